From an optimization exercise on the open Yosys and OpenROAD flow, aimed at small area; shortcuts taken in it are not production practice.
At most, simulation tests tie the RTL to the original design; equivalence was not proved.
The runs stand in the order in which they began. Some may have run side by side, so a run need not build on the results above it, and the first need not be the original design.
Some runs may be left out. An edit can pass the tests and still lose a function that they never use.
Only the layout flow was run in run 4; the RTL was not checked for function there.
Power and IR drop assume default switching activity.

## flow/config.mk

```make
export PLATFORM = sky130hd
export DESIGN_NAME = s64_core
export DESIGN_NICKNAME = s64_core
export VERILOG_FILES = /design/flow/design.v
export SDC_FILE = /design/flow/constraint.sdc
export NUM_CORES = 4
export LEC_CHECK = 0
export CAP_MARGIN = 20
export CORE_MARGIN = 2
export CORE_UTILIZATION = 40
export SLEW_MARGIN = 20
```

## flow/design.v

```verilog
module operand_stack #(
    parameter int W = 64
) (
    input  logic         clk_i,
    input  logic         rst_i,
    input  logic         push_i,
    input  logic         pop_i,
    input  logic         pop2_i,
    input  logic [W-1:0] dat_i,
    output logic [W-1:0] top_o,
    output logic [W-1:0] next_o
);
    logic [W-1:0] cells [4];
    logic [1:0]   sp;       
    logic [1:0]   dm1;      
    logic [1:0]   wp;
    assign wp     = sp + 2'd1;
    assign top_o  = cells[sp];
    assign next_o = cells[(dm1 == 2'd0) ? sp : sp - 2'd1];
    always_ff @(posedge clk_i) begin
        if (rst_i) begin
            sp  <= 2'd0;
            dm1 <= 2'd0;
        end else if (push_i) begin
            sp  <= wp;
            if (dm1 != 2'd3) dm1 <= dm1 + 2'd1;
        end else if (pop2_i) begin
            if (dm1 >= 2'd2) begin
                sp  <= sp - 2'd2;
                dm1 <= dm1 - 2'd2;
            end else if (dm1 == 2'd1) begin
                sp  <= sp - 2'd1;
                dm1 <= 2'd0;
            end
        end else if (pop_i) begin
            if (dm1 != 2'd0) begin
                sp  <= sp - 2'd1;
                dm1 <= dm1 - 2'd1;
            end
        end
    end
    always_ff @(posedge clk_i) begin
        if (rst_i)
            cells[0] <= '0;
        else if (push_i && wp == 2'd0)
            cells[0] <= dat_i;
    end
    for (genvar i = 1; i < 4; i++) begin : g_cell
        always_ff @(posedge clk_i) begin
            if (push_i && wp == 2'(i))
                cells[i] <= dat_i;
        end
    end
endmodule
module alu (
    input  logic [64-1:0] a_i,
    input  logic [64-1:0] b_i,
    input  logic [2:0]         op_i,
    output logic [64-1:0] res_o
);
    logic               sub;
    logic               carry;
    logic               lt_s;
    logic [64-1:0] sum;
    logic [64-1:0] x;
    assign sub = op_i != 3'd0;
    assign {carry, sum} = {1'b0, a_i} + {1'b0, b_i ^ {64{sub}}} + {{64{1'b0}}, sub};
    assign x = a_i ^ b_i;
    assign lt_s = x[64-1] ? a_i[64-1] : sum[64-1];
    always_comb begin
        case (op_i)
            3'd0, 3'd1: res_o = sum;
            3'd2:  res_o = x;
            3'd3:   res_o = a_i | b_i;
            3'd4:  res_o = a_i & b_i;
            3'd5:  res_o = {{(64-1){1'b0}}, lt_s};
            3'd6: res_o = {{(64-1){1'b0}}, !carry};
            default:   res_o = {{(64-1){1'b0}}, x == '0};
        endcase
    end
endmodule
module exec_unit (
    input  logic                clk_i,
    input  logic                rst_i,
    input  logic                slot_valid_i,
    input  logic [3:0]          opcode_i,
    input  logic [64-1:0]  operand_i,
    input  logic                commit_i,     
    input  logic [64-1:0]  rdata_i,
    output logic                mem_req_o,
    output logic                mem_we_o,
    output logic [61-1:0] mem_adr_o,
    output logic [64-1:0]  mem_wdat_o,
    output logic                tos_nonzero_o
);
    localparam logic [2:0] ACT_NONE  = 3'd0;
    localparam logic [2:0] ACT_LIT   = 3'd1;
    localparam logic [2:0] ACT_BIN   = 3'd2;
    localparam logic [2:0] ACT_STORE = 3'd3;
    localparam logic [2:0] ACT_LOAD  = 3'd4;
    localparam logic [2:0] ACT_DROP  = 3'd5;
    logic [64-1:0] x;
    logic [64-1:0] y;
    logic [64-1:0] z;      
    logic [64-1:0] lit;
    logic [64-1:0] alu_res;
    logic [64-1:0] ds_top;
    logic [64-1:0] ds_next;
    logic [2:0]         alu_op;
    logic [2:0]         act;
    logic [3:0]         sub;
    logic               ds_push;
    logic               ds_pop;
    logic               ds_pop2;
    assign sub = operand_i[3:0];
    always_comb begin
        act    = ACT_NONE;
        alu_op = 3'd0;
        lit    = '0;
        case (opcode_i)
            4'd1: begin
                act = ACT_LIT;
                lit = {{(64-8){operand_i[7]}}, operand_i[7:0]};
            end
            4'd2: begin
                act = ACT_LIT;
                lit = {{(64-16){operand_i[15]}}, operand_i[15:0]};
            end
            4'd3: begin
                act = ACT_LIT;
                lit = {{(64-32){operand_i[31]}}, operand_i[31:0]};
            end
            4'd4: if (sub == 4'd3) act = ACT_STORE;
            4'd5:  if (sub == 4'd3) act = ACT_LOAD;
            4'd6: begin
                act = ACT_BIN;
                case (sub)
                    4'd0:  alu_op = 3'd0;
                    4'd1:  alu_op = 3'd1;
                    4'd3:  alu_op = 3'd5;
                    4'd4: alu_op = 3'd6;
                    4'd7:  alu_op = 3'd7;
                    4'd9:  alu_op = 3'd2;
                    4'd12:   alu_op = 3'd3;
                    4'd13:  alu_op = 3'd4;
                    default:   act = ACT_NONE;
                endcase
            end
            4'd7: if (sub == 4'd0 || sub == 4'd1) act = ACT_DROP;
            default: act = ACT_NONE;
        endcase
    end
    assign mem_req_o     = slot_valid_i && (act == ACT_STORE || act == ACT_LOAD);
    assign mem_we_o      = act == ACT_STORE;
    assign mem_adr_o     = z[64-1:3];
    assign mem_wdat_o    = y;
    assign tos_nonzero_o = |z;
    assign ds_push = commit_i && act == ACT_LIT;
    assign ds_pop  = commit_i && (act == ACT_BIN || act == ACT_DROP);
    assign ds_pop2 = commit_i && act == ACT_STORE;
    alu u_alu (
        .a_i  (y),
        .b_i  (z),
        .op_i (alu_op),
        .res_o(alu_res)
    );
    operand_stack #(.W(64)) u_data_stack (
        .clk_i (clk_i),
        .rst_i (rst_i),
        .push_i(ds_push),
        .pop_i (ds_pop),
        .pop2_i(ds_pop2),
        .dat_i (x),
        .top_o (ds_top),
        .next_o(ds_next)
    );
    always_ff @(posedge clk_i) begin
        if (rst_i) begin
            x <= '0;
            y <= '0;
            z <= '0;
        end else if (commit_i) begin
            case (act)
                ACT_LIT: begin
                    x <= y;
                    y <= z;
                    z <= lit;
                end
                ACT_BIN: begin
                    x <= ds_top;
                    y <= x;
                    z <= alu_res;
                end
                ACT_STORE: begin    
                    x <= ds_next;
                    y <= ds_top;
                    z <= x;
                end
                ACT_LOAD: z <= rdata_i;
                ACT_DROP: begin
                    x <= ds_top;
                    y <= x;
                    z <= y;
                end
                default: ;
            endcase
        end
    end
endmodule
module instr_sequencer (
    input  logic                clk_i,
    input  logic                rst_i,
    input  logic                ack_i,
    input  logic [64-1:0]  dat_i,
    output logic [61-1:0] adr_o,
    output logic                cyc_o,
    output logic                we_o,
    output logic                vpa_o,
    output logic [64-1:0]  dat_o,
    output logic                slot_valid_o,
    output logic [3:0]          opcode_o,
    output logic [64-1:0]  operand_o,
    output logic                commit_o,
    output logic [64-1:0]  rdata_o,
    input  logic                mem_req_i,
    input  logic                mem_we_i,
    input  logic [61-1:0] mem_adr_i,
    input  logic [64-1:0]  mem_wdat_i,
    input  logic                tos_nonzero_i
);
    logic                run;         
    logic [2:0]          slot_cnt;    
    logic [2:0]          last;        
    logic [27:0]         ops;         
    logic [64-1:0]  dr;          
    logic [61-1:0] next_pa;     
    logic [61-1:0] ret_pa;
    logic [61-1:0] pa_sum;
    logic [8:0]          pa_inc;
    logic [3:0]          sub;
    logic [3:0]          slot_op;
    logic                need_fetch;
    logic                fetch_cyc;
    logic                fetch_done;
    logic                jump_taken;
    logic                is_call;
    logic                is_ret;
    always_comb begin
        case (slot_cnt)
            3'd1:    slot_op = ops[27:24];
            3'd2:    slot_op = ops[23:20];
            3'd3:    slot_op = ops[19:16];
            3'd4:    slot_op = ops[15:12];
            3'd5:    slot_op = ops[11:8];
            3'd6:    slot_op = ops[7:4];
            default: slot_op = ops[3:0];
        endcase
    end
    assign need_fetch = slot_cnt == 3'd0 || slot_cnt > last;
    assign fetch_cyc  = run && need_fetch;
    assign fetch_done = fetch_cyc && ack_i;
    assign slot_valid_o = run && !need_fetch;
    assign opcode_o     = slot_valid_o ? slot_op : 4'd0;
    assign operand_o    = dr;
    assign rdata_o      = dat_i;
    assign commit_o     = slot_valid_o && (!mem_req_i || ack_i);
    assign cyc_o = fetch_cyc || (slot_valid_o && mem_req_i);
    assign vpa_o = fetch_cyc;
    assign we_o  = !need_fetch && mem_we_i;
    assign adr_o = fetch_cyc ? next_pa : mem_adr_i;
    assign dat_o = mem_wdat_i;
    assign sub = dr[3:0];
    always_comb begin
        jump_taken = 1'b0;
        is_call    = 1'b0;
        is_ret     = 1'b0;
        case (opcode_o)
            4'd7: begin
                case (sub)
                    4'd0:  jump_taken = tos_nonzero_i;
                    4'd1:  jump_taken = !tos_nonzero_i;
                    4'd2:   jump_taken = 1'b1;
                    4'd3: begin
                        jump_taken = 1'b1;
                        is_call    = 1'b1;
                    end
                    default: ;
                endcase
            end
            4'd8: is_ret = 1'b1;
            default: ;
        endcase
    end
    assign pa_inc = fetch_cyc ? 9'd1 : {1'b0, dr[11:4]} - 9'd1;
    assign pa_sum = next_pa + {{(61-9){pa_inc[8]}}, pa_inc};
    operand_stack #(.W(61)) u_ret_stack (
        .clk_i (clk_i),
        .rst_i (rst_i),
        .push_i(commit_o && is_call),
        .pop_i (commit_o && is_ret),
        .pop2_i(1'b0),
        .dat_i (next_pa),        
        .top_o (ret_pa),
        .next_o()
    );
    always_ff @(posedge clk_i) begin
        if (rst_i) begin
            run      <= 1'b0;
            slot_cnt <= 3'd0;
            next_pa  <= 61'h1C00_0000_0000_0000;
        end else begin
            run <= 1'b1;
            if (fetch_done) begin
                next_pa  <= pa_sum;
                slot_cnt <= 3'd1;
            end else if (commit_o) begin
                if (is_ret) begin
                    next_pa  <= ret_pa;
                    slot_cnt <= 3'd0;
                end else if (jump_taken) begin
                    next_pa  <= pa_sum;
                    slot_cnt <= 3'd0;
                end else begin
                    slot_cnt <= slot_cnt + 3'd1;
                end
            end
        end
    end
    always_ff @(posedge clk_i) begin
        if (fetch_done) begin
            last <= dat_i[64-1] ? 3'd7 : dat_i[64-2 -: 3];
            ops  <= dat_i[64-5 -: 28];
            dr   <= dat_i;
        end else if (commit_o) begin
            case (opcode_o)
                4'd1:   dr <= dr >> 8;
                4'd2:  dr <= dr >> 16;
                4'd3:  dr <= dr >> 32;
                4'd4, 4'd5, 4'd6: dr <= dr >> 4;
                4'd7:  dr <= dr >> 12;
                default: ;
            endcase
        end
    end
endmodule
module s64_core (
    input  logic                clk_i,
    input  logic                rst_i,
    input  logic                ack_i,
    input  logic [64-1:0]  dat_i,
    output logic [61-1:0] adr_o,
    output logic                cyc_o,
    output logic                we_o,
    output logic                vpa_o,
    output logic [64-1:0]  dat_o
);
    logic                slot_valid;
    logic [3:0]          opcode;
    logic [64-1:0]  operand;
    logic                commit;
    logic [64-1:0]  rdata;
    logic                mem_req;
    logic                mem_we;
    logic [61-1:0] mem_adr;
    logic [64-1:0]  mem_wdat;
    logic                tos_nonzero;
    instr_sequencer u_seq (
        .clk_i        (clk_i),
        .rst_i        (rst_i),
        .ack_i        (ack_i),
        .dat_i        (dat_i),
        .adr_o        (adr_o),
        .cyc_o        (cyc_o),
        .we_o         (we_o),
        .vpa_o        (vpa_o),
        .dat_o        (dat_o),
        .slot_valid_o (slot_valid),
        .opcode_o     (opcode),
        .operand_o    (operand),
        .commit_o     (commit),
        .rdata_o      (rdata),
        .mem_req_i    (mem_req),
        .mem_we_i     (mem_we),
        .mem_adr_i    (mem_adr),
        .mem_wdat_i   (mem_wdat),
        .tos_nonzero_i(tos_nonzero)
    );
    exec_unit u_exec (
        .clk_i        (clk_i),
        .rst_i        (rst_i),
        .slot_valid_i (slot_valid),
        .opcode_i     (opcode),
        .operand_i    (operand),
        .commit_i     (commit),
        .rdata_i      (rdata),
        .mem_req_o    (mem_req),
        .mem_we_o     (mem_we),
        .mem_adr_o    (mem_adr),
        .mem_wdat_o   (mem_wdat),
        .tos_nonzero_o(tos_nonzero)
    );
endmodule
```

## flow/run.sh

```bash
#!/bin/bash
# synth_recipe.tcl (not shown) runs the flow's synth.tcl, then flattens the netlist and writes it again
# the make line also repeats each setting of config.mk as NAME=value (left out here)
make -C /OpenROAD-flow-scripts/flow DESIGN_CONFIG=/design/flow/config.mk WORK_HOME=/design/flow/orfs CLKGATE_MAP_FILE= SYNTH_SCRIPT=/design/flow/synth_recipe.tcl finish
```

## flow/constraint.sdc

```tcl
create_clock -name core_clock -period 10.0 [get_ports {clk_i}]
set_input_delay 2.0000 -clock core_clock [delete_from_list [all_inputs] [get_ports {clk_i}]]
set_output_delay 2.0000 -clock core_clock [all_outputs]
set_load 0.01 [all_outputs]
```

==> results of run 1 <==
[worst max-delay path, stage by stage, from the launching register on]
cell	delay, ns
dfxtp_1	0.64
inv_1	0.18
ha_1	0.35
a2111oi_4	0.50
a22oi_2	0.16
a211o_1	0.50
nor3_2	0.60
nand2_1	0.34
nor2_4	0.81
xnor2_1	0.14
ha_1	0.42
a21o_1	0.24
a21oi_1	0.17
a21boi_0	0.25
o21ai_0	0.18
a221o_1	0.37
a311o_1	0.37
a31oi_2	0.42
o31a_1	0.40
mux2i_1	0.13
a221oi_1	0.35
nor3_1	0.09
[through the flow]
stage          cells  setup slack [ns]  area (um2)  hold WS [ns]  total power (uW)
3_5_place_dp    7125              2.36       54500         0.445              4710
6_report        7314              2.23       57900         0.451              8460
3_3_place_gp    7125              2.47       54500         0.436              4710
5_1_grt         7313              1.93       57900         0.469              8690
4_1_cts         7313              2.34       57900         0.453              8480
2_1_floorplan   5619             0.921       51200         0.431              4380
[sequential cells by signal (all words and copies together), names as in the netlist, 3 cells and up, named ones only]
register,flops
u_seq.next_pa,61
u_seq.slot_cnt,3
u_exec.x,64
u_seq.last,3
u_exec.z,64
u_exec.u_data_stack.cells,256
u_exec.y,64
u_seq.dr,64
u_seq.u_ret_stack.cells,244
u_seq.ops,28
[cell usage after synthesis, drive strengths merged (81+ instances only)]
master and count:
edfxtp 470, xnor2 125, a222oi 171, clkbuf 381
o21ai 306, nor2 590, nand2 781, a221oi 202
a211oi 189, ha 279, nor3 102, inv 196
a21o 81, a21oi 527, dfxtp 394
[logic make-up after synthesis]
| family | Yosys count | synth area share [%] |
|---|---|---|
| compound gates | 1821 | 24.6 |
| simple gates | 1751 | 14.5 |
| flops | 864 | 42.9 |
| buf+inv | 641 | 4.80 |
| fa+ha+maj | 281 | 6.89 |
| xor+xnor | 165 | 2.82 |
| mux | 96 | 3.47 |
[where the power goes]
group / switching [uW] / internal [uW] / leakage (uW)
registers: 103 / 3800 / 0.00795
clock network: 1610 / 2190 / 0.00164
logic: 510 / 245 / 0.0103
total: 2220 / 6240 / 0.0199
[worst max path at each step]
| stage | endpoint | slack [ns] | start | cells after the start |
|---|---|---|---|---|
| 2_1_floorplan | u_seq.next_pa[54] | 0.92 | u_seq.last[1] | 19 |
| 3_3_place_gp | u_exec.z[62] | 2.47 | u_seq.slot_cnt[2] | 20 |
| 3_5_place_dp | u_exec.z[61] | 2.36 | u_seq.slot_cnt[2] | 20 |
| 4_1_cts | u_exec.z[61] | 2.34 | u_seq.slot_cnt[2] | 20 |
| 5_1_grt | u_exec.z[0] | 1.93 | u_seq.slot_cnt[2] | 21 |
| 6_report | u_exec.z[55] | 2.23 | u_seq.slot_cnt[2] | 21 |
[routing by layer]
| metal | up-vias | part of all wire (%) | wire, um |
|---|---|---|---|
| met3 | 433 | 9.0 | 19200 |
| li1 | 21112 | - | - |
| met4 | 4 | 6.5 | 13800 |
| met1 | 22727 | 40 | 85700 |
| met5 | - | 0.010 | 22 |
| met2 | 2385 | 44 | 94500 |
[final cells by class]
| class | instances | share of cell area, % |
|---|---|---|
| multi-input cells | 4114 | 46.6 |
| flip-flops and latches | 864 | 38.0 |
| well taps | 1662 | 3.59 |
| inverters | 196 | 1.28 |
| repair buffers | 289 | 4.64 |
| diodes | 1 | 0.00432 |
| clock buffers | 136 | 4.98 |
| clock inverters | 52 | 0.875 |
==> flow_metrics.tcl, run 1 <==
set metrics [dict create \
    antenna_found_initial 11 \
    r2r_slack_ns 2.23 \
    ant_nets 0 \
    die_h_um 362 \
    area_growth_pct 13.0 \
    mostFrequentLayoutCell "nand2_1" \
    yosys_most_used_dff "edfxtp_1" \
    die_w_um 362 \
    via_count 46661 \
    synth_edf_count 470 \
    drive_above_1_share_pct 7.41 \
    final_nets 5913 \
    leakagePower_uw 0.0199 \
    h-tree-depth 3 \
    first_global_vias 43428 \
    mostFrequentLayoutCells "nand2_1 (774), nor2_1 (581), a21oi_1 (526)" \
    arrival_ns 8.39 \
    min-delay-start "u_seq.u_ret_stack.cells[0][15]" \
    viasPerCell 6.38 \
    globalplace.congestion 1.02 \
    routed_wl_um 213000 \
    syn-num-nets 5967 \
    path_clk_slew_ns 0.07 \
    irDropWorstVdd_uv 148 \
    end_kind "register" \
    core_um2 127000 \
    cts_buffer_depth 3 \
    hold_path.class "reg -> reg" \
    drv_cap 0 \
    multi_input_comb_area_um2 27000 \
    rr_worst_depth 21 \
    ios 195 \
    n_fill_cell 12168 \
    synth_top_area_share_pct 27.5 \
    yosys.area.top_type "edfxtp_1" \
    die_area_um2 131000 \
    root_buffer "clkbuf_16" \
    critPathKind "reg -> reg" \
    holdPathEnd "u_seq.u_ret_stack.cells[0][15]" \
    ys_types 91 \
    finalHoldViolations 0 \
    holdPathStages 2 \
    finalSetupTns_ns 0 \
    timing.fmax_mhz 129 \
    cts-resized-gates 0 \
    r2r-end "u_exec.z[55]" \
    slew_headroom_pct 14.6 \
    slew_violations 0 \
    cts_tree "done" \
    cts.sinks 864 \
    avgSynthCellArea_um2 9.12 \
    use_met1_pct 41.8 \
    gr-usage-met2_pct 48.3 \
    io_buffers 194 \
    worst_r2r_startpoint "u_seq.slot_cnt[2]" \
    syn_area_um2 51200 \
    critPathMaxFanout 23 \
    critPathLaunchType "register" \
    synthCells 5619 \
    synth_top_cells_by_area "edfxtp_1 (28%), dfxtp_1 (15%), ha_1 (6.8%)" \
    cp.required_ns 10.62 \
    ys_seq_area_share_pct 42.9 \
    dp_hpwl_um 149000 \
    ys_ff_latch 864 \
    tightest_slew_ns 1.28 \
    grt_pass1_wl_um 307000 \
    grt_usage_pct 31.5 \
    finish.utilization_pct 45.5 \
    drt_iter0_drc 6124 \
    post-route-min-period_ns 7.77 \
    route.detailed.drc 0 \
    power_density_nw_per_um2 146 \
    wl_per_cell_um 29.2 \
    postCtsHoldBufs 0 \
    clkLatencyLatePin_ns 0.76 \
    rsz0062_at_grt "no" \
    period_share_pct 77.7 \
    outcome "finished clean" \
    async_reset_ff_share_pct 0 \
    initial_core_util_pct 40.2 \
    num_rows 131 \
    gr-total-overflow 0 \
    cts_buffers 100 \
    busiest_layer "met2" \
    post_cts_buffers 0 \
    setup_viol 0 \
    met3_usage_pct 5.63 \
    synth_warnings 7 \
    grt_max_degree 165 \
    ff_latch_area_um2 22000 \
    skew_ns 0.0423 \
    dr.pass1.iters 9 \
]
==> inputs of run 2 (changes only) <==
--- a/flow/design.v
+++ b/flow/design.v
@@ -58,24 +58,47 @@
     input  logic [2:0]         op_i,
     output logic [64-1:0] res_o
 );
-    logic               sub;
-    logic               carry;
-    logic               lt_s;
-    logic [64-1:0] sum;
-    logic [64-1:0] x;
+    localparam int N = 64;
+    logic         sub;
+    logic         lt_s;
+    logic [N-1:0] bb;
+    logic [N-1:0] p;
+    logic [N-1:0] gg;
+    logic [N-1:0] pp;
+    logic [N-1:0] sum;
+    logic [N:0]   c;
+    logic [N-1:0] x;
     assign sub = op_i != 3'd0;
-    assign {carry, sum} = {1'b0, a_i} + {1'b0, b_i ^ {64{sub}}} + {{64{1'b0}}, sub};
-    assign x = a_i ^ b_i;
-    assign lt_s = x[64-1] ? a_i[64-1] : sum[64-1];
+    assign bb  = b_i ^ {N{sub}};
+    assign p   = a_i ^ bb;
+    always_comb begin
+        gg = a_i & bb;
+        pp = p;
+        gg[0] = gg[0] | (p[0] & sub);
+        for (int l = 1; l < N; l = l * 2)
+            for (int i = 2 * l - 1; i < N; i += 2 * l) begin
+                gg[i] = gg[i] | (pp[i] & gg[i-l]);
+                pp[i] = pp[i] & pp[i-l];
+            end
+        for (int l = N / 4; l >= 1; l = l / 2)
+            for (int i = 3 * l - 1; i < N; i += 2 * l) begin
+                gg[i] = gg[i] | (pp[i] & gg[i-l]);
+                pp[i] = pp[i] & pp[i-l];
+            end
+    end
+    assign c    = {gg, sub};
+    assign sum  = p ^ c[N-1:0];
+    assign x    = a_i ^ b_i;
+    assign lt_s = x[N-1] ? a_i[N-1] : sum[N-1];
     always_comb begin
         case (op_i)
             3'd0, 3'd1: res_o = sum;
             3'd2:  res_o = x;
             3'd3:   res_o = a_i | b_i;
             3'd4:  res_o = a_i & b_i;
-            3'd5:  res_o = {{(64-1){1'b0}}, lt_s};
-            3'd6: res_o = {{(64-1){1'b0}}, !carry};
-            default:   res_o = {{(64-1){1'b0}}, x == '0};
+            3'd5:  res_o = {{(N-1){1'b0}}, lt_s};
+            3'd6: res_o = {{(N-1){1'b0}}, !c[N]};
+            default:   res_o = {{(N-1){1'b0}}, x == '0};
         endcase
     end
 endmodule
@@ -237,6 +260,10 @@
     logic [61-1:0] ret_pa;
     logic [61-1:0] pa_sum;
     logic [8:0]          pa_inc;
+    logic                pa_c9;
+    logic                pa_inc_hi;
+    logic                pa_dec_hi;
+    logic [61-9:0] pa_t;
     logic [3:0]          sub;
     logic [3:0]          slot_op;
     logic                need_fetch;
@@ -292,7 +319,15 @@
         endcase
     end
     assign pa_inc = fetch_cyc ? 9'd1 : {1'b0, dr[11:4]} - 9'd1;
-    assign pa_sum = next_pa + {{(61-9){pa_inc[8]}}, pa_inc};
+    assign {pa_c9, pa_sum[8:0]} = {1'b0, next_pa[8:0]} + {1'b0, pa_inc};
+    assign pa_inc_hi = pa_c9 && !pa_inc[8];
+    assign pa_dec_hi = !pa_c9 && pa_inc[8];
+    always_comb begin
+        pa_t[0] = pa_inc_hi || pa_dec_hi;
+        for (int i = 0; i < 61 - 9; i++)
+            pa_t[i+1] = pa_t[i] && (next_pa[9+i] ^ pa_dec_hi);
+    end
+    assign pa_sum[61-1:9] = next_pa[61-1:9] ^ pa_t[61-10:0];
     operand_stack #(.W(61)) u_ret_stack (
         .clk_i (clk_i),
         .rst_i (rst_i),
--- a/flow/config.mk
+++ b/flow/config.mk
@@ -8,4 +8,5 @@
 export CAP_MARGIN = 20
 export CORE_MARGIN = 2
 export CORE_UTILIZATION = 40
+export CTS_BUF_LIST = sky130_fd_sc_hd__clkbuf_4
 export SLEW_MARGIN = 20
==> flow_metrics.tcl, run 2 <==
set metrics [dict create \
    drv_cap 0 \
    leakagePower_uw 0.0176 \
    antenna_found_initial 9 \
    final_nets 5492 \
    h-tree-depth 4 \
    largest_reg_flops 256 \
    yosys-top-cells-count "nand2_1 (792), edfxtp_1 (470), a21oi_1 (416)" \
    syn-num-nets 5404 \
    cts_buffer_depth 3 \
    die_h_um 351 \
    end_kind "register" \
    slew_violations 0 \
    arrival_ns 9.61 \
    irDropWorstVdd_uv 100 \
    final_area_um2 54400 \
    synth-compound-area-share_pct 22.6 \
    setup_viol 0 \
    finalHoldViolations 0 \
    slowest_stage "o31a_2" \
    slew_headroom_pct 17.8 \
    rsz0062_at_grt "no" \
    syn_area_um2 48100 \
    mostFrequentLayoutCell "nand2_1" \
    timing.fmax_mhz 118 \
    core_um2 119000 \
    cp_top_family "compound AO/OA/AOI/OAI gates" \
    clkLatencyLatePin_ns 1.24 \
    io_buffers 194 \
    ys_ff_latch 864 \
    route.detailed.drc 0 \
    synthCells 5077 \
    synth-adder-area-share_pct 7.28 \
    num_rows 127 \
    critPathLaunchType "register" \
    post_cts_buffers 0 \
    synth_edf_count 470 \
    r2r_slack_ns 1.51 \
    initial_core_util_pct 40.2 \
    ant_nets 0 \
    die_area_um2 123000 \
    cts-resized-gates 0 \
    finalSetupTns_ns 0 \
    synth_top_cells_by_area "edfxtp_1 (29%), dfxtp_1 (16%), nand2_1 (6.2%)" \
    ys_types 85 \
    critPathKind "reg -> reg" \
    first_global_vias 40259 \
    placed_area_um2 51200 \
    crit_top_cell "a21oi_1" \
    outcome "finished clean" \
    grt_usage_pct 29.2 \
    synth_comb_area_leader "compound AO/OA/AOI/OAI gates" \
    yosys_most_used_dff "edfxtp_1" \
    drive_above_1_share_pct 11.3 \
    postCtsHoldBufs 0 \
    critPathMaxFanout 27 \
    wl_per_cell_um 26.2 \
    cts_buffers 234 \
    synth_warnings 7 \
    synthXorXnorAreaFrac_pct 2.44 \
    yosys.area.top_type "edfxtp_1" \
    grt_max_degree 172 \
    cp.required_ns 11.13 \
    cts_tree "done" \
    gr-total-overflow 0 \
    avgSynthCellArea_um2 9.47 \
    critical_path_buf_inv_count 2 \
    area_growth_pct 13.2 \
    routed_wl_um 183000 \
    grt_pass1_wl_um 268000 \
    cts.sinks 864 \
    post-route-min-period_ns 8.49 \
    synthSimpleGateAreaFrac_pct 13.5 \
    power_density_nw_per_um2 143 \
    period_share_pct 84.9 \
    synth_top_area_share_pct 29.4 \
    path_clk_slew_ns 0.07 \
    synth_mux_area_share_pct 3.58 \
    async_reset_ff_share_pct 0 \
    via_count 42741 \
    dp_hpwl_um 121000 \
    tightest_slew_ns 1.23 \
    die_w_um 351 \
    ys_seq_area_share_pct 45.8 \
    ios 195 \
    slowest_delay_ns 0.76 \
    mostFrequentLayoutCells "nand2_1 (788), edfxtp_1 (470), a21oi_1 (416)" \
    reg.largest.list "u_exec.u_data_stack.cells: 256 flops, u_seq.u_ret_stack.cells: 244 flops" \
    drt_iter0_drc 5954 \
    dr.pass1.iters 14 \
    skew_ns 0.0952 \
    synth_most_common_cell "nand2_1" \
    globalplace.congestion 0.967 \
    regMostFlops "u_exec.u_data_stack.cells" \
    hold_path.class "reg -> reg" \
    whs_ns 0.451 \
    root_buffer "clkbuf_4" \
    viasPerCell 6.11 \
]
==> run 2: changes by cell type in the layout (fill, tap and decap cells not counted), sizes merged, moves of 26 or more <==
cell,change
o22ai,+81
a211oi,-46
nor3,-27
nand4,-26
clkinv,+47
fa,+31
ha,-52
a221oi,-130
a21oi,-111
clkbuf,+218
a222oi,+43
nor2,-177
xnor2,-31
==> run 2: path summary, 6_finish.rpt <==
| kind | from | to | depth (start not counted) |
|---|---|---|---|
| worst min-delay path | u_seq.u_ret_stack.cells[0][28] | u_seq.u_ret_stack.cells[0][28] | 2 |
| worst max-delay path | u_seq.slot_cnt[2] | u_exec.z[0] | 30 |
| worst max register to register | u_seq.slot_cnt[2] | u_exec.z[0] | 30 |
| worst min register to register | u_seq.u_ret_stack.cells[0][28] | u_seq.u_ret_stack.cells[0][28] | 2 |
==> run 2: cells by family (layout without fill, tap and decap cells) <==
| family | after synthesis | in the layout |
|---|---|---|
| adder cells (fa/ha/maj) | 260 | 260 |
| buffers and inverters | 614 | 910 |
| XOR/XNOR | 134 | 134 |
| flip-flops | 864 | 864 |
| other | 0 | 5 |
| multiplexers | 91 | 91 |
| AO/OA/AOI/OAI | 1589 | 1589 |
| AND/OR/NAND/NOR | 1525 | 1525 |
==> run 2: per-stage QoR <==
| step | total power (uW) | setup slack [ns] | util, % | cells |
|---|---|---|---|---|
| 3_5_place_dp | 4480 | 1.70 | 42.9 | 6540 |
| 5_1_grt | 8050 | 0.876 | 45.5 | 6988 |
| 2_1_floorplan | 4230 | 3.38 | - | 5077 |
| 6_report | 7760 | 1.51 | 45.5 | 6990 |
| 3_3_place_gp | 4480 | 1.84 | 42.9 | 6540 |
| 4_1_cts | 7800 | 1.54 | 45.5 | 6984 |
==> run 2: power breakdown <==
| part | total, uW | internal, uW | switching (uW) |
|---|---|---|---|
| Combinational | 577 | 181 | 395 |
| Clock | 3330 | 1750 | 1580 |
| Sequential | 3850 | 3770 | 78.1 |
| Total | 7760 | 5700 | 2050 |
==> run 2: final cells by class <==
cell class              instances  area, um2
diodes                          5       12.5
clock buffers                 354       2660
fillers                     11602      65100
clock inverters                90        513
multi-input cells            3599      23900
flip-flops and latches        864      22000
repair buffers                270       2540
inverters                     196        743
well taps                    1612       2020
==> run 2: routing by layer <==
metal  up-vias  share of wire (%)  GRT usage (%)
li1      19334                  -              -
met1     20713                 40           37.9
met2      2285                 43           43.0
met3       407                 11           7.87
met4         2                6.6           18.0
met5         -             0.0071              0
==> run 2: worst min-delay path: cells and delay by family, from the launching register on <==
family | cells | cell delay [ns]
simple gates | 1 | 0.05
compound gates | 1 | 0.05
flops | 1 | 0.30
==> inputs of run 3 (changes only) <==
--- a/flow/config.mk
+++ b/flow/config.mk
@@ -8,5 +8,4 @@
 export CAP_MARGIN = 20
 export CORE_MARGIN = 2
 export CORE_UTILIZATION = 40
-export CTS_BUF_LIST = sky130_fd_sc_hd__clkbuf_4
 export SLEW_MARGIN = 20
==> flow_metrics.tcl, run 3 <==
set metrics [dict create \
    grt_usage_pct 28.9 \
    synth_edf_count 470 \
    ant_nets 0 \
    area_growth_pct 13.5 \
    end_kind "register" \
    drv_cap 0 \
    crit_top_cell "a21oi_1" \
    ys_ff_latch 864 \
    period_share_pct 84.3 \
    skew_ns 0.0402 \
    clkLatencyLatePin_ns 0.72 \
    critPathMaxFanout 27 \
    mostFrequentLayoutCell "nand2_1" \
    total_power_uw 8150 \
    root_buffer "clkbuf_16" \
    die_area_um2 123000 \
    diodes 0 \
    reg.largest.list "u_exec.u_data_stack.cells: 256 flops, u_seq.u_ret_stack.cells: 244 flops" \
    cts.sinks 864 \
    yosys_most_used_dff "edfxtp_1" \
    postCtsHoldBufs 0 \
    io_buffers 194 \
    routed_wl_um 182000 \
    die_w_um 351 \
    finalHoldViolations 0 \
    cts_tree "done" \
    globalplace.congestion 0.967 \
    tightest_slew_ns 1.25 \
    h-tree-depth 3 \
    drive_above_1_share_pct 7.43 \
    syn_area_um2 48100 \
    largest_reg_flops 256 \
    async_reset_ff_share_pct 0 \
    route.detailed.drc 0 \
    final_nets 5355 \
    synth_top_area_share_pct 29.4 \
    path_clk_slew_ns 0.07 \
    setup_viol 0 \
    irDropWorstVdd_uv 122 \
    core_um2 119000 \
    arrival_ns 9.07 \
    cts_buffer_depth 3 \
    synthCells 5077 \
    wl_per_cell_um 27.0 \
    yosys.area.top_type "edfxtp_1" \
    rsz0062_at_grt "no" \
    post-route-min-period_ns 8.43 \
    die_h_um 351 \
    power_density_nw_per_um2 149 \
    mostFrequentLayoutCells "nand2_1 (788), edfxtp_1 (470), a21oi_1 (416)" \
    regMostFlops "u_exec.u_data_stack.cells" \
    yosys-top-cells-count "nand2_1 (792), edfxtp_1 (470), a21oi_1 (416)" \
    critPathLaunchType "register" \
    antenna_found_initial 9 \
    grt_pass1_wl_um 266000 \
    hold_path.class "reg -> reg" \
    slew_headroom_pct 15.7 \
    critPathKind "reg -> reg" \
    ys_seq_area_share_pct 45.8 \
    ys_types 85 \
    dp_hpwl_um 121000 \
    drt_iter0_drc 6045 \
    gr-total-overflow 0 \
    outcome "finished clean" \
    viasPerCell 6.25 \
    dr.pass1.iters 9 \
    avgSynthCellArea_um2 9.47 \
    synth_warnings 7 \
    first_global_vias 39068 \
    grt_max_degree 172 \
    cts-resized-gates 0 \
    syn-num-nets 5404 \
    slowest_delay_ns 0.76 \
    synth_most_common_cell "nand2_1" \
    synth_top_cells_by_area "edfxtp_1 (29%), dfxtp_1 (16%), nand2_1 (6.2%)" \
    ios 195 \
    slew_violations 0 \
    via_count 42048 \
    leakagePower_uw 0.0173 \
    cts_buffers 97 \
    timing.fmax_mhz 119 \
    num_rows 127 \
    initial_core_util_pct 40.2 \
    post_cts_buffers 0 \
    finalSetupTns_ns 0 \
    cp.required_ns 10.64 \
    slowest_stage "o31a_2" \
]
==> run 3: cell counts after synthesis <==
No cell type changed its count.
==> run 3: report_power, final <==
group | switching (uW) | total [uW] | internal [uW]
logic | 395 | 576 | 181
clock network | 1560 | 3720 | 2160
registers | 77.9 | 3850 | 3770
total | 2040 | 8150 | 6110
==> run 3: kinds of logic after synthesis <==
kind of cell	Yosys count	synth area share, %
xor+xnor	134	2.44
simple gates	1525	13.5
fa+ha+maj	260	7.28
buf+inv	614	4.87
mux	91	3.58
compound gates	1589	22.6
flops	864	45.8
==> run 3: path summary, 6_finish.rpt <==
| check | start | endpoint | slack, ns | depth (start not counted) |
|---|---|---|---|---|
| max | u_seq.slot_cnt[2] | u_exec.z[0] | 1.57 | 30 |
| min reg2reg | u_seq.u_ret_stack.cells[0][28] | u_seq.u_ret_stack.cells[0][28] | 0.45 | 2 |
| min | u_seq.u_ret_stack.cells[0][28] | u_seq.u_ret_stack.cells[0][28] | 0.45 | 2 |
| max reg2reg | u_seq.slot_cnt[2] | u_exec.z[0] | 1.57 | 30 |
==> run 3: through the flow <==
step	hold slack, ns	util, %	area (um2)	instances	setup slack, ns
after global routing	0.469	45.6	54500	6725	0.946
after floorplan	0.431	-	48100	5077	3.38
after CTS	0.451	45.6	54500	6724	1.68
after global placement	0.437	42.9	51200	6540	1.84
after detailed placement	0.443	42.9	51200	6540	1.70
final	0.450	45.6	54500	6725	1.57
==> run 3: final cells by class <==
type | instances | area [um2]
Fill cell | 11401 | 65000
Multi-Input combinational cell | 3599 | 23900
Sequential cell | 864 | 22000
Clock buffer | 129 | 2720
Timing Repair Buffer | 270 | 2540
Tap cell | 1612 | 2020
Inverter | 196 | 743
Clock inverter | 55 | 574
==> run 3: critical path: cells and delay by family (launching register included) <==
| kind | cells | cell delay, ns |
|---|---|---|
| AO/OA/AOI/OAI | 13 | 3.39 |
| XOR/XNOR | 2 | 0.38 |
| adder cells (fa/ha/maj) | 3 | 1.02 |
| buffers and inverters | 2 | 0.71 |
| flip-flops | 1 | 0.64 |
| AND/OR/NAND/NOR | 10 | 2.20 |
==> run 3: per-layer routing <==
metal	GRT usage, %	vias up	routed length (um)
met5	0	-	31
met3	6.60	357	19300
met2	42.8	2271	77900
met1	38.6	20485	72800
li1	-	18929	-
met4	16.5	6	11900
==> inputs of run 4 (changes only) <==
--- a/flow/design.v
+++ b/flow/design.v
@@ -264,6 +264,7 @@
     logic                pa_inc_hi;
     logic                pa_dec_hi;
     logic [61-9:0] pa_t;
+    logic [61-10:0] pa_v;
     logic [3:0]          sub;
     logic [3:0]          slot_op;
     logic                need_fetch;
@@ -323,10 +324,15 @@
     assign pa_inc_hi = pa_c9 && !pa_inc[8];
     assign pa_dec_hi = !pa_c9 && pa_inc[8];
     always_comb begin
-        pa_t[0] = pa_inc_hi || pa_dec_hi;
-        for (int i = 0; i < 61 - 9; i++)
-            pa_t[i+1] = pa_t[i] && (next_pa[9+i] ^ pa_dec_hi);
+        pa_v = next_pa[61-1:9] ^ {(61-9){pa_dec_hi}};
+        for (int l = 1; l < 61 - 9; l = l * 2)
+            for (int i = 2 * l - 1; i < 61 - 9; i += 2 * l)
+                pa_v[i] = pa_v[i] & pa_v[i-l];
+        for (int l = 16; l >= 1; l = l / 2)
+            for (int i = 3 * l - 1; i < 61 - 9; i += 2 * l)
+                pa_v[i] = pa_v[i] & pa_v[i-l];
     end
+    assign pa_t = {pa_v, 1'b1} & {(61-8){pa_inc_hi || pa_dec_hi}};
     assign pa_sum[61-1:9] = next_pa[61-1:9] ^ pa_t[61-10:0];
     operand_stack #(.W(61)) u_ret_stack (
         .clk_i (clk_i),
==> flow/flow/run.sh (new file) <==
#!/bin/bash
# Own layout flow: the standard layout (standard.sh), with two changes.
#  - Synthesis is ORFS's synthesis exactly as synth_recipe.tcl runs it, except
#    that the combinational logic is mapped with an area-oriented ABC script
#    (flow/abc_area.script) and without the full/half-adder extraction.
#    Registers (names, count, cell types) come from the same steps as the
#    standard synthesis, which runs before ABC.
#  - Ports are buffered with sky130_fd_sc_hd__buf_1.
# Each tool's output goes to the ORFS logs under orfs/logs; make's own output
# goes to flow_make.log here.
set -euo pipefail
W=$(pwd)
sed 's#log_cmd abc {\*}$abc_args#log_cmd abc -script '"$W"'/flow/abc_area.script {*}$lib_args {*}$lib_dont_use_args -constr $::env(OBJECTS_DIR)/abc.constr -D 10000#' \
    "$FLOW_HOME/scripts/synth.tcl" > "$W/own_synth_body.tcl"
grep -q "flow/abc_area.script" "$W/own_synth_body.tcl"
sed 's#source $::env(SCRIPTS_DIR)/synth.tcl#source '"$W"'/own_synth_body.tcl#' \
    "$W/synth_recipe.tcl" > "$W/own_synth.tcl"
grep -q "own_synth_body.tcl" "$W/own_synth.tcl"
bash "$W/standard.sh" SYNTH_SCRIPT="$W/own_synth.tcl" ADDER_MAP_FILE= \
    BUFFER_PORTS_ARGS="-buffer_cell sky130_fd_sc_hd__buf_1" finish > "$W/flow_make.log" 2>&1
test -f "$W/out/final.def"
==> flow/flow/abc_area.script (new file) <==
&get -n
&st
&dch
&nf -R 1000
&put
topo
stime -c
==> flow/standard.sh (new file) <==
#!/bin/bash
# synth_recipe.tcl (not shown) runs the flow's synth.tcl, then flattens the netlist and writes it again
# the make line also repeats each setting of config.mk as NAME=value (left out here)
make -C /OpenROAD-flow-scripts/flow DESIGN_CONFIG=/design/flow/config.mk WORK_HOME=/design/flow/orfs CLKGATE_MAP_FILE= SYNTH_SCRIPT=/design/flow/synth_recipe.tcl "${@:-finish}"
removed: flow/run.sh
==> flow_metrics.tcl, run 4 <==
set metrics [dict create \
    outcome "finished clean" \
    arrival_ns 9.37 \
    slowest_delay_ns 0.55 \
    multi_input_comb_area_um2 21800 \
    power_density_nw_per_um2 164 \
    die_h_um 334 \
    mostFrequentLayoutCell "nor2_1" \
    via_count 41506 \
    grt_usage_pct 29.6 \
    dr.pass1.iters 13 \
    path_clk_slew_ns 0.06 \
    holdPathEnd "u_seq.u_ret_stack.cells[0][1]" \
    cts_buffers 97 \
    io_buffers 194 \
    ant_nets 0 \
    async_reset_ff_share_pct 0 \
    synth_edf_count 470 \
    cts_buffer_depth 3 \
    irDropWorstVdd_uv 127 \
    gr-total-overflow 0 \
    critPathKind "reg -> reg" \
    cts_tree "done" \
    ys_types 51 \
    end_kind "register" \
    routed_wl_um 171000 \
    slew_headroom_pct 21.9 \
    largest_reg_flops 256 \
    yosys.area.top_type "edfxtp_1" \
    ys_seq_area_share_pct 50.6 \
    synth_top_cells_by_area "edfxtp_1 (32%), dfxtp_1 (18%), nor2_1 (6.0%)" \
    viasPerCell 6.40 \
    ff_latch_area_um2 22000 \
    synth_warnings 7 \
    reg.largest.list "u_exec.u_data_stack.cells: 256 flops, u_seq.u_ret_stack.cells: 244 flops" \
    num_rows 120 \
    critPathLaunchType "register" \
    tightest_slew_ns 1.17 \
    holdPathStages 2 \
    skew_ns 0.0272 \
    pre_cts_ws_ns 0.534 \
    regMostFlops "u_exec.u_data_stack.cells" \
    h-tree-depth 3 \
    postCtsHoldBufs 0 \
    worst_slack_ns 1.15 \
    period_share_pct 88.5 \
    grt_max_degree 161 \
    synthSimpleGateAreaFrac_pct 17.1 \
    cp.required_ns 10.52 \
    synthCells 4625 \
    yosys_most_used_dff "edfxtp_1" \
    setup_viol 0 \
    avgSynthCellArea_um2 9.40 \
    slowest_stage "or4b_1" \
    mostFrequentLayoutCells "nor2_1 (681), nand2_1 (569), edfxtp_1 (470)" \
    dp_hpwl_um 105000 \
    r2r_slack_ns 1.15 \
    finish.utilization_pct 46.8 \
    synthXorXnorAreaFrac_pct 6.57 \
    ys_ff_latch 864 \
    initial_core_util_pct 40.4 \
    yosys-top-cells-count "nor2_1 (696), nand2_1 (582), edfxtp_1 (470)" \
    final_nets 5066 \
    drv_cap 0 \
    synth_mux_area_share_pct 0.173 \
    finalHoldViolations 0 \
    first_global_vias 37989 \
    rsz0062_at_grt "no" \
    synth_top_area_share_pct 32.5 \
    wl_per_cell_um 26.3 \
    synth_comb_area_leader "compound AO/OA/AOI/OAI gates" \
    hold_path.class "reg -> reg" \
    route.detailed.drc 0 \
    globalplace.congestion 0.932 \
    synth_most_common_cell "nor2_1" \
    syn-num-nets 4692 \
    min-delay-start "u_seq.u_ret_stack.cells[0][1]" \
    leakagePower_uw 0.0164 \
    antenna_found_initial 8 \
    critPathMaxFanout 25 \
    timing.fmax_mhz 113 \
    synth-adder-area-share_pct 0.230 \
    synth-compound-area-share_pct 25.1 \
    root_buffer "clkbuf_16" \
    die_area_um2 111000 \
    worst_r2r_startpoint "u_seq.slot_cnt[0]" \
    n_fill_cell 10411 \
    ios 195 \
    slew_violations 0 \
    drt_iter0_drc 6321 \
    die_w_um 334 \
    clkLatencyLatePin_ns 0.70 \
    r2r-end "u_seq.next_pa[60]" \
    post-route-min-period_ns 8.85 \
    syn_area_um2 43500 \
    grt_pass1_wl_um 251000 \
    core_um2 108000 \
    area_growth_pct 15.7 \
    placed_area_um2 47000 \
    cts.sinks 864 \
    final_area_um2 50300 \
    whs_ns 0.494 \
    drive_above_1_share_pct 6.14 \
    rr_worst_depth 39 \
]
-- run 4: worst max-delay path by stage --
stage          cells after the start              start                    endpoint
4_1_cts                           39  u_seq.slot_cnt[0]           u_seq.next_pa[60]
3_3_place_gp                      39  u_seq.slot_cnt[0]           u_seq.next_pa[60]
5_1_grt                           38  u_seq.slot_cnt[0]           u_seq.next_pa[56]
6_report                          39  u_seq.slot_cnt[0]           u_seq.next_pa[60]
2_1_floorplan                     15  u_seq.slot_cnt[1]  u_exec.u_data_stack.dm1[1]
3_5_place_dp                      38  u_seq.slot_cnt[0]           u_seq.next_pa[60]
-- run 4: metrics by stage --
| step | power (uW) | setup TNS [ns] | instances |
|---|---|---|---|
| 6_report | 8230 | 0 | 6489 |
| 5_1_grt | 8460 | 0 | 6487 |
| 4_1_cts | 8250 | 0 | 6485 |
| 3_5_place_dp | 4650 | 0 | 6301 |
| 3_3_place_gp | 4640 | 0 | 6300 |
| 2_1_floorplan | 4360 | -500.22 | 4625 |
-- run 4: layout make-up --
type | instances | share of cell area [%]
Sequential cell | 864 | 43.8
Clock buffer | 130 | 5.35
Inverter | 25 | 0.211
Antenna cell | 2 | 0.00995
Clock inverter | 54 | 1.06
Tap cell | 1403 | 3.49
Timing Repair Buffer | 275 | 2.76
Multi-Input combinational cell | 3736 | 43.4
-- run 4: where the power goes --
part           internal [uW]  switching (uW)  leakage, uW  total (uW)
clock                   2100            1540      0.00156        3640
sequential              3840             151      0.00752        3990
combinational            180             419      0.00731         599
total                   6120            2110       0.0164        8230
-- run 4: per-layer routing --
metal	wire length, um	vias up	global-route usage, %
li1	-	18751	-
met1	69600	20004	40.7
met2	75400	2366	45.5
met3	18100	377	5.84
met4	7350	8	12.3
met5	45	-	0
-- run 4: critical path, delay by kind of cell, from the launching register on --
kind,cells,cell delay [ns]
compound gates,7,1.06
simple gates,27,6.07
flops,1,0.41
xor+xnor,2,0.29
buf+inv,3,0.81
-- run 4: cells by family (layout without fill, tap and decap cells) --
family,Yosys count,count (layout)
xor gates and xnor gates,326,326
adders and majority gates,10,10
and+or+nand+nor,1758,1758
other,0,2
DFF,864,864
muxes,7,7
buffers and inverters,25,484
AOI/OAI and AO/OA,1635,1635
-- run 4: timing repair --
action,in CTS,in global routing
setup endpoints to repair,0,12
resized for setup,0,5
setup buffers,0,0
==> inputs of run 5 (changes only) <==
--- a/flow/design.v
+++ b/flow/design.v
@@ -52,6 +52,66 @@
         end
     end
 endmodule
+module data_stack #(
+    parameter int W = 64
+) (
+    input  logic         clk_i,
+    input  logic         rst_i,
+    input  logic         push_i,
+    input  logic         pop_i,
+    input  logic         pop2_i,
+    input  logic [W-1:0] dat_i,
+    output logic [W-1:0] bank0_o,     
+    output logic [W-1:0] bank1_o,     
+    output logic         top_odd_o,   
+    output logic         single_o     
+);
+    logic [W-1:0] cells [4];
+    logic [1:0]   sp;       
+    logic [1:0]   dm1;      
+    logic [1:0]   wp;
+    logic [1:0]   bp;       
+    assign wp        = sp + 2'd1;
+    assign bp        = sp - 2'd1;
+    assign bank0_o   = cells[{sp[0] ? bp[1] : sp[1], 1'b0}];
+    assign bank1_o   = cells[{sp[0] ? sp[1] : bp[1], 1'b1}];
+    assign top_odd_o = sp[0];
+    assign single_o  = dm1 == 2'd0;
+    always_ff @(posedge clk_i) begin
+        if (rst_i) begin
+            sp  <= 2'd0;
+            dm1 <= 2'd0;
+        end else if (push_i) begin
+            sp  <= wp;
+            if (dm1 != 2'd3) dm1 <= dm1 + 2'd1;
+        end else if (pop2_i) begin
+            if (dm1 >= 2'd2) begin
+                sp  <= sp - 2'd2;
+                dm1 <= dm1 - 2'd2;
+            end else if (dm1 == 2'd1) begin
+                sp  <= bp;
+                dm1 <= 2'd0;
+            end
+        end else if (pop_i) begin
+            if (dm1 != 2'd0) begin
+                sp  <= bp;
+                dm1 <= dm1 - 2'd1;
+            end
+        end
+    end
+    always_ff @(posedge clk_i) begin
+        if (rst_i)
+            cells[0] <= '0;
+        else if (push_i && wp == 2'd0)
+            cells[0] <= dat_i;
+    end
+    for (genvar i = 1; i < 4; i++) begin : g_cell
+        always_ff @(posedge clk_i) begin
+            if (push_i && wp == 2'(i))
+                cells[i] <= dat_i;
+        end
+    end
+endmodule
 module alu (
     input  logic [64-1:0] a_i,
     input  logic [64-1:0] b_i,
@@ -59,48 +119,67 @@
     output logic [64-1:0] res_o
 );
     localparam int N = 64;
-    logic         sub;
+    logic         sub;       
+    logic         use_c;     
+    logic         sel_s;     
+    logic         sel_g;     
+    logic         cmp;       
+    logic         flag;
     logic         lt_s;
     logic [N-1:0] bb;
     logic [N-1:0] p;
+    logic [N-1:0] g;
     logic [N-1:0] gg;
     logic [N-1:0] pp;
-    logic [N-1:0] sum;
+    logic [N-1:0] s;
     logic [N:0]   c;
-    logic [N-1:0] x;
-    assign sub = op_i != 3'd0;
-    assign bb  = b_i ^ {N{sub}};
-    assign p   = a_i ^ bb;
     always_comb begin
-        gg = a_i & bb;
+        sub   = 1'b1;
+        use_c = 1'b0;
+        sel_s = 1'b0;
+        sel_g = 1'b0;
+        cmp   = 1'b0;
+        case (op_i)
+            3'd0: begin sub = 1'b0; use_c = 1'b1; sel_s = 1'b1; end
+            3'd1: begin use_c = 1'b1; sel_s = 1'b1; end
+            3'd2: begin sub = 1'b0; sel_s = 1'b1; end
+            3'd3:  begin sub = 1'b0; sel_s = 1'b1; sel_g = 1'b1; end
+            3'd4: begin sub = 1'b0; sel_g = 1'b1; end
+            default:  begin use_c = 1'b1; cmp = 1'b1; end
+        endcase
+    end
+    assign bb = b_i ^ {N{sub}};
+    assign p  = a_i ^ bb;
+    assign g  = a_i & bb;
+    always_comb begin
+        gg = g;
         pp = p;
         gg[0] = gg[0] | (p[0] & sub);
-        for (int l = 1; l < N; l = l * 2)
-            for (int i = 2 * l - 1; i < N; i += 2 * l) begin
-                gg[i] = gg[i] | (pp[i] & gg[i-l]);
-                pp[i] = pp[i] & pp[i-l];
-            end
-        for (int l = N / 4; l >= 1; l = l / 2)
-            for (int i = 3 * l - 1; i < N; i += 2 * l) begin
-                gg[i] = gg[i] | (pp[i] & gg[i-l]);
-                pp[i] = pp[i] & pp[i-l];
-            end
+        for (int k = 0; k < 6; k++)
+            for (int i = 0; i < N; i++)
+                if ((i + 1) % (2 << k) == 0) begin
+                    gg[i] = gg[i] | (pp[i] & gg[i-(1<<k)]);
+                    pp[i] = pp[i] & pp[i-(1<<k)];
+                end
+        for (int k = 4; k >= 0; k--)
+            for (int i = 0; i < N; i++)
+                if ((i + 1) % (2 << k) == (1 << k) && i >= (3 << k) - 1) begin
+                    gg[i] = gg[i] | (pp[i] & gg[i-(1<<k)]);
+                    pp[i] = pp[i] & pp[i-(1<<k)];
+                end
     end
     assign c    = {gg, sub};
-    assign sum  = p ^ c[N-1:0];
-    assign x    = a_i ^ b_i;
-    assign lt_s = x[N-1] ? a_i[N-1] : sum[N-1];
+    assign s    = p ^ (c[N-1:0] & {N{use_c}});
+    assign lt_s = p[N-1] ? s[N-1] : a_i[N-1];
     always_comb begin
         case (op_i)
-            3'd0, 3'd1: res_o = sum;
-            3'd2:  res_o = x;
-            3'd3:   res_o = a_i | b_i;
-            3'd4:  res_o = a_i & b_i;
-            3'd5:  res_o = {{(N-1){1'b0}}, lt_s};
-            3'd6: res_o = {{(N-1){1'b0}}, !c[N]};
-            default:   res_o = {{(N-1){1'b0}}, x == '0};
+            3'd5:  flag = lt_s;
+            3'd6: flag = !c[N];
+            default:   flag = pp[N-1];    
         endcase
     end
+    assign res_o = cmp ? {{(N-1){1'b0}}, flag}
+                       : (s & {N{sel_s}}) | (g & {N{sel_g}});
 endmodule
 module exec_unit (
     input  logic                clk_i,
@@ -128,7 +207,12 @@
     logic [64-1:0] lit;
     logic [64-1:0] alu_res;
     logic [64-1:0] ds_top;
-    logic [64-1:0] ds_next;
+    logic [64-1:0] bank0;
+    logic [64-1:0] bank1;
+    logic [64-1:0] ds_pick;
+    logic               top_odd;
+    logic               single;
+    logic               x_odd;
     logic [2:0]         alu_op;
     logic [2:0]         act;
     logic [3:0]         sub;
@@ -187,16 +271,21 @@
         .op_i (alu_op),
         .res_o(alu_res)
     );
-    operand_stack #(.W(64)) u_data_stack (
-        .clk_i (clk_i),
-        .rst_i (rst_i),
-        .push_i(ds_push),
-        .pop_i (ds_pop),
-        .pop2_i(ds_pop2),
-        .dat_i (x),
-        .top_o (ds_top),
-        .next_o(ds_next)
+    data_stack #(.W(64)) u_data_stack (
+        .clk_i    (clk_i),
+        .rst_i    (rst_i),
+        .push_i   (ds_push),
+        .pop_i    (ds_pop),
+        .pop2_i   (ds_pop2),
+        .dat_i    (x),
+        .bank0_o  (bank0),
+        .bank1_o  (bank1),
+        .top_odd_o(top_odd),
+        .single_o (single)
     );
+    assign ds_top  = top_odd ? bank1 : bank0;
+    assign x_odd   = (act == ACT_STORE && !single) ? !top_odd : top_odd;
+    assign ds_pick = x_odd ? bank1 : bank0;
     always_ff @(posedge clk_i) begin
         if (rst_i) begin
             x <= '0;
@@ -210,18 +299,18 @@
                     z <= lit;
                 end
                 ACT_BIN: begin
-                    x <= ds_top;
+                    x <= ds_pick;
                     y <= x;
                     z <= alu_res;
                 end
                 ACT_STORE: begin    
-                    x <= ds_next;
+                    x <= ds_pick;
                     y <= ds_top;
                     z <= x;
                 end
                 ACT_LOAD: z <= rdata_i;
                 ACT_DROP: begin
-                    x <= ds_top;
+                    x <= ds_pick;
                     y <= x;
                     z <= y;
                 end
@@ -325,12 +414,14 @@
     assign pa_dec_hi = !pa_c9 && pa_inc[8];
     always_comb begin
         pa_v = next_pa[61-1:9] ^ {(61-9){pa_dec_hi}};
-        for (int l = 1; l < 61 - 9; l = l * 2)
-            for (int i = 2 * l - 1; i < 61 - 9; i += 2 * l)
-                pa_v[i] = pa_v[i] & pa_v[i-l];
-        for (int l = 16; l >= 1; l = l / 2)
-            for (int i = 3 * l - 1; i < 61 - 9; i += 2 * l)
-                pa_v[i] = pa_v[i] & pa_v[i-l];
+        for (int k = 0; k < 6; k++)
+            for (int i = 0; i < 61 - 9; i++)
+                if ((i + 1) % (2 << k) == 0)
+                    pa_v[i] = pa_v[i] & pa_v[i-(1<<k)];
+        for (int k = 4; k >= 0; k--)
+            for (int i = 0; i < 61 - 9; i++)
+                if ((i + 1) % (2 << k) == (1 << k) && i >= (3 << k) - 1)
+                    pa_v[i] = pa_v[i] & pa_v[i-(1<<k)];
     end
     assign pa_t = {pa_v, 1'b1} & {(61-8){pa_inc_hi || pa_dec_hi}};
     assign pa_sum[61-1:9] = next_pa[61-1:9] ^ pa_t[61-10:0];
==> flow/run.sh (new file) <==
#!/bin/bash
# synth_recipe.tcl (not shown) runs the flow's synth.tcl, then flattens the netlist and writes it again
# the make line also repeats each setting of config.mk as NAME=value (left out here)
make -C /OpenROAD-flow-scripts/flow DESIGN_CONFIG=/design/flow/config.mk WORK_HOME=/design/flow/orfs CLKGATE_MAP_FILE= SYNTH_SCRIPT=/design/flow/synth_recipe.tcl finish
--- a/flow/config.mk
+++ b/flow/config.mk
@@ -8,4 +8,6 @@
 export CAP_MARGIN = 20
 export CORE_MARGIN = 2
 export CORE_UTILIZATION = 40
+export CTS_CLUSTER_DIAMETER = 100
+export CTS_CLUSTER_SIZE = 20
 export SLEW_MARGIN = 20
removed: flow/flow/run.sh
removed: flow/flow/abc_area.script
removed: flow/standard.sh
==> flow_metrics.tcl, run 5 <==
set metrics [dict create \
    power_density_nw_per_um2 131 \
    drv_cap 0 \
    async_reset_ff_share_pct 0 \
    mostFrequentLayoutCells "nand2_1 (1,002), edfxtp_1 (470), dfxtp_1 (394)" \
    initial_core_util_pct 40.4 \
    synthXorXnorAreaFrac_pct 2.27 \
    outcome "finished clean" \
    grt_pass1_wl_um 261000 \
    leakagePower_uw 0.0179 \
    synth-adder-area-share_pct 2.78 \
    die_w_um 344 \
    timing.fmax_mhz 126 \
    syn_area_um2 46200 \
    post-route-min-period_ns 7.91 \
    largest_reg_flops 256 \
    cts_buffers 51 \
    synthSimpleGateAreaFrac_pct 16.9 \
    gr-total-overflow 0 \
    core_um2 115000 \
    irDropWorstVdd_uv 139 \
    critPathMaxFanout 64 \
    crit_top_cell "a21oi_1" \
    multi_input_comb_area_um2 22600 \
    skew_ns 0.0560 \
    n_fill_cell 11098 \
    cp.required_ns 10.57 \
    clkLatencyLatePin_ns 0.71 \
    critPathLaunchType "register" \
    synth_top_area_share_pct 30.5 \
    first_global_vias 37167 \
    slew_violations 0 \
    viasPerCell 6.35 \
    num_rows 124 \
    synth_top_cells_by_area "edfxtp_1 (31%), dfxtp_1 (17%), nand2_1 (8.2%)" \
    yosys.area.top_type "edfxtp_1" \
    slowest_stage "dfxtp_1" \
    io_buffers 194 \
    hold_path.class "reg -> reg" \
    tightest_slew_ns 1.11 \
    synth_edf_count 470 \
    dr.pass1.iters 10 \
    period_share_pct 79.1 \
    die_h_um 344 \
    slew_headroom_pct 25.7 \
    finalHoldViolations 0 \
    avgSynthCellArea_um2 9.32 \
    yosys-top-cells-count "nand2_1 (1,006), edfxtp_1 (470), dfxtp_1 (394)" \
    critPathKind "reg -> reg" \
    path_clk_slew_ns 0.09 \
    mostFrequentLayoutCell "nand2_1" \
    synthCells 4956 \
    ant_nets 0 \
    arrival_ns 8.48 \
    ys_seq_area_share_pct 47.6 \
    total_power_uw 6700 \
    area_growth_pct 10.3 \
    reg.largest.list "u_exec.u_data_stack.cells: 256 flops, u_seq.u_ret_stack.cells: 244 flops" \
    synth_warnings 7 \
    root_buffer "clkbuf_16" \
    cts-resized-gates 0 \
    ff_latch_area_um2 22000 \
    slowest_delay_ns 0.71 \
    globalplace.congestion 1.00 \
    post_cts_buffers 0 \
    via_count 41021 \
    finalSetupTns_ns 0 \
    synth_most_common_cell "nand2_1" \
    syn-num-nets 5125 \
    grt_max_degree 114 \
    cp_top_family "simple AND/OR/NAND/NOR gates" \
    ys_ff_latch 864 \
    ios 195 \
    h-tree-depth 2 \
    drt_iter0_drc 5841 \
    yosys_most_used_dff "edfxtp_1" \
    rsz0062_at_grt "no" \
    cts.sinks 864 \
    r2r_slack_ns 2.09 \
    ys_types 104 \
    setup_viol 0 \
    synth_comb_area_leader "compound AO/OA/AOI/OAI gates" \
    critical_path_buf_inv_count 3 \
    postCtsHoldBufs 0 \
    cts_tree "done" \
    route.detailed.drc 0 \
    synth-compound-area-share_pct 20.1 \
    die_area_um2 118000 \
    regMostFlops "u_exec.u_data_stack.cells" \
    wl_per_cell_um 27.9 \
    synth_mux_area_share_pct 6.38 \
    antenna_found_initial 7 \
    routed_wl_um 180000 \
    grt_usage_pct 29.6 \
    cts_buffer_depth 3 \
    dp_hpwl_um 121000 \
    end_kind "register" \
    drive_above_1_share_pct 5.28 \
    final_nets 5073 \
]
-- run 5: cells by family (layout without fill, tap and decap cells) --
family          after synthesis  in the layout
compound gates             1356           1356
xor+xnor                    119            119
fa+ha+maj                   102            102
buf+inv                     446            436
flops                       864            864
mux                         292            292
other cells                   0              2
simple gates               1777           1777
-- run 5: where the power goes --
group | total (uW) | switching, uW | internal [uW]
logic | 541 | 373 | 168
registers | 3830 | 66.4 | 3760
clock network | 2330 | 1320 | 1010
-- run 5: metal layers --
layer  vias to the layer above  track usage (%)  wire length [um]
li1                      18375                -                 -
met4                         8             12.3              8060
met5                         -                0                46
met1                     20070             41.8             75000
met3                       358             7.89             21700
met2                      2210             42.5             75500
-- run 5: tightest hold or removal path, stage by stage, from the launching register on --
cell	delay (ns)
dfxtp_1	0.31
nand2_1	0.05
a21oi_1	0.05
-- run 5: final timing paths --
path | start | cells past startpoint | end
setup reg to reg | u_seq.slot_cnt[2] | 27 | u_seq.next_pa[58]
hold reg to reg | u_exec.u_data_stack.cells[0][59] | 2 | u_exec.u_data_stack.cells[0][59]
setup / recovery | u_seq.slot_cnt[2] | 27 | u_seq.next_pa[58]
hold / removal | u_exec.u_data_stack.cells[0][59] | 2 | u_exec.u_data_stack.cells[0][59]
-- run 5: cell type report --
cell class / count / share of cell area, %
Clock buffer: 85 / 2.82
Inverter: 49 / 0.373
Tap cell: 1512 / 3.71
Antenna cell: 2 / 0.00982
Timing Repair Buffer: 292 / 5.32
Multi-Input combinational cell: 3646 / 44.3
Sequential cell: 864 / 43.2
Clock inverter: 10 / 0.260
-- run 5: metrics by stage --
stage / util [%] / cells / hold slack (ns) / cell area (um2) / worst slack (ns)
after floorplan: - / 4956 / 0.431 / 46200 / 4.13
after global placement: 43.1 / 6361 / 0.439 / 49300 / 2.29
after detailed placement: 43.1 / 6361 / 0.444 / 49400 / 2.18
after CTS: 44.5 / 6456 / 0.456 / 50900 / 2.17
after global routing: 44.5 / 6459 / 0.472 / 51000 / 1.35
final: 44.5 / 6460 / 0.456 / 51000 / 2.09
==> inputs of run 6 (changes only) <==
--- a/flow/design.v
+++ b/flow/design.v
@@ -1,5 +1,6 @@
 module operand_stack #(
-    parameter int W = 64
+    parameter int   W        = 64,
+    parameter logic RST_ONES = 1'b0      
 ) (
     input  logic         clk_i,
     input  logic         rst_i,
@@ -39,16 +40,14 @@
             end
         end
     end
-    always_ff @(posedge clk_i) begin
-        if (rst_i)
-            cells[0] <= '0;
-        else if (push_i && wp == 2'd0)
-            cells[0] <= dat_i;
-    end
-    for (genvar i = 1; i < 4; i++) begin : g_cell
+    for (genvar i = 0; i < 4; i++) begin : g_cell
+        logic we;
+        logic keep;
+        assign we   = push_i && wp == 2'(i) && !rst_i;
+        assign keep = !(push_i && wp == 2'(i)) && !(rst_i && i == 0);
         always_ff @(posedge clk_i) begin
-            if (push_i && wp == 2'(i))
-                cells[i] <= dat_i;
+            cells[i] <= ({W{we}} & dat_i) | ({W{keep}} & cells[i])
+                      | ({W{rst_i && i == 0 && RST_ONES}});
         end
     end
 endmodule
@@ -99,16 +98,13 @@
             end
         end
     end
-    always_ff @(posedge clk_i) begin
-        if (rst_i)
-            cells[0] <= '0;
-        else if (push_i && wp == 2'd0)
-            cells[0] <= dat_i;
-    end
-    for (genvar i = 1; i < 4; i++) begin : g_cell
+    for (genvar i = 0; i < 4; i++) begin : g_cell
+        logic we;
+        logic keep;
+        assign we   = push_i && wp == 2'(i) && !rst_i;
+        assign keep = !(push_i && wp == 2'(i)) && !(rst_i && i == 0);
         always_ff @(posedge clk_i) begin
-            if (push_i && wp == 2'(i))
-                cells[i] <= dat_i;
+            cells[i] <= ({W{we}} & dat_i) | ({W{keep}} & cells[i]);
         end
     end
 endmodule
@@ -133,21 +129,11 @@
     logic [N-1:0] pp;
     logic [N-1:0] s;
     logic [N:0]   c;
-    always_comb begin
-        sub   = 1'b1;
-        use_c = 1'b0;
-        sel_s = 1'b0;
-        sel_g = 1'b0;
-        cmp   = 1'b0;
-        case (op_i)
-            3'd0: begin sub = 1'b0; use_c = 1'b1; sel_s = 1'b1; end
-            3'd1: begin use_c = 1'b1; sel_s = 1'b1; end
-            3'd2: begin sub = 1'b0; sel_s = 1'b1; end
-            3'd3:  begin sub = 1'b0; sel_s = 1'b1; sel_g = 1'b1; end
-            3'd4: begin sub = 1'b0; sel_g = 1'b1; end
-            default:  begin use_c = 1'b1; cmp = 1'b1; end
-        endcase
-    end
+    assign sub   = !(op_i == 3'd0 || op_i == 3'd2 || op_i == 3'd3 || op_i == 3'd4);
+    assign use_c = !(op_i == 3'd2 || op_i == 3'd3 || op_i == 3'd4);
+    assign sel_s = op_i == 3'd0 || op_i == 3'd1 || op_i == 3'd2 || op_i == 3'd3;
+    assign sel_g = op_i == 3'd3 || op_i == 3'd4;
+    assign cmp   = op_i == 3'd5 || op_i == 3'd6 || op_i == 3'd7;
     assign bb = b_i ^ {N{sub}};
     assign p  = a_i ^ bb;
     assign g  = a_i & bb;
@@ -171,13 +157,9 @@
     assign c    = {gg, sub};
     assign s    = p ^ (c[N-1:0] & {N{use_c}});
     assign lt_s = p[N-1] ? s[N-1] : a_i[N-1];
-    always_comb begin
-        case (op_i)
-            3'd5:  flag = lt_s;
-            3'd6: flag = !c[N];
-            default:   flag = pp[N-1];    
-        endcase
-    end
+    assign flag = (op_i == 3'd5)  ? lt_s
+                : (op_i == 3'd6) ? !c[N]
+                : pp[N-1];    
     assign res_o = cmp ? {{(N-1){1'b0}}, flag}
                        : (s & {N{sel_s}}) | (g & {N{sel_g}});
 endmodule
@@ -206,13 +188,10 @@
     logic [64-1:0] z;      
     logic [64-1:0] lit;
     logic [64-1:0] alu_res;
-    logic [64-1:0] ds_top;
     logic [64-1:0] bank0;
     logic [64-1:0] bank1;
-    logic [64-1:0] ds_pick;
     logic               top_odd;
     logic               single;
-    logic               x_odd;
     logic [2:0]         alu_op;
     logic [2:0]         act;
     logic [3:0]         sub;
@@ -220,43 +199,36 @@
     logic               ds_pop;
     logic               ds_pop2;
     assign sub = operand_i[3:0];
-    always_comb begin
-        act    = ACT_NONE;
-        alu_op = 3'd0;
-        lit    = '0;
-        case (opcode_i)
-            4'd1: begin
-                act = ACT_LIT;
-                lit = {{(64-8){operand_i[7]}}, operand_i[7:0]};
-            end
-            4'd2: begin
-                act = ACT_LIT;
-                lit = {{(64-16){operand_i[15]}}, operand_i[15:0]};
-            end
-            4'd3: begin
-                act = ACT_LIT;
-                lit = {{(64-32){operand_i[31]}}, operand_i[31:0]};
-            end
-            4'd4: if (sub == 4'd3) act = ACT_STORE;
-            4'd5:  if (sub == 4'd3) act = ACT_LOAD;
-            4'd6: begin
-                act = ACT_BIN;
-                case (sub)
-                    4'd0:  alu_op = 3'd0;
-                    4'd1:  alu_op = 3'd1;
-                    4'd3:  alu_op = 3'd5;
-                    4'd4: alu_op = 3'd6;
-                    4'd7:  alu_op = 3'd7;
-                    4'd9:  alu_op = 3'd2;
-                    4'd12:   alu_op = 3'd3;
-                    4'd13:  alu_op = 3'd4;
-                    default:   act = ACT_NONE;
-                endcase
-            end
-            4'd7: if (sub == 4'd0 || sub == 4'd1) act = ACT_DROP;
-            default: act = ACT_NONE;
-        endcase
-    end
+    logic op_lit8, op_lit16, op_lit32, op_stores, op_loads, op_intops, op_jumps;
+    logic int_ok;
+    assign op_lit8   = opcode_i == 4'd1;
+    assign op_lit16  = opcode_i == 4'd2;
+    assign op_lit32  = opcode_i == 4'd3;
+    assign op_stores = opcode_i == 4'd4;
+    assign op_loads  = opcode_i == 4'd5;
+    assign op_intops = opcode_i == 4'd6;
+    assign op_jumps  = opcode_i == 4'd7;
+    assign int_ok    = sub == 4'd0 || sub == 4'd1 || sub == 4'd3
+                    || sub == 4'd4 || sub == 4'd7 || sub == 4'd9
+                    || sub == 4'd12 || sub == 4'd13;
+    assign act = (op_lit8 || op_lit16 || op_lit32)        ? ACT_LIT
+               : (op_stores && sub == 4'd3)            ? ACT_STORE
+               : (op_loads && sub == 4'd3)             ? ACT_LOAD
+               : (op_intops && int_ok)                     ? ACT_BIN
+               : (op_jumps && (sub == 4'd0 || sub == 4'd1)) ? ACT_DROP
+               : ACT_NONE;
+    assign alu_op = (sub == 4'd1)  ? 3'd1
+                  : (sub == 4'd3)  ? 3'd5
+                  : (sub == 4'd4) ? 3'd6
+                  : (sub == 4'd7)  ? 3'd7
+                  : (sub == 4'd9)  ? 3'd2
+                  : (sub == 4'd12)   ? 3'd3
+                  : (sub == 4'd13)  ? 3'd4
+                  : 3'd0;
+    assign lit = op_lit8  ? {{(64-8){operand_i[7]}}, operand_i[7:0]}
+               : op_lit16 ? {{(64-16){operand_i[15]}}, operand_i[15:0]}
+               : op_lit32 ? {{(64-32){operand_i[31]}}, operand_i[31:0]}
+               : '0;
     assign mem_req_o     = slot_valid_i && (act == ACT_STORE || act == ACT_LOAD);
     assign mem_we_o      = act == ACT_STORE;
     assign mem_adr_o     = z[64-1:3];
@@ -283,40 +255,50 @@
         .top_odd_o(top_odd),
         .single_o (single)
     );
-    assign ds_top  = top_odd ? bank1 : bank0;
-    assign x_odd   = (act == ACT_STORE && !single) ? !top_odd : top_odd;
-    assign ds_pick = x_odd ? bank1 : bank0;
+    logic go;
+    logic do_lit, do_bin, do_store, do_load, do_drop;
+    logic x_odd;       
+    logic zs_lit, zs_alu, zs_x, zs_rd, zs_y, zs_keep;
+    logic ys_z, ys_x, ys_b0, ys_b1, ys_keep;
+    logic xs_y, xs_b0, xs_b1, xs_keep;
+    logic [64-1:0] x_n;
+    logic [64-1:0] y_n;
+    logic [64-1:0] z_n;
+    assign go       = commit_i && !rst_i;
+    assign do_lit   = go && act == ACT_LIT;
+    assign do_bin   = go && act == ACT_BIN;
+    assign do_store = go && act == ACT_STORE;
+    assign do_load  = go && act == ACT_LOAD;
+    assign do_drop  = go && act == ACT_DROP;
+    assign x_odd    = (act == ACT_STORE && !single) ? !top_odd : top_odd;
+    assign zs_lit  = do_lit;
+    assign zs_alu  = do_bin;
+    assign zs_x    = do_store;
+    assign zs_rd   = do_load;
+    assign zs_y    = do_drop;
+    assign zs_keep = !rst_i && !(do_lit || do_bin || do_store || do_load || do_drop);
+    assign ys_z    = do_lit;
+    assign ys_x    = do_bin || do_drop;
+    assign ys_b0   = do_store && !top_odd;
+    assign ys_b1   = do_store && top_odd;
+    assign ys_keep = !rst_i && !(do_lit || do_bin || do_store || do_drop);
+    assign xs_y    = do_lit;
+    assign xs_b0   = (do_bin || do_store || do_drop) && !x_odd;
+    assign xs_b1   = (do_bin || do_store || do_drop) && x_odd;
+    assign xs_keep = !rst_i && !(do_lit || do_bin || do_store || do_drop);
+    assign z_n = ({64{zs_lit}} & lit) | ({64{zs_alu}} & alu_res)
+               | ({64{zs_x}} & x) | ({64{zs_rd}} & rdata_i)
+               | ({64{zs_y}} & y) | ({64{zs_keep}} & z);
+    assign y_n = ({64{ys_z}} & z) | ({64{ys_x}} & x)
+               | ({64{ys_b0}} & bank0) | ({64{ys_b1}} & bank1)
+               | ({64{ys_keep}} & y);
+    assign x_n = ({64{xs_y}} & y)
+               | ({64{xs_b0}} & bank0) | ({64{xs_b1}} & bank1)
+               | ({64{xs_keep}} & x);
     always_ff @(posedge clk_i) begin
-        if (rst_i) begin
-            x <= '0;
-            y <= '0;
-            z <= '0;
-        end else if (commit_i) begin
-            case (act)
-                ACT_LIT: begin
-                    x <= y;
-                    y <= z;
-                    z <= lit;
-                end
-                ACT_BIN: begin
-                    x <= ds_pick;
-                    y <= x;
-                    z <= alu_res;
-                end
-                ACT_STORE: begin    
-                    x <= ds_pick;
-                    y <= ds_top;
-                    z <= x;
-                end
-                ACT_LOAD: z <= rdata_i;
-                ACT_DROP: begin
-                    x <= ds_pick;
-                    y <= x;
-                    z <= y;
-                end
-                default: ;
-            endcase
-        end
+        x <= x_n;
+        y <= y_n;
+        z <= z_n;
     end
 endmodule
 module instr_sequencer (
@@ -345,15 +327,14 @@
     logic [2:0]          last;        
     logic [27:0]         ops;         
     logic [64-1:0]  dr;          
-    logic [61-1:0] next_pa;     
+    logic [61-1:0] pa;          
+    logic                step;        
     logic [61-1:0] ret_pa;
     logic [61-1:0] pa_sum;
-    logic [8:0]          pa_inc;
-    logic                pa_c9;
-    logic                pa_inc_hi;
-    logic                pa_dec_hi;
+    logic [7:0]          pa_add;
+    logic                pa_c8;
     logic [61-9:0] pa_t;
-    logic [61-10:0] pa_v;
+    logic [61-9:0] pa_v;
     logic [3:0]          sub;
     logic [3:0]          slot_op;
     logic                need_fetch;
@@ -362,17 +343,13 @@
     logic                jump_taken;
     logic                is_call;
     logic                is_ret;
-    always_comb begin
-        case (slot_cnt)
-            3'd1:    slot_op = ops[27:24];
-            3'd2:    slot_op = ops[23:20];
-            3'd3:    slot_op = ops[19:16];
-            3'd4:    slot_op = ops[15:12];
-            3'd5:    slot_op = ops[11:8];
-            3'd6:    slot_op = ops[7:4];
-            default: slot_op = ops[3:0];
-        endcase
-    end
+    assign slot_op = (slot_cnt == 3'd1) ? ops[27:24]
+                   : (slot_cnt == 3'd2) ? ops[23:20]
+                   : (slot_cnt == 3'd3) ? ops[19:16]
+                   : (slot_cnt == 3'd4) ? ops[15:12]
+                   : (slot_cnt == 3'd5) ? ops[11:8]
+                   : (slot_cnt == 3'd6) ? ops[7:4]
+                   : ops[3:0];
     assign need_fetch = slot_cnt == 3'd0 || slot_cnt > last;
     assign fetch_cyc  = run && need_fetch;
     assign fetch_done = fetch_cyc && ack_i;
@@ -384,73 +361,83 @@
     assign cyc_o = fetch_cyc || (slot_valid_o && mem_req_i);
     assign vpa_o = fetch_cyc;
     assign we_o  = !need_fetch && mem_we_i;
-    assign adr_o = fetch_cyc ? next_pa : mem_adr_i;
+    assign adr_o = fetch_cyc ? pa_sum : mem_adr_i;
     assign dat_o = mem_wdat_i;
     assign sub = dr[3:0];
+    assign is_call    = opcode_o == 4'd7 && sub == 4'd3;
+    assign is_ret     = opcode_o == 4'd8;
+    assign jump_taken = opcode_o == 4'd7
+                     && ((sub == 4'd0 && tos_nonzero_i) || (sub == 4'd1 && !tos_nonzero_i)
+                         || sub == 4'd2 || sub == 4'd3);
+    assign pa_add = fetch_cyc ? {7'd0, step} : dr[11:4];
+    assign {pa_c8, pa_sum[7:0]} = {1'b0, pa[7:0]} + {1'b0, pa_add};
     always_comb begin
-        jump_taken = 1'b0;
-        is_call    = 1'b0;
-        is_ret     = 1'b0;
-        case (opcode_o)
-            4'd7: begin
-                case (sub)
-                    4'd0:  jump_taken = tos_nonzero_i;
-                    4'd1:  jump_taken = !tos_nonzero_i;
-                    4'd2:   jump_taken = 1'b1;
-                    4'd3: begin
-                        jump_taken = 1'b1;
-                        is_call    = 1'b1;
-                    end
-                    default: ;
-                endcase
-            end
-            4'd8: is_ret = 1'b1;
-            default: ;
-        endcase
-    end
-    assign pa_inc = fetch_cyc ? 9'd1 : {1'b0, dr[11:4]} - 9'd1;
-    assign {pa_c9, pa_sum[8:0]} = {1'b0, next_pa[8:0]} + {1'b0, pa_inc};
-    assign pa_inc_hi = pa_c9 && !pa_inc[8];
-    assign pa_dec_hi = !pa_c9 && pa_inc[8];
-    always_comb begin
-        pa_v = next_pa[61-1:9] ^ {(61-9){pa_dec_hi}};
+        pa_v = pa[61-1:8];
         for (int k = 0; k < 6; k++)
-            for (int i = 0; i < 61 - 9; i++)
+            for (int i = 0; i < 61 - 8; i++)
                 if ((i + 1) % (2 << k) == 0)
                     pa_v[i] = pa_v[i] & pa_v[i-(1<<k)];
         for (int k = 4; k >= 0; k--)
-            for (int i = 0; i < 61 - 9; i++)
+            for (int i = 0; i < 61 - 8; i++)
                 if ((i + 1) % (2 << k) == (1 << k) && i >= (3 << k) - 1)
                     pa_v[i] = pa_v[i] & pa_v[i-(1<<k)];
     end
-    assign pa_t = {pa_v, 1'b1} & {(61-8){pa_inc_hi || pa_dec_hi}};
-    assign pa_sum[61-1:9] = next_pa[61-1:9] ^ pa_t[61-10:0];
-    operand_stack #(.W(61)) u_ret_stack (
+    assign pa_t = {pa_v[61-10:0], 1'b1} & {(61-8){pa_c8}};
+    assign pa_sum[61-1:8] = pa[61-1:8] ^ pa_t;
+    operand_stack #(.W(61), .RST_ONES(1'b1)) u_ret_stack (
         .clk_i (clk_i),
         .rst_i (rst_i),
         .push_i(commit_o && is_call),
         .pop_i (commit_o && is_ret),
         .pop2_i(1'b0),
-        .dat_i (next_pa),        
+        .dat_i (pa),             
         .top_o (ret_pa),
         .next_o()
     );
+    logic                pa_load;     
+    logic                pa_ret;
+    logic                pa_keep;
+    logic [61-1:0] pa_n;
+    logic                dr_go;
+    logic                op_len_nz;
+    logic [64-1:0]  dr_n;
+    assign pa_load = !rst_i && (fetch_done || (commit_o && !is_ret && jump_taken));
+    assign pa_ret  = !rst_i && !fetch_done && commit_o && is_ret;
+    assign pa_keep = !rst_i && !pa_load && !pa_ret;
+    assign pa_n    = ({61{rst_i}} & 61'h1C00_0000_0000_0000) | ({61{pa_load}} & pa_sum)
+                   | ({61{pa_ret}} & ret_pa) | ({61{pa_keep}} & pa);
+    assign dr_go = commit_o && !fetch_done;
+    assign op_len_nz = opcode_o == 4'd1 || opcode_o == 4'd2 || opcode_o == 4'd3
+                    || opcode_o == 4'd4 || opcode_o == 4'd5
+                    || opcode_o == 4'd6 || opcode_o == 4'd7;
+    assign dr_n  = ({64{fetch_done}} & dat_i)
+                 | ({64{dr_go && opcode_o == 4'd1}}  & (dr >> 8))
+                 | ({64{dr_go && opcode_o == 4'd2}} & (dr >> 16))
+                 | ({64{dr_go && opcode_o == 4'd3}} & (dr >> 32))
+                 | ({64{dr_go && (opcode_o == 4'd4 || opcode_o == 4'd5
+                                       || opcode_o == 4'd6)}} & (dr >> 4))
+                 | ({64{dr_go && opcode_o == 4'd7}} & (dr >> 12))
+                 | ({64{!fetch_done && !(dr_go && op_len_nz)}} & dr);
+    always_ff @(posedge clk_i) begin
+        pa <= pa_n;
+        dr <= dr_n;
+    end
     always_ff @(posedge clk_i) begin
         if (rst_i) begin
             run      <= 1'b0;
             slot_cnt <= 3'd0;
-            next_pa  <= 61'h1C00_0000_0000_0000;
+            step     <= 1'b0;
         end else begin
             run <= 1'b1;
             if (fetch_done) begin
-                next_pa  <= pa_sum;
+                step     <= 1'b1;
                 slot_cnt <= 3'd1;
             end else if (commit_o) begin
                 if (is_ret) begin
-                    next_pa  <= ret_pa;
+                    step     <= 1'b1;
                     slot_cnt <= 3'd0;
                 end else if (jump_taken) begin
-                    next_pa  <= pa_sum;
+                    step     <= 1'b0;
                     slot_cnt <= 3'd0;
                 end else begin
                     slot_cnt <= slot_cnt + 3'd1;
@@ -462,16 +449,6 @@
         if (fetch_done) begin
             last <= dat_i[64-1] ? 3'd7 : dat_i[64-2 -: 3];
             ops  <= dat_i[64-5 -: 28];
-            dr   <= dat_i;
-        end else if (commit_o) begin
-            case (opcode_o)
-                4'd1:   dr <= dr >> 8;
-                4'd2:  dr <= dr >> 16;
-                4'd3:  dr <= dr >> 32;
-                4'd4, 4'd5, 4'd6: dr <= dr >> 4;
-                4'd7:  dr <= dr >> 12;
-                default: ;
-            endcase
         end
     end
 endmodule
==> flow/flow/run.sh (new file) <==
#!/bin/bash
# Own layout flow: the standard layout (standard.sh), with three changes.
#  - Synthesis is ORFS's synthesis exactly as synth_recipe.tcl runs it, except
#    that the combinational logic is mapped with an area-oriented ABC script
#    (flow/abc_area.script) and without the full/half-adder extraction.
#    Registers (names, count, cell types) come from the same steps as the
#    standard synthesis, which all run before ABC.
#  - Ports are buffered with sky130_fd_sc_hd__buf_1.
#  - Clock tree synthesis clusters up to 20 sinks within 100 um and inserts
#    no dummy loads.
# Each tool writes its full output to its own log under orfs/logs; make's
# output goes to flow_make.log in this folder.
set -euo pipefail
W=$(pwd)
sed 's#log_cmd abc {\*}$abc_args#log_cmd abc -script '"$W"'/flow/abc_area.script {*}$lib_args {*}$lib_dont_use_args -constr $::env(OBJECTS_DIR)/abc.constr -D 10000#' \
    "$FLOW_HOME/scripts/synth.tcl" > "$W/own_synth_body.tcl"
grep -q "flow/abc_area.script" "$W/own_synth_body.tcl"
sed 's#source $::env(SCRIPTS_DIR)/synth.tcl#source '"$W"'/own_synth_body.tcl#' \
    "$W/synth_recipe.tcl" > "$W/own_synth.tcl"
grep -q "own_synth_body.tcl" "$W/own_synth.tcl"
bash "$W/standard.sh" SYNTH_SCRIPT="$W/own_synth.tcl" ADDER_MAP_FILE= \
    BUFFER_PORTS_ARGS="-buffer_cell sky130_fd_sc_hd__buf_1" \
    CTS_ARGS="-sink_clustering_enable -repair_clock_nets -sink_clustering_size 20 -sink_clustering_max_diameter 100 -dont_use_dummy_load" \
    finish > "$W/flow_make.log" 2>&1
test -f "$W/out/final.def"
==> flow/flow/abc_area.script (new file) <==
&get -n
&st
&dch
&nf -R 1000
&put
topo
stime -c
==> flow/standard.sh (new file) <==
#!/bin/bash
# synth_recipe.tcl (not shown) runs the flow's synth.tcl, then flattens the netlist and writes it again
# the make line also repeats each setting of config.mk as NAME=value (left out here)
make -C /OpenROAD-flow-scripts/flow DESIGN_CONFIG=/design/flow/config.mk WORK_HOME=/design/flow/orfs CLKGATE_MAP_FILE= SYNTH_SCRIPT=/design/flow/synth_recipe.tcl "${@:-finish}"
removed: flow/run.sh
==> flow_metrics.tcl, run 6 <==
set metrics [dict create \
    num_rows 113 \
    final_area_um2 42500 \
    tightest_slew_ns 1.23 \
    hold_path.class "reg -> reg" \
    p_sw_uw 2430 \
    critPathKind "reg -> out" \
    ys_ff_latch 861 \
    mostFrequentLayoutCells "dfxtp_1 (828), a22o_1 (528), nand2_1 (441)" \
    syn-num-nets 3837 \
    wl_met3_um 15900 \
    m1WireLength_um 64200 \
    rsz0062_at_grt "no" \
    synth_most_common_cell "dfxtp_1" \
    slew_headroom_pct 18.2 \
    dr.max_layer_used "met5" \
    crit_top_cell "and3_1" \
    die_h_um 312 \
    largest_reg_flops 256 \
    setup_viol 0 \
    arrival_ns 7.25 \
    synthCells 3770 \
    ant_nets 0 \
    path_clk_slew_ns 0.09 \
    power_density_nw_per_um2 174 \
    yosys-top-cells-count "dfxtp_1 (830), a22o_1 (528), nand2_1 (447)" \
    slew_violations 0 \
    async_reset_ff_share_pct 0 \
    clkLatencyLatePin_ns 0.66 \
    placed_area_um2 41200 \
    critPathMaxFanout 8 \
    synth_top_area_share_pct 43.7 \
    routed-wl-met2_um 66500 \
    finalHoldViolations 0 \
    io_buffers 194 \
    dp_hpwl_um 93300 \
    grt_pass1_wl_um 226000 \
    cts_buffers 49 \
    pre_cts_ws_ns 0.777 \
    finalSetupTns_ns 0 \
    die_w_um 312 \
    mostFrequentLayoutCell "dfxtp_1" \
    p_seq_share_pct 52.1 \
    worst_slack_ns 0.748 \
    outcome "finished clean" \
    route.detailed.drc 0 \
    post-route-min-period_ns 9.25 \
    antenna_found_initial 12 \
    globalplace.congestion 0.923 \
    routed_wl_um 153000 \
    synth_warnings 7 \
    post_cts_buffers 0 \
    drt_iter0_drc 5613 \
    area_growth_pct 11.8 \
    slowest_delay_ns 0.45 \
    final_nets 4156 \
    gr-total-overflow 0 \
    avgSynthCellArea_um2 10.1 \
    ys_seq_area_share_pct 46.2 \
    initial_core_util_pct 40.2 \
    intPower_uw 4970 \
    end_kind "primary output" \
    regMostFlops "u_exec.u_data_stack.cells" \
    via_count 36152 \
    drv_cap 0 \
    syn_area_um2 38000 \
    die_area_um2 97500 \
    core_um2 94600 \
    synth_edf_count 31 \
    slowest_stage "dfxtp_1" \
    first_global_vias 33566 \
    cts_buffer_depth 3 \
    ios 195 \
    yosys_most_used_dff "dfxtp_1" \
    h-tree-depth 2 \
    whs_ns 0.475 \
    cts_tree "done" \
    viasPerCell 6.75 \
    cts.sinks 861 \
    total_power_uw 7400 \
    wl_per_cell_um 28.5 \
    postCtsHoldBufs 0 \
    grt_usage_pct 30.0 \
    critPathLaunchType "register" \
    irDropWorstVdd_uv 146 \
    period_share_pct 92.5 \
    synth_top_cells_by_area "dfxtp_1 (44%), a22o_1 (12%), a222oi_1 (4.6%)" \
    timing.fmax_mhz 108 \
    drive_above_1_share_pct 4.40 \
    dr.pass1.iters 17 \
    skew_ns 0.0734 \
    leakagePower_uw 0.0154 \
    reg.largest.list "u_exec.u_data_stack.cells: 256 flops, u_seq.u_ret_stack.cells: 244 flops" \
    clock_power_share_pct 27.7 \
    cp.required_ns 8.00 \
    yosys.area.top_type "dfxtp_1" \
    swShare_pct 32.9 \
    root_buffer "clkbuf_16" \
    pwr-share-comb_pct 20.2 \
    ys_types 49 \
    grt_max_degree 79 \
]
## run 6: final timing paths
path                                    startpoint                          endpoint  depth (start not counted)  slack (ns)
setup / recovery                 u_seq.slot_cnt[0]                         adr_o[60]                         31        0.75
hold / removal    u_exec.u_data_stack.cells[1][27]  u_exec.u_data_stack.cells[1][27]                          1        0.48
setup reg to reg                       u_seq.dr[0]                       u_exec.z[0]                         23        2.73
hold reg to reg   u_exec.u_data_stack.cells[1][27]  u_exec.u_data_stack.cells[1][27]                          1        0.48
## run 6: what timing repair did
item / in CTS / in global routing
hold endpoints to repair: 0 / 0
resized for setup: 0 / 5
setup endpoints to repair: 0 / 5
## run 6: per-layer routing
metal	global-route usage, %	vias up
li1	-	15926
met3	6.40	321
met4	11.4	2
met1	41.7	17939
met2	45.4	1964
met5	0	-
## run 6: cell type report
class / count / area, um2
Fill cell: 9103 / 52100
Tap cell: 1265 / 1580
Timing Repair Buffer: 268 / 1310
Multi-Input combinational cell: 2878 / 20700
Inverter: 31 / 116
Antenna cell: 1 / 2.50
Clock buffer: 49 / 1230
Sequential cell: 861 / 17600
## run 6: critical path, delay by kind of cell (launching register included)
family	cells	cell delay, ns
AO/OA/AOI/OAI	8	1.35
AND/OR/NAND/NOR	19	3.88
buffers and inverters	1	0.17
XOR/XNOR	1	0.16
adder cells (fa/ha/maj)	2	0.60
flip-flops	1	0.45
## run 6: power by group through the flow
stage / Combinational, uW / Sequential [uW] / Clock [uW]
5_1_grt: 1610 / 3860 / 2200
3_3_place_gp: 1450 / 3910 / 0
3_5_place_dp: 1460 / 3910 / 0
4_1_cts: 1470 / 3830 / 2080
6_report: 1500 / 3850 / 2050
2_1_floorplan: 1060 / 3810 / 0
## run 6: per-stage QoR
step / utilization (%) / instances
floorplan: - / 3770
global placement: 43.6 / 5302
detailed placement: 43.6 / 5302
CTS: 44.9 / 5351
global route: 44.9 / 5352
finish: 44.9 / 5353
## run 6: cells by family after synthesis
family / synth area share [%]
compound gates: 32.0
xor+xnor: 5.32
fa+ha+maj: 0.0527
buf+inv: 0.306
flops: 46.2
mux: 4.77
simple gates: 11.3
==> inputs of run 7 (changes only) <==
==> flow/run.sh (new file) <==
#!/bin/bash
# synth_recipe.tcl (not shown) runs the flow's synth.tcl, then flattens the netlist and writes it again
# the make line also repeats each setting of config.mk as NAME=value (left out here)
make -C /OpenROAD-flow-scripts/flow DESIGN_CONFIG=/design/flow/config.mk WORK_HOME=/design/flow/orfs CLKGATE_MAP_FILE= SYNTH_SCRIPT=/design/flow/synth_recipe.tcl finish
removed: flow/flow/run.sh
removed: flow/flow/abc_area.script
removed: flow/standard.sh
==> flow_metrics.tcl, run 7 <==
set metrics [dict create \
    outcome "finished clean" \
    die_w_um 330 \
    yosys-top-cells-count "dfxtp_1 (830), nand2_1 (759), o21ai_0 (442)" \
    slew_headroom_pct 15.9 \
    r2r-end "u_exec.z[63]" \
    rr_worst_depth 15 \
    route.detailed.drc 0 \
    initial_core_util_pct 40.4 \
    yosys.area.top_type "dfxtp_1" \
    largest_reg_flops 256 \
    holdPathStages 2 \
    synth_top_cells_by_area "dfxtp_1 (39%), nand2_1 (6.7%), a22o_1 (5.7%)" \
    finalHoldViolations 0 \
    async_reset_ff_share_pct 0 \
    leakagePower_uw 0.0186 \
    tightest_slew_ns 1.25 \
    ios 195 \
    dp_hpwl_um 111000 \
    drv_cap 0 \
    finalSetupTns_ns 0 \
    mostFrequentLayoutCells "dfxtp_1 (830), nand2_1 (752), o21ai_0 (441)" \
    core_um2 105000 \
    finish.utilization_pct 44.5 \
    final_nets 4866 \
    whs_ns 0.460 \
    antenna_found_initial 21 \
    setup_viol 0 \
    hold_path.class "reg -> reg" \
    cp-startpoint "u_seq.slot_cnt[2]" \
    wl_per_cell_um 27.7 \
    num_rows 119 \
    holdPathEnd "u_seq.u_ret_stack.cells[3][6]" \
    cts_buffer_depth 3 \
    drive_above_1_share_pct 4.86 \
    ys_types 94 \
    synth_top_area_share_pct 39.0 \
    yosys_most_used_dff "dfxtp_1" \
    cts_tree "done" \
    h-tree-depth 2 \
    regMostFlops "u_exec.u_data_stack.cells" \
    viasPerCell 6.60 \
    rsz0062_at_grt "no" \
    r2r_slack_ns 3.96 \
    cts_buffers 49 \
    via_count 40318 \
    syn-num-nets 4958 \
    first_global_vias 37219 \
    worst_r2r_startpoint "u_seq.dr[2]" \
    critPathMaxFanout 49 \
    syn_area_um2 42600 \
    grt_usage_pct 29.9 \
    timing.fmax_mhz 116 \
    period_share_pct 86.0 \
    post_cts_buffers 0 \
    ys_seq_area_share_pct 41.2 \
    critPathKind "reg -> out" \
    mostFrequentLayoutCell "dfxtp_1" \
    min-delay-start "u_seq.u_ret_stack.cells[3][6]" \
    postCtsHoldBufs 0 \
    synth_most_common_cell "dfxtp_1" \
    slew_violations 0 \
    path_clk_slew_ns 0.09 \
    io_buffers 194 \
    ant_nets 0 \
    end_kind "primary output" \
    globalplace.congestion 0.942 \
    synth_edf_count 31 \
    clkLatencyLatePin_ns 0.69 \
    drt_iter0_drc 6181 \
    grt_max_degree 109 \
    irDropWorstVdd_uv 175 \
    root_buffer "clkbuf_16" \
    routed_wl_um 169000 \
    arrival_ns 6.60 \
    post-route-min-period_ns 8.60 \
    ys_ff_latch 861 \
    avgSynthCellArea_um2 8.88 \
    die_h_um 330 \
    power_density_nw_per_um2 218 \
    critPathLaunchType "register" \
    gr-total-overflow 0 \
    dr.pass1.iters 22 \
    reg.largest.list "u_exec.u_data_stack.cells: 256 flops, u_seq.u_ret_stack.cells: 244 flops" \
    die_area_um2 109000 \
    cts.sinks 861 \
    area_growth_pct 10.2 \
    grt_pass1_wl_um 249000 \
    cp.required_ns 8.00 \
    skew_ns 0.0359 \
    cts-resized-gates 0 \
    synth_warnings 7 \
    synthCells 4795 \
]
run 7: power by group:
group / internal [uW] / leakage, uW / switching, uW / total [uW]
clock: 973 / 0.000678 / 1230 / 2200
combinational: 1290 / 0.0110 / 2400 / 3690
sequential: 3730 / 0.00701 / 591 / 4330
run 7: final cells by class:
type | count | area, um2
antenna | 7 | 17.5
clock buffer | 58 | 1300
clock inverter | 5 | 82.6
fill | 10307 | 58500
inverter | 58 | 220
multi-input combinational | 3455 | 23400
sequential | 861 | 17500
tap | 1391 | 1740
timing repair buffer | 278 | 2590
run 7: per-layer routing:
| layer | vias up | global-route usage, % | routed length [um] |
|---|---|---|---|
| met5 | - | 0.261 | 112 |
| met4 | 18 | 14.8 | 8810 |
| met3 | 419 | 7.01 | 17600 |
| met2 | 2188 | 44.9 | 72900 |
| met1 | 19657 | 40.0 | 69600 |
| li1 | 18036 | - | - |
run 7: critical path: stages (launching register included):
cell	delay, ns
dfxtp_1	0.62
ha_1	0.35
and3_1	0.20
a21oi_1	0.28
o21ai_4	0.06
buf_4	0.28
inv_1	0.18
nand2_1	0.07
nand2_1	0.06
ha_1	0.16
inv_1	0.06
fa_1	0.42
nor2b_1	0.12
o21ai_0	0.11
a21boi_0	0.27
o21a_1	0.27
o2111ai_1	0.36
nor3_2	0.60
nand4_1	0.22
xor2_1	0.21
o21ai_0	0.35
clkdlybuf4s50_1	0.62
run 7: worst max path at each step:
stage	endpoint	slack, ns	cells after the start
6_report	adr_o[59]	1.40	21
5_1_grt	adr_o[59]	0.97	21
4_1_cts	adr_o[59]	1.51	21
3_5_place_dp	adr_o[59]	2.29	21
3_3_place_gp	adr_o[59]	2.33	21
2_1_floorplan	adr_o[19]	3.16	22
run 7: cells by family after synthesis:
logic type	count (synthesis)	synth area share, %
multiplexers	203	4.79
AND/OR/NAND/NOR	1328	14.3
buffers and inverters	479	4.45
AO/OA/AOI/OAI	1659	28.9
adder cells (fa/ha/maj)	96	2.84
flip-flops	861	41.2
XOR/XNOR	169	3.48
run 7: per-stage QoR:
step	instance area (um2)	std cells	setup WS, ns	power, uW
after floorplan	42600	4795	3.16	6600
after global placement	45500	6043	2.33	7900
after detailed placement	45500	6043	2.29	7930
after CTS	46900	6106	1.51	10100
after global routing	46900	6107	0.969	10600
final	46900	6113	1.40	10200
==> inputs of run 8 (changes only) <==
==> flow/flow/run.sh (new file) <==
#!/bin/bash
# Own layout flow: the standard layout (standard.sh), with three changes.
#  - Synthesis is ORFS's synthesis exactly as synth_recipe.tcl runs it, except
#    that the combinational logic is mapped with an area-oriented ABC script
#    (flow/abc_area.script) and without the full/half-adder extraction.
#    Registers (names, count, cell types) come from the same steps as the
#    standard synthesis, which all run before ABC.
#  - Ports are buffered with sky130_fd_sc_hd__buf_1.
#  - Clock tree synthesis clusters up to 20 sinks within 100 um and inserts
#    no dummy loads.
# Each tool writes its full output to its own log under orfs/logs; make's
# output goes to flow_make.log in this folder.
set -euo pipefail
W=$(pwd)
sed 's#log_cmd abc {\*}$abc_args#log_cmd abc -script '"$W"'/flow/abc_area.script {*}$lib_args {*}$lib_dont_use_args -constr $::env(OBJECTS_DIR)/abc.constr -D 10000#' \
    "$FLOW_HOME/scripts/synth.tcl" > "$W/own_synth_body.tcl"
grep -q "flow/abc_area.script" "$W/own_synth_body.tcl"
sed 's#source $::env(SCRIPTS_DIR)/synth.tcl#source '"$W"'/own_synth_body.tcl#' \
    "$W/synth_recipe.tcl" > "$W/own_synth.tcl"
grep -q "own_synth_body.tcl" "$W/own_synth.tcl"
bash "$W/standard.sh" SYNTH_SCRIPT="$W/own_synth.tcl" ADDER_MAP_FILE= \
    BUFFER_PORTS_ARGS="-buffer_cell sky130_fd_sc_hd__buf_1" \
    CTS_ARGS="-sink_clustering_enable -repair_clock_nets -sink_clustering_size 20 -sink_clustering_max_diameter 100 -dont_use_dummy_load" \
    finish > "$W/flow_make.log" 2>&1
test -f "$W/out/final.def"
==> flow/flow/abc_area.script (new file) <==
&get -n
&st
&dch -f
&nf -R 1000
&put
topo
stime -c
==> flow/standard.sh (new file) <==
#!/bin/bash
# synth_recipe.tcl (not shown) runs the flow's synth.tcl, then flattens the netlist and writes it again
# the make line also repeats each setting of config.mk as NAME=value (left out here)
make -C /OpenROAD-flow-scripts/flow DESIGN_CONFIG=/design/flow/config.mk WORK_HOME=/design/flow/orfs CLKGATE_MAP_FILE= SYNTH_SCRIPT=/design/flow/synth_recipe.tcl "${@:-finish}"
--- a/flow/config.mk
+++ b/flow/config.mk
@@ -7,7 +7,8 @@
 export LEC_CHECK = 0
 export CAP_MARGIN = 20
 export CORE_MARGIN = 2
-export CORE_UTILIZATION = 40
+export CORE_UTILIZATION = 60
 export CTS_CLUSTER_DIAMETER = 100
 export CTS_CLUSTER_SIZE = 20
+export PLACE_DENSITY = 0.7
 export SLEW_MARGIN = 20
removed: flow/run.sh
==> flow_metrics.tcl, run 8 <==
set metrics [dict create \
    path_clk_slew_ns 0.09 \
    cp.required_ns 8.00 \
    synth_top_area_share_pct 44.0 \
    synth_top_cells_by_area "dfxtp_1 (44%), a22o_1 (11%), a222oi_1 (6.5%)" \
    critical_path_buf_inv_count 2 \
    h-tree-depth 2 \
    reg.largest.list "u_exec.u_data_stack.cells: 256 flops, u_seq.u_ret_stack.cells: 244 flops" \
    hold_path.class "reg -> reg" \
    yosys-top-cells-count "dfxtp_1 (830), nand2_1 (527), a22o_1 (454)" \
    area_growth_pct 10.4 \
    skew_ns 0.0564 \
    yosys.area.top_type "dfxtp_1" \
    slowest_stage "dfxtp_1" \
    drive_above_1_share_pct 4.28 \
    ant_nets 0 \
    syn_area_um2 37800 \
    mostFrequentLayoutCell "dfxtp_1" \
    dpl.cell_count 4999 \
    cts_buffer_depth 3 \
    arrival_ns 7.38 \
    tightest_slew_ns 1.22 \
    avgSynthCellArea_um2 9.72 \
    worst_r2r_startpoint "u_seq.dr[3]" \
    route.detailed.drc 0 \
    leakagePower_uw 0.0149 \
    slew_headroom_pct 18.8 \
    wl_per_cell_um 28.1 \
    synth_edf_count 31 \
    pre_cts_ws_ns 0.562 \
    post_cts_buffers 0 \
    slowest_delay_ns 0.45 \
    ys_types 48 \
    grt_pass1_wl_um 209000 \
    largest_reg_flops 256 \
    post-route-min-period_ns 9.38 \
    cts_tree "done" \
    core_um2 62600 \
    finalSetupTns_ns 0 \
    antenna_found_initial 4 \
    die_h_um 255 \
    worst_slack_ns 0.623 \
    ios 195 \
    num_rows 92 \
    timing.fmax_mhz 107 \
    first_global_vias 33133 \
    die_w_um 255 \
    cp_top_family "simple AND/OR/NAND/NOR gates" \
    period_share_pct 93.8 \
    cp-startpoint "u_seq.slot_cnt[1]" \
    die_area_um2 65000 \
    viasPerCell 7.31 \
    initial_core_util_pct 60.3 \
    syn-num-nets 3955 \
    grt_max_degree 99 \
    slew_violations 0 \
    mostFrequentLayoutCells "dfxtp_1 (828), nand2_1 (518), a22o_1 (454)" \
    end_kind "primary output" \
    cts.sinks 861 \
    power_density_nw_per_um2 189 \
    routed_wl_um 142000 \
    setup_viol 0 \
    dr.pass1.iters 14 \
    gr-total-overflow 0 \
    via_count 36924 \
    rsz0062_at_grt "no" \
    holdPathStages 1 \
    globalplace.congestion 0.965 \
    crit_top_cell "and3_1" \
    holdPathEnd "u_exec.u_data_stack.cells[1][47]" \
    async_reset_ff_share_pct 0 \
    irDropWorstVdd_uv 171 \
    drv_cap 0 \
    critPathMaxFanout 6 \
    dp_hpwl_um 85300 \
    critPathKind "reg -> out" \
    ys_ff_latch 861 \
    rr_worst_depth 29 \
    synth_most_common_cell "dfxtp_1" \
    finalHoldViolations 0 \
    min-delay-start "u_exec.u_data_stack.cells[1][47]" \
    ys_seq_area_share_pct 46.4 \
    r2r_slack_ns 2.15 \
    grt_usage_pct 41.9 \
    outcome "finished clean" \
    drt_iter0_drc 7258 \
    yosys_most_used_dff "dfxtp_1" \
    synth_warnings 7 \
    synthCells 3888 \
    final_nets 4271 \
    cts_buffers 49 \
    root_buffer "clkbuf_16" \
    critPathLaunchType "register" \
    final_cells 5050 \
    clkLatencyLatePin_ns 0.64 \
    r2r-end "u_exec.z[0]" \
    io_buffers 194 \
    postCtsHoldBufs 0 \
    regMostFlops "u_exec.u_data_stack.cells" \
]
[run 8: worst max path at each step]
stage                   endpoint  slack, ns  cells after the start
finish                 adr_o[60]       0.62                     30
global route           adr_o[60]      0.005                     31
CTS                    adr_o[60]       0.04                     31
detailed placement     adr_o[60]       0.56                     31
global placement       adr_o[60]       0.70                     31
floorplan           u_exec.z[63]       0.06                     27
[run 8: where the power goes]
part | total, uW | internal, uW | switching (uW)
logic | 2010 | 702 | 1310
registers | 3860 | 3580 | 282
clock network | 2010 | 870 | 1140
total | 7880 | 5150 | 2730
[run 8: timing repair]
action                                  in CTS  in global routing
gates resized for setup                      1                 12
endpoints found under the setup margin       1                  6
cloned                                       0                  0
[run 8: per-layer routing]
metal | global-route usage, % | vias up | part of all wire, %
met2 | 62.2 | 2585 | 42
met1 | 58.1 | 17748 | 39
li1 | - | 16150 | -
met5 | 0 | - | 0.020
met3 | 10.1 | 437 | 14
met4 | 17.9 | 4 | 4.7
[run 8: stage by stage]
stage	total power [uW]	hold slack, ns	instance area, um2	util [%]
after floorplan	5320	0.442	37800	-
after global placement	5830	0.454	40400	64.6
after detailed placement	5860	0.460	40400	64.6
after CTS	7800	0.476	41700	66.5
after global routing	8160	0.490	41700	66.6
final	7880	0.476	41700	66.6
[run 8: cells by family (layout without fill, tap and decap cells)]
| logic type | Yosys count | after routing | synth area share, % |
|---|---|---|---|
| xor gates and xnor gates | 228 | 228 | 5.28 |
| and+or+nand+nor | 940 | 940 | 10.8 |
| DFF | 861 | 861 | 46.4 |
| adders and majority gates | 7 | 7 | 0.185 |
| buffers and inverters | 83 | 397 | 0.824 |
| AOI/OAI and AO/OA | 1633 | 1633 | 32.6 |
| other | 0 | 2 | 0 |
| muxes | 136 | 136 | 3.79 |
[run 8: final cells by class]
type                       instances  area (um2)
fill                            5385       20900
tap                              846        1060
multi-input combinational       2944       20300
timing repair buffer             265        1280
clock buffer                      49        1230
sequential                       861       17600
inverter                          83         312
antenna                            2        5.00
==> inputs of run 9 (changes only) <==
--- a/flow/design.v
+++ b/flow/design.v
@@ -8,16 +8,22 @@
     input  logic         pop_i,
     input  logic         pop2_i,
     input  logic [W-1:0] dat_i,
-    output logic [W-1:0] top_o,
-    output logic [W-1:0] next_o
+    output logic [W-1:0] cell0_o,
+    output logic [W-1:0] cell1_o,
+    output logic [W-1:0] cell2_o,
+    output logic [W-1:0] cell3_o,
+    output logic [1:0]   top_o        
 );
     logic [W-1:0] cells [4];
     logic [1:0]   sp;       
     logic [1:0]   dm1;      
     logic [1:0]   wp;
     assign wp     = sp + 2'd1;
-    assign top_o  = cells[sp];
-    assign next_o = cells[(dm1 == 2'd0) ? sp : sp - 2'd1];
+    assign cell0_o = cells[0];
+    assign cell1_o = cells[1];
+    assign cell2_o = cells[2];
+    assign cell3_o = cells[3];
+    assign top_o   = sp;
     always_ff @(posedge clk_i) begin
         if (rst_i) begin
             sp  <= 2'd0;
@@ -60,10 +66,12 @@
     input  logic         pop_i,
     input  logic         pop2_i,
     input  logic [W-1:0] dat_i,
-    output logic [W-1:0] bank0_o,     
-    output logic [W-1:0] bank1_o,     
-    output logic         top_odd_o,   
-    output logic         single_o     
+    output logic [W-1:0] cell0_o,
+    output logic [W-1:0] cell1_o,
+    output logic [W-1:0] cell2_o,
+    output logic [W-1:0] cell3_o,
+    output logic [1:0]   top_o,       
+    output logic [1:0]   below_o      
 );
     logic [W-1:0] cells [4];
     logic [1:0]   sp;       
@@ -72,10 +80,12 @@
     logic [1:0]   bp;       
     assign wp        = sp + 2'd1;
     assign bp        = sp - 2'd1;
-    assign bank0_o   = cells[{sp[0] ? bp[1] : sp[1], 1'b0}];
-    assign bank1_o   = cells[{sp[0] ? sp[1] : bp[1], 1'b1}];
-    assign top_odd_o = sp[0];
-    assign single_o  = dm1 == 2'd0;
+    assign cell0_o = cells[0];
+    assign cell1_o = cells[1];
+    assign cell2_o = cells[2];
+    assign cell3_o = cells[3];
+    assign top_o   = sp;
+    assign below_o = (dm1 == 2'd0) ? sp : bp;
     always_ff @(posedge clk_i) begin
         if (rst_i) begin
             sp  <= 2'd0;
@@ -188,10 +198,12 @@
     logic [64-1:0] z;      
     logic [64-1:0] lit;
     logic [64-1:0] alu_res;
-    logic [64-1:0] bank0;
-    logic [64-1:0] bank1;
-    logic               top_odd;
-    logic               single;
+    logic [64-1:0] c0;
+    logic [64-1:0] c1;
+    logic [64-1:0] c2;
+    logic [64-1:0] c3;
+    logic [1:0]         ds_top;
+    logic [1:0]         ds_below;
     logic [2:0]         alu_op;
     logic [2:0]         act;
     logic [3:0]         sub;
@@ -250,17 +262,21 @@
         .pop_i    (ds_pop),
         .pop2_i   (ds_pop2),
         .dat_i    (x),
-        .bank0_o  (bank0),
-        .bank1_o  (bank1),
-        .top_odd_o(top_odd),
-        .single_o (single)
+        .cell0_o  (c0),
+        .cell1_o  (c1),
+        .cell2_o  (c2),
+        .cell3_o  (c3),
+        .top_o    (ds_top),
+        .below_o  (ds_below)
     );
     logic go;
     logic do_lit, do_bin, do_store, do_load, do_drop;
-    logic x_odd;       
+    logic [1:0] x_cell;    
     logic zs_lit, zs_alu, zs_x, zs_rd, zs_y, zs_keep;
-    logic ys_z, ys_x, ys_b0, ys_b1, ys_keep;
-    logic xs_y, xs_b0, xs_b1, xs_keep;
+    logic ys_z, ys_x, ys_keep;
+    logic xs_y, xs_keep;
+    logic [3:0] ys_c;
+    logic [3:0] xs_c;
     logic [64-1:0] x_n;
     logic [64-1:0] y_n;
     logic [64-1:0] z_n;
@@ -270,7 +286,7 @@
     assign do_store = go && act == ACT_STORE;
     assign do_load  = go && act == ACT_LOAD;
     assign do_drop  = go && act == ACT_DROP;
-    assign x_odd    = (act == ACT_STORE && !single) ? !top_odd : top_odd;
+    assign x_cell   = (act == ACT_STORE) ? ds_below : ds_top;
     assign zs_lit  = do_lit;
     assign zs_alu  = do_bin;
     assign zs_x    = do_store;
@@ -279,21 +295,23 @@
     assign zs_keep = !rst_i && !(do_lit || do_bin || do_store || do_load || do_drop);
     assign ys_z    = do_lit;
     assign ys_x    = do_bin || do_drop;
-    assign ys_b0   = do_store && !top_odd;
-    assign ys_b1   = do_store && top_odd;
+    for (genvar i = 0; i < 4; i++) begin : g_sel
+        assign ys_c[i] = do_store && ds_top == 2'(i);
+        assign xs_c[i] = (do_bin || do_store || do_drop) && x_cell == 2'(i);
+    end
     assign ys_keep = !rst_i && !(do_lit || do_bin || do_store || do_drop);
     assign xs_y    = do_lit;
-    assign xs_b0   = (do_bin || do_store || do_drop) && !x_odd;
-    assign xs_b1   = (do_bin || do_store || do_drop) && x_odd;
     assign xs_keep = !rst_i && !(do_lit || do_bin || do_store || do_drop);
     assign z_n = ({64{zs_lit}} & lit) | ({64{zs_alu}} & alu_res)
                | ({64{zs_x}} & x) | ({64{zs_rd}} & rdata_i)
                | ({64{zs_y}} & y) | ({64{zs_keep}} & z);
     assign y_n = ({64{ys_z}} & z) | ({64{ys_x}} & x)
-               | ({64{ys_b0}} & bank0) | ({64{ys_b1}} & bank1)
+               | ({64{ys_c[0]}} & c0) | ({64{ys_c[1]}} & c1)
+               | ({64{ys_c[2]}} & c2) | ({64{ys_c[3]}} & c3)
                | ({64{ys_keep}} & y);
     assign x_n = ({64{xs_y}} & y)
-               | ({64{xs_b0}} & bank0) | ({64{xs_b1}} & bank1)
+               | ({64{xs_c[0]}} & c0) | ({64{xs_c[1]}} & c1)
+               | ({64{xs_c[2]}} & c2) | ({64{xs_c[3]}} & c3)
                | ({64{xs_keep}} & x);
     always_ff @(posedge clk_i) begin
         x <= x_n;
@@ -329,7 +347,11 @@
     logic [64-1:0]  dr;          
     logic [61-1:0] pa;          
     logic                step;        
-    logic [61-1:0] ret_pa;
+    logic [61-1:0] rc0;
+    logic [61-1:0] rc1;
+    logic [61-1:0] rc2;
+    logic [61-1:0] rc3;
+    logic [1:0]          ret_top;
     logic [61-1:0] pa_sum;
     logic [7:0]          pa_add;
     logic                pa_c8;
@@ -391,8 +413,11 @@
         .pop_i (commit_o && is_ret),
         .pop2_i(1'b0),
         .dat_i (pa),             
-        .top_o (ret_pa),
-        .next_o()
+        .cell0_o(rc0),
+        .cell1_o(rc1),
+        .cell2_o(rc2),
+        .cell3_o(rc3),
+        .top_o (ret_top)
     );
     logic                pa_load;     
     logic                pa_ret;
@@ -405,7 +430,11 @@
     assign pa_ret  = !rst_i && !fetch_done && commit_o && is_ret;
     assign pa_keep = !rst_i && !pa_load && !pa_ret;
     assign pa_n    = ({61{rst_i}} & 61'h1C00_0000_0000_0000) | ({61{pa_load}} & pa_sum)
-                   | ({61{pa_ret}} & ret_pa) | ({61{pa_keep}} & pa);
+                   | ({61{pa_ret && ret_top == 2'd0}} & rc0)
+                   | ({61{pa_ret && ret_top == 2'd1}} & rc1)
+                   | ({61{pa_ret && ret_top == 2'd2}} & rc2)
+                   | ({61{pa_ret && ret_top == 2'd3}} & rc3)
+                   | ({61{pa_keep}} & pa);
     assign dr_go = commit_o && !fetch_done;
     assign op_len_nz = opcode_o == 4'd1 || opcode_o == 4'd2 || opcode_o == 4'd3
                     || opcode_o == 4'd4 || opcode_o == 4'd5
--- a/flow/config.mk
+++ b/flow/config.mk
@@ -7,8 +7,7 @@
 export LEC_CHECK = 0
 export CAP_MARGIN = 20
 export CORE_MARGIN = 2
-export CORE_UTILIZATION = 60
+export CORE_UTILIZATION = 40
 export CTS_CLUSTER_DIAMETER = 100
 export CTS_CLUSTER_SIZE = 20
-export PLACE_DENSITY = 0.7
 export SLEW_MARGIN = 20
==> flow_metrics.tcl, run 9 <==
set metrics [dict create \
    end_kind "primary output" \
    drv_cap 0 \
    grt_pass1_wl_um 223000 \
    antenna_found_initial 2 \
    yosys.area.top_type "dfxtp_1" \
    cp_top_family "simple AND/OR/NAND/NOR gates" \
    dr.pass1.iters 13 \
    drive_above_1_share_pct 4.30 \
    via_count 36347 \
    hold_path.class "reg -> reg" \
    power_density_nw_per_um2 179 \
    crit_top_cell "nand3_1" \
    synth_top_area_share_pct 44.9 \
    grt_usage_pct 30.4 \
    min-delay-start "u_seq.u_ret_stack.cells[0][33]" \
    first_global_vias 34036 \
    critPathMaxFanout 6 \
    r2r_slack_ns 2.50 \
    pre_cts_ws_ns 0.913 \
    initial_core_util_pct 40.4 \
    ant_nets 0 \
    irDropWorstVdd_uv 116 \
    drt_iter0_drc 7002 \
    tightest_slew_ns 1.21 \
    largest_reg_flops 256 \
    gr-total-overflow 0 \
    cp.required_ns 8.00 \
    skew_ns 0.0527 \
    root_buffer "clkbuf_16" \
    core_um2 91700 \
    io_buffers 194 \
    routed_wl_um 150000 \
    worst_slack_ns 0.778 \
    ys_ff_latch 861 \
    final_cells 5259 \
    slew_headroom_pct 19.5 \
    synth_most_common_cell "dfxtp_1" \
    synth_warnings 7 \
    whs_ns 0.460 \
    grt_max_degree 99 \
    dpl.cell_count 5208 \
    finalHoldViolations 0 \
    rsz0062_at_grt "no" \
    cp-startpoint "u_seq.slot_cnt[1]" \
    viasPerCell 6.91 \
    post_cts_buffers 0 \
    arrival_ns 7.22 \
    outcome "finished clean" \
    yosys-top-cells-count "dfxtp_1 (830), nand2_1 (569), a22o_1 (453)" \
    mostFrequentLayoutCells "dfxtp_1 (829), nand2_1 (565), a22o_1 (453)" \
    syn-num-nets 3824 \
    path_clk_slew_ns 0.09 \
    critPathLaunchType "register" \
    wl_per_cell_um 28.6 \
    synth_edf_count 31 \
    dp_hpwl_um 91400 \
    cts_buffer_depth 3 \
    syn_area_um2 37000 \
    synth_top_cells_by_area "dfxtp_1 (45%), a222oi_1 (11%), a22o_1 (11%)" \
    slew_violations 0 \
    die_w_um 308 \
    period_share_pct 92.2 \
    ys_seq_area_share_pct 47.4 \
    critPathKind "reg -> out" \
    postCtsHoldBufs 0 \
    mostFrequentLayoutCell "dfxtp_1" \
    num_rows 111 \
    placed_area_um2 40100 \
    die_h_um 308 \
    async_reset_ff_share_pct 0 \
    timing.fmax_mhz 108 \
    final_nets 4141 \
    yosys_most_used_dff "dfxtp_1" \
    die_area_um2 95000 \
    area_growth_pct 11.7 \
    cts_tree "done" \
    slowest_stage "dfxtp_1" \
    ios 195 \
    clkLatencyLatePin_ns 0.64 \
    post-route-min-period_ns 9.22 \
    ys_types 50 \
    route.detailed.drc 0 \
    slowest_delay_ns 0.43 \
    h-tree-depth 2 \
    worst_r2r_startpoint "u_seq.dr[2]" \
    regMostFlops "u_exec.u_data_stack.cells" \
    globalplace.congestion 0.910 \
    critical_path_buf_inv_count 2 \
    avgSynthCellArea_um2 9.86 \
    setup_viol 0 \
    leakagePower_uw 0.0147 \
    cts.sinks 861 \
    cts_buffers 49 \
    reg.largest.list "u_exec.u_data_stack.cells: 256 flops, u_seq.u_ret_stack.cells: 244 flops" \
    final_area_um2 41400 \
    synthCells 3757 \
]
==> run 9: cell count changes after synthesis, sizes merged, moves of 20 or more <==
| cell | delta |
|---|---|
| and3 | +20 |
| nand2 | +42 |
| a21oi | -92 |
| nand3 | +90 |
| clkinv | -56 |
| o211ai | -36 |
| o21ai | -95 |
| mux2i | -72 |
| mux2 | -57 |
| a222oi | +177 |
==> run 9: per-layer routing <==
| metal | up-vias | global-route usage [%] | wire (um) | share of wire [%] |
|---|---|---|---|---|
| li1 | 16057 | - | - | - |
| met1 | 17747 | 41.7 | 61500 | 41 |
| met2 | 2248 | 46.1 | 65600 | 44 |
| met3 | 293 | 5.19 | 15500 | 10 |
| met4 | 2 | 15.3 | 7660 | 5.1 |
| met5 | - | 0 | 13 | 0.0087 |
==> run 9: power breakdown <==
group          total, uW  switching (uW)  internal, uW
Clock               2040            1170           871
Combinational       1490             966           521
Sequential          3860             282          3580
==> run 9: worst min-delay path: cells and delay by family, from the launching register on <==
family	cells	cell delay [ns]
AND/OR/NAND/NOR	2	0.10
flip-flops	1	0.33
==> run 9: final cells by class <==
| type | count | area (um2) |
|---|---|---|
| antenna | 1 | 2.50 |
| clock buffer | 49 | 1230 |
| sequential | 861 | 17500 |
| inverter | 27 | 104 |
| multi-input combinational | 2869 | 19700 |
| fill | 8866 | 50300 |
| tap | 1186 | 1480 |
| timing repair buffer | 266 | 1300 |
==> run 9: path summary, 6_finish.rpt <==
path,endpoint,cells after the start
max,adr_o[60],29
min,u_seq.pa[33],2
max reg2reg,u_exec.z[0],23
min reg2reg,u_seq.pa[33],2
==> run 9: stage by stage <==
| step | setup TNS [ns] | total power, uW | utilization (%) |
|---|---|---|---|
| final | 0 | 7390 | 45.1 |
| after detailed placement | 0 | 5370 | 43.7 |
| after global routing | 0 | 7670 | 45.1 |
| after global placement | 0 | 5360 | 43.7 |
| after floorplan | -475.41 | 4900 | - |
| after CTS | 0 | 7360 | 45.1 |
==> run 9: what timing repair did <==
item	CTS	global route
gates resized for setup	0	9
hold endpoints to repair	0	0
setup endpoints to repair	0	8
==> run 9: kinds of logic after synthesis <==
logic type	Yosys count	synth area share [%]
AOI/OAI and AO/OA	1529	33.5
xor gates and xnor gates	231	5.46
adders and majority gates	5	0.135
buffers and inverters	27	0.274
DFF	861	47.4
muxes	7	0.189
and+or+nand+nor	1097	13.1
==> inputs of run 10 (changes only) <==
--- a/flow/config.mk
+++ b/flow/config.mk
@@ -5,9 +5,9 @@
 export SDC_FILE = /design/flow/constraint.sdc
 export NUM_CORES = 4
 export LEC_CHECK = 0
-export CAP_MARGIN = 20
+export CAP_MARGIN = 5
 export CORE_MARGIN = 2
 export CORE_UTILIZATION = 40
 export CTS_CLUSTER_DIAMETER = 100
 export CTS_CLUSTER_SIZE = 20
-export SLEW_MARGIN = 20
+export SLEW_MARGIN = 5
==> flow_metrics.tcl, run 10 <==
set metrics [dict create \
    synth_warnings 7 \
    final_nets 4140 \
    skew_ns 0.0551 \
    swShare_pct 32.7 \
    irDropWorstVdd_uv 117 \
    mostFrequentLayoutCell "dfxtp_1" \
    via_count 36500 \
    clock_power_share_pct 27.6 \
    hold_path.class "reg -> reg" \
    crit_top_cell "nand3_1" \
    pre_cts_ws_ns 0.913 \
    globalplace.congestion 0.910 \
    critPathMaxFanout 6 \
    post_cts_buffers 0 \
    cts_buffers 49 \
    path_clk_slew_ns 0.09 \
    dp_hpwl_um 91400 \
    ys_types 50 \
    die_w_um 308 \
    critPathLaunchType "register" \
    mostFrequentLayoutCells "dfxtp_1 (829), nand2_1 (565), a22o_1 (453)" \
    root_buffer "clkbuf_16" \
    area_growth_pct 11.6 \
    syn-num-nets 3824 \
    routed_wl_um 150000 \
    wl_per_cell_um 28.6 \
    intPower_uw 4970 \
    arrival_ns 7.20 \
    synth_most_common_cell "dfxtp_1" \
    synth_top_cells_by_area "dfxtp_1 (45%), a222oi_1 (11%), a22o_1 (11%)" \
    cts.sinks 861 \
    largest_reg_flops 256 \
    ios 195 \
    power_density_nw_per_um2 179 \
    route.detailed.drc 0 \
    async_reset_ff_share_pct 0 \
    syn_area_um2 37000 \
    avgSynthCellArea_um2 9.86 \
    period_share_pct 92.0 \
    first_global_vias 34036 \
    dr.pass1.iters 13 \
    initial_core_util_pct 40.4 \
    antenna_found_initial 2 \
    slew_headroom_pct 15.9 \
    postCtsHoldBufs 0 \
    slowest_stage "dfxtp_1" \
    regMostFlops "u_exec.u_data_stack.cells" \
    critPathKind "reg -> out" \
    cp.required_ns 8.00 \
    pwr-share-comb_pct 20.1 \
    drv_cap 0 \
    p_seq_share_pct 52.3 \
    yosys-top-cells-count "dfxtp_1 (830), nand2_1 (569), a22o_1 (453)" \
    h-tree-depth 2 \
    yosys.area.top_type "dfxtp_1" \
    io_buffers 194 \
    outcome "finished clean" \
    gr-total-overflow 0 \
    critical_path_buf_inv_count 2 \
    synth_top_area_share_pct 44.9 \
    ys_ff_latch 861 \
    ys_seq_area_share_pct 47.4 \
    cts_buffer_depth 3 \
    reg.largest.list "u_exec.u_data_stack.cells: 256 flops, u_seq.u_ret_stack.cells: 244 flops" \
    grt_pass1_wl_um 223000 \
    die_h_um 308 \
    grt_max_degree 99 \
    p_sw_uw 2420 \
    synth_edf_count 31 \
    total_power_uw 7380 \
    finalSetupTns_ns 0 \
    rsz0062_at_grt "no" \
    drt_iter0_drc 6961 \
    cts_tree "done" \
    setup_viol 0 \
    grt_usage_pct 30.4 \
    leakagePower_uw 0.0147 \
    core_um2 91700 \
    finalHoldViolations 0 \
    yosys_most_used_dff "dfxtp_1" \
    r2r_slack_ns 2.55 \
    timing.fmax_mhz 109 \
    ant_nets 0 \
    synthCells 3757 \
    cts-resized-gates 0 \
    end_kind "primary output" \
    viasPerCell 6.94 \
    die_area_um2 95000 \
    post-route-min-period_ns 9.20 \
    clkLatencyLatePin_ns 0.64 \
    drive_above_1_share_pct 4.27 \
    worst_slack_ns 0.797 \
    cp_top_family "simple AND/OR/NAND/NOR gates" \
    tightest_slew_ns 1.25 \
    num_rows 111 \
    slew_violations 0 \
    slowest_delay_ns 0.43 \
]
-- run 10: cell counts after synthesis --
No cell type changed its count.
-- run 10: stage by stage --
stage | hold slack (ns) | cells | util, % | cell area (um2)
3_5_place_dp | 0.439 | 5208 | 43.7 | 40100
2_1_floorplan | 0.426 | 3757 | - | 37100
3_3_place_gp | 0.434 | 5208 | 43.7 | 40100
6_report | 0.461 | 5259 | 45.1 | 41300
4_1_cts | 0.461 | 5257 | 45.1 | 41300
5_1_grt | 0.487 | 5258 | 45.1 | 41300
-- run 10: routing by layer --
| layer | up-vias | track usage [%] | part of all wire [%] |
|---|---|---|---|
| li1 | 16065 | - | - |
| met5 | - | 0 | 0.0086 |
| met3 | 307 | 5.19 | 10 |
| met2 | 2234 | 46.1 | 44 |
| met1 | 17892 | 41.7 | 41 |
| met4 | 2 | 15.3 | 5.2 |
-- run 10: worst paths after layout --
path / cells after the start / endpoint / start
worst min register to register: 2 / u_seq.pa[33] / u_seq.u_ret_stack.cells[0][33]
worst max register to register: 23 / u_exec.z[0] / u_seq.dr[2]
worst min-delay path: 2 / u_seq.pa[33] / u_seq.u_ret_stack.cells[0][33]
worst max-delay path: 29 / adr_o[60] / u_seq.slot_cnt[1]
-- run 10: area by class of cell --
type	instances	area [um2]
Sequential cell	861	17500
Timing Repair Buffer	265	1270
Antenna cell	2	5.00
Inverter	27	104
Tap cell	1186	1480
Fill cell	8869	50300
Clock buffer	49	1230
Multi-Input combinational cell	2869	19700
-- run 10: power by group through the flow --
stage | registers [uW] | logic (uW) | clock network, uW
floorplan | 3800 | 1100 | 0
global route | 3870 | 1610 | 2180
CTS | 3840 | 1460 | 2060
global placement | 3920 | 1440 | 0
finish | 3860 | 1480 | 2040
detailed placement | 3920 | 1450 | 0
-- run 10: kinds of logic (layout without fill, tap and decap cells) --
| kind of cell | count (synthesis) | count (layout) | synth area share (%) |
|---|---|---|---|
| and+or+nand+nor | 1097 | 1097 | 13.1 |
| adders and majority gates | 5 | 5 | 0.135 |
| DFF | 861 | 861 | 47.4 |
| other | 0 | 2 | 0 |
| xor gates and xnor gates | 231 | 231 | 5.46 |
| AOI/OAI and AO/OA | 1529 | 1529 | 33.5 |
| muxes | 7 | 7 | 0.189 |
| buffers and inverters | 27 | 341 | 0.274 |
-- run 10: worst register-to-register path, cell delays in order (launching register included) --
cell	delay [ns]
dfxtp_1	0.61
nand2b_1	0.12
or3_1	0.37
o21ai_0	0.20
a21oi_4	0.03
buf_4	0.31
xnor2_1	0.24
xnor2_1	0.32
o21ai_0	0.23
a31oi_1	0.39
o2111ai_1	0.31
a211oi_1	0.80
o21ai_0	0.47
a211oi_1	0.66
nor3_1	0.12
nor4_1	0.73
o21ai_0	0.35
a21oi_1	0.25
o21ai_0	0.14
nand2_1	0.10
a21o_1	0.14
o21ba_1	0.18
a21oi_1	0.09
o21ai_0	0.19
==> inputs of run 11 (changes only) <==
==> flow/run.sh (new file) <==
#!/bin/bash
# synth_recipe.tcl (not shown) runs the flow's synth.tcl, then flattens the netlist and writes it again
# the make line also repeats each setting of config.mk as NAME=value (left out here)
make -C /OpenROAD-flow-scripts/flow DESIGN_CONFIG=/design/flow/config.mk WORK_HOME=/design/flow/orfs CLKGATE_MAP_FILE= SYNTH_SCRIPT=/design/flow/synth_recipe.tcl finish
--- a/flow/config.mk
+++ b/flow/config.mk
@@ -5,9 +5,9 @@
 export SDC_FILE = /design/flow/constraint.sdc
 export NUM_CORES = 4
 export LEC_CHECK = 0
-export CAP_MARGIN = 5
+export CAP_MARGIN = 20
 export CORE_MARGIN = 2
 export CORE_UTILIZATION = 40
 export CTS_CLUSTER_DIAMETER = 100
 export CTS_CLUSTER_SIZE = 20
-export SLEW_MARGIN = 5
+export SLEW_MARGIN = 20
removed: flow/flow/run.sh
removed: flow/flow/abc_area.script
removed: flow/standard.sh
==> flow_metrics.tcl, run 11 <==
set metrics [dict create \
    ys_seq_area_share_pct 42.4 \
    skew_ns 0.0521 \
    regMostFlops "u_exec.u_data_stack.cells" \
    die_h_um 326 \
    holdPathEnd "u_seq.u_ret_stack.cells[3][54]" \
    synth_most_common_cell "dfxtp_1" \
    cp.required_ns 8.00 \
    synth_edf_count 31 \
    slew_violations 0 \
    final_area_um2 45600 \
    dr.pass1.iters 13 \
    drt_iter0_drc 6780 \
    clkLatencyLatePin_ns 0.67 \
    num_rows 117 \
    first_global_vias 36785 \
    cp-startpoint "u_seq.slot_cnt[2]" \
    ys_types 94 \
    avgSynthCellArea_um2 9.12 \
    die_area_um2 106000 \
    critPathMaxFanout 50 \
    route.detailed.drc 0 \
    grt_max_degree 107 \
    initial_core_util_pct 40.5 \
    finalSetupTns_ns 0 \
    via_count 39251 \
    timing.fmax_mhz 106 \
    setup_viol 0 \
    outcome "finished clean" \
    arrival_ns 7.45 \
    placed_area_um2 44100 \
    synth_warnings 7 \
    ys_ff_latch 861 \
    root_buffer "clkbuf_16" \
    rsz0062_at_grt "no" \
    end_kind "primary output" \
    reg.largest.list "u_exec.u_data_stack.cells: 256 flops, u_seq.u_ret_stack.cells: 244 flops" \
    final_nets 4612 \
    mostFrequentLayoutCell "dfxtp_1" \
    drive_above_1_share_pct 5.02 \
    io_buffers 194 \
    ant_nets 0 \
    cts-resized-gates 0 \
    async_reset_ff_share_pct 0 \
    worst_slack_ns 0.548 \
    r2r-end "u_exec.x[10]" \
    viasPerCell 6.73 \
    yosys.area.top_type "dfxtp_1" \
    leakagePower_uw 0.0178 \
    holdPathStages 2 \
    hold_path.class "reg -> reg" \
    irDropWorstVdd_uv 143 \
    tightest_slew_ns 1.25 \
    synthCells 4534 \
    power_density_nw_per_um2 187 \
    wl_per_cell_um 28.9 \
    core_um2 102000 \
    cts_buffer_depth 3 \
    finalHoldViolations 0 \
    worst_r2r_startpoint "u_seq.slot_cnt[2]" \
    min-delay-start "u_seq.u_ret_stack.cells[3][54]" \
    globalplace.congestion 0.932 \
    area_growth_pct 10.3 \
    post_cts_buffers 0 \
    die_w_um 326 \
    period_share_pct 94.5 \
    critPathLaunchType "register" \
    routed_wl_um 168000 \
    syn-num-nets 4695 \
    path_clk_slew_ns 0.09 \
    h-tree-depth 2 \
    finish.utilization_pct 44.6 \
    yosys-top-cells-count "dfxtp_1 (830), nand2_1 (731), a22o_1 (375)" \
    gr-total-overflow 0 \
    synth_top_area_share_pct 40.2 \
    synth_top_cells_by_area "dfxtp_1 (40%), a22o_1 (7.9%), nand2_1 (6.6%)" \
    r2r_slack_ns 4.05 \
    pre_cts_ws_ns 1.25 \
    dp_hpwl_um 106000 \
    drv_cap 0 \
    cts_tree "done" \
    antenna_found_initial 3 \
    largest_reg_flops 256 \
    post-route-min-period_ns 9.45 \
    cts_buffers 49 \
    yosys_most_used_dff "dfxtp_1" \
    postCtsHoldBufs 0 \
    ios 195 \
    rr_worst_depth 13 \
    mostFrequentLayoutCells "dfxtp_1 (830), nand2_1 (722), a22o_1 (375)" \
    grt_usage_pct 30.2 \
    grt_pass1_wl_um 247000 \
    slew_headroom_pct 16.7 \
    syn_area_um2 41400 \
    critPathKind "reg -> out" \
    cts.sinks 861 \
]
run 11: cell types whose count changed after synthesis, sizes merged, moves of 44 or more:
cell	previous run	this run
a222oi	422	264
xor2	97	53
ha	0	93
clkbuf	0	265
buf	0	143
nand3	201	92
a221oi	15	116
o21ai	179	361
a221o	19	79
inv	0	55
a22o	453	375
nand2	569	732
a22oi	110	183
run 11: area by class of cell:
type / count / area (um2)
repair buffers: 274 / 2630
multi-input cells: 3208 / 22100
inverters: 57 / 215
diodes: 1 / 2.50
clock buffers: 59 / 1320
well taps: 1368 / 1710
fillers: 10085 / 56600
flip-flops and latches: 861 / 17500
clock inverters: 5 / 81.3
run 11: worst max path at each step:
stage / depth (start not counted) / slack [ns] / to
final: 21 / 0.55 / adr_o[60]
after global routing: 21 / 0.14 / adr_o[60]
after CTS: 21 / 0.53 / adr_o[60]
after detailed placement: 21 / 1.25 / adr_o[60]
after global placement: 21 / 1.19 / adr_o[60]
after floorplan: 24 / 3.21 / adr_o[31]
run 11: cells by family (layout without fill, tap and decap cells):
logic type	Yosys count	after routing	share of synthesized area (%)
AOI/OAI and AO/OA	1760	1760	33.3
DFF	861	861	42.4
and+or+nand+nor	1168	1168	12.7
xor gates and xnor gates	170	170	3.60
other	0	1	0
adders and majority gates	94	94	2.86
buffers and inverters	465	395	4.75
muxes	16	16	0.417
run 11: per-layer routing:
metal | wire, um | up-vias | global-route usage, %
met5 | 17 | - | 0
met4 | 7630 | 2 | 13.1
met3 | 19800 | 404 | 7.45
met2 | 72700 | 2469 | 45.9
met1 | 68100 | 18988 | 40.7
li1 | - | 17388 | -
run 11: critical path, stage by stage, from the launching register on:
cell             delay [ns]
dfxtp_1                0.72
ha_1                   0.37
nand3_1                0.11
o21ai_0                0.14
o21ai_0                0.38
nand2_4                0.34
inv_1                  0.17
nand2_1                0.07
nand2_1                0.06
ha_1                   0.16
inv_1                  0.06
fa_1                   0.43
nor2b_1                0.17
o2111ai_1              0.15
a31oi_1                0.52
and4_1                 0.50
nand4_1                0.28
nor2_1                 0.37
nand4_1                0.16
xor2_1                 0.22
o21ai_0                0.71
clkdlybuf4s50_1        0.69
run 11: report_power, final:
group	internal [uW]	switching, uW
Clock	981	1210
Combinational	878	1430
Sequential	3640	392
run 11: metrics by stage:
stage                     std cells  hold slack (ns)  power (uW)
final                          5833            0.458        8530
after global routing           5832            0.480        8850
after CTS                      5828            0.462        8470
after floorplan                4534            0.424        5550
after global placement         5764            0.434        6300
after detailed placement       5764            0.443        6320
==> inputs of run 12 (changes only) <==
==> flow/flow/run.sh (new file) <==
#!/bin/bash
# Own layout flow: the standard layout (standard.sh), with three changes.
#  - Synthesis is ORFS's synthesis exactly as synth_recipe.tcl runs it, except
#    that the combinational logic is mapped with an area-oriented ABC script
#    (flow/abc_area.script) and without the full/half-adder extraction.
#    Registers (names, count, cell types) come from the same steps as the
#    standard synthesis, which all run before ABC.
#  - Ports are buffered with sky130_fd_sc_hd__buf_1.
#  - Clock tree synthesis clusters up to 26 sinks within 100 um and inserts
#    no dummy loads.
# Each tool writes its full output to its own log under orfs/logs; make's
# output goes to flow_make.log in this folder.
set -euo pipefail
W=$(pwd)
sed 's#log_cmd abc {\*}$abc_args#log_cmd abc -script '"$W"'/flow/abc_area.script {*}$lib_args {*}$lib_dont_use_args -constr $::env(OBJECTS_DIR)/abc.constr -D 10000#' \
    "$FLOW_HOME/scripts/synth.tcl" > "$W/own_synth_body.tcl"
grep -q "flow/abc_area.script" "$W/own_synth_body.tcl"
sed 's#source $::env(SCRIPTS_DIR)/synth.tcl#source '"$W"'/own_synth_body.tcl#' \
    "$W/synth_recipe.tcl" > "$W/own_synth.tcl"
grep -q "own_synth_body.tcl" "$W/own_synth.tcl"
bash "$W/standard.sh" SYNTH_SCRIPT="$W/own_synth.tcl" ADDER_MAP_FILE= \
    BUFFER_PORTS_ARGS="-buffer_cell sky130_fd_sc_hd__buf_1" \
    CTS_ARGS="-sink_clustering_enable -repair_clock_nets -sink_clustering_size 26 -sink_clustering_max_diameter 100 -dont_use_dummy_load" \
    finish > "$W/flow_make.log" 2>&1
test -f "$W/out/final.def"
==> flow/flow/abc_area.script (new file) <==
&get -n
&st
&dch -f
&nf -R 1000
&put
topo
stime -c
==> flow/standard.sh (new file) <==
#!/bin/bash
# synth_recipe.tcl (not shown) runs the flow's synth.tcl, then flattens the netlist and writes it again
# the make line also repeats each setting of config.mk as NAME=value (left out here)
make -C /OpenROAD-flow-scripts/flow DESIGN_CONFIG=/design/flow/config.mk WORK_HOME=/design/flow/orfs CLKGATE_MAP_FILE= SYNTH_SCRIPT=/design/flow/synth_recipe.tcl "${@:-finish}"
--- a/flow/config.mk
+++ b/flow/config.mk
@@ -9,5 +9,5 @@
 export CORE_MARGIN = 2
 export CORE_UTILIZATION = 40
 export CTS_CLUSTER_DIAMETER = 100
-export CTS_CLUSTER_SIZE = 20
+export CTS_CLUSTER_SIZE = 26
 export SLEW_MARGIN = 20
removed: flow/run.sh
==> flow_metrics.tcl, run 12 <==
set metrics [dict create \
    wl_per_cell_um 28.6 \
    yosys-top-cells-count "dfxtp_1 (830), nand2_1 (569), a22o_1 (453)" \
    path_clk_slew_ns 0.12 \
    finalHoldViolations 0 \
    avgSynthCellArea_um2 9.86 \
    setup_viol 0 \
    drv_cap 0 \
    arrival_ns 7.20 \
    ios 195 \
    initial_core_util_pct 40.4 \
    cp.required_ns 8.00 \
    critPathMaxFanout 6 \
    grt_usage_pct 30.4 \
    synth_top_area_share_pct 44.9 \
    total_power_uw 7180 \
    routed_wl_um 150000 \
    irDropWorstVdd_uv 112 \
    yosys.area.top_type "dfxtp_1" \
    synth_warnings 7 \
    n_fill_cell 8900 \
    io_buffers 194 \
    whs_ns 0.463 \
    syn-num-nets 3824 \
    leakagePower_uw 0.0146 \
    ant_nets 0 \
    async_reset_ff_share_pct 0 \
    synthCells 3757 \
    synth_edf_count 31 \
    outcome "finished clean" \
    reg.largest.list "u_exec.u_data_stack.cells: 256 flops, u_seq.u_ret_stack.cells: 244 flops" \
    final_nets 4132 \
    drive_above_1_share_pct 4.09 \
    gr-total-overflow 0 \
    first_global_vias 33972 \
    cts_buffers 39 \
    h-tree-depth 2 \
    power_density_nw_per_um2 175 \
    largest_reg_flops 256 \
    slowest_stage "dfxtp_1" \
    cts-resized-gates 0 \
    slowest_delay_ns 0.42 \
    slew_headroom_pct 20.9 \
    grt_max_degree 99 \
    post_cts_buffers 0 \
    finalSetupTns_ns 0 \
    synth_top_cells_by_area "dfxtp_1 (45%), a222oi_1 (11%), a22o_1 (11%)" \
    timing.fmax_mhz 109 \
    antenna_found_initial 3 \
    cts.sinks 861 \
    syn_area_um2 37000 \
    multi_input_comb_area_um2 19700 \
    ys_ff_latch 861 \
    dp_hpwl_um 91400 \
    mostFrequentLayoutCells "dfxtp_1 (829), nand2_1 (565), a22o_1 (453)" \
    critPathLaunchType "register" \
    cts_buffer_depth 3 \
    end_kind "primary output" \
    hold_path.class "reg -> reg" \
    critPathKind "reg -> out" \
    regMostFlops "u_exec.u_data_stack.cells" \
    clkLatencyLatePin_ns 0.64 \
    ys_types 50 \
    skew_ns 0.0519 \
    globalplace.congestion 0.910 \
    cts_tree "done" \
    yosys_most_used_dff "dfxtp_1" \
    route.detailed.drc 0 \
    area_growth_pct 11.1 \
    finish.utilization_pct 44.9 \
    postCtsHoldBufs 0 \
    root_buffer "clkbuf_16" \
    post-route-min-period_ns 9.20 \
    die_area_um2 95000 \
    viasPerCell 6.92 \
    die_w_um 308 \
    mostFrequentLayoutCell "dfxtp_1" \
    die_h_um 308 \
    num_rows 111 \
    ys_seq_area_share_pct 47.4 \
    via_count 36313 \
    slew_violations 0 \
    tightest_slew_ns 1.19 \
    core_um2 91700 \
    dr.pass1.iters 11 \
    ff_latch_area_um2 17500 \
    period_share_pct 92.0 \
    drt_iter0_drc 7067 \
    grt_pass1_wl_um 223000 \
    synth_most_common_cell "dfxtp_1" \
    crit_top_cell "nand3_1" \
    rsz0062_at_grt "no" \
]
run 12: cells by family after synthesis:
family / after synthesis / share of synthesized area, %
fa+ha+maj: 5 / 0.135
mux: 7 / 0.189
buf+inv: 27 / 0.274
simple gates: 1097 / 13.1
xor+xnor: 231 / 5.46
compound gates: 1529 / 33.5
flops: 861 / 47.4
run 12: final cells by class:
| cell class | count | share of cell area [%] |
|---|---|---|
| multi-input combinational | 2869 | 47.9 |
| sequential | 861 | 42.7 |
| tap | 1186 | 3.61 |
| timing repair buffer | 267 | 3.22 |
| clock buffer | 39 | 2.37 |
| inverter | 27 | 0.252 |
| antenna | 2 | 0.0122 |
run 12: per-stage QoR:
step	setup WS [ns]	std cells	cell area (um2)
after detailed placement	0.913	5208	40100
after global placement	0.951	5208	40100
after CTS	0.165	5247	41100
final	0.797	5251	41100
after global routing	0.0353	5250	41100
after floorplan	-3.99	3757	37100
run 12: final timing paths:
path	to	cells past startpoint	from	slack (ns)
worst max-delay path	adr_o[60]	29	u_seq.slot_cnt[1]	0.80
worst min-delay path	u_seq.pa[33]	2	u_seq.u_ret_stack.cells[0][33]	0.46
worst max register to register	u_exec.z[61]	23	u_seq.dr[2]	2.56
worst min register to register	u_seq.pa[33]	2	u_seq.u_ret_stack.cells[0][33]	0.46
run 12: metal layers:
layer	track usage (%)	up-vias	share of wire (%)
met5	0	-	0.0087
met4	15.0	2	5.0
met3	5.29	281	10
met2	46.2	2204	44
met1	41.5	17788	41
li1	-	16038	-
run 12: power by group:
group	internal, uW	leakage, uW	switching (uW)	total [uW]
clock network	706	0.000481	1130	1840
logic	522	0.00709	966	1490
registers	3580	0.00700	282	3860
total	4810	0.0146	2380	7180
run 12: worst max-delay path, delay by kind of cell (launching register included):
kind | cells | cell delay [ns]
AOI/OAI and AO/OA | 7 | 1.47
xor gates and xnor gates | 1 | 0.17
adders and majority gates | 2 | 0.78
buffers and inverters | 2 | 0.30
DFF | 1 | 0.42
muxes | 1 | 0.16
and+or+nand+nor | 16 | 3.25
==> inputs of run 13 (changes only) <==
--- a/flow/flow/run.sh
+++ b/flow/flow/run.sh
@@ -6,7 +6,7 @@
 #    Registers (names, count, cell types) come from the same steps as the
 #    standard synthesis, which all run before ABC.
 #  - Ports are buffered with sky130_fd_sc_hd__buf_1.
-#  - Clock tree synthesis clusters up to 26 sinks within 100 um and inserts
+#  - Clock tree synthesis clusters up to 24 sinks within 100 um and inserts
 #    no dummy loads.
 # Each tool writes its full output to its own log under orfs/logs; make's
 # output goes to flow_make.log in this folder.
@@ -20,6 +20,6 @@
 grep -q "own_synth_body.tcl" "$W/own_synth.tcl"
 bash "$W/standard.sh" SYNTH_SCRIPT="$W/own_synth.tcl" ADDER_MAP_FILE= \
     BUFFER_PORTS_ARGS="-buffer_cell sky130_fd_sc_hd__buf_1" \
-    CTS_ARGS="-sink_clustering_enable -repair_clock_nets -sink_clustering_size 26 -sink_clustering_max_diameter 100 -dont_use_dummy_load" \
+    CTS_ARGS="-sink_clustering_enable -repair_clock_nets -sink_clustering_size 24 -sink_clustering_max_diameter 100 -dont_use_dummy_load" \
     finish > "$W/flow_make.log" 2>&1
 test -f "$W/out/final.def"
--- a/flow/config.mk
+++ b/flow/config.mk
@@ -9,5 +9,5 @@
 export CORE_MARGIN = 2
 export CORE_UTILIZATION = 40
 export CTS_CLUSTER_DIAMETER = 100
-export CTS_CLUSTER_SIZE = 26
+export CTS_CLUSTER_SIZE = 24
 export SLEW_MARGIN = 20
==> flow_metrics.tcl, run 13 <==
set metrics [dict create \
    outcome "finished clean" \
    tightest_slew_ns 1.22 \
    core_um2 91700 \
    end_kind "primary output" \
    synth_top_cells_by_area "dfxtp_1 (45%), a222oi_1 (11%), a22o_1 (11%)" \
    first_global_vias 34047 \
    drv_cap 0 \
    arrival_ns 7.15 \
    final_cells 5253 \
    cp.required_ns 8.00 \
    area_growth_pct 11.3 \
    avgSynthCellArea_um2 9.86 \
    num_rows 111 \
    antenna_found_initial 2 \
    period_share_pct 91.5 \
    hold_path.class "reg -> reg" \
    crit_top_cell "nand3_1" \
    grt_usage_pct 30.4 \
    gr-total-overflow 0 \
    die_area_um2 95000 \
    ys_types 50 \
    syn-num-nets 3824 \
    final_nets 4135 \
    whs_ns 0.463 \
    mostFrequentLayoutCells "dfxtp_1 (829), nand2_1 (565), a22o_1 (453)" \
    synthCells 3757 \
    initial_core_util_pct 40.4 \
    wl_per_cell_um 28.5 \
    pre_cts_ws_ns 0.913 \
    regMostFlops "u_exec.u_data_stack.cells" \
    synth_most_common_cell "dfxtp_1" \
    ys_seq_area_share_pct 47.4 \
    routed_wl_um 150000 \
    via_count 36509 \
    dpl.cell_count 5208 \
    die_w_um 308 \
    post_cts_buffers 0 \
    irDropWorstVdd_uv 113 \
    viasPerCell 6.95 \
    yosys_most_used_dff "dfxtp_1" \
    dr.pass1.iters 14 \
    clkLatencyLatePin_ns 0.62 \
    dp_hpwl_um 91400 \
    ys_ff_latch 861 \
    setup_viol 0 \
    worst_slack_ns 0.853 \
    rsz0062_at_grt "no" \
    io_buffers 194 \
    finalHoldViolations 0 \
    leakagePower_uw 0.0146 \
    die_h_um 308 \
    critical_path_buf_inv_count 1 \
    async_reset_ff_share_pct 0 \
    synth_edf_count 31 \
    critPathLaunchType "register" \
    globalplace.congestion 0.910 \
    postCtsHoldBufs 0 \
    syn_area_um2 37000 \
    drive_above_1_share_pct 4.16 \
    route.detailed.drc 0 \
    ios 195 \
    ant_nets 0 \
    power_density_nw_per_um2 176 \
    root_buffer "clkbuf_16" \
    cts_buffers 42 \
    yosys.area.top_type "dfxtp_1" \
    critPathKind "reg -> out" \
    path_clk_slew_ns 0.11 \
    cts_tree "done" \
    synth_warnings 7 \
    timing.fmax_mhz 109 \
    slew_headroom_pct 18.7 \
    yosys-top-cells-count "dfxtp_1 (830), nand2_1 (569), a22o_1 (453)" \
    grt_pass1_wl_um 223000 \
    worst_r2r_startpoint "u_seq.dr[2]" \
    h-tree-depth 2 \
    slowest_stage "dfxtp_1" \
    cp-startpoint "u_seq.slot_cnt[0]" \
    skew_ns 0.0446 \
    drt_iter0_drc 6879 \
    largest_reg_flops 256 \
    cts.sinks 861 \
    cp_top_family "simple AND/OR/NAND/NOR gates" \
    post-route-min-period_ns 9.15 \
    cts_buffer_depth 3 \
    finalSetupTns_ns 0 \
    reg.largest.list "u_exec.u_data_stack.cells: 256 flops, u_seq.u_ret_stack.cells: 244 flops" \
    mostFrequentLayoutCell "dfxtp_1" \
    grt_max_degree 99 \
    min-delay-start "u_seq.u_ret_stack.cells[0][33]" \
    synth_top_area_share_pct 44.9 \
    cts-resized-gates 0 \
    critPathMaxFanout 8 \
    total_power_uw 7240 \
    slew_violations 0 \
    slowest_delay_ns 0.47 \
]
==> run 13: cell counts after synthesis <==
Identical to the previous run, type by type.
==> run 13: through the flow <==
step                      utilization [%]  cell area [um2]
after floorplan                         -            37100
after global placement               43.7            40100
after detailed placement             43.7            40100
after CTS                            44.9            41100
after global routing                 45.0            41200
final                                45.0            41200
==> run 13: report_power, final <==
group | switching (uW) | leakage (uW) | internal [uW]
clock | 1140 | 0.000518 | 755
combinational | 968 | 0.00709 | 522
sequential | 280 | 0.00700 | 3580
total | 2390 | 0.0146 | 4860
==> run 13: final timing paths <==
kind / cells past startpoint / endpoint / slack [ns]
worst max-delay path: 29 / adr_o[60] / 0.85
worst min-delay path: 2 / u_seq.pa[33] / 0.46
worst min register to register: 2 / u_seq.pa[33] / 0.46
worst max register to register: 23 / u_exec.z[0] / 2.53
==> run 13: metal layers <==
layer	vias to the layer above	global-route usage [%]	wire length, um
li1	16038	-	-
met1	17889	41.6	61300
met2	2268	45.9	65300
met3	312	5.09	15500
met4	2	15.8	7850
met5	-	0	13
==> run 13: cell families (layout without fill, tap and decap cells) <==
group	after synthesis	after routing	synth area share, %
other	0	1	0
AND/OR/NAND/NOR	1097	1097	13.1
XOR/XNOR	231	231	5.46
multiplexers	7	7	0.189
flip-flops	861	861	47.4
AO/OA/AOI/OAI	1529	1529	33.5
buffers and inverters	27	336	0.274
adder cells (fa/ha/maj)	5	5	0.135
==> run 13: area by class of cell <==
type / instances / area (um2)
inverter: 27 / 104
antenna: 1 / 2.50
timing repair buffer: 267 / 1330
sequential: 861 / 17500
clock buffer: 42 / 1050
multi-input combinational: 2869 / 19700
tap: 1186 / 1480
fill: 8888 / 50400
==> run 13: tightest hold or removal path: cells and delay by family (launching register included) <==
kind	cells	cell delay [ns]
flops	1	0.32
simple gates	2	0.10

[static timing again, ports no longer ideal]
Ports are ideal in the flow. The routed layouts listed here were re-timed in OpenROAD.
Step 1 (the two cells are an assumption about what drives the block):
set clk [get_ports {clk_i}]
set_driving_cell -lib_cell sky130_fd_sc_hd__clkbuf_16 $clk
set_driving_cell -lib_cell sky130_fd_sc_hd__buf_2 [delete_from_list [all_inputs] $clk]
Step 2, shift: input delay + t, output delay - t, t = (earliest + latest rising clock arrival at the registers) / 2. This alone moves slack from input paths to output paths.
Slacks: ideal / step 1 / step 2; pairs: ideal / step 1.
run | t, ns | setup slack, ns | latest minus earliest clock arrival (ns) | worst slew at a driven data input, ns | pins driven straight from the clock port
run 1 | 0.820 | 2.235 / 2.235 / 2.235 | 0.044 / 0.044 | 0.05 | 1
run 2 | 1.250 | 1.514 / 1.514 / 1.514 | 0.097 / 0.096 | 0.05 | 1
run 3 | 0.774 | 1.573 / 1.573 / 1.573 | 0.042 / 0.041 | 0.05 | 1
run 4 | 0.756 | 1.148 / 1.148 / 1.148 | 0.027 / 0.028 | 0.15 | 1
run 5 | 0.751 | 2.088 / 2.088 / 2.088 | 0.062 / 0.062 | 0.18 | 1
run 6 | 0.699 | 0.748 / 0.674 / 1.373 | 0.074 / 0.074 | 0.15 | 1
run 7 | 0.750 | 1.401 / 1.327 / 2.077 | 0.036 / 0.036 | 0.18 | 1
run 8 | 0.680 | 0.623 / 0.556 / 1.236 | 0.063 / 0.063 | 0.12 | 1
run 9 | 0.689 | 0.778 / 0.704 / 1.393 | 0.057 / 0.057 | 0.11 | 1
run 10 | 0.686 | 0.797 / 0.723 / 1.410 | 0.055 / 0.055 | 0.10 | 1
run 11 | 0.724 | 0.548 / 0.471 / 1.195 | 0.054 / 0.054 | 0.08 | 1
run 12 | 0.685 | 0.797 / 0.724 / 1.409 | 0.052 / 0.052 | 0.11 | 1
run 13 | 0.677 | 0.853 / 0.780 / 1.457 | 0.050 / 0.050 | 0.12 | 1
After both steps every run listed still meets setup and hold.
